This design comes from an exercise in tuning for small area on the open sky130 flow, not from production work.
RTL that was checked went through simulation tests only; none was proved equivalent to the original.
Order is by start time. A run may have started before the one above it ended, and the first run may already hold edits.
Not every run is shown, and edits may drop behaviour that the tests do not exercise.
For runs 4 and 5, only the layout was checked, not whether the RTL still works.

--- design.v ---
module sin_cos #(
    parameter int Width = 16
) (
    input  logic                    clk,
    input  logic                    rst,
    input  logic                    phase_valid,
    input  logic signed [Width-1:0] phase,
    output logic                    sin_cos_valid,
    output logic signed [Width-1:0] cos,
    output logic signed [Width-1:0] sin
);
    localparam int ITER = Width - 2;
    localparam int G    = 4;
    localparam int XW   = Width + G + 2;
    localparam int ZW   = Width + G;
    localparam int XF   = Width - 2 + G;
    localparam int ZF   = Width - 3 + G;
    function automatic logic [63:0] atan_pow2_q40(input int i);
        case (i)
            0:       atan_pow2_q40 = 64'd863554413089;
            1:       atan_pow2_q40 = 64'd509785937287;
            2:       atan_pow2_q40 = 64'd269356888665;
            3:       atan_pow2_q40 = 64'd136729762476;
            4:       atan_pow2_q40 = 64'd68630207382;
            5:       atan_pow2_q40 = 64'd34348560106;
            6:       atan_pow2_q40 = 64'd17178471287;
            7:       atan_pow2_q40 = 64'd8589759836;
            8:       atan_pow2_q40 = 64'd4294945451;
            9:       atan_pow2_q40 = 64'd2147480917;
            default: atan_pow2_q40 = 64'd1 << (40 - i);
        endcase
    endfunction
    localparam logic [63:0] PI_Q40      = 64'd3454217652358;
    localparam logic [63:0] HALF_PI_Q40 = 64'd1727108826179;
    localparam logic [63:0] K_INV_Q40   = 64'd667681663034;
    function automatic logic [63:0] from_q40(input logic [63:0] v, input int frac);
        from_q40 = (v + (64'd1 << (39 - frac))) >> (40 - frac);
    endfunction
    function automatic logic [ITER*ZW-1:0] build_rom();
        logic [ITER*ZW-1:0] rom;
        logic [63:0]        v;
        rom = '0;
        for (int i = 0; i < ITER; i++) begin
            v = from_q40(atan_pow2_q40(i), ZF);
            rom[i*ZW +: ZW] = v[ZW-1:0];
        end
        build_rom = rom;
    endfunction
    localparam logic [ITER*ZW-1:0]      ATAN_ROM   = build_rom();
    localparam logic signed [ZW-1:0]    PI_Z       = ZW'(from_q40(PI_Q40, ZF));
    localparam logic signed [Width-1:0] HALF_PI_PH = Width'(from_q40(HALF_PI_Q40, Width - 3));
    localparam logic signed [XW-1:0]    X_INIT     = XW'(from_q40(K_INV_Q40, XF));
    localparam logic signed [XW-1:0]    ROUND_HALF = XW'(2 ** (G - 1));
    localparam logic signed [XW-1:0]    OUT_MAX    = XW'(2 ** (Width - 2));
    function automatic logic signed [Width-1:0] round_clamp(input logic signed [XW-1:0] v,
                                                            input logic neg);
        logic signed [XW-1:0] s;
        logic signed [XW-1:0] r;
        s = neg ? -v : v;
        r = (s + ROUND_HALF) >>> G;
        if (r > OUT_MAX) begin
            r = OUT_MAX;
        end else if (r < -OUT_MAX) begin
            r = -OUT_MAX;
        end
        round_clamp = r[Width-1:0];
    endfunction
    logic signed [XW-1:0]    x_pipe [ITER+1];
    logic signed [XW-1:0]    y_pipe [ITER+1];
    logic signed [ZW-1:0]    z_pipe [ITER+1];
    logic [ITER:0]           flip_pipe;
    logic [ITER:0]           valid_pipe;
    logic signed [ZW-1:0]    phase_z;
    logic signed [ZW-1:0]    z_fold;
    logic                    fold;
    logic signed [Width-1:0] cos_f;
    logic signed [Width-1:0] sin_f;
    logic                    valid_f;
    assign phase_z = {phase, {G{1'b0}}};
    always_comb begin
        z_fold = phase_z;
        fold   = 1'b0;
        if (phase > HALF_PI_PH) begin
            z_fold = phase_z - PI_Z;
            fold   = 1'b1;
        end else if (phase < -HALF_PI_PH) begin
            z_fold = phase_z + PI_Z;
            fold   = 1'b1;
        end
    end
    always_ff @(posedge clk) begin
        x_pipe[0]    <= X_INIT;
        y_pipe[0]    <= '0;
        z_pipe[0]    <= z_fold;
        flip_pipe    <= {flip_pipe[ITER-1:0], fold};
        for (int i = 0; i < ITER; i++) begin
            if (!z_pipe[i][ZW-1]) begin
                x_pipe[i+1] <= x_pipe[i] - (y_pipe[i] >>> i);
                y_pipe[i+1] <= y_pipe[i] + (x_pipe[i] >>> i);
                z_pipe[i+1] <= z_pipe[i] - $signed(ATAN_ROM[i*ZW +: ZW]);
            end else begin
                x_pipe[i+1] <= x_pipe[i] + (y_pipe[i] >>> i);
                y_pipe[i+1] <= y_pipe[i] - (x_pipe[i] >>> i);
                z_pipe[i+1] <= z_pipe[i] + $signed(ATAN_ROM[i*ZW +: ZW]);
            end
        end
        cos_f <= round_clamp(x_pipe[ITER], flip_pipe[ITER]);
        sin_f <= round_clamp(y_pipe[ITER], flip_pipe[ITER]);
    end
    always_ff @(posedge clk) begin
        if (rst) begin
            valid_pipe    <= '0;
            valid_f       <= 1'b0;
            sin_cos_valid <= 1'b0;
            cos           <= '0;
            sin           <= '0;
        end else begin
            valid_pipe    <= {valid_pipe[ITER-1:0], phase_valid};
            valid_f       <= valid_pipe[ITER];
            sin_cos_valid <= valid_f;
            if (valid_f) begin
                cos <= cos_f;
                sin <= sin_f;
            end
        end
    end
endmodule
--- config.mk ---
export PLATFORM = sky130hd
export DESIGN_NAME = sin_cos
export DESIGN_NICKNAME = sin_cos
export VERILOG_FILES = /design/flow/design.v
export SDC_FILE = /design/flow/constraint.sdc
export NUM_CORES = 4
export LEC_CHECK = 0
export CAP_MARGIN = 20
export CORE_MARGIN = 2
export CORE_UTILIZATION = 40
export SLEW_MARGIN = 20
--- run.sh ---
#!/bin/bash
# synth_recipe.tcl (not shown) runs the flow's synth.tcl, then flattens the netlist and writes it again
# the make line also repeats each setting of config.mk as NAME=value (left out here)
make -C /OpenROAD-flow-scripts/flow DESIGN_CONFIG=/design/flow/config.mk WORK_HOME=/design/flow/orfs CLKGATE_MAP_FILE= SYNTH_SCRIPT=/design/flow/synth_recipe.tcl finish
--- constraint.sdc ---
create_clock -name core_clock -period 4.5 [get_ports {clk}]
set_input_delay 0.9000 -clock core_clock [delete_from_list [all_inputs] [get_ports {clk}]]
set_output_delay 0.9000 -clock core_clock [all_outputs]
set_load 0.01 [all_outputs]
==> flow_summary.ini, run 1 <==
[drt]
vias = 45430
remaining_drc_errors = 0
first_pass_iters = 5
antenna_left = 0
wl_mm = 131
wl_per_cell_um = 15.2
via_per_inst = 5.25
drt-initial-drc-count = 2178

[worst_setup_path]
crit_family = simple AND/OR/NAND/NOR gates
critPathBufInv = 1
regToRegSetupSlack_ns = 0.28
worstSetupStartpointType = flip-flop
worstSetupEndpoint = x_pipe[14][20]
worstReg2RegEnd = x_pipe[14][20]
path_cells = inv_1 -> ha_1 -> nand2b_1 -> or4_1 -> or3_1 -> ha_1 -> mux2i_1 -> ha_1 -> a21oi_1 -> o21a_1 -> nor2_1 -> a21oi_1 -> o31ai_1 -> or4_1 -> o311ai_0 -> o21ai_1 -> o41ai_2 -> xnor2_1
path_depth = 18
worstRegToRegCells = 18
timing_worst_setup_path_type = reg -> reg
crit_start = y_pipe[13][13]
crit_required_ns = 5.14
cp_slowest_cell = or4_1
cp_slowest_stage_delay_ns = 0.44
r2r_start = y_pipe[13][13]
cp.arrival_ns = 4.86
cp_common_cell = ha_1
end_kind = flip-flop
critPathMaxFanout = 5

[clock_network]
numCtsBuffers = 100
clockBufferDepth = 3
cts_hold_buf = 0
clock_sinks = 878
cts_tree = done
cts_setup_buffers = 0
cts-root-buf = clkbuf_16
h-tree-depth = 3
clkSlewWorstSetupHoldPaths_ns = 0.06
cts_resized = 0
worstSkewPairLatency_ns = 0.71

[global_routing]
grt_first_pass_wirelength_mm = 215
grt_usage_pct = 17.5
grt_max_degree = 50
grt.overflow.total = 0
antenna_found_initial = 0
grt_pass1_vias = 43724

[synthesis]
synth.distinct_cells = 89
ys_ff_latch = 878
yosysSeqAreaShare_pct = 30.5
synth_edf_count = 0
synth_warnings = 4
netlist_instances = 6589
synth_ff_type = dfxtp_1
synth.avg_cell_area_um2 = 8.74
async_flop_share_pct = 0
syn_nets = 7359
synth_area_um2 = 57600

[floorplan]
dieArea_um2 = 147000
die_w_um = 384
row_count = 139
die_h_um = 384
start_util_pct = 40.2
core_area_um2 = 143000
io_pins = 52

[final_layout]
nFillCells = 13982
final_area_um2 = 64000
final_common_cell = dfxtp_1
fin_util_pct = 44.7
mostFrequentLayoutCells = 874 x dfxtp_1, 712 x ha_1, 662 x nor2_1
area_delta_synth_final_pct = 11.1
diodes = 0
drive_gt1_share_pct = 5.49
nNetsFinal = 7440

[min_path]
hold_path.class = reg -> reg
min_from = z_pipe[11][5]

[sta]
grt_setup_unrepaired = false
worstMarginPinSlew_ns = 1.00
fmaxAchievable_mhz = 237
setup_tns_ns = 0
slew_viol_final = 0
finalHoldViolCount = 0
slew_headroom_pct = 33.3
setup_viol = 0
finalCritPeriodShare_pct = 93.8
fin_skew_ns = 0.0504
fin_crit_ns = 4.22

[place]
numPortBuffers = 51
placed_area_um2 = 60400
finalWeightedCongestion = 0.861
dp.final_hpwl_mm = 105

[outcome]
status = finished clean

[job]
cap_violations = 0
-- synthesized netlist by cell type (13+ instances only) --
library cell,n,area (um2)
or4_1,19,143
a31o_2,15,131
clkbuf_1,103,387
mux2i_1,76,761
o31ai_1,28,210
and2_1,42,263
dfxtp_1,878,17600
a21oi_1,605,3030
nor3_1,232,1160
or3_1,52,325
fa_1,39,781
a211oi_1,61,458
a21boi_0,16,120
a31oi_1,60,375
nor2b_1,122,763
o21a_1,103,773
and3_1,56,350
o21ai_0,266,1330
mux2_2,37,417
buf_1,21,78.8
xnor2_1,641,5610
o22ai_1,14,87.6
nor4_1,35,219
o41ai_1,37,324
xor2_1,305,2670
nand3_1,105,526
nand2_1,302,1130
nor2_1,662,2480
o21bai_1,82,616
a211o_1,15,131
a311oi_1,13,114
inv_1,302,1130
ha_1,712,8910
o211ai_1,22,165
or2_2,30,188
a21o_1,151,1130
o31a_1,15,131
nand2b_1,83,519
a41o_1,13,130
nand4_1,19,119
-- worst min path at each step --
stage                     slack [ns]  cells past startpoint            end
after floorplan                 0.31                      0  flip_pipe[10]
after global placement          0.31                      0  z_pipe[11][5]
after detailed placement        0.31                      0  flip_pipe[11]
after CTS                       0.33                      0  flip_pipe[13]
after global routing            0.33                      0   z_pipe[8][8]
final                           0.32                      0  z_pipe[12][5]
-- worst register-to-register path, stage by stage, from the launching register on --
cell,delay (ns)
dfxtp_1,0.35
inv_1,0.07
ha_1,0.16
nand2b_1,0.07
or4_1,0.44
or3_1,0.42
ha_1,0.31
mux2i_1,0.14
ha_1,0.30
a21oi_1,0.24
o21a_1,0.23
nor2_1,0.06
a21oi_1,0.11
o31ai_1,0.11
or4_1,0.41
o311ai_0,0.14
o21ai_1,0.19
o41ai_2,0.29
xnor2_1,0.15
-- metal layers --
metal	vias up	GRT usage [%]	wire length [um]	share of wire (%)
li1	23530	-	-	-
met1	21056	21.1	58700	45
met2	599	31.7	64200	49
met3	245	2.35	3890	3.0
met4	0	6.10	4420	3.4
met5	-	0	0	0
-- metrics by stage --
stage	std cells	hold slack (ns)	setup slack, ns
after CTS	8655	0.326	0.0347
after detailed placement	8471	0.312	0.0693
after global routing	8655	0.327	0.00610
after floorplan	6589	0.310	0.0334
final	8655	0.322	0.277
after global placement	8471	0.310	0.149
-- flip-flops by register name, indices dropped and copies added (netlist names) --
name and count:
z_pipe 222, sin_f 16, valid_pipe 15, cos_f 16, x_pipe 276, sin_cos_valid 1, cos 16, flip_pipe 13
y_pipe 286, valid_f 1, sin 16
-- kinds of logic after synthesis --
logic type | synth area share, %
adders and majority gates | 16.8
other | 0.00651
and+or+nand+nor | 15.1
DFF | 30.5
muxes | 2.04
xor gates and xnor gates | 14.4
buffers and inverters | 2.87
AOI/OAI and AO/OA | 18.3
-- area by class of cell --
type / count / area, um2 / share of cell area, %
inverters: 303 / 1140 / 1.78
well taps: 1903 / 2380 / 3.72
clock buffers: 131 / 2870 / 4.48
multi-input cells: 5278 / 38500 / 60.1
clock inverters: 53 / 659 / 1.03
repair buffers: 109 / 941 / 1.47
flip-flops and latches: 878 / 17600 / 27.5
Power of run 1 is not shown: default switching activity piles up to over one toggle a cycle in this logic, so the estimate is an artifact.
==> run 2, diff against run 1 <==
==> design.v (replaced) <==
module sin_cos #(
    parameter int Width = 16
) (
    input  logic                    clk,
    input  logic                    rst,
    input  logic                    phase_valid,
    input  logic signed [Width-1:0] phase,
    output logic                    sin_cos_valid,
    output logic signed [Width-1:0] cos,
    output logic signed [Width-1:0] sin
);
    function automatic logic [19:0] add_bk(input logic [19:0] a, input logic [19:0] b,
                                           input logic sub);
        logic [19:0] bb, p, g, gg, pp;
        logic [20:0] c;
        bb = b ^ {20{sub}};
        p  = a ^ bb;
        g  = a & bb;
        gg = g;
        pp = p;
        gg[0] = g[0] | (p[0] & sub);
        for (int l = 1; l < 20; l = l * 2) begin
            for (int j = 2 * l - 1; j < 20; j = j + 2 * l) begin
                gg[j] = gg[j] | (pp[j] & gg[j-l]);
                pp[j] = pp[j] & pp[j-l];
            end
        end
        for (int l = 8; l >= 1; l = l / 2) begin
            for (int j = 3 * l - 1; j < 20; j = j + 2 * l) begin
                gg[j] = gg[j] | (pp[j] & gg[j-l]);
                pp[j] = pp[j] & pp[j-l];
            end
        end
        c[0] = sub;
        for (int j = 0; j < 20; j++) c[j+1] = gg[j];
        add_bk = p ^ c[19:0];
    endfunction
    function automatic logic [19:0] add_ks(input logic [19:0] a, input logic [19:0] b,
                                           input logic sub);
        add_ks = a + (b ^ {20{sub}}) + {19'd0, sub};
    endfunction
    function automatic logic [19:0] add_rc(input logic [19:0] a, input logic [19:0] b,
                                           input logic sub);
        logic [19:0] bb, p, g;
        logic [20:0] c;
        bb = b ^ {20{sub}};
        p  = a ^ bb;
        g  = a & bb;
        c[0] = sub;
        for (int j = 0; j < 20; j++) c[j+1] = g[j] | (p[j] & c[j]);
        add_rc = p ^ c[19:0];
    endfunction
    function automatic logic [19:0] add_la(input logic [19:0] a, input logic [19:0] b,
                                           input logic sub);
        logic [19:0] bb, p, g;
        logic [20:0] c;
        bb = b ^ {20{sub}};
        p  = a ^ bb;
        g  = a & bb;
        c[0] = sub;
        for (int j = 0; j < 20; j += 2) begin
            c[j+1] = g[j] | (p[j] & c[j]);
            c[j+2] = g[j+1] | (p[j+1] & g[j]) | (p[j+1] & p[j] & c[j]);
        end
        add_la = p ^ c[19:0];
    endfunction
    function automatic logic [15:0] round_neg(input logic [19:0] v, input logic neg);
        logic [19:0] s;
        s = (v ^ {20{neg}}) + {16'd0, 1'b1, 2'b00, neg};
        round_neg = s[19:4];
    endfunction
    logic [0:0] fold;
    logic [0:0] s0;
    logic [0:0] s1;
    logic [16:0] c2;
    logic [16:0] z2;
    logic [16:0] z2_q1;
    logic [0:0] s2;
    logic [0:0] s3;
    logic [0:0] s4;
    logic [0:0] s5;
    logic [12:0] c6;
    logic [12:0] z6;
    logic [0:0] s0_q1;
    logic [0:0] s1_q1;
    localparam logic [2559:0] XY_TABLE = 2560'h2d4712d37b2d37fd2b8f15dd73c2363c238ea2293d3ad1297612977c2c5306dd23f9ec3f9eef922e3703d20ae620ae8c8fc323fec34e7e34e7edc0133fec002f2702f28c0140fef353ffb23ffb4010ca328e2273a6273a8cd71e1d2ec38f2b38f2be2d143f1160ad2a0ad29c0eea0ebb63e4553e455f144a3aa7e1993b1993bc55822a4d73003330031d5b2a0000000000000000000000000000000000000000300332a4d72a4d9cffcd1993b3aa7e3aa7ee66c53e4550ebb60ebb5c1bab0ad2a3f1163f116f52d638f2b1d2ec1d2ecc70d5273a6328e2328e0d8c593ffb2fef35fef34c004e02f273fec03fec0fd0d834e7e23fec23feccb18220ae63703d3703bdf51a3f9ec06dd206dcfc0614129763d3ad3d3abed68a3c23615dd715dd5c3dca2d37b2d4712d46dd2c8600000000000000000000;
    logic [19:0] x6;
    logic [19:0] y6;
    logic [12:0] z6_q2;
    logic [19:0] x6_q2;
    logic [19:0] y6_q2;
    logic [19:0] x7;
    logic [19:0] y7;
    logic [12:0] z6_q3;
    logic [19:0] x7_q3;
    logic [19:0] y7_q3;
    logic [19:0] x8;
    logic [19:0] y8;
    logic [12:0] z6_q4;
    logic [19:0] x8_q4;
    logic [19:0] y8_q4;
    logic [19:0] x9;
    logic [19:0] y9;
    logic [12:0] z6_q5;
    logic [19:0] x9_q5;
    logic [19:0] y9_q5;
    logic [19:0] x10;
    logic [19:0] y10;
    logic [12:0] z6_q6;
    logic [19:0] x10_q6;
    logic [19:0] y10_q6;
    logic [19:0] x11;
    logic [19:0] y11;
    logic [12:0] z6_q7;
    logic [19:0] x11_q7;
    logic [19:0] y11_q7;
    logic [19:0] x12;
    logic [19:0] y12;
    logic [12:0] z6_q8;
    logic [19:0] x12_q8;
    logic [19:0] y12_q8;
    logic [19:0] x13;
    logic [19:0] y13;
    logic [12:0] z6_q9;
    logic [19:0] x13_q9;
    logic [19:0] y13_q9;
    logic [19:0] x14;
    logic [19:0] y14;
    logic [0:0] fold_q1;
    logic [0:0] fold_q2;
    logic [0:0] fold_q3;
    logic [0:0] fold_q4;
    logic [0:0] fold_q5;
    logic [0:0] fold_q6;
    logic [0:0] fold_q7;
    logic [0:0] fold_q8;
    logic [0:0] fold_q9;
    logic [0:0] fold_q10;
    logic [19:0] x14_q10;
    logic [19:0] y14_q10;
    logic [15:0] cos_r;
    logic [15:0] sin_r;
    logic v1;
    logic v2;
    logic v3;
    logic v4;
    logic v5;
    logic v6;
    logic v7;
    logic v8;
    logic v9;
    logic v10;
    wire pa_ge0 = $signed(phase) >= -$signed(16'sd32169);
    wire pa_ge1 = $signed(phase) >= -$signed(16'sd25735);
    wire pa_ge2 = $signed(phase) >= -$signed(16'sd19301);
    wire pa_ge3 = $signed(phase) >= -$signed(16'sd12868);
    wire pa_ge4 = $signed(phase) >= -$signed(16'sd6434);
    wire pa_ge5 = $signed(phase) >= $signed(16'sd0);
    wire pa_ge6 = $signed(phase) >= $signed(16'sd6434);
    wire pa_ge7 = $signed(phase) >= $signed(16'sd12869);
    wire pa_ge8 = $signed(phase) >= $signed(16'sd19302);
    wire pa_ge9 = $signed(phase) >= $signed(16'sd25736);
    wire pa_ge10 = $signed(phase) >= $signed(16'sd32170);
    assign fold = ~(pa_ge3 ^ pa_ge7);
    assign s0 = (pa_ge1 ^ pa_ge3 ^ pa_ge5 ^ pa_ge7 ^ pa_ge9);
    assign s1 = (pa_ge0 ^ pa_ge1 ^ pa_ge2 ^ pa_ge3 ^ pa_ge4 ^ pa_ge5 ^ pa_ge6 ^ pa_ge7 ^ pa_ge8 ^ pa_ge9 ^ pa_ge10);
    assign c2[0] = (pa_ge3 ^ pa_ge7);
    assign c2[1] = ~(pa_ge0 ^ pa_ge1 ^ pa_ge2 ^ pa_ge3 ^ pa_ge4 ^ pa_ge5 ^ pa_ge6 ^ pa_ge8 ^ pa_ge9 ^ pa_ge10);
    assign c2[2] = (pa_ge0 ^ pa_ge1 ^ pa_ge2 ^ pa_ge3 ^ pa_ge4 ^ pa_ge5 ^ pa_ge6);
    assign c2[3] = (pa_ge0 ^ pa_ge1 ^ pa_ge2 ^ pa_ge3 ^ pa_ge4 ^ pa_ge5 ^ pa_ge6 ^ pa_ge7 ^ pa_ge8 ^ pa_ge9 ^ pa_ge10);
    assign c2[4] = (pa_ge0 ^ pa_ge1 ^ pa_ge2 ^ pa_ge3 ^ pa_ge4 ^ pa_ge5 ^ pa_ge6 ^ pa_ge7 ^ pa_ge8 ^ pa_ge9 ^ pa_ge10);
    assign c2[5] = (pa_ge0 ^ pa_ge1 ^ pa_ge2 ^ pa_ge3 ^ pa_ge4 ^ pa_ge5 ^ pa_ge6 ^ pa_ge7 ^ pa_ge8 ^ pa_ge9 ^ pa_ge10);
    assign c2[6] = (pa_ge1 ^ pa_ge3 ^ pa_ge5 ^ pa_ge7 ^ pa_ge9);
    assign c2[7] = (pa_ge1 ^ pa_ge5 ^ pa_ge9);
    assign c2[8] = (pa_ge0 ^ pa_ge2 ^ pa_ge3 ^ pa_ge4 ^ pa_ge5 ^ pa_ge6 ^ pa_ge7 ^ pa_ge8 ^ pa_ge10);
    assign c2[9] = (pa_ge1 ^ pa_ge2 ^ pa_ge3 ^ pa_ge4 ^ pa_ge5 ^ pa_ge6 ^ pa_ge7 ^ pa_ge8 ^ pa_ge9);
    assign c2[10] = (pa_ge0 ^ pa_ge1 ^ pa_ge3 ^ pa_ge5 ^ pa_ge7 ^ pa_ge9 ^ pa_ge10);
    assign c2[11] = ~(pa_ge1 ^ pa_ge2 ^ pa_ge4 ^ pa_ge5 ^ pa_ge6 ^ pa_ge8 ^ pa_ge9);
    assign c2[12] = (pa_ge3 ^ pa_ge4 ^ pa_ge5 ^ pa_ge6 ^ pa_ge7);
    assign c2[13] = (pa_ge0 ^ pa_ge2 ^ pa_ge3 ^ pa_ge5 ^ pa_ge7 ^ pa_ge8 ^ pa_ge10);
    assign c2[14] = ~(pa_ge1 ^ pa_ge2 ^ pa_ge4 ^ pa_ge5 ^ pa_ge6 ^ pa_ge8 ^ pa_ge9);
    assign c2[15] = ~(pa_ge3 ^ pa_ge4 ^ pa_ge5 ^ pa_ge6 ^ pa_ge7);
    assign c2[16] = (pa_ge1 ^ pa_ge3 ^ pa_ge5 ^ pa_ge7 ^ pa_ge9);
    assign z2 = {phase[12:0] + c2[16:4], c2[3:0]};
    wire zb_ge0 = $signed(z2_q1) >= -$signed(17'sd56592);
    wire zb_ge1 = $signed(z2_q1) >= -$signed(17'sd48416);
    wire zb_ge2 = $signed(z2_q1) >= -$signed(17'sd40232);
    wire zb_ge3 = $signed(z2_q1) >= -$signed(17'sd32112);
    wire zb_ge4 = $signed(z2_q1) >= -$signed(17'sd23992);
    wire zb_ge5 = $signed(z2_q1) >= -$signed(17'sd15811);
    wire zb_ge6 = $signed(z2_q1) >= -$signed(17'sd7632);
    wire zb_ge7 = $signed(z2_q1) >= $signed(17'sd0);
    wire zb_ge8 = $signed(z2_q1) >= $signed(17'sd7630);
    wire zb_ge9 = $signed(z2_q1) >= $signed(17'sd15811);
    wire zb_ge10 = $signed(z2_q1) >= $signed(17'sd23992);
    wire zb_ge11 = $signed(z2_q1) >= $signed(17'sd32110);
    wire zb_ge12 = $signed(z2_q1) >= $signed(17'sd40228);
    wire zb_ge13 = $signed(z2_q1) >= $signed(17'sd48416);
    wire zb_ge14 = $signed(z2_q1) >= $signed(17'sd56592);
    assign s2 = zb_ge7;
    assign s3 = (zb_ge3 ^ zb_ge7 ^ zb_ge11);
    assign s4 = (zb_ge1 ^ zb_ge3 ^ zb_ge5 ^ zb_ge7 ^ zb_ge9 ^ zb_ge11 ^ zb_ge13);
    assign s5 = (zb_ge0 ^ zb_ge1 ^ zb_ge2 ^ zb_ge3 ^ zb_ge4 ^ zb_ge5 ^ zb_ge6 ^ zb_ge7 ^ zb_ge8 ^ zb_ge9 ^ zb_ge10 ^ zb_ge11 ^ zb_ge12 ^ zb_ge13 ^ zb_ge14);
    assign c6[0] = 1'b1;
    assign c6[1] = (zb_ge0 ^ zb_ge2 ^ zb_ge3 ^ zb_ge4 ^ zb_ge6 ^ zb_ge7 ^ zb_ge8 ^ zb_ge10 ^ zb_ge11 ^ zb_ge12 ^ zb_ge14);
    assign c6[2] = ~(zb_ge1 ^ zb_ge2 ^ zb_ge4 ^ zb_ge5 ^ zb_ge7 ^ zb_ge9 ^ zb_ge10 ^ zb_ge12 ^ zb_ge13);
    assign c6[3] = ~(zb_ge1 ^ zb_ge4 ^ zb_ge7 ^ zb_ge10 ^ zb_ge13);
    assign c6[4] = (zb_ge3 ^ zb_ge5 ^ zb_ge7 ^ zb_ge9 ^ zb_ge11);
    assign c6[5] = (zb_ge1 ^ zb_ge5 ^ zb_ge7 ^ zb_ge9 ^ zb_ge13);
    assign c6[6] = (zb_ge5 ^ zb_ge7 ^ zb_ge9);
    assign c6[7] = (zb_ge3 ^ zb_ge7 ^ zb_ge11);
    assign c6[8] = ~(zb_ge7);
    assign c6[9] = zb_ge7;
    assign c6[10] = ~(zb_ge7);
    assign c6[11] = ~(zb_ge7);
    assign c6[12] = zb_ge7;
    assign z6 = z2_q1[12:0] + c6;
    assign {x6, y6} = XY_TABLE[{s5, s4, s3, s2, s1_q1, s0_q1} * 40 +: 40];
    assign x7 = add_bk(x6_q2, $signed(y6_q2) >>> 6, ~z6_q2[12]);
    assign y7 = add_bk(y6_q2, $signed(x6_q2) >>> 6, z6_q2[12]);
    assign x8 = add_bk(x7_q3, $signed(y7_q3) >>> 7, z6_q3[11]);
    assign y8 = add_bk(y7_q3, $signed(x7_q3) >>> 7, ~z6_q3[11]);
    assign x9 = add_bk(x8_q4, $signed(y8_q4) >>> 8, z6_q4[10]);
    assign y9 = add_bk(y8_q4, $signed(x8_q4) >>> 8, ~z6_q4[10]);
    assign x10 = add_bk(x9_q5, $signed(y9_q5) >>> 9, z6_q5[9]);
    assign y10 = add_bk(y9_q5, $signed(x9_q5) >>> 9, ~z6_q5[9]);
    assign x11 = add_bk(x10_q6, $signed(y10_q6) >>> 10, z6_q6[8]);
    assign y11 = add_bk(y10_q6, $signed(x10_q6) >>> 10, ~z6_q6[8]);
    assign x12 = add_bk(x11_q7, $signed(y11_q7) >>> 11, z6_q7[7]);
    assign y12 = add_bk(y11_q7, $signed(x11_q7) >>> 11, ~z6_q7[7]);
    assign x13 = add_bk(x12_q8, $signed(y12_q8) >>> 12, z6_q8[6]);
    assign y13 = add_bk(y12_q8, $signed(x12_q8) >>> 12, ~z6_q8[6]);
    assign x14 = add_bk(x13_q9, $signed(y13_q9) >>> 13, z6_q9[5]);
    assign y14 = add_bk(y13_q9, $signed(x13_q9) >>> 13, ~z6_q9[5]);
    assign cos_r = round_neg(x14_q10, fold_q10);
    assign sin_r = round_neg(y14_q10, fold_q10);
    always_ff @(posedge clk) begin
        z2_q1 <= z2;
        s0_q1 <= s0;
        s1_q1 <= s1;
        z6_q2 <= z6;
        x6_q2 <= x6;
        y6_q2 <= y6;
        z6_q3 <= z6_q2;
        x7_q3 <= x7;
        y7_q3 <= y7;
        z6_q4 <= z6_q3;
        x8_q4 <= x8;
        y8_q4 <= y8;
        z6_q5 <= z6_q4;
        x9_q5 <= x9;
        y9_q5 <= y9;
        z6_q6 <= z6_q5;
        x10_q6 <= x10;
        y10_q6 <= y10;
        z6_q7 <= z6_q6;
        x11_q7 <= x11;
        y11_q7 <= y11;
        z6_q8 <= z6_q7;
        x12_q8 <= x12;
        y12_q8 <= y12;
        z6_q9 <= z6_q8;
        x13_q9 <= x13;
        y13_q9 <= y13;
        fold_q1 <= fold;
        fold_q2 <= fold_q1;
        fold_q3 <= fold_q2;
        fold_q4 <= fold_q3;
        fold_q5 <= fold_q4;
        fold_q6 <= fold_q5;
        fold_q7 <= fold_q6;
        fold_q8 <= fold_q7;
        fold_q9 <= fold_q8;
        fold_q10 <= fold_q9;
        x14_q10 <= x14;
        y14_q10 <= y14;
        cos <= cos_r;
        sin <= sin_r;
    end
    always_ff @(posedge clk) begin
        if (rst) begin
            v1 <= 1'b0;
            v2 <= 1'b0;
            v3 <= 1'b0;
            v4 <= 1'b0;
            v5 <= 1'b0;
            v6 <= 1'b0;
            v7 <= 1'b0;
            v8 <= 1'b0;
            v9 <= 1'b0;
            v10 <= 1'b0;
            sin_cos_valid <= 1'b0;
        end else begin
            v1 <= phase_valid;
            v2 <= v1;
            v3 <= v2;
            v4 <= v3;
            v5 <= v4;
            v6 <= v5;
            v7 <= v6;
            v8 <= v7;
            v9 <= v8;
            v10 <= v9;
            sin_cos_valid <= v10;
        end
    end
endmodule
==> run 2 against run 1 <==
  * Still clean on timing, DRC and antenna
  * Sequential cell count is 413 lower
  * Utilization is 1.2 points higher
  * Via count is 52% lower
  * Count of clock-buffer cells in the layout is 68 lower
  * Clock skew is 0.0018 ns higher
  * Design area is 47% lower
  * Global-route usage is 0.40 points higher
  * Cell count is 50% lower
  * Critical endpoint is now z2_q1[16]
==> flow_summary.ini, run 2 <==
[synthesis]
synth_ff_type = dfxtp_1
ys_ff_latch = 465
synth.distinct_cells = 85
syn_nets = 3726
yosysSeqAreaShare_pct = 31.3
synth_edf_count = 0
synth_area_leaders = dfxtp_1 31%, ha_1 12%, fa_1 11%
synth_area_um2 = 29800
netlist.top_cell.by_area = dfxtp_1
synth.avg_cell_area_um2 = 9.17
synth_warnings = 1
synth_most_common_cell = inv_1
synth_top_area_share_pct = 31.3
async_flop_share_pct = 0
netlist_instances = 3249
synth_top_cells_by_count = 488 x inv_1, 465 x dfxtp_1, 295 x ha_1

[clock_network]
numCtsBuffers = 51
cts_tree = done
worstSkewPairLatency_ns = 0.61
clockBufferDepth = 3
cts-root-buf = clkbuf_16
h-tree-depth = 2
clock_sinks = 465
clkSlewWorstSetupHoldPaths_ns = 0.06
cts_hold_buf = 0

[sta]
fin_crit_ns = 4.30
setup_tns_ns = 0
fmaxAchievable_mhz = 233
finalCritPeriodShare_pct = 95.5
setup_viol = 0
slew_viol_final = 0
fin_skew_ns = 0.0522
worstMarginPinSlew_ns = 1.05
finalHoldViolCount = 0
slew_headroom_pct = 30.2

[final_layout]
area_delta_synth_final_pct = 14.2
nNetsFinal = 3838
fin_util_pct = 45.9
final_common_cell = inv_1
nFillCells = 7131
drive_gt1_share_pct = 8.77
final_cell_count_no_fill = 4368
diodes = 0
mostFrequentLayoutCells = 488 x inv_1, 463 x dfxtp_1, 294 x ha_1

[global_routing]
grt_max_degree = 76
grt_pass1_vias = 21664
grt_first_pass_wirelength_mm = 112
antenna_found_initial = 0
grt.overflow.total = 0
grt_usage_pct = 17.9

[worst_setup_path]
r2r_start = z2_q1[4]
cp_slowest_cell = clkdlybuf4s50_1
cp_common_cell = a21oi_2
worstSetupStartpointType = input port
crit_start = phase[0]
end_kind = flip-flop
critPathMaxFanout = 5
cp.arrival_ns = 4.74
crit_required_ns = 4.94
path_cells = clkdlybuf4s50_1 -> a21oi_1 -> o21ai_0 -> a21boi_0 -> o31ai_2 -> nand2_2 -> xor2_2 -> a21boi_4 -> ha_4 -> fa_2 -> a21o_1 -> a21oi_2 -> o21bai_1 -> a21oi_2 -> nor2b_2 -> o2111ai_1 -> nand3_1 -> o41a_1 -> xnor2_1
cp_slowest_stage_delay_ns = 0.56
timing_worst_setup_path_type = in -> reg

[drt]
antenna_left = 0
drt-initial-drc-count = 1346
wl_mm = 68.9
wl_per_cell_um = 15.8
remaining_drc_errors = 0
vias = 22012
via_per_inst = 5.04
first_pass_iters = 6

[floorplan]
io_pins = 52
start_util_pct = 40.2
row_count = 100
die_h_um = 277
core_area_um2 = 74100
dieArea_um2 = 76700
die_w_um = 277

[place]
placed_cells = 4274
finalWeightedCongestion = 0.959
numPortBuffers = 51
dp.final_hpwl_mm = 54.2

[job]
cap_violations = 0

[min_path]
min_from = z6_q5[7]
hold_path.class = reg -> reg

[outcome]
status = finished clean
run 2: per-layer routing:
layer / global-route usage, % / vias up / wire, um
li1: - / 11081 / -
met1: 21.2 / 10122 / 28300
met2: 32.0 / 623 / 33500
met3: 2.53 / 186 / 3660
met4: 8.19 / 0 / 3360
met5: 0 / - / 0
run 2: final cells by class:
cell class / count / area, um2 / share of cell area (%)
Clock buffer: 63 / 1370 / 4.03
Inverter: 489 / 1840 / 5.40
Tap cell: 969 / 1210 / 3.57
Multi-Input combinational cell: 2170 / 18200 / 53.6
Sequential cell: 465 / 9310 / 27.4
Timing Repair Buffer: 184 / 1590 / 4.66
Clock inverter: 28 / 459 / 1.35
run 2: cell families (layout without fill, tap and decap cells):
kind of cell / count (synthesis) / after routing / share of synthesized area [%]
compound gates: 703 / 703 / 15.3
buf+inv: 614 / 764 / 7.95
simple gates: 604 / 604 / 10.0
flops: 465 / 465 / 31.3
fa+ha+maj: 458 / 458 / 23.3
xor+xnor: 381 / 381 / 11.2
mux: 24 / 24 / 0.912
run 2: repair_timing:
item / 4_1_cts / 5_1_grt
gates resized for setup: 0 / 29
hold endpoints to repair: 0 / 0
endpoints found under the setup margin: 0 / 7
setup buffers: 0 / 3
run 2: critical path, delay by kind of cell:
kind / cells / cell delay, ns
buffers and inverters: 1 / 0.56
AND/OR/NAND/NOR: 3 / 0.30
XOR/XNOR: 2 / 0.31
AO/OA/AOI/OAI: 11 / 2.11
adder cells (fa/ha/maj): 2 / 0.55
run 2: final timing paths:
| kind | cells past startpoint | end | slack (ns) |
|---|---|---|---|
| worst max-delay path | 19 | z2_q1[16] | 0.20 |
| worst min-delay path | 0 | z6_q6[7] | 0.32 |
| worst max register to register | 16 | z6_q2[11] | 0.35 |
| worst min register to register | 0 | z6_q6[7] | 0.32 |
run 2: through the flow:
step / area [um2] / hold slack, ns / setup WS, ns
2_1_floorplan: 29800 / 0.310 / 0.0244
3_3_place_gp: 32000 / 0.310 / -0.612
3_5_place_dp: 32000 / 0.312 / -0.575
4_1_cts: 33900 / 0.326 / 0.0105
5_1_grt: 34000 / 0.327 / -0.0234
6_report: 34000 / 0.322 / 0.204
Power of run 2 is left out for the same reason.
==> run 3, diff against run 2 <==
--- a/design.v
+++ b/design.v
@@ -70,4 +70,10 @@
         round_neg = s[19:4];
     endfunction
+    function automatic logic [15:0] last_round(input logic [19:0] a, input logic [19:0] b,
+                                               input logic sub, input logic neg);
+        logic [19:0] s;
+        s = (a ^ {20{neg}}) + (b ^ {20{sub ^ neg}}) + {16'd0, 1'b1, 1'b0, neg & ~sub, sub};
+        last_round = s[19:4];
+    endfunction
     logic [0:0] fold;
     logic [0:0] s0;
@@ -123,8 +129,4 @@
     logic [19:0] y13;
     logic [12:0] z6_q9;
-    logic [19:0] x13_q9;
-    logic [19:0] y13_q9;
-    logic [19:0] x14;
-    logic [19:0] y14;
     logic [0:0] fold_q1;
     logic [0:0] fold_q2;
@@ -136,7 +138,6 @@
     logic [0:0] fold_q8;
     logic [0:0] fold_q9;
-    logic [0:0] fold_q10;
-    logic [19:0] x14_q10;
-    logic [19:0] y14_q10;
+    logic [19:0] x13_q9;
+    logic [19:0] y13_q9;
     logic [15:0] cos_r;
     logic [15:0] sin_r;
@@ -150,5 +151,4 @@
     logic v8;
     logic v9;
-    logic v10;
     wire pa_ge0 = $signed(phase) >= -$signed(16'sd32169);
     wire pa_ge1 = $signed(phase) >= -$signed(16'sd25735);
@@ -231,8 +231,6 @@
     assign x13 = add_bk(x12_q8, $signed(y12_q8) >>> 12, z6_q8[6]);
     assign y13 = add_bk(y12_q8, $signed(x12_q8) >>> 12, ~z6_q8[6]);
-    assign x14 = add_bk(x13_q9, $signed(y13_q9) >>> 13, z6_q9[5]);
-    assign y14 = add_bk(y13_q9, $signed(x13_q9) >>> 13, ~z6_q9[5]);
-    assign cos_r = round_neg(x14_q10, fold_q10);
-    assign sin_r = round_neg(y14_q10, fold_q10);
+    assign cos_r = last_round(x13_q9, $signed(y13_q9) >>> 13, z6_q9[5], fold_q9);
+    assign sin_r = last_round(y13_q9, $signed(x13_q9) >>> 13, ~z6_q9[5], fold_q9);
     always_ff @(posedge clk) begin
         z2_q1 <= z2;
@@ -261,6 +259,4 @@
         y12_q8 <= y12;
         z6_q9 <= z6_q8;
-        x13_q9 <= x13;
-        y13_q9 <= y13;
         fold_q1 <= fold;
         fold_q2 <= fold_q1;
@@ -272,7 +268,6 @@
         fold_q8 <= fold_q7;
         fold_q9 <= fold_q8;
-        fold_q10 <= fold_q9;
-        x14_q10 <= x14;
-        y14_q10 <= y14;
+        x13_q9 <= x13;
+        y13_q9 <= y13;
         cos <= cos_r;
         sin <= sin_r;
@@ -289,5 +284,4 @@
             v8 <= 1'b0;
             v9 <= 1'b0;
-            v10 <= 1'b0;
             sin_cos_valid <= 1'b0;
         end else begin
@@ -301,6 +295,5 @@
             v8 <= v7;
             v9 <= v8;
-            v10 <= v9;
-            sin_cos_valid <= v10;
+            sin_cos_valid <= v9;
         end
     end
==> run 3 against run 2 <==
  * Utilization grew 0.66 points
  * Maximum frequency shrank 0.77%
  * Die area fell by 4.0%
  * Synthesized cell count shrank 3.9%
  * Cell count is 3.3% lower
  * First-iteration DRC count up 3.0%
  * Critical path type unchanged
  * Highest routed layer unchanged
==> flow_summary.ini, run 3 <==
[clock_network]
clockBufferDepth = 3
h-tree-depth = 2
clkSlewWorstSetupHoldPaths_ns = 0.06
numCtsBuffers = 47
clock_sinks = 423
worstSkewPairLatency_ns = 0.62
cts_tree = done
cts-root-buf = clkbuf_16

[sta]
slew_viol_final = 0
setup_viol = 0
fin_crit_ns = 4.33
worst_hold_slack_ns = 0.303
fmaxAchievable_mhz = 231
grt_setup_unrepaired = false
finalCritPeriodShare_pct = 96.2
worstMarginPinSlew_ns = 0.879
fin_ws_ns = 0.171
slew_headroom_pct = 41.0
finalHoldViolCount = 0
fin_skew_ns = 0.0494

[global_routing]
grt_max_degree = 81
grt.overflow.total = 0
grt_usage_pct = 18.8
grt_pass1_vias = 21354
grt_first_pass_wirelength_mm = 112
antenna_found_initial = 0

[job]
cap_violations = 0

[floorplan]
dieArea_um2 = 73600
row_count = 97
core_area_um2 = 70400
die_h_um = 271
start_util_pct = 40.6
die_w_um = 271
io_pins = 52

[drt]
first_pass_iters = 6
vias = 21504
drt-initial-drc-count = 1386
wl_per_cell_um = 16.4
remaining_drc_errors = 0
via_per_inst = 5.09
wl_mm = 69.3
antenna_left = 0

[min_path]
min_path_cells = 0
hold_path.class = reg -> reg

[synthesis]
yosysSeqAreaShare_pct = 29.6
synth_top_area_share_pct = 29.6
synth_ff_type = dfxtp_1
synth_area_um2 = 28600
synth_edf_count = 0
async_flop_share_pct = 0
synth_top_cells_by_count = 423 x dfxtp_1, 388 x inv_1, 333 x ha_1
netlist.top_cell.by_area = dfxtp_1
synth_area_leaders = dfxtp_1 30%, ha_1 15%, fa_1 10%
synth.avg_cell_area_um2 = 9.15
netlist_instances = 3122
synth.distinct_cells = 85
synth_warnings = 1
ys_ff_latch = 423
synth_most_common_cell = dfxtp_1
syn_nets = 3619

[place]
dp.final_hpwl_mm = 54.1
dpl_worst_slack_ns = -0.732
finalWeightedCongestion = 0.989
numPortBuffers = 51
placed_area_um2 = 30800

[worst_setup_path]
critPathMaxFanout = 10
timing_worst_setup_path_type = in -> reg
end_kind = flip-flop
cp.arrival_ns = 4.79
worstSetupStartpointType = input port
worstRegToRegCells = 15
crit_required_ns = 4.96

[final_layout]
nNetsFinal = 3740
area_delta_synth_final_pct = 14.8
fin_util_pct = 46.6
nFillCells = 6763
final_area_um2 = 32800
final_common_cell = dfxtp_1
diodes = 0
drive_gt1_share_pct = 8.90
mostFrequentLayoutCells = 420 x dfxtp_1, 388 x inv_1, 331 x ha_1

[outcome]
status = finished clean
-- run 3: cell types whose count changed after synthesis, moves of 38 or more --
cell / previous run / this run
a21oi_1: 214 / 166
a21o_1: 61 / 17
nor2_1: 152 / 204
inv_1: 488 / 388
dfxtp_1: 465 / 423
nor3_1: 57 / 96
ha_1: 295 / 333
-- run 3: path summary, 6_finish.rpt --
path	from	end	slack, ns
hold / removal	fold_q5	fold_q6	0.30
hold reg to reg	fold_q5	fold_q6	0.30
setup / recovery	phase[8]	z2_q1[16]	0.17
setup reg to reg	z6_q9[5]	sin[15]	0.33
-- run 3: layout make-up --
type	instances	area (um2)	area share (%)
clock buffer	58	1300	3.96
clock inverter	30	544	1.66
inverter	392	1470	4.49
multi-input combinational	2188	18200	55.5
sequential	423	8470	25.9
tap	940	1180	3.59
timing repair buffer	191	1620	4.94
-- run 3: repair_timing --
action	CTS	global route
setup buffers	1	1
hold endpoints to repair	0	0
hold buffers	0	0
endpoints found under the setup margin	2	8
pin swaps	1	7
gates resized for setup	1	34
-- run 3: logic make-up (layout without fill, tap and decap cells) --
group / count (synthesis) / after routing / synth area share, %
fa+ha+maj: 478 / 478 / 24.7
simple gates: 707 / 707 / 11.7
xor+xnor: 380 / 380 / 11.7
flops: 423 / 423 / 29.6
buf+inv: 511 / 671 / 7.10
compound gates: 594 / 594 / 13.5
mux: 29 / 29 / 1.60
-- run 3: routing by layer --
layer / GRT usage (%) / share of wire (%) / vias to the layer above
met5: 0 / 0 / -
met1: 24.6 / 45 / 10011
met4: 7.94 / 4.0 / 0
met2: 31.0 / 46 / 597
li1: - / - / 10729
met3: 2.72 / 5.4 / 167
-- run 3: stage by stage --
step | cells | TNS [ns]
2_1_floorplan | 3122 | 0
3_3_place_gp | 4132 | -2.88
3_5_place_dp | 4132 | -2.97
4_1_cts | 4221 | 0
5_1_grt | 4222 | 0
6_report | 4222 | 0
-- run 3: critical path: stages --
cell             delay, ns
clkdlybuf4s50_1       0.67
a31oi_1               0.22
o21ai_1               0.17
nand3_1               0.11
and2_1                0.19
nand2_1               0.10
and3_4                0.21
a31oi_4               0.05
ha_2                  0.21
fa_1                  0.38
a21o_1                0.20
a21oi_2               0.15
o21bai_1              0.09
a21oi_1               0.17
nor2b_1               0.07
o21a_1                0.18
o31a_1                0.26
o41ai_2               0.36
xnor2_1               0.10
Power of run 3 is left out for the same reason.
==> run 4, diff against run 3 <==
--- a/design.v
+++ b/design.v
@@ -76,4 +76,30 @@
         last_round = s[19:4];
     endfunction
+    function automatic logic [19:0] add_hy4(input logic [19:0] a, input logic [19:0] b,
+                                            input logic sub);
+        logic [19:0] bb, p, g, gg, pp;
+        logic [20:0] c;
+        bb = b ^ {20{sub}};
+        p  = a ^ bb;
+        g  = a & bb;
+        c[0] = sub;
+        for (int j = 0; j < 4; j++) c[j+1] = g[j] | (p[j] & c[j]);
+        gg = g;
+        pp = p;
+        for (int l = 1; l < 20 - 4; l = l * 2) begin
+            for (int r = 2 * l - 1; r < 20 - 4; r = r + 2 * l) begin
+                gg[r+4] = gg[r+4] | (pp[r+4] & gg[r+4-l]);
+                pp[r+4] = pp[r+4] & pp[r+4-l];
+            end
+        end
+        for (int l = 8; l >= 1; l = l / 2) begin
+            for (int r = 3 * l - 1; r < 20 - 4; r = r + 2 * l) begin
+                gg[r+4] = gg[r+4] | (pp[r+4] & gg[r+4-l]);
+                pp[r+4] = pp[r+4] & pp[r+4-l];
+            end
+        end
+        for (int j = 4; j < 20; j++) c[j+1] = gg[j] | (pp[j] & c[4]);
+        add_hy4 = p ^ c[19:0];
+    endfunction
     logic [0:0] fold;
     logic [0:0] s0;
@@ -217,18 +243,18 @@
     assign z6 = z2_q1[12:0] + c6;
     assign {x6, y6} = XY_TABLE[{s5, s4, s3, s2, s1_q1, s0_q1} * 40 +: 40];
-    assign x7 = add_bk(x6_q2, $signed(y6_q2) >>> 6, ~z6_q2[12]);
-    assign y7 = add_bk(y6_q2, $signed(x6_q2) >>> 6, z6_q2[12]);
-    assign x8 = add_bk(x7_q3, $signed(y7_q3) >>> 7, z6_q3[11]);
-    assign y8 = add_bk(y7_q3, $signed(x7_q3) >>> 7, ~z6_q3[11]);
-    assign x9 = add_bk(x8_q4, $signed(y8_q4) >>> 8, z6_q4[10]);
-    assign y9 = add_bk(y8_q4, $signed(x8_q4) >>> 8, ~z6_q4[10]);
-    assign x10 = add_bk(x9_q5, $signed(y9_q5) >>> 9, z6_q5[9]);
-    assign y10 = add_bk(y9_q5, $signed(x9_q5) >>> 9, ~z6_q5[9]);
-    assign x11 = add_bk(x10_q6, $signed(y10_q6) >>> 10, z6_q6[8]);
-    assign y11 = add_bk(y10_q6, $signed(x10_q6) >>> 10, ~z6_q6[8]);
-    assign x12 = add_bk(x11_q7, $signed(y11_q7) >>> 11, z6_q7[7]);
-    assign y12 = add_bk(y11_q7, $signed(x11_q7) >>> 11, ~z6_q7[7]);
-    assign x13 = add_bk(x12_q8, $signed(y12_q8) >>> 12, z6_q8[6]);
-    assign y13 = add_bk(y12_q8, $signed(x12_q8) >>> 12, ~z6_q8[6]);
+    assign x7 = add_hy4(x6_q2, $signed(y6_q2) >>> 6, ~z6_q2[12]);
+    assign y7 = add_hy4(y6_q2, $signed(x6_q2) >>> 6, z6_q2[12]);
+    assign x8 = add_hy4(x7_q3, $signed(y7_q3) >>> 7, z6_q3[11]);
+    assign y8 = add_hy4(y7_q3, $signed(x7_q3) >>> 7, ~z6_q3[11]);
+    assign x9 = add_hy4(x8_q4, $signed(y8_q4) >>> 8, z6_q4[10]);
+    assign y9 = add_hy4(y8_q4, $signed(x8_q4) >>> 8, ~z6_q4[10]);
+    assign x10 = add_hy4(x9_q5, $signed(y9_q5) >>> 9, z6_q5[9]);
+    assign y10 = add_hy4(y9_q5, $signed(x9_q5) >>> 9, ~z6_q5[9]);
+    assign x11 = add_hy4(x10_q6, $signed(y10_q6) >>> 10, z6_q6[8]);
+    assign y11 = add_hy4(y10_q6, $signed(x10_q6) >>> 10, ~z6_q6[8]);
+    assign x12 = add_hy4(x11_q7, $signed(y11_q7) >>> 11, z6_q7[7]);
+    assign y12 = add_hy4(y11_q7, $signed(x11_q7) >>> 11, ~z6_q7[7]);
+    assign x13 = add_hy4(x12_q8, $signed(y12_q8) >>> 12, z6_q8[6]);
+    assign y13 = add_hy4(y12_q8, $signed(x12_q8) >>> 12, ~z6_q8[6]);
     assign cos_r = last_round(x13_q9, $signed(y13_q9) >>> 13, z6_q9[5], fold_q9);
     assign sin_r = last_round(y13_q9, $signed(x13_q9) >>> 13, ~z6_q9[5], fold_q9);
--- a/config.mk
+++ b/config.mk
@@ -8,4 +8,7 @@
 export CAP_MARGIN = 20
 export CORE_MARGIN = 2
-export CORE_UTILIZATION = 40
+export CORE_UTILIZATION = 70
+export CTS_CLUSTER_DIAMETER = 60
+export CTS_CLUSTER_SIZE = 20
+export PLACE_DENSITY = 0.75
 export SLEW_MARGIN = 20
==> run 4 against run 3 <==
  * The flow now stops in 5_1_grt
  * Synthesized cell count fell by 2.0%
  * Synthesized area shrank 4.2%
==> flow_summary.ini, run 4 <==
[outcome]
status = stopped before the end
stop_stage = 5_1_grt
error = [ERROR GRT-0232] Routing congestion too high. Check the congestion heatmap in the GUI.

[place]
dp.final_hpwl_mm = 64.2
numPortBuffers = 51
finalWeightedCongestion = 1.02
placed_cells = 3653
dpl_worst_slack_ns = -0.895

[clock_network]
numCtsBuffers = 29
clock_sinks = 423
h-tree-depth = 1
cts_hold_buf = 0
clockBufferDepth = 3
cts-root-buf = clkbuf_16

[synthesis]
synth.distinct_cells = 88
synth_most_common_cell = dfxtp_1
synth_edf_count = 0
ys_ff_latch = 423
synth_top_area_share_pct = 30.9
syn_nets = 3456
async_flop_share_pct = 0
netlist.top_cell.by_area = dfxtp_1
yosysSeqAreaShare_pct = 30.9
synth_warnings = 1
netlist_instances = 3059
synth_area_um2 = 27400
synth_ff_type = dfxtp_1
synth.avg_cell_area_um2 = 8.95
synth_top_cells_by_count = 423 x dfxtp_1, 319 x ha_1, 287 x nor2_1
synth_area_leaders = dfxtp_1 31%, ha_1 15%, xnor2_1 6.4%

[global_routing]
grt.overflow.total = 113
grt_max_degree = 69
grt_usage_pct = 73.4
antenna_found_initial = 23

[sta]
worst_endpoint = z2_q1[16]$_DFF_P_/D
worst-ep-kind = register input

[floorplan]
io_pins = 52
start_util_pct = 70.8
die_w_um = 202
row_count = 72
die_h_um = 202
[run 4: worst max path at each step]
stage	from	end	slack, ns	cells after the start
after floorplan	phase[1]	z2_q1[16]	-0.22	20
after global placement	phase[1]	z2_q1[16]	-0.72	20
after detailed placement	phase[1]	z2_q1[16]	-0.89	20
after CTS	phase[1]	z2_q1[16]	0.01	21
[run 4: through the flow]
stage	cell area [um2]	utilization [%]
4_1_cts	30200	78.1
3_5_place_dp	29200	75.5
3_3_place_gp	29200	75.5
2_1_floorplan	27400	-
[run 4: repair_timing]
action / 4_1_cts
pin swaps: 12
resized for setup: 15
endpoints found under the setup margin: 15
setup buffers: 2
hold endpoints to repair: 0
[run 4: logic make-up after synthesis]
family / count (synthesis) / synth area share (%)
xor+xnor: 379 / 12.1
buf+inv: 300 / 4.41
flops: 423 / 30.9
mux: 67 / 2.60
compound gates: 654 / 16.1
fa+ha+maj: 379 / 18.9
simple gates: 857 / 14.9
[run 4: routing by layer]
layer / overflow / GRT usage [%]
met1: 7 / 74.9
met2: 54 / 88.2
met3: 5 / 61.8
met4: 45 / 64.9
met5: 2 / 38.9
==> run 5, diff against run 4 <==
--- a/config.mk
+++ b/config.mk
@@ -8,7 +8,6 @@
 export CAP_MARGIN = 20
 export CORE_MARGIN = 2
-export CORE_UTILIZATION = 70
+export CORE_UTILIZATION = 55
 export CTS_CLUSTER_DIAMETER = 60
 export CTS_CLUSTER_SIZE = 20
-export PLACE_DENSITY = 0.75
 export SLEW_MARGIN = 20
==> run 5 against run 4 <==
  * Synthesized area did not move
  * Now clean on timing, DRC and antenna
  * Synthesized cell count did not move
==> flow_summary.ini, run 5 <==
[drt]
first_pass_iters = 7
wl_per_cell_um = 19.1
remaining_drc_errors = 0
drt-initial-drc-count = 1539
antenna_left = 0
wl_mm = 74.2
via_per_inst = 5.82
vias = 22547

[clock_network]
clockBufferDepth = 3
cts_hold_buf = 0
h-tree-depth = 1
clock_sinks = 423
cts_tree = done
clkSlewWorstSetupHoldPaths_ns = 0.08
numCtsBuffers = 31
worstSkewPairLatency_ns = 0.59
cts-root-buf = clkbuf_16

[outcome]
status = finished clean

[final_layout]
nFillCells = 4289
final_area_um2 = 30600
area_delta_synth_final_pct = 11.9
mostFrequentLayoutCells = 416 x dfxtp_1, 317 x ha_1, 283 x nor2_1
drive_gt1_share_pct = 9.81
seqCellArea_um2 = 8480
nNetsFinal = 3587
final_common_cell = dfxtp_1
diodes = 0
multi_input_area_um2 = 17800

[worst_setup_path]
crit_start = phase[6]
timing_worst_setup_path_type = in -> reg
crit_required_ns = 4.96
regToRegSetupSlack_ns = 0.24
end_kind = flip-flop
critPathMaxFanout = 3
r2r_start = z6_q9[5]
worstSetupStartpointType = input port
cp.arrival_ns = 4.82

[floorplan]
die_h_um = 227
core_area_um2 = 49100
row_count = 81
die_w_um = 227
start_util_pct = 55.8
dieArea_um2 = 51600
io_pins = 52

[sta]
slew_viol_final = 0
fin_crit_ns = 4.36
finalCritPeriodShare_pct = 97.0
worstMarginPinSlew_ns = 1.05
fmaxAchievable_mhz = 229
slew_headroom_pct = 29.8
setup_tns_ns = 0
grt_setup_unrepaired = true
fin_skew_ns = 0.0135
setup_viol = 0
finalHoldViolCount = 0

[global_routing]
grt_pass1_vias = 22447
antenna_found_initial = 0
grt.overflow.total = 0
grt_max_degree = 91
grt_first_pass_wirelength_mm = 117
grt_usage_pct = 28.4

[place]
numPortBuffers = 51
dp.final_hpwl_mm = 57.4
placed_area_um2 = 29500
finalWeightedCongestion = 0.970

[synthesis]
synth.avg_cell_area_um2 = 8.95
synth_top_area_share_pct = 30.9
async_flop_share_pct = 0
synth_most_common_cell = dfxtp_1
netlist.top_cell.by_area = dfxtp_1
netlist_instances = 3059
synth.distinct_cells = 88
synth_ff_type = dfxtp_1
synth_area_leaders = dfxtp_1 31%, ha_1 15%, xnor2_1 6.4%
synth_area_um2 = 27400
yosysSeqAreaShare_pct = 30.9
syn_nets = 3456
synth_edf_count = 0
synth_top_cells_by_count = 423 x dfxtp_1, 319 x ha_1, 287 x nor2_1
synth_warnings = 1
ys_ff_latch = 423

[job]
cap_violations = 0

[min_path]
min_from = z6_q7[6]
hold_path.class = reg -> reg
==> run 5: cell families after synthesis <==
kind of cell / synth area share (%)
compound gates: 16.1
xor+xnor: 12.1
fa+ha+maj: 18.9
buf+inv: 4.41
flops: 30.9
mux: 2.60
simple gates: 14.9
==> run 5: critical path, cell delays in order <==
cell	delay [ns]
clkdlybuf4s50_1	0.42
nor2_1	0.10
nand2_1	0.09
a211o_1	0.30
a311o_1	0.36
and2_4	0.18
buf_4	0.14
nor2_4	0.10
o21ai_2	0.07
nor2_2	0.19
buf_6	0.13
ha_1	0.22
a21o_1	0.19
a21oi_2	0.13
o21bai_1	0.10
a21oi_2	0.15
nor2b_1	0.07
o21a_1	0.20
o31a_1	0.31
o41ai_2	0.35
xnor2_1	0.13
==> run 5: cell type report <==
type | instances | area share, %
Clock inverter | 18 | 0.682
Sequential cell | 423 | 27.7
Clock buffer | 35 | 2.58
Tap cell | 664 | 2.71
Multi-Input combinational cell | 2336 | 58.2
Timing Repair Buffer | 221 | 5.98
Inverter | 177 | 2.17
==> run 5: what timing repair did <==
| item | in CTS | in global routing |
|---|---|---|
| endpoints found under the setup margin | 2 | 8 |
| pin swaps | 10 | 17 |
| gates cloned | 0 | 0 |
| setup buffers | 5 | 2 |
| gates resized for setup | 4 | 34 |
==> run 5: metrics by stage <==
| step | setup WS (ns) | hold slack [ns] | util [%] | instances |
|---|---|---|---|---|
| finish | 0.136 | 0.324 | 62.4 | 3874 |
| global route | -0.0672 | 0.320 | 62.4 | 3874 |
| CTS | 0.00147 | 0.321 | 62.2 | 3872 |
| detailed placement | -0.829 | 0.312 | 60.1 | 3814 |
| global placement | -0.764 | 0.312 | 60.1 | 3814 |
| floorplan | -0.223 | 0.310 | - | 3059 |
==> run 5: worst paths after layout <==
path,to,cells past startpoint
setup reg to reg,sin[15],14
hold reg to reg,z6_q8[6],0
hold / removal,z6_q8[6],0
setup / recovery,z2_q1[15],21
==> run 5: routing by layer <==
layer | part of all wire (%) | GRT usage, % | vias up
met3 | 4.7 | 3.15 | 170
met4 | 3.9 | 11.3 | 0
li1 | - | - | 10981
met1 | 43 | 35.8 | 10808
met2 | 48 | 49.7 | 588
met5 | 0 | 0 | -
Power of run 5 is left out for the same reason.
==> run 6, diff against run 5 <==
--- a/design.v
+++ b/design.v
@@ -76,8 +76,123 @@
         last_round = s[19:4];
     endfunction
-    function automatic logic [19:0] add_hy4(input logic [19:0] a, input logic [19:0] b,
-                                            input logic sub);
-        logic [19:0] bb, p, g, gg, pp;
+    function automatic logic [19:0] add_sx8_6(input logic [19:0] a, input logic [19:0] b,
+                                                input logic sub);
+        logic [19:0] bb, p, g, gg, pp, s;
         logic [20:0] c;
+        logic        bs, inc, dec, all1, all0;
+        bb = b ^ {20{sub}};
+        p  = a ^ bb;
+        g  = a & bb;
+        c[0] = sub;
+        for (int j = 0; j < 6; j++) c[j+1] = g[j] | (p[j] & c[j]);
+        gg = g;
+        pp = p;
+        for (int l = 1; l < 8 - 6; l = l * 2) begin
+            for (int r = 2 * l - 1; r < 8 - 6; r = r + 2 * l) begin
+                gg[r+6] = gg[r+6] | (pp[r+6] & gg[r+6-l]);
+                pp[r+6] = pp[r+6] & pp[r+6-l];
+            end
+        end
+        for (int l = 8; l >= 1; l = l / 2) begin
+            for (int r = 3 * l - 1; r < 8 - 6; r = r + 2 * l) begin
+                gg[r+6] = gg[r+6] | (pp[r+6] & gg[r+6-l]);
+                pp[r+6] = pp[r+6] & pp[r+6-l];
+            end
+        end
+        for (int j = 6; j < 8; j++) c[j+1] = gg[j] | (pp[j] & c[6]);
+        s = p ^ c[19:0];
+        bs  = bb[8];
+        inc = c[8] & ~bs;
+        dec = ~c[8] & bs;
+        all1 = 1'b1;
+        all0 = 1'b1;
+        for (int j = 8; j < 20; j++) begin
+            s[j] = a[j] ^ ((inc & all1) | (dec & all0));
+            all1 = all1 & a[j];
+            all0 = all0 & ~a[j];
+        end
+        add_sx8_6 = s;
+    endfunction
+    function automatic logic [19:0] add_sx9_5(input logic [19:0] a, input logic [19:0] b,
+                                                input logic sub);
+        logic [19:0] bb, p, g, gg, pp, s;
+        logic [20:0] c;
+        logic        bs, inc, dec, all1, all0;
+        bb = b ^ {20{sub}};
+        p  = a ^ bb;
+        g  = a & bb;
+        c[0] = sub;
+        for (int j = 0; j < 5; j++) c[j+1] = g[j] | (p[j] & c[j]);
+        gg = g;
+        pp = p;
+        for (int l = 1; l < 9 - 5; l = l * 2) begin
+            for (int r = 2 * l - 1; r < 9 - 5; r = r + 2 * l) begin
+                gg[r+5] = gg[r+5] | (pp[r+5] & gg[r+5-l]);
+                pp[r+5] = pp[r+5] & pp[r+5-l];
+            end
+        end
+        for (int l = 8; l >= 1; l = l / 2) begin
+            for (int r = 3 * l - 1; r < 9 - 5; r = r + 2 * l) begin
+                gg[r+5] = gg[r+5] | (pp[r+5] & gg[r+5-l]);
+                pp[r+5] = pp[r+5] & pp[r+5-l];
+            end
+        end
+        for (int j = 5; j < 9; j++) c[j+1] = gg[j] | (pp[j] & c[5]);
+        s = p ^ c[19:0];
+        bs  = bb[9];
+        inc = c[9] & ~bs;
+        dec = ~c[9] & bs;
+        all1 = 1'b1;
+        all0 = 1'b1;
+        for (int j = 9; j < 20; j++) begin
+            s[j] = a[j] ^ ((inc & all1) | (dec & all0));
+            all1 = all1 & a[j];
+            all0 = all0 & ~a[j];
+        end
+        add_sx9_5 = s;
+    endfunction
+    function automatic logic [19:0] add_sx10_4(input logic [19:0] a, input logic [19:0] b,
+                                                input logic sub);
+        logic [19:0] bb, p, g, gg, pp, s;
+        logic [20:0] c;
+        logic        bs, inc, dec, all1, all0;
+        bb = b ^ {20{sub}};
+        p  = a ^ bb;
+        g  = a & bb;
+        c[0] = sub;
+        for (int j = 0; j < 4; j++) c[j+1] = g[j] | (p[j] & c[j]);
+        gg = g;
+        pp = p;
+        for (int l = 1; l < 10 - 4; l = l * 2) begin
+            for (int r = 2 * l - 1; r < 10 - 4; r = r + 2 * l) begin
+                gg[r+4] = gg[r+4] | (pp[r+4] & gg[r+4-l]);
+                pp[r+4] = pp[r+4] & pp[r+4-l];
+            end
+        end
+        for (int l = 8; l >= 1; l = l / 2) begin
+            for (int r = 3 * l - 1; r < 10 - 4; r = r + 2 * l) begin
+                gg[r+4] = gg[r+4] | (pp[r+4] & gg[r+4-l]);
+                pp[r+4] = pp[r+4] & pp[r+4-l];
+            end
+        end
+        for (int j = 4; j < 10; j++) c[j+1] = gg[j] | (pp[j] & c[4]);
+        s = p ^ c[19:0];
+        bs  = bb[10];
+        inc = c[10] & ~bs;
+        dec = ~c[10] & bs;
+        all1 = 1'b1;
+        all0 = 1'b1;
+        for (int j = 10; j < 20; j++) begin
+            s[j] = a[j] ^ ((inc & all1) | (dec & all0));
+            all1 = all1 & a[j];
+            all0 = all0 & ~a[j];
+        end
+        add_sx10_4 = s;
+    endfunction
+    function automatic logic [19:0] add_sx11_4(input logic [19:0] a, input logic [19:0] b,
+                                                input logic sub);
+        logic [19:0] bb, p, g, gg, pp, s;
+        logic [20:0] c;
+        logic        bs, inc, dec, all1, all0;
         bb = b ^ {20{sub}};
         p  = a ^ bb;
@@ -87,6 +202,6 @@
         gg = g;
         pp = p;
-        for (int l = 1; l < 20 - 4; l = l * 2) begin
-            for (int r = 2 * l - 1; r < 20 - 4; r = r + 2 * l) begin
+        for (int l = 1; l < 11 - 4; l = l * 2) begin
+            for (int r = 2 * l - 1; r < 11 - 4; r = r + 2 * l) begin
                 gg[r+4] = gg[r+4] | (pp[r+4] & gg[r+4-l]);
                 pp[r+4] = pp[r+4] & pp[r+4-l];
@@ -94,11 +209,136 @@
         end
         for (int l = 8; l >= 1; l = l / 2) begin
-            for (int r = 3 * l - 1; r < 20 - 4; r = r + 2 * l) begin
+            for (int r = 3 * l - 1; r < 11 - 4; r = r + 2 * l) begin
                 gg[r+4] = gg[r+4] | (pp[r+4] & gg[r+4-l]);
                 pp[r+4] = pp[r+4] & pp[r+4-l];
             end
         end
-        for (int j = 4; j < 20; j++) c[j+1] = gg[j] | (pp[j] & c[4]);
-        add_hy4 = p ^ c[19:0];
+        for (int j = 4; j < 11; j++) c[j+1] = gg[j] | (pp[j] & c[4]);
+        s = p ^ c[19:0];
+        bs  = bb[11];
+        inc = c[11] & ~bs;
+        dec = ~c[11] & bs;
+        all1 = 1'b1;
+        all0 = 1'b1;
+        for (int j = 11; j < 20; j++) begin
+            s[j] = a[j] ^ ((inc & all1) | (dec & all0));
+            all1 = all1 & a[j];
+            all0 = all0 & ~a[j];
+        end
+        add_sx11_4 = s;
+    endfunction
+    function automatic logic [19:0] add_sx12_3(input logic [19:0] a, input logic [19:0] b,
+                                                input logic sub);
+        logic [19:0] bb, p, g, gg, pp, s;
+        logic [20:0] c;
+        logic        bs, inc, dec, all1, all0;
+        bb = b ^ {20{sub}};
+        p  = a ^ bb;
+        g  = a & bb;
+        c[0] = sub;
+        for (int j = 0; j < 3; j++) c[j+1] = g[j] | (p[j] & c[j]);
+        gg = g;
+        pp = p;
+        for (int l = 1; l < 12 - 3; l = l * 2) begin
+            for (int r = 2 * l - 1; r < 12 - 3; r = r + 2 * l) begin
+                gg[r+3] = gg[r+3] | (pp[r+3] & gg[r+3-l]);
+                pp[r+3] = pp[r+3] & pp[r+3-l];
+            end
+        end
+        for (int l = 8; l >= 1; l = l / 2) begin
+            for (int r = 3 * l - 1; r < 12 - 3; r = r + 2 * l) begin
+                gg[r+3] = gg[r+3] | (pp[r+3] & gg[r+3-l]);
+                pp[r+3] = pp[r+3] & pp[r+3-l];
+            end
+        end
+        for (int j = 3; j < 12; j++) c[j+1] = gg[j] | (pp[j] & c[3]);
+        s = p ^ c[19:0];
+        bs  = bb[12];
+        inc = c[12] & ~bs;
+        dec = ~c[12] & bs;
+        all1 = 1'b1;
+        all0 = 1'b1;
+        for (int j = 12; j < 20; j++) begin
+            s[j] = a[j] ^ ((inc & all1) | (dec & all0));
+            all1 = all1 & a[j];
+            all0 = all0 & ~a[j];
+        end
+        add_sx12_3 = s;
+    endfunction
+    function automatic logic [19:0] add_sx13_2(input logic [19:0] a, input logic [19:0] b,
+                                                input logic sub);
+        logic [19:0] bb, p, g, gg, pp, s;
+        logic [20:0] c;
+        logic        bs, inc, dec, all1, all0;
+        bb = b ^ {20{sub}};
+        p  = a ^ bb;
+        g  = a & bb;
+        c[0] = sub;
+        for (int j = 0; j < 2; j++) c[j+1] = g[j] | (p[j] & c[j]);
+        gg = g;
+        pp = p;
+        for (int l = 1; l < 13 - 2; l = l * 2) begin
+            for (int r = 2 * l - 1; r < 13 - 2; r = r + 2 * l) begin
+                gg[r+2] = gg[r+2] | (pp[r+2] & gg[r+2-l]);
+                pp[r+2] = pp[r+2] & pp[r+2-l];
+            end
+        end
+        for (int l = 8; l >= 1; l = l / 2) begin
+            for (int r = 3 * l - 1; r < 13 - 2; r = r + 2 * l) begin
+                gg[r+2] = gg[r+2] | (pp[r+2] & gg[r+2-l]);
+                pp[r+2] = pp[r+2] & pp[r+2-l];
+            end
+        end
+        for (int j = 2; j < 13; j++) c[j+1] = gg[j] | (pp[j] & c[2]);
+        s = p ^ c[19:0];
+        bs  = bb[13];
+        inc = c[13] & ~bs;
+        dec = ~c[13] & bs;
+        all1 = 1'b1;
+        all0 = 1'b1;
+        for (int j = 13; j < 20; j++) begin
+            s[j] = a[j] ^ ((inc & all1) | (dec & all0));
+            all1 = all1 & a[j];
+            all0 = all0 & ~a[j];
+        end
+        add_sx13_2 = s;
+    endfunction
+    function automatic logic [19:0] add_sx14_1(input logic [19:0] a, input logic [19:0] b,
+                                                input logic sub);
+        logic [19:0] bb, p, g, gg, pp, s;
+        logic [20:0] c;
+        logic        bs, inc, dec, all1, all0;
+        bb = b ^ {20{sub}};
+        p  = a ^ bb;
+        g  = a & bb;
+        c[0] = sub;
+        for (int j = 0; j < 1; j++) c[j+1] = g[j] | (p[j] & c[j]);
+        gg = g;
+        pp = p;
+        for (int l = 1; l < 14 - 1; l = l * 2) begin
+            for (int r = 2 * l - 1; r < 14 - 1; r = r + 2 * l) begin
+                gg[r+1] = gg[r+1] | (pp[r+1] & gg[r+1-l]);
+                pp[r+1] = pp[r+1] & pp[r+1-l];
+            end
+        end
+        for (int l = 8; l >= 1; l = l / 2) begin
+            for (int r = 3 * l - 1; r < 14 - 1; r = r + 2 * l) begin
+                gg[r+1] = gg[r+1] | (pp[r+1] & gg[r+1-l]);
+                pp[r+1] = pp[r+1] & pp[r+1-l];
+            end
+        end
+        for (int j = 1; j < 14; j++) c[j+1] = gg[j] | (pp[j] & c[1]);
+        s = p ^ c[19:0];
+        bs  = bb[14];
+        inc = c[14] & ~bs;
+        dec = ~c[14] & bs;
+        all1 = 1'b1;
+        all0 = 1'b1;
+        for (int j = 14; j < 20; j++) begin
+            s[j] = a[j] ^ ((inc & all1) | (dec & all0));
+            all1 = all1 & a[j];
+            all0 = all0 & ~a[j];
+        end
+        add_sx14_1 = s;
     endfunction
     logic [0:0] fold;
@@ -243,18 +483,18 @@
     assign z6 = z2_q1[12:0] + c6;
     assign {x6, y6} = XY_TABLE[{s5, s4, s3, s2, s1_q1, s0_q1} * 40 +: 40];
-    assign x7 = add_hy4(x6_q2, $signed(y6_q2) >>> 6, ~z6_q2[12]);
-    assign y7 = add_hy4(y6_q2, $signed(x6_q2) >>> 6, z6_q2[12]);
-    assign x8 = add_hy4(x7_q3, $signed(y7_q3) >>> 7, z6_q3[11]);
-    assign y8 = add_hy4(y7_q3, $signed(x7_q3) >>> 7, ~z6_q3[11]);
-    assign x9 = add_hy4(x8_q4, $signed(y8_q4) >>> 8, z6_q4[10]);
-    assign y9 = add_hy4(y8_q4, $signed(x8_q4) >>> 8, ~z6_q4[10]);
-    assign x10 = add_hy4(x9_q5, $signed(y9_q5) >>> 9, z6_q5[9]);
-    assign y10 = add_hy4(y9_q5, $signed(x9_q5) >>> 9, ~z6_q5[9]);
-    assign x11 = add_hy4(x10_q6, $signed(y10_q6) >>> 10, z6_q6[8]);
-    assign y11 = add_hy4(y10_q6, $signed(x10_q6) >>> 10, ~z6_q6[8]);
-    assign x12 = add_hy4(x11_q7, $signed(y11_q7) >>> 11, z6_q7[7]);
-    assign y12 = add_hy4(y11_q7, $signed(x11_q7) >>> 11, ~z6_q7[7]);
-    assign x13 = add_hy4(x12_q8, $signed(y12_q8) >>> 12, z6_q8[6]);
-    assign y13 = add_hy4(y12_q8, $signed(x12_q8) >>> 12, ~z6_q8[6]);
+    assign x7 = add_sx14_1(x6_q2, $signed(y6_q2) >>> 6, ~z6_q2[12]);
+    assign y7 = add_sx14_1(y6_q2, $signed(x6_q2) >>> 6, z6_q2[12]);
+    assign x8 = add_sx13_2(x7_q3, $signed(y7_q3) >>> 7, z6_q3[11]);
+    assign y8 = add_sx13_2(y7_q3, $signed(x7_q3) >>> 7, ~z6_q3[11]);
+    assign x9 = add_sx12_3(x8_q4, $signed(y8_q4) >>> 8, z6_q4[10]);
+    assign y9 = add_sx12_3(y8_q4, $signed(x8_q4) >>> 8, ~z6_q4[10]);
+    assign x10 = add_sx11_4(x9_q5, $signed(y9_q5) >>> 9, z6_q5[9]);
+    assign y10 = add_sx11_4(y9_q5, $signed(x9_q5) >>> 9, ~z6_q5[9]);
+    assign x11 = add_sx10_4(x10_q6, $signed(y10_q6) >>> 10, z6_q6[8]);
+    assign y11 = add_sx10_4(y10_q6, $signed(x10_q6) >>> 10, ~z6_q6[8]);
+    assign x12 = add_sx9_5(x11_q7, $signed(y11_q7) >>> 11, z6_q7[7]);
+    assign y12 = add_sx9_5(y11_q7, $signed(x11_q7) >>> 11, ~z6_q7[7]);
+    assign x13 = add_sx8_6(x12_q8, $signed(y12_q8) >>> 12, z6_q8[6]);
+    assign y13 = add_sx8_6(y12_q8, $signed(x12_q8) >>> 12, ~z6_q8[6]);
     assign cos_r = last_round(x13_q9, $signed(y13_q9) >>> 13, z6_q9[5], fold_q9);
     assign sin_r = last_round(y13_q9, $signed(x13_q9) >>> 13, ~z6_q9[5], fold_q9);
==> run 6 against run 5 <==
  * Design area shrank 4.3%
  * Largest cell class unchanged
  * Maximum frequency grew 1.3%
  * Critical path type unchanged
  * Worst setup slack gained 0.054 ns
  * Highest routed layer unchanged
==> flow_summary.ini, run 6 <==
[worst_setup_path]
crit_required_ns = 4.97
critPathMaxFanout = 3
cp_slowest_stage_delay_ns = 0.36
timing_worst_setup_path_type = in -> reg
cp_common_cell = a21oi_2
path_cells = dlymetal6s2s_1 -> o41ai_2 -> a21boi_1 -> o311ai_1 -> buf_4 -> a21oi_2 -> a2bb2oi_4 -> o31ai_4 -> a21oi_2 -> buf_4 -> buf_4 -> fa_2 -> a21o_1 -> a21oi_2 -> o21bai_1 -> a21oi_2 -> nor2b_1 -> o21a_1 -> o31a_1 -> o41ai_2 -> xnor2_1
end_kind = flip-flop
critPathBufInv = 4
worstSetupStartpointType = input port
cp.arrival_ns = 4.78
cp_slowest_cell = o41ai_2
crit_family = compound AO/OA/AOI/OAI gates

[clock_network]
clockBufferDepth = 3
numCtsBuffers = 35
cts_hold_buf = 0
worstSkewPairLatency_ns = 0.56
cts_tree = done
clkSlewWorstSetupHoldPaths_ns = 0.08
clock_sinks = 423
h-tree-depth = 2
cts-root-buf = clkbuf_16

[synthesis]
synth_edf_count = 0
yosysSeqAreaShare_pct = 33.0
netlist_instances = 2895
async_flop_share_pct = 0
synth.distinct_cells = 76
synth_ff_type = dfxtp_1
synth_area_leaders = dfxtp_1 33%, ha_1 12%, xnor2_1 7.8%
synth_warnings = 113
synth_top_cells_by_count = 423 x dfxtp_1, 255 x nor2_1, 243 x ha_1
netlist.top_cell.by_area = dfxtp_1
synth_top_area_share_pct = 33.0
synth.avg_cell_area_um2 = 8.87
ys_ff_latch = 423
synth_most_common_cell = dfxtp_1
synth_area_um2 = 25700
syn_nets = 3210

[place]
finalWeightedCongestion = 0.974
dp.final_hpwl_mm = 52.1
numPortBuffers = 51
dpl_worst_slack_ns = -0.724

[global_routing]
grt_max_degree = 84
grt_usage_pct = 28.0
antenna_found_initial = 0
grt.overflow.total = 0
grt_pass1_vias = 20240
grt_first_pass_wirelength_mm = 108

[min_path]
hold_path.class = reg -> reg

[sta]
fin_skew_ns = 0.0316
fin_crit_ns = 4.31
fmaxAchievable_mhz = 232
fin_ws_ns = 0.190
finalHoldViolCount = 0
setup_viol = 0
finalCritPeriodShare_pct = 95.8
slew_headroom_pct = 37.0
worstMarginPinSlew_ns = 0.942
slew_viol_final = 0

[final_layout]
area_delta_synth_final_pct = 14.1
nNetsFinal = 3332
mostFrequentLayoutCells = 403 x dfxtp_1, 246 x nor2_1, 240 x ha_1
diodes = 0
drive_gt1_share_pct = 11.1
final_common_cell = dfxtp_1

[outcome]
status = finished clean

[drt]
antenna_left = 0
via_per_inst = 5.63
wl_mm = 68.0
wl_per_cell_um = 18.6
remaining_drc_errors = 0
first_pass_iters = 6
vias = 20534
drt-initial-drc-count = 1393

[floorplan]
io_pins = 52
start_util_pct = 55.4
die_w_um = 220
row_count = 79
core_area_um2 = 46400
die_h_um = 220
dieArea_um2 = 48400

[job]
cap_violations = 0
[run 6: cell count changes after synthesis, moves of 29 or more]
cell,delta
nor3_1,-65
o21ai_0,+46
nand2_1,+39
ha_1,-76
nor2_1,-32
o21a_1,-48
nand2b_1,+40
xnor2_1,+29
[run 6: worst paths after layout]
kind | startpoint | end | slack [ns] | cells after the start
hold / removal | z6_q6[7] | z6_q7[7] | 0.32 | 0
hold reg to reg | z6_q6[7] | z6_q7[7] | 0.32 | 0
setup reg to reg | z6_q8[6] | y13_q9[19] | 0.19 | 17
setup / recovery | phase[1] | z2_q1[16] | 0.19 | 21
[run 6: routing by layer]
metal	track usage, %	wire length [um]	vias to the layer above
li1	-	-	10115
met1	36.9	30300	9756
met2	47.2	32200	538
met3	3.89	3370	125
met4	9.17	2170	0
met5	0	0	-
[run 6: through the flow]
step                      TNS, ns  instances  utilization, %  cell area [um2]  hold slack (ns)
after floorplan           -0.0324       2895               -            25700            0.310
after global placement      -2.59       3572            59.5            27600            0.310
after detailed placement    -3.01       3572            59.5            27600            0.312
after CTS                 -0.0414       3635            62.3            28900            0.323
after global routing       -0.154       3650            63.2            29300            0.321
final                           0       3650            63.2            29300            0.321
[run 6: timing repair]
action | CTS | global route
setup buffers | 0 | 15
pin swaps | 1 | 30
cloned | 0 | 0
setup endpoints to repair | 5 | 49
gates resized for setup | 8 | 107
[run 6: layout make-up]
class                           count  area [um2]
Timing Repair Buffer              206        1760
Tap cell                          607         759
Sequential cell                   423        8500
Fill cell                        3948       17100
Inverter                          196         736
Clock buffer                       42         963
Multi-Input combinational cell   2155       16300
Clock inverter                     21         300
[run 6: kinds of logic after synthesis]
group,synth area share [%]
AO/OA/AOI/OAI,14.3
adder cells (fa/ha/maj),16.0
buffers and inverters,4.78
AND/OR/NAND/NOR,14.4
multiplexers,2.78
flip-flops,33.0
XOR/XNOR,14.7
[run 6: worst register-to-register path: stages, from the launching register on]
cell	delay (ns)
dfxtp_4	0.38
xor2_1	0.18
fa_1	0.42
fa_1	0.41
fa_2	0.38
fa_2	0.38
fa_2	0.36
nor2b_1	0.11
o21ai_0	0.08
nand2b_1	0.11
ha_2	0.20
nand4_1	0.16
nor2_2	0.19
and3_4	0.21
and3_1	0.21
and3_1	0.19
mux2i_1	0.09
xnor2_1	0.14
Power of run 6 is left out for the same reason.
==> run 7, diff against run 6 <==
--- a/config.mk
+++ b/config.mk
@@ -9,5 +9,5 @@
 export CORE_MARGIN = 2
 export CORE_UTILIZATION = 55
-export CTS_CLUSTER_DIAMETER = 60
-export CTS_CLUSTER_SIZE = 20
+export CTS_CLUSTER_DIAMETER = 80
+export CTS_CLUSTER_SIZE = 30
 export SLEW_MARGIN = 20
==> run 7 against run 6 <==
  * Sequential share of layout area grew 0.39 points
  * Cell count shrank 0.58%
  * Worst setup slack worse by 0.0091 ns
  * Critical path depth fell by 1
  * Largest cell class unchanged
  * Clock skew is 0.0014 ns higher
  * Die area did not move
  * Critical path type unchanged
  * Synthesized area unchanged
==> flow_summary.ini, run 7 <==
[outcome]
status = finished clean

[sta]
slew_headroom_pct = 34.7
finalHoldViolCount = 0
fmaxAchievable_mhz = 232
setup_tns_ns = 0
worstMarginPinSlew_ns = 0.976
fin_skew_ns = 0.0331
finalCritPeriodShare_pct = 96.0
fin_ws_ns = 0.181
slew_viol_final = 0
setup_viol = 0
fin_crit_ns = 4.32

[final_layout]
final_common_cell = dfxtp_1
diodes = 0
area_delta_synth_final_pct = 12.6
nNetsFinal = 3321
fin_util_pct = 62.4
drive_gt1_share_pct = 10.4
mostFrequentLayoutCells = 405 x dfxtp_1, 245 x nor2_1, 240 x ha_1
final_cell_count_no_fill = 3629

[drt]
via_per_inst = 5.64
drt-initial-drc-count = 1297
antenna_left = 0
first_pass_iters = 7
remaining_drc_errors = 0
wl_mm = 67.4
wl_per_cell_um = 18.6
vias = 20457

[clock_network]
cts-root-buf = clkbuf_16
h-tree-depth = 1
worstSkewPairLatency_ns = 0.57
clkSlewWorstSetupHoldPaths_ns = 0.10
cts_hold_buf = 0
clock_sinks = 423
cts_tree = done
clockBufferDepth = 3
numCtsBuffers = 24

[worst_setup_path]
r2r_start = z6_q8[6]
worstSetupStartpointType = input port
end_kind = flip-flop
critPathMaxFanout = 5
cp.arrival_ns = 4.78
crit_required_ns = 4.97
crit_start = phase[11]
timing_worst_setup_path_type = in -> reg

[synthesis]
synth_fa_ha_area_share_pct = 16.0
synth_compound_area_share_pct = 14.3
synth_area_um2 = 25700
synth_top_cells_by_count = 423 x dfxtp_1, 255 x nor2_1, 243 x ha_1
netlist.top_cell.by_area = dfxtp_1
ys_ff_latch = 423
synth.avg_cell_area_um2 = 8.87
synth_area_leaders = dfxtp_1 33%, ha_1 12%, xnor2_1 7.8%
synth_warnings = 113
synth-simple-area-share_pct = 14.4
synth_edf_count = 0
synth_comb_area_leader = adder cells
yosysSeqAreaShare_pct = 33.0
synthXorXnorAreaFrac_pct = 14.7
netlist_instances = 2895
synth.distinct_cells = 76
synth_ff_type = dfxtp_1
synth_top_area_share_pct = 33.0
async_flop_share_pct = 0
synth_most_common_cell = dfxtp_1
syn_nets = 3210
synth_mux_area_share_pct = 2.78

[floorplan]
row_count = 79
dieArea_um2 = 48400
die_h_um = 220
start_util_pct = 55.4
core_area_um2 = 46400
die_w_um = 220
io_pins = 52

[global_routing]
grt_pass1_vias = 19978
grt_max_degree = 84
antenna_found_initial = 0
grt_usage_pct = 27.5
grt.overflow.total = 0
grt_first_pass_wirelength_mm = 106

[job]
cap_violations = 0

[place]
dpl_worst_slack_ns = -0.724
placed_cells = 3572
numPortBuffers = 51
finalWeightedCongestion = 0.974
dp.final_hpwl_mm = 52.1

[min_path]
min_from = z6_q5[8]
hold_path.class = reg -> reg
[run 7: cell counts after synthesis]
Identical to the previous run, type by type.
[run 7: logic make-up (layout without fill, tap and decap cells)]
group,count (synthesis),count (layout)
flops,423,423
mux,64,64
xor+xnor,432,432
simple gates,789,789
compound gates,574,574
fa+ha+maj,296,296
buf+inv,317,444
[run 7: path summary, 6_finish.rpt]
path | slack [ns] | cells after the start | endpoint
worst min-delay path | 0.33 | 0 | z6_q6[8]
worst max-delay path | 0.18 | 20 | z2_q1[16]
worst max register to register | 0.22 | 17 | y13_q9[19]
worst min register to register | 0.33 | 0 | z6_q6[8]
[run 7: worst max-delay path, stage by stage]
cell and delay [ns]:
clkdlybuf4s50_1 0.51, nor2_2 0.14, nand2_2 0.07, o21bai_1 0.17, a21oi_2 0.09, a21o_1 0.20
a2bb2oi_4 0.16, o31ai_4 0.24, a21oi_2 0.08, ha_2 0.21, fa_2 0.37, a21o_1 0.17
a21oi_2 0.15, o21bai_1 0.09, a21oi_2 0.16, nor2b_1 0.06, o21a_1 0.18, o31a_1 0.31
o41ai_2 0.35, xnor2_1 0.16
[run 7: layer usage]
metal / routed length (um) / track usage, % / part of all wire [%]
met4: 2120 / 8.77 / 3.1
met3: 3090 / 2.90 / 4.6
met2: 31800 / 46.6 / 47
met1: 30400 / 36.8 / 45
met5: 0 / 0 / 0
[run 7: cell type report]
cell class / instances / area [um2]
Timing Repair Buffer: 206 / 1760
Fill cell: 3984 / 17400
Multi-Input combinational cell: 2155 / 16300
Sequential cell: 423 / 8500
Clock inverter: 14 / 229
Inverter: 196 / 736
Tap cell: 607 / 759
Clock buffer: 28 / 647
[run 7: through the flow]
| step | hold slack [ns] | cell area (um2) |
|---|---|---|
| finish | 0.330 | 28900 |
| global route | 0.332 | 28900 |
| CTS | 0.334 | 28500 |
| detailed placement | 0.312 | 27600 |
| global placement | 0.310 | 27600 |
| floorplan | 0.310 | 25700 |
[run 7: repair_timing]
action                     4_1_cts  5_1_grt
pin swaps                        1       30
setup buffers                    0       15
setup endpoints to repair        5       52
resized for setup                6      107
Power of run 7 is left out for the same reason.
==> run 8, diff against run 7 <==
--- a/design.v
+++ b/design.v
@@ -70,4 +70,17 @@
         round_neg = s[19:4];
     endfunction
+    function automatic logic [15:0] last_round_sx(input logic [19:0] a, input logic [19:0] b,
+                                                  input logic sub, input logic neg);
+        logic [19:0] aa, bb;
+        logic [8:0]  lo;
+        logic [12:0] hi;
+        logic [2:0]  d;
+        aa = a ^ {20{neg}};
+        bb = b ^ {20{sub ^ neg}};
+        lo = {2'b00, aa[6:0]} + {2'b00, bb[6:0]} + {5'd0, 1'b1, 1'b0, neg & ~sub, sub};
+        d  = {1'b0, lo[8:7]} - {2'b00, bb[7]};
+        hi = aa[19:7] + {{10{d[2]}}, d};
+        last_round_sx = {hi, lo[6:4]};
+    endfunction
     function automatic logic [15:0] last_round(input logic [19:0] a, input logic [19:0] b,
                                                input logic sub, input logic neg);
@@ -356,25 +369,32 @@
     logic [0:0] s0_q1;
     logic [0:0] s1_q1;
-    localparam logic [2559:0] XY_TABLE = 2560'h2d4712d37b2d37fd2b8f15dd73c2363c238ea2293d3ad1297612977c2c5306dd23f9ec3f9eef922e3703d20ae620ae8c8fc323fec34e7e34e7edc0133fec002f2702f28c0140fef353ffb23ffb4010ca328e2273a6273a8cd71e1d2ec38f2b38f2be2d143f1160ad2a0ad29c0eea0ebb63e4553e455f144a3aa7e1993b1993bc55822a4d73003330031d5b2a0000000000000000000000000000000000000000300332a4d72a4d9cffcd1993b3aa7e3aa7ee66c53e4550ebb60ebb5c1bab0ad2a3f1163f116f52d638f2b1d2ec1d2ecc70d5273a6328e2328e0d8c593ffb2fef35fef34c004e02f273fec03fec0fd0d834e7e23fec23feccb18220ae63703d3703bdf51a3f9ec06dd206dcfc0614129763d3ad3d3abed68a3c23615dd715dd5c3dca2d37b2d4712d46dd2c8600000000000000000000;
+    localparam logic [2559:0] XY_TABLE = 2560'h2d4712d37b2d37fd2b8f2d4712d37b2d37fd2b8f15dd73c2363c238ea2293d3ad1297612977c2c5306dd23f9ec3f9eef922e3703d20ae620ae8c8fc323fec34e7e34e7edc0133fec002f2702f28c0140fef353ffb23ffb4010ca328e2273a6273a8cd71e1d2ec38f2b38f2be2d143f1160ad2a0ad29c0eea0ebb63e4553e455f144a3aa7e1993b1993bc55822a4d73003330031d5b2a2a4d73003330031d5b2a300332a4d72a4d9cffcd300332a4d72a4d9cffcd1993b3aa7e3aa7ee66c53e4550ebb60ebb5c1bab0ad2a3f1163f116f52d638f2b1d2ec1d2ecc70d5273a6328e2328e0d8c593ffb2fef35fef34c004e02f273fec03fec0fd0d834e7e23fec23feccb18220ae63703d3703bdf51a3f9ec06dd206dcfc0614129763d3ad3d3abed68a3c23615dd715dd5c3dca2d37b2d4712d46dd2c862d37b2d4712d46dd2c86;
     logic [19:0] x6;
     logic [19:0] y6;
     logic [12:0] z6_q2;
-    logic [19:0] x6_q2;
-    logic [19:0] y6_q2;
+    logic [18:0] x6_q2;
+    wire [19:0] x6_q2_s = {{1{x6_q2[18]}}, x6_q2};
+    logic [18:0] y6_q2;
+    wire [19:0] y6_q2_s = {{1{y6_q2[18]}}, y6_q2};
     logic [19:0] x7;
     logic [19:0] y7;
     logic [12:0] z6_q3;
-    logic [19:0] x7_q3;
-    logic [19:0] y7_q3;
+    logic [18:0] x7_q3;
+    wire [19:0] x7_q3_s = {{1{x7_q3[18]}}, x7_q3};
+    logic [18:0] y7_q3;
+    wire [19:0] y7_q3_s = {{1{y7_q3[18]}}, y7_q3};
     logic [19:0] x8;
     logic [19:0] y8;
     logic [12:0] z6_q4;
-    logic [19:0] x8_q4;
-    logic [19:0] y8_q4;
+    logic [18:0] x8_q4;
+    wire [19:0] x8_q4_s = {{1{x8_q4[18]}}, x8_q4};
+    logic [18:0] y8_q4;
+    wire [19:0] y8_q4_s = {{1{y8_q4[18]}}, y8_q4};
     logic [19:0] x9;
     logic [19:0] y9;
     logic [12:0] z6_q5;
     logic [19:0] x9_q5;
-    logic [19:0] y9_q5;
+    logic [18:0] y9_q5;
+    wire [19:0] y9_q5_s = {{1{y9_q5[18]}}, y9_q5};
     logic [19:0] x10;
     logic [19:0] y10;
@@ -483,12 +503,12 @@
     assign z6 = z2_q1[12:0] + c6;
     assign {x6, y6} = XY_TABLE[{s5, s4, s3, s2, s1_q1, s0_q1} * 40 +: 40];
-    assign x7 = add_sx14_1(x6_q2, $signed(y6_q2) >>> 6, ~z6_q2[12]);
-    assign y7 = add_sx14_1(y6_q2, $signed(x6_q2) >>> 6, z6_q2[12]);
-    assign x8 = add_sx13_2(x7_q3, $signed(y7_q3) >>> 7, z6_q3[11]);
-    assign y8 = add_sx13_2(y7_q3, $signed(x7_q3) >>> 7, ~z6_q3[11]);
-    assign x9 = add_sx12_3(x8_q4, $signed(y8_q4) >>> 8, z6_q4[10]);
-    assign y9 = add_sx12_3(y8_q4, $signed(x8_q4) >>> 8, ~z6_q4[10]);
-    assign x10 = add_sx11_4(x9_q5, $signed(y9_q5) >>> 9, z6_q5[9]);
-    assign y10 = add_sx11_4(y9_q5, $signed(x9_q5) >>> 9, ~z6_q5[9]);
+    assign x7 = add_sx14_1(x6_q2_s, $signed(y6_q2_s) >>> 6, ~z6_q2[12]);
+    assign y7 = add_sx14_1(y6_q2_s, $signed(x6_q2_s) >>> 6, z6_q2[12]);
+    assign x8 = add_sx13_2(x7_q3_s, $signed(y7_q3_s) >>> 7, z6_q3[11]);
+    assign y8 = add_sx13_2(y7_q3_s, $signed(x7_q3_s) >>> 7, ~z6_q3[11]);
+    assign x9 = add_sx12_3(x8_q4_s, $signed(y8_q4_s) >>> 8, z6_q4[10]);
+    assign y9 = add_sx12_3(y8_q4_s, $signed(x8_q4_s) >>> 8, ~z6_q4[10]);
+    assign x10 = add_sx11_4(x9_q5, $signed(y9_q5_s) >>> 9, z6_q5[9]);
+    assign y10 = add_sx11_4(y9_q5_s, $signed(x9_q5) >>> 9, ~z6_q5[9]);
     assign x11 = add_sx10_4(x10_q6, $signed(y10_q6) >>> 10, z6_q6[8]);
     assign y11 = add_sx10_4(y10_q6, $signed(x10_q6) >>> 10, ~z6_q6[8]);
@@ -504,15 +524,15 @@
         s1_q1 <= s1;
         z6_q2 <= z6;
-        x6_q2 <= x6;
-        y6_q2 <= y6;
+        x6_q2 <= x6[18:0];
+        y6_q2 <= y6[18:0];
         z6_q3 <= z6_q2;
-        x7_q3 <= x7;
-        y7_q3 <= y7;
+        x7_q3 <= x7[18:0];
+        y7_q3 <= y7[18:0];
         z6_q4 <= z6_q3;
-        x8_q4 <= x8;
-        y8_q4 <= y8;
+        x8_q4 <= x8[18:0];
+        y8_q4 <= y8[18:0];
         z6_q5 <= z6_q4;
         x9_q5 <= x9;
-        y9_q5 <= y9;
+        y9_q5 <= y9[18:0];
         z6_q6 <= z6_q5;
         x10_q6 <= x10;
--- a/config.mk
+++ b/config.mk
@@ -6,8 +6,8 @@
 export NUM_CORES = 4
 export LEC_CHECK = 0
-export CAP_MARGIN = 20
+export CAP_MARGIN = 0
 export CORE_MARGIN = 2
 export CORE_UTILIZATION = 55
 export CTS_CLUSTER_DIAMETER = 80
 export CTS_CLUSTER_SIZE = 30
-export SLEW_MARGIN = 20
+export SLEW_MARGIN = 0
==> run 8 against run 7 <==
  * Still clean on timing, DRC and antenna
  * Sequential share of layout area increased by 0.17 points
  * Maximum frequency decreased by 1.6%
  * Via count decreased by 2.5%
  * Global-route usage decreased by 0.57 points
  * Register-to-register slack got worse by 0.05 ns
  * Utilization increased by 0.064 points
  * Design area decreased by 1.8%
  * Cell count decreased by 1.6%
  * Critical path type unchanged
==> flow_summary.ini, run 8 <==
[outcome]
status = finished clean

[clock_network]
clockBufferDepth = 3
clkSlewWorstSetupHoldPaths_ns = 0.10
numCtsBuffers = 23
worstSkewPairLatency_ns = 0.57
cts_hold_buf = 0
cts_tree = done
clock_sinks = 418
h-tree-depth = 1
cts-root-buf = clkbuf_16

[worst_setup_path]
cp.arrival_ns = 4.87
cp_slowest_cell = clkdlybuf4s50_1
critPathBufInv = 3
crit_required_ns = 4.99
path_depth = 19
worstRegToRegCells = 17
worstSetupStartpointType = input port
critPathMaxFanout = 7
crit_family = compound AO/OA/AOI/OAI gates
cp_slowest_stage_delay_ns = 0.44
end_kind = flip-flop
timing_worst_setup_path_type = in -> reg
path_cells = clkdlybuf4s50_1 -> buf_6 -> a211o_1 -> a311oi_2 -> buf_4 -> nor2_1 -> o31a_1 -> a21boi_4 -> ha_2 -> fa_2 -> a21o_1 -> a21oi_2 -> o21bai_1 -> a21oi_2 -> nor2b_1 -> o21a_1 -> o31a_1 -> o41ai_2 -> xnor2_1

[global_routing]
grt.overflow.total = 0
antenna_found_initial = 1
grt_usage_pct = 27.0
grt_first_pass_wirelength_mm = 104
grt_pass1_vias = 19902
grt_max_degree = 62

[sta]
fin_skew_ns = 0.0174
fin_crit_ns = 4.39
finalCritPeriodShare_pct = 97.5
worstMarginPinSlew_ns = 0.714
slew_headroom_pct = 52.4
finalHoldViolCount = 0
fmaxAchievable_mhz = 228
setup_viol = 0
slew_viol_final = 0

[place]
finalWeightedCongestion = 0.984
placed_area_um2 = 27100
numPortBuffers = 51
dp.final_hpwl_mm = 49.3

[floorplan]
start_util_pct = 55.8
die_h_um = 219
core_area_um2 = 45500
die_w_um = 219
io_pins = 52
dieArea_um2 = 47900
row_count = 78

[synthesis]
synth_edf_count = 0
synth_most_common_cell = dfxtp_1
async_flop_share_pct = 0
netlist_instances = 2842
synth.avg_cell_area_um2 = 8.93
synth_top_cells_by_count = 418 x dfxtp_1, 255 x nor2_1, 239 x xnor2_1
synth.distinct_cells = 84
synth_warnings = 113
synth_area_leaders = dfxtp_1 33%, ha_1 12%, xnor2_1 8.2%
synth_top_area_share_pct = 33.0
netlist.top_cell.by_area = dfxtp_1
syn_nets = 3149
synth_ff_type = dfxtp_1
synth_area_um2 = 25400
ys_ff_latch = 418
yosysSeqAreaShare_pct = 33.0

[final_layout]
final_area_um2 = 28400
area_delta_synth_final_pct = 11.9
drive_gt1_share_pct = 11.2
nNetsFinal = 3261
diodes = 0
mostFrequentLayoutCells = 404 x dfxtp_1, 246 x nor2_1, 239 x xnor2_1
final_common_cell = dfxtp_1

[drt]
first_pass_iters = 6
wl_mm = 64.6
wl_per_cell_um = 18.1
antenna_left = 0
drt-initial-drc-count = 1367
vias = 19953
via_per_inst = 5.59
remaining_drc_errors = 0

[min_path]
hold_path.class = reg -> reg
min_path_cells = 0

[job]
cap_violations = 0
## run 8: changes by cell type after synthesis, sizes merged, moves of 8 or more
cell   previous run  this run
o21ai           175       147
mux2i            50        64
xor2            202       188
nor3             92        80
nand3            47        37
a21oi           124       133
o31ai            21        12
xnor2           230       239
a31oi            28        36
ha              243       235
## run 8: kinds of logic after synthesis
logic type | share of synthesized area, %
flip-flops | 33.0
XOR/XNOR | 14.7
multiplexers | 3.15
AND/OR/NAND/NOR | 14.1
buffers and inverters | 5.17
AO/OA/AOI/OAI | 14.1
adder cells (fa/ha/maj) | 15.8
## run 8: cell type report
class,instances,area [um2]
clock buffers,25,593
clock inverters,16,203
fillers,3893,17100
inverters,192,721
multi-input cells,2106,16000
flip-flops and latches,418,8400
well taps,600,751
repair buffers,213,1760
## run 8: worst reg2reg max path, delay by kind of cell (launching register included)
kind / cells / cell delay [ns]
compound gates: 2 / 0.19
xor+xnor: 2 / 0.37
fa+ha+maj: 6 / 2.21
flops: 1 / 0.39
simple gates: 7 / 1.12
## run 8: path summary, 6_finish.rpt
kind	start	endpoint	slack, ns
worst max-delay path	phase[8]	z2_q1[16]	0.11
worst min-delay path	z6_q2[6]	z6_q3[6]	0.32
worst max register to register	z6_q8[6]	y13_q9[18]	0.17
worst min register to register	z6_q2[6]	z6_q3[6]	0.32
## run 8: what timing repair did
action / in CTS / in global routing
setup endpoints to repair: 7 / 48
setup buffers: 26 / 10
pin swaps: 14 / 33
endpoints found under the hold margin: 0 / 0
gates resized for setup: 16 / 100
## run 8: metal layers
layer	part of all wire, %	vias to the layer above	global-route usage, %
li1	-	9850	-
met1	45	9468	36.1
met2	47	506	46.0
met3	4.5	127	2.72
met4	2.9	2	7.82
met5	0.015	-	0
## run 8: stage by stage
stage	instances	setup TNS, ns	worst slack (ns)	hold WS [ns]	util [%]
after floorplan	2842	-0.136	-0.136	0.310	-
after global placement	3493	-3.93	-0.827	0.310	59.5
after detailed placement	3493	-4.25	-0.896	0.312	59.5
after CTS	3560	0	0.00313	0.312	61.7
after global routing	3570	-0.141	-0.0675	0.318	62.4
final	3570	0	0.113	0.317	62.4
Power of run 8 is left out for the same reason.
==> run 9, diff against run 8 <==
--- a/config.mk
+++ b/config.mk
@@ -6,8 +6,8 @@
 export NUM_CORES = 4
 export LEC_CHECK = 0
-export CAP_MARGIN = 0
+export CAP_MARGIN = 20
 export CORE_MARGIN = 2
 export CORE_UTILIZATION = 55
 export CTS_CLUSTER_DIAMETER = 80
 export CTS_CLUSTER_SIZE = 30
-export SLEW_MARGIN = 0
+export SLEW_MARGIN = 20
==> run 9 against run 8 <==
  * Cell count did not move
  * Still clean on timing, DRC and antenna
  * Synthesized cell count did not move
  * Largest cell class unchanged
  * Sequential share of layout area did not move
  * Critical endpoint unchanged
  * First-iteration DRC count did not move
==> flow_summary.ini, run 9 <==
[drt]
top_layer = met5
antenna_left = 0
drt-initial-drc-count = 1367
wl_per_cell_um = 18.1
wl_mm = 64.6
wl_met2_mm = 30.5
remaining_drc_errors = 0
via_per_inst = 5.59
first_pass_iters = 6
wl_met3_mm = 2.94
vias = 19953
met1_length_mm = 29.2

[global_routing]
grt_pass1_vias = 19902
grt_usage_pct = 27.0
grt.overflow.total = 0
grt_max_degree = 62
grt_first_pass_wirelength_mm = 104
antenna_found_initial = 1

[clock_network]
h-tree-depth = 1
cts-root-buf = clkbuf_16
cts_tree = done
clockBufferDepth = 3
worstSkewPairLatency_ns = 0.57
clock_sinks = 418
numCtsBuffers = 23
cts_hold_buf = 0
clkSlewWorstSetupHoldPaths_ns = 0.10

[worst_setup_path]
regToRegSetupSlack_ns = 0.17
timing_worst_setup_path_type = in -> reg
worstReg2RegEnd = y13_q9[18]
worstSetupStartpointType = input port
path_cells = clkdlybuf4s50_1 -> buf_6 -> a211o_1 -> a311oi_2 -> buf_4 -> nor2_1 -> o31a_1 -> a21boi_4 -> ha_2 -> fa_2 -> a21o_1 -> a21oi_2 -> o21bai_1 -> a21oi_2 -> nor2b_1 -> o21a_1 -> o31a_1 -> o41ai_2 -> xnor2_1
cp.arrival_ns = 4.87
crit_required_ns = 4.99
worstRegToRegCells = 17
r2r_start = z6_q8[6]
cp_slowest_cell = clkdlybuf4s50_1
cp_slowest_stage_delay_ns = 0.44
critPathMaxFanout = 7
end_kind = flip-flop

[synthesis]
syn_nets = 3149
synth_top_area_share_pct = 33.0
async_flop_share_pct = 0
synth_area_um2 = 25400
yosysSeqAreaShare_pct = 33.0
synth_most_common_cell = dfxtp_1
synth_edf_count = 0
synth.avg_cell_area_um2 = 8.93
ys_ff_latch = 418
netlist_instances = 2842
synth.distinct_cells = 84
synth_area_leaders = dfxtp_1 33%, ha_1 12%, xnor2_1 8.2%
synth_ff_type = dfxtp_1
synth_top_cells_by_count = 418 x dfxtp_1, 255 x nor2_1, 239 x xnor2_1
synth_warnings = 113
netlist.top_cell.by_area = dfxtp_1

[sta]
fmaxAchievable_mhz = 228
fin_ws_ns = 0.113
setup_tns_ns = 0
slew_viol_final = 0
finalHoldViolCount = 0
fin_crit_ns = 4.39
fin_skew_ns = 0.0174
finalCritPeriodShare_pct = 97.5
setup_viol = 0
worstMarginPinSlew_ns = 0.714
slew_headroom_pct = 52.4

[floorplan]
die_w_um = 219
row_count = 78
io_pins = 52
dieArea_um2 = 47900
die_h_um = 219
core_area_um2 = 45500
start_util_pct = 55.8

[place]
placed_cells = 3493
finalWeightedCongestion = 0.984
dpl_worst_slack_ns = -0.896
dp.final_hpwl_mm = 49.3
numPortBuffers = 51

[min_path]
hold_path.class = reg -> reg
min_path_cells = 0
min_from = z6_q2[6]
holdPathEnd = z6_q3[6]

[job]
cap_violations = 0

[final_layout]
nNetsFinal = 3261
diodes = 0
final_common_cell = dfxtp_1
fin_util_pct = 62.4
area_delta_synth_final_pct = 11.9
final_cell_count_no_fill = 3570
nFillCells = 3893
drive_gt1_share_pct = 11.2
mostFrequentLayoutCells = 404 x dfxtp_1, 246 x nor2_1, 239 x xnor2_1

[outcome]
status = finished clean
[run 9: cell counts after synthesis]
Identical to the previous run, type by type.
[run 9: worst max-delay path by stage]
stage                        start        end  slack (ns)  cells past startpoint
after floorplan           phase[3]  z2_q1[16]       -0.14                     19
after global placement    phase[2]  z2_q1[16]       -0.83                     21
after detailed placement  phase[2]  z2_q1[16]       -0.90                     21
after CTS                 phase[5]  z2_q1[16]       0.003                     21
after global routing      phase[8]  z2_q1[16]       -0.07                     23
final                     phase[8]  z2_q1[16]        0.11                     19
[run 9: metrics by stage]
| step | area (um2) | hold slack [ns] |
|---|---|---|
| after floorplan | 25400 | 0.310 |
| after global placement | 27100 | 0.310 |
| after detailed placement | 27100 | 0.312 |
| after CTS | 28100 | 0.312 |
| after global routing | 28400 | 0.318 |
| final | 28400 | 0.317 |
[run 9: final cells by class]
class	count	area, um2	area share [%]
clock buffer	25	593	2.09
tap	600	751	2.64
inverter	192	721	2.54
clock inverter	16	203	0.714
sequential	418	8400	29.6
timing repair buffer	213	1760	6.19
multi-input combinational	2106	16000	56.2
[run 9: critical path, delay by kind of cell]
kind	cells	cell delay, ns
AO/OA/AOI/OAI	11	2.36
XOR/XNOR	1	0.15
adder cells (fa/ha/maj)	2	0.56
buffers and inverters	3	0.76
AND/OR/NAND/NOR	2	0.12
[run 9: cells by family (layout without fill, tap and decap cells)]
group / count (synthesis) / in the layout / share of synthesized area (%)
muxes: 78 / 78 / 3.15
buffers and inverters: 318 / 446 / 5.17
and+or+nand+nor: 766 / 766 / 14.1
adders and majority gates: 288 / 288 / 15.8
xor gates and xnor gates: 427 / 427 / 14.7
DFF: 418 / 418 / 33.0
AOI/OAI and AO/OA: 547 / 547 / 14.1
[run 9: routing by layer]
metal	vias to the layer above	global-route usage (%)
met4	2	7.82
met2	506	46.0
met5	-	0
li1	9850	-
met3	127	2.72
met1	9468	36.1
[run 9: repair_timing]
item | CTS | global route
pin swaps | 14 | 33
cloned | 0 | 0
gates resized for setup | 16 | 100
setup endpoints to repair | 7 | 48
setup buffers | 26 | 10
Power of run 9 is left out for the same reason.
==> run 10, diff against run 9 <==
--- a/design.v
+++ b/design.v
@@ -241,5 +241,5 @@
         add_sx11_4 = s;
     endfunction
-    function automatic logic [19:0] add_sx12_3(input logic [19:0] a, input logic [19:0] b,
+    function automatic logic [19:0] add_sx12_4(input logic [19:0] a, input logic [19:0] b,
                                                 input logic sub);
         logic [19:0] bb, p, g, gg, pp, s;
@@ -250,20 +250,20 @@
         g  = a & bb;
         c[0] = sub;
-        for (int j = 0; j < 3; j++) c[j+1] = g[j] | (p[j] & c[j]);
+        for (int j = 0; j < 4; j++) c[j+1] = g[j] | (p[j] & c[j]);
         gg = g;
         pp = p;
-        for (int l = 1; l < 12 - 3; l = l * 2) begin
-            for (int r = 2 * l - 1; r < 12 - 3; r = r + 2 * l) begin
-                gg[r+3] = gg[r+3] | (pp[r+3] & gg[r+3-l]);
-                pp[r+3] = pp[r+3] & pp[r+3-l];
+        for (int l = 1; l < 12 - 4; l = l * 2) begin
+            for (int r = 2 * l - 1; r < 12 - 4; r = r + 2 * l) begin
+                gg[r+4] = gg[r+4] | (pp[r+4] & gg[r+4-l]);
+                pp[r+4] = pp[r+4] & pp[r+4-l];
             end
         end
         for (int l = 8; l >= 1; l = l / 2) begin
-            for (int r = 3 * l - 1; r < 12 - 3; r = r + 2 * l) begin
-                gg[r+3] = gg[r+3] | (pp[r+3] & gg[r+3-l]);
-                pp[r+3] = pp[r+3] & pp[r+3-l];
+            for (int r = 3 * l - 1; r < 12 - 4; r = r + 2 * l) begin
+                gg[r+4] = gg[r+4] | (pp[r+4] & gg[r+4-l]);
+                pp[r+4] = pp[r+4] & pp[r+4-l];
             end
         end
-        for (int j = 3; j < 12; j++) c[j+1] = gg[j] | (pp[j] & c[3]);
+        for (int j = 4; j < 12; j++) c[j+1] = gg[j] | (pp[j] & c[4]);
         s = p ^ c[19:0];
         bs  = bb[12];
@@ -277,7 +277,7 @@
             all0 = all0 & ~a[j];
         end
-        add_sx12_3 = s;
+        add_sx12_4 = s;
     endfunction
-    function automatic logic [19:0] add_sx13_2(input logic [19:0] a, input logic [19:0] b,
+    function automatic logic [19:0] add_sx13_4(input logic [19:0] a, input logic [19:0] b,
                                                 input logic sub);
         logic [19:0] bb, p, g, gg, pp, s;
@@ -288,20 +288,20 @@
         g  = a & bb;
         c[0] = sub;
-        for (int j = 0; j < 2; j++) c[j+1] = g[j] | (p[j] & c[j]);
+        for (int j = 0; j < 4; j++) c[j+1] = g[j] | (p[j] & c[j]);
         gg = g;
         pp = p;
-        for (int l = 1; l < 13 - 2; l = l * 2) begin
-            for (int r = 2 * l - 1; r < 13 - 2; r = r + 2 * l) begin
-                gg[r+2] = gg[r+2] | (pp[r+2] & gg[r+2-l]);
-                pp[r+2] = pp[r+2] & pp[r+2-l];
+        for (int l = 1; l < 13 - 4; l = l * 2) begin
+            for (int r = 2 * l - 1; r < 13 - 4; r = r + 2 * l) begin
+                gg[r+4] = gg[r+4] | (pp[r+4] & gg[r+4-l]);
+                pp[r+4] = pp[r+4] & pp[r+4-l];
             end
         end
         for (int l = 8; l >= 1; l = l / 2) begin
-            for (int r = 3 * l - 1; r < 13 - 2; r = r + 2 * l) begin
-                gg[r+2] = gg[r+2] | (pp[r+2] & gg[r+2-l]);
-                pp[r+2] = pp[r+2] & pp[r+2-l];
+            for (int r = 3 * l - 1; r < 13 - 4; r = r + 2 * l) begin
+                gg[r+4] = gg[r+4] | (pp[r+4] & gg[r+4-l]);
+                pp[r+4] = pp[r+4] & pp[r+4-l];
             end
         end
-        for (int j = 2; j < 13; j++) c[j+1] = gg[j] | (pp[j] & c[2]);
+        for (int j = 4; j < 13; j++) c[j+1] = gg[j] | (pp[j] & c[4]);
         s = p ^ c[19:0];
         bs  = bb[13];
@@ -315,7 +315,7 @@
             all0 = all0 & ~a[j];
         end
-        add_sx13_2 = s;
+        add_sx13_4 = s;
     endfunction
-    function automatic logic [19:0] add_sx14_1(input logic [19:0] a, input logic [19:0] b,
+    function automatic logic [19:0] add_sx14_4(input logic [19:0] a, input logic [19:0] b,
                                                 input logic sub);
         logic [19:0] bb, p, g, gg, pp, s;
@@ -326,20 +326,20 @@
         g  = a & bb;
         c[0] = sub;
-        for (int j = 0; j < 1; j++) c[j+1] = g[j] | (p[j] & c[j]);
+        for (int j = 0; j < 4; j++) c[j+1] = g[j] | (p[j] & c[j]);
         gg = g;
         pp = p;
-        for (int l = 1; l < 14 - 1; l = l * 2) begin
-            for (int r = 2 * l - 1; r < 14 - 1; r = r + 2 * l) begin
-                gg[r+1] = gg[r+1] | (pp[r+1] & gg[r+1-l]);
-                pp[r+1] = pp[r+1] & pp[r+1-l];
+        for (int l = 1; l < 14 - 4; l = l * 2) begin
+            for (int r = 2 * l - 1; r < 14 - 4; r = r + 2 * l) begin
+                gg[r+4] = gg[r+4] | (pp[r+4] & gg[r+4-l]);
+                pp[r+4] = pp[r+4] & pp[r+4-l];
             end
         end
         for (int l = 8; l >= 1; l = l / 2) begin
-            for (int r = 3 * l - 1; r < 14 - 1; r = r + 2 * l) begin
-                gg[r+1] = gg[r+1] | (pp[r+1] & gg[r+1-l]);
-                pp[r+1] = pp[r+1] & pp[r+1-l];
+            for (int r = 3 * l - 1; r < 14 - 4; r = r + 2 * l) begin
+                gg[r+4] = gg[r+4] | (pp[r+4] & gg[r+4-l]);
+                pp[r+4] = pp[r+4] & pp[r+4-l];
             end
         end
-        for (int j = 1; j < 14; j++) c[j+1] = gg[j] | (pp[j] & c[1]);
+        for (int j = 4; j < 14; j++) c[j+1] = gg[j] | (pp[j] & c[4]);
         s = p ^ c[19:0];
         bs  = bb[14];
@@ -353,5 +353,5 @@
             all0 = all0 & ~a[j];
         end
-        add_sx14_1 = s;
+        add_sx14_4 = s;
     endfunction
     logic [0:0] fold;
@@ -503,10 +503,10 @@
     assign z6 = z2_q1[12:0] + c6;
     assign {x6, y6} = XY_TABLE[{s5, s4, s3, s2, s1_q1, s0_q1} * 40 +: 40];
-    assign x7 = add_sx14_1(x6_q2_s, $signed(y6_q2_s) >>> 6, ~z6_q2[12]);
-    assign y7 = add_sx14_1(y6_q2_s, $signed(x6_q2_s) >>> 6, z6_q2[12]);
-    assign x8 = add_sx13_2(x7_q3_s, $signed(y7_q3_s) >>> 7, z6_q3[11]);
-    assign y8 = add_sx13_2(y7_q3_s, $signed(x7_q3_s) >>> 7, ~z6_q3[11]);
-    assign x9 = add_sx12_3(x8_q4_s, $signed(y8_q4_s) >>> 8, z6_q4[10]);
-    assign y9 = add_sx12_3(y8_q4_s, $signed(x8_q4_s) >>> 8, ~z6_q4[10]);
+    assign x7 = add_sx14_4(x6_q2_s, $signed(y6_q2_s) >>> 6, ~z6_q2[12]);
+    assign y7 = add_sx14_4(y6_q2_s, $signed(x6_q2_s) >>> 6, z6_q2[12]);
+    assign x8 = add_sx13_4(x7_q3_s, $signed(y7_q3_s) >>> 7, z6_q3[11]);
+    assign y8 = add_sx13_4(y7_q3_s, $signed(x7_q3_s) >>> 7, ~z6_q3[11]);
+    assign x9 = add_sx12_4(x8_q4_s, $signed(y8_q4_s) >>> 8, z6_q4[10]);
+    assign y9 = add_sx12_4(y8_q4_s, $signed(x8_q4_s) >>> 8, ~z6_q4[10]);
     assign x10 = add_sx11_4(x9_q5, $signed(y9_q5_s) >>> 9, z6_q5[9]);
     assign y10 = add_sx11_4(y9_q5_s, $signed(x9_q5) >>> 9, ~z6_q5[9]);
==> run 10 against run 9 <==
  * Clock skew is 0.0037 ns higher
  * Maximum frequency is 2.5% higher
  * Critical path depth stayed put
  * Worst hold slack worse by 0.0051 ns
  * Synthesized cell count is 0.81% lower
  * Highest routed layer is now met4
  * Non-clock buffer count is 3 higher
  * Sequential share of layout area is 0.23 points higher
  * Utilization is 0.055 points higher
  * Global-route usage is 0.44 points lower
  * Sequential cell count stayed put
  * Wire length is 2.6% lower
  * Critical endpoint is now x12_q8[19]
  * Worst setup slack better by 0.11 ns
==> flow_summary.ini, run 10 <==
[clock_network]
cts_hold_buf = 0
cts-root-buf = clkbuf_16
cts_tree = done
clock_sinks = 418
worstSkewPairLatency_ns = 0.57
clockBufferDepth = 3
clkSlewWorstSetupHoldPaths_ns = 0.10
numCtsBuffers = 25
h-tree-depth = 1

[floorplan]
start_util_pct = 55.4
io_pins = 52
die_w_um = 217
core_area_um2 = 45100
dieArea_um2 = 47100
row_count = 78
die_h_um = 217

[final_layout]
fin_util_pct = 62.5
area_delta_synth_final_pct = 12.9
nNetsFinal = 3235
final_cell_count_no_fill = 3546
drive_gt1_share_pct = 10.8
final_common_cell = dfxtp_1
diodes = 0
mostFrequentLayoutCells = 403 x dfxtp_1, 235 x nor2_1, 225 x xnor2_1

[drt]
wl_per_cell_um = 17.7
drt-initial-drc-count = 1229
remaining_drc_errors = 0
vias = 19570
wl_mm = 62.9
first_pass_iters = 6
antenna_left = 0
via_per_inst = 5.52

[synthesis]
async_flop_share_pct = 0
synth.avg_cell_area_um2 = 8.85
synth_area_leaders = dfxtp_1 34%, ha_1 11%, xnor2_1 7.9%
syn_nets = 3126
synth_area_um2 = 25000
synth_top_cells_by_count = 418 x dfxtp_1, 248 x nor2_1, 226 x xnor2_1
netlist.top_cell.by_area = dfxtp_1
synth_top_area_share_pct = 33.5
synth_most_common_cell = dfxtp_1
netlist_instances = 2819
yosysSeqAreaShare_pct = 33.5
ys_ff_latch = 418
synth.distinct_cells = 82
synth_warnings = 113
synth_ff_type = dfxtp_1
synth_edf_count = 0

[sta]
worstMarginPinSlew_ns = 0.897
finalCritPeriodShare_pct = 95.1
setup_viol = 0
fmaxAchievable_mhz = 234
fin_crit_ns = 4.28
slew_headroom_pct = 40.2
finalHoldViolCount = 0
slew_viol_final = 0
fin_skew_ns = 0.0211
setup_tns_ns = 0

[worst_setup_path]
critPathMaxFanout = 7
end_kind = flip-flop
cp.arrival_ns = 4.76
timing_worst_setup_path_type = reg -> reg
crit_required_ns = 4.98
worstSetupStartpointType = flip-flop

[global_routing]
grt.overflow.total = 0
antenna_found_initial = 0
grt_usage_pct = 26.5
grt_pass1_vias = 19501
grt_max_degree = 76
grt_first_pass_wirelength_mm = 102

[place]
numPortBuffers = 51
finalWeightedCongestion = 0.931
placed_cells = 3489
dp.final_hpwl_mm = 48.2

[min_path]
hold_path.class = reg -> reg

[outcome]
status = finished clean

[job]
cap_violations = 0
-- run 10: cell types whose count changed after synthesis, moves of 9 or more --
cell      change
fa_1         +12
a21oi_1      -14
nor4_1       +10
ha_1         -12
nor2b_1      +11
mux2i_1      -43
o21ai_0      +20
or2_2         -9
nor3_1       -11
inv_1        +29
xnor2_1      -13
mux2_2       -13
clkbuf_1     +15
nand3_1      +23
-- run 10: cell type report --
type | count | area, um2
Timing Repair Buffer | 216 | 1820
Inverter | 218 | 818
Tap cell | 600 | 751
Clock buffer | 25 | 626
Sequential cell | 418 | 8400
Clock inverter | 20 | 267
Multi-Input combinational cell | 2049 | 15500
Fill cell | 3914 | 16900
-- run 10: kinds of logic after synthesis --
logic type | share of synthesized area [%]
flip-flops | 33.5
multiplexers | 1.65
adder cells (fa/ha/maj) | 16.4
XOR/XNOR | 14.5
AND/OR/NAND/NOR | 14.6
AO/OA/AOI/OAI | 13.9
buffers and inverters | 5.45
-- run 10: what timing repair did --
action / 4_1_cts / 5_1_grt
pin swaps: 0 / 23
endpoints found under the setup margin: 16 / 64
gates resized for setup: 14 / 103
setup buffers: 0 / 11
endpoints found under the hold margin: 0 / 0
-- run 10: worst max-delay path: stages (launching register included) --
cell and delay, ns:
dfxtp_4 0.40, xnor2_1 0.15, fa_1 0.41, fa_1 0.41, fa_1 0.42, fa_1 0.41
nor2b_1 0.13, o21ai_0 0.09, nand2b_1 0.12, and2_1 0.15, o21ai_0 0.11, nand2b_1 0.13
ha_2 0.20, nand2_1 0.10, nor2_4 0.16, nand3_1 0.13, nor2_2 0.17, nand4_1 0.12
o41ai_1 0.10, xor2_1 0.27
-- run 10: routing by layer --
metal,routed length (um),up-vias,GRT usage (%)
li1,-,9696,-
met2,29700,445,45.0
met5,0,-,0
met1,28700,9311,35.8
met3,2680,118,2.74
met4,1780,0,7.60
-- run 10: worst paths after layout --
kind | startpoint | endpoint | slack, ns | cells past startpoint
max | z6_q7[7] | x12_q8[19] | 0.22 | 19
min | fold_q1 | fold_q2 | 0.31 | 0
max reg2reg | z6_q7[7] | x12_q8[19] | 0.22 | 19
min reg2reg | fold_q1 | fold_q2 | 0.31 | 0
-- run 10: metrics by stage --
step	hold WS, ns	worst slack [ns]	cell area, um2
3_5_place_dp	0.312	-0.737	26900
2_1_floorplan	0.310	0.00659	25000
4_1_cts	0.313	0.00488	27800
3_3_place_gp	0.311	-0.687	26900
5_1_grt	0.310	-0.107	28200
6_report	0.312	0.219	28200
Power of run 10 is left out for the same reason.
==> run 11, diff against run 10 <==
--- a/config.mk
+++ b/config.mk
@@ -8,6 +8,7 @@
 export CAP_MARGIN = 20
 export CORE_MARGIN = 2
-export CORE_UTILIZATION = 55
+export CORE_UTILIZATION = 62
 export CTS_CLUSTER_DIAMETER = 80
 export CTS_CLUSTER_SIZE = 30
+export PLACE_DENSITY = 0.7
 export SLEW_MARGIN = 20
==> run 11 against run 10 <==
  * Critical path type unchanged
  * Non-clock buffer count decreased by 19
  * Critical endpoint is now y13_q9[18]
  * Sequential cell count unchanged
  * First-iteration DRC count grew 7.3%
  * Via count increased by 0.92%
  * Register-to-register slack about the same
  * Worst setup slack lost 0.013 ns
  * Largest cell class unchanged
  * Global-route usage grew 3.0 points
  * Design area is 1.7% lower
==> flow_summary.ini, run 11 <==
[worst_setup_path]
critPathMaxFanout = 7
timing_worst_setup_path_type = reg -> reg
worstSetupStartpointType = flip-flop
crit_required_ns = 4.99
cp.arrival_ns = 4.78
end_kind = flip-flop

[sta]
worst_hold_slack_ns = 0.323
grt_setup_unrepaired = true
setup_viol = 0
slew_headroom_pct = 43.9
worstMarginPinSlew_ns = 0.842
fin_crit_ns = 4.29
fin_skew_ns = 0.0336
finalCritPeriodShare_pct = 95.4
fmaxAchievable_mhz = 233
slew_viol_final = 0
finalHoldViolCount = 0

[global_routing]
antenna_found_initial = 1
grt_first_pass_wirelength_mm = 101
grt.overflow.total = 0
grt_pass1_vias = 19734
grt_max_degree = 59
grt_usage_pct = 29.5

[synthesis]
ys_ff_latch = 418
synth_ff_type = dfxtp_1
netlist_instances = 2819
synth_mux_area_share_pct = 1.65
async_flop_share_pct = 0
synth_comb_area_leader = adder cells
synth.avg_cell_area_um2 = 8.85
syn_nets = 3126
netlist.top_cell.by_area = dfxtp_1
synth_edf_count = 0
synth_top_cells_by_count = 418 x dfxtp_1, 248 x nor2_1, 226 x xnor2_1
synth_compound_area_share_pct = 13.9
synth_area_um2 = 25000
synth.distinct_cells = 82
synth_warnings = 113
synth_top_area_share_pct = 33.5
synthXorXnorAreaFrac_pct = 14.5
yosysSeqAreaShare_pct = 33.5
synth-simple-area-share_pct = 14.6
synth_area_leaders = dfxtp_1 34%, ha_1 11%, xnor2_1 7.9%
synth_most_common_cell = dfxtp_1
synth_fa_ha_area_share_pct = 16.4

[place]
numPortBuffers = 51
finalWeightedCongestion = 0.972
dp.final_hpwl_mm = 47.5

[drt]
wl_mm = 62.5
antenna_left = 0
first_pass_iters = 5
vias = 19750
via_per_inst = 5.73
drt-initial-drc-count = 1319
wl_per_cell_um = 18.1
remaining_drc_errors = 0

[final_layout]
drive_gt1_share_pct = 9.70
diodes = 0
final_common_cell = dfxtp_1
area_delta_synth_final_pct = 10.9
mostFrequentLayoutCells = 401 x dfxtp_1, 235 x nor2_1, 224 x xnor2_1
nNetsFinal = 3212
nFillCells = 3045

[clock_network]
cts-root-buf = clkbuf_16
clock_sinks = 418
cts_hold_buf = 0
cts_tree = done
worstSkewPairLatency_ns = 0.57
numCtsBuffers = 21
clockBufferDepth = 3
clkSlewWorstSetupHoldPaths_ns = 0.11
h-tree-depth = 1

[floorplan]
dieArea_um2 = 41900
die_w_um = 205
core_area_um2 = 39700
io_pins = 52
die_h_um = 205
row_count = 73
start_util_pct = 62.8

[job]
cap_violations = 0

[min_path]
hold_path.class = reg -> reg

[outcome]
status = finished clean
-- run 11: area by class of cell --
cell class / count / area (um2) / area share (%)
clock buffer: 25 / 551 / 1.99
clock inverter: 12 / 159 / 0.574
inverter: 218 / 818 / 2.96
multi-input combinational: 2049 / 15400 / 55.8
sequential: 418 / 8400 / 30.4
tap: 525 / 657 / 2.37
timing repair buffer: 197 / 1640 / 5.94
-- run 11: cell families (layout without fill, tap and decap cells) --
logic type | after synthesis | in the layout
compound gates | 541 | 541
xor+xnor | 411 | 411
fa+ha+maj | 288 | 288
buf+inv | 352 | 452
flops | 418 | 418
mux | 31 | 31
simple gates | 778 | 778
-- run 11: routing by layer --
metal / global-route usage [%] / vias to the layer above / wire length (um) / share of wire [%]
met2: 50.2 / 549 / 29800 / 48
met3: 3.07 / 141 / 3050 / 4.9
met1: 39.1 / 9390 / 27500 / 44
met4: 10.2 / 2 / 2060 / 3.3
li1: - / 9668 / - / -
met5: 0 / - / 12 / 0.019
-- run 11: metrics by stage --
step	std cells	TNS, ns	cell area, um2	utilization [%]	worst slack, ns
final	3444	0	27700	69.7	0.205
after global routing	3444	-0.151	27700	69.7	-0.0649
after global placement	3400	-2.67	26700	67.2	-0.608
after floorplan	2819	0	25000	-	0.00659
after detailed placement	3400	-3.30	26700	67.2	-0.716
after CTS	3437	0	27400	69.0	0.00783
-- run 11: repair_timing --
action                                  CTS  global route
pin swaps                                 0            17
gates resized for setup                  11            91
endpoints found under the setup margin   21            65
setup buffers                             0             7
-- run 11: worst max-delay path, cell delays in order, from the launching register on --
cell and delay [ns]:
dfxtp_4 0.39, buf_4 0.18, nor2_1 0.10, a21oi_1 0.06, fa_2 0.35, fa_2 0.35, fa_2 0.36, fa_2 0.36
fa_2 0.41, nor2b_1 0.12, o21ai_0 0.08, nand2b_1 0.10, ha_1 0.19, nand3_1 0.11, nor2_2 0.15, and3_1 0.22
and4_1 0.29, nand3_1 0.10, o21ai_0 0.12, xor2_1 0.16
-- run 11: worst paths after layout --
kind	end	cells past startpoint	from	slack [ns]
max	y13_q9[18]	19	z6_q8[6]	0.21
min	z6_q7[5]	0	z6_q6[5]	0.32
max reg2reg	y13_q9[18]	19	z6_q8[6]	0.21
min reg2reg	z6_q7[5]	0	z6_q6[5]	0.32
Power of run 11 is left out for the same reason.
==> run 12, diff against run 11 <==
--- a/config.mk
+++ b/config.mk
@@ -9,4 +9,5 @@
 export CORE_MARGIN = 2
 export CORE_UTILIZATION = 62
+export CTS_BUF_LIST = sky130_fd_sc_hd__clkbuf_8 sky130_fd_sc_hd__clkbuf_16
 export CTS_CLUSTER_DIAMETER = 80
 export CTS_CLUSTER_SIZE = 30
==> run 12 against run 11 <==
  * Still clean on timing, DRC and antenna
  * Critical path type unchanged
  * Count of clock-buffer cells in the layout fell by 3
  * Wire length barely moved
  * Critical path depth unchanged
  * Register-to-register slack is essentially flat
  * Sequential cell count unchanged
  * Synthesized cell count did not move
==> flow_summary.ini, run 12 <==
[final_layout]
final_area_um2 = 27700
final_cell_count_no_fill = 3444
mostFrequentLayoutCells = 401 x dfxtp_1, 235 x nor2_1, 224 x xnor2_1
diodes = 0
nNetsFinal = 3212
drive_gt1_share_pct = 9.70
area_delta_synth_final_pct = 10.9
final_common_cell = dfxtp_1
nFillCells = 3045

[sta]
slew_viol_final = 0
fin_ws_ns = 0.205
slew_headroom_pct = 43.9
finalCritPeriodShare_pct = 95.4
fmaxAchievable_mhz = 233
setup_viol = 0
fin_crit_ns = 4.29
worstMarginPinSlew_ns = 0.841
grt_setup_unrepaired = true
finalHoldViolCount = 0
worst_hold_slack_ns = 0.323
fin_skew_ns = 0.0324

[drt]
drt-initial-drc-count = 1313
vias = 19759
first_pass_iters = 7
via_per_inst = 5.74
antenna_left = 0
remaining_drc_errors = 0
wl_mm = 62.5
wl_per_cell_um = 18.1

[global_routing]
grt_usage_pct = 29.5
antenna_found_initial = 1
grt_pass1_vias = 19734
grt.overflow.total = 0
grt_first_pass_wirelength_mm = 101
grt_max_degree = 59

[worst_setup_path]
cp_common_cell = fa_2
cp_slowest_cell = fa_2
critPathMaxFanout = 7
timing_worst_setup_path_type = reg -> reg
crit_required_ns = 4.99
cp_slowest_stage_delay_ns = 0.41
cp.arrival_ns = 4.79
end_kind = flip-flop
worstSetupStartpointType = flip-flop
path_cells = buf_4 -> nor2_1 -> a21oi_1 -> fa_2 -> fa_2 -> fa_2 -> fa_2 -> fa_2 -> nor2b_1 -> o21ai_0 -> nand2b_1 -> ha_1 -> nand3_1 -> nor2_2 -> and3_1 -> and4_1 -> nand3_1 -> o21ai_0 -> xor2_1

[place]
placed_area_um2 = 26700
numPortBuffers = 51
dpl_worst_slack_ns = -0.716
finalWeightedCongestion = 0.972
dp.final_hpwl_mm = 47.5
placed_cells = 3400

[floorplan]
dieArea_um2 = 41900
die_w_um = 205
core_area_um2 = 39700
io_pins = 52
start_util_pct = 62.8
row_count = 73
die_h_um = 205

[synthesis]
synth_top_cells_by_count = 418 x dfxtp_1, 248 x nor2_1, 226 x xnor2_1
synth_mux_area_share_pct = 1.65
synth-simple-area-share_pct = 14.6
syn_nets = 3126
synth_area_um2 = 25000
ys_ff_latch = 418
synth_edf_count = 0
synth_most_common_cell = dfxtp_1
netlist_instances = 2819
synth_comb_area_leader = adder cells
synth_area_leaders = dfxtp_1 34%, ha_1 11%, xnor2_1 7.9%
synth_ff_type = dfxtp_1
synth_top_area_share_pct = 33.5
yosysSeqAreaShare_pct = 33.5
synth.distinct_cells = 82
synth_fa_ha_area_share_pct = 16.4
synth_compound_area_share_pct = 13.9
async_flop_share_pct = 0
netlist.top_cell.by_area = dfxtp_1
synthXorXnorAreaFrac_pct = 14.5
synth_warnings = 113
synth.avg_cell_area_um2 = 8.85

[clock_network]
clockBufferDepth = 3
numCtsBuffers = 21
cts_tree = done
cts-root-buf = clkbuf_16
clock_sinks = 418
clkSlewWorstSetupHoldPaths_ns = 0.11
h-tree-depth = 1
worstSkewPairLatency_ns = 0.57

[min_path]
hold_path.class = reg -> reg

[outcome]
status = finished clean

[job]
cap_violations = 0
==> run 12: cell count changes in the layout (fill, tap and decap cells not counted), sizes merged <==
cell / delta
inv: +3
clkbuf: -3
==> run 12: layer usage <==
metal	GRT usage (%)	vias up	share of wire [%]
met2	50.2	542	48
li1	-	9668	-
met1	39.1	9397	44
met5	0	-	0.019
met4	10.2	2	3.4
met3	3.07	150	4.8
==> run 12: stage by stage <==
step,util (%),TNS [ns]
after floorplan,-,0
after global placement,67.2,-2.67
after detailed placement,67.2,-3.30
after CTS,69.0,0
after global routing,69.7,-0.151
final,69.7,0
==> run 12: cells by family (layout without fill, tap and decap cells) <==
logic type               after synthesis  count (layout)
AND/OR/NAND/NOR                      778             778
AO/OA/AOI/OAI                        541             541
flip-flops                           418             418
adder cells (fa/ha/maj)              288             288
buffers and inverters                352             452
multiplexers                          31              31
XOR/XNOR                             411             411
==> run 12: final timing paths <==
check / startpoint / to / slack (ns) / cells after the start
worst max-delay path: z6_q8[6] / y13_q9[18] / 0.21 / 19
worst min-delay path: z6_q6[5] / z6_q7[5] / 0.32 / 0
worst max register to register: z6_q8[6] / y13_q9[18] / 0.21 / 19
worst min register to register: z6_q6[5] / z6_q7[5] / 0.32 / 0
==> run 12: timing repair <==
item	4_1_cts	5_1_grt
pin swaps	0	17
gates cloned	0	0
setup endpoints to repair	21	65
hold buffers	0	0
setup buffers	0	7
resized for setup	11	91
==> run 12: final cells by class <==
type	count	area, um2	share of cell area (%)
Timing Repair Buffer	197	1640	5.94
Tap cell	525	657	2.37
Sequential cell	418	8400	30.4
Clock buffer	22	539	1.95
Multi-Input combinational cell	2049	15400	55.8
Clock inverter	15	170	0.615
Inverter	218	818	2.96
==> run 12: critical path, delay by kind of cell (launching register included) <==
| family | cells | cell delay (ns) |
|---|---|---|
| adders and majority gates | 6 | 2.02 |
| and+or+nand+nor | 8 | 1.19 |
| DFF | 1 | 0.39 |
| AOI/OAI and AO/OA | 3 | 0.26 |
| buffers and inverters | 1 | 0.18 |
| xor gates and xnor gates | 1 | 0.16 |
Power of run 12 is left out for the same reason.
==> run 13, diff against run 12 <==
--- a/config.mk
+++ b/config.mk
@@ -9,7 +9,6 @@
 export CORE_MARGIN = 2
 export CORE_UTILIZATION = 62
-export CTS_BUF_LIST = sky130_fd_sc_hd__clkbuf_8 sky130_fd_sc_hd__clkbuf_16
-export CTS_CLUSTER_DIAMETER = 80
-export CTS_CLUSTER_SIZE = 30
+export CTS_CLUSTER_DIAMETER = 100
+export CTS_CLUSTER_SIZE = 24
 export PLACE_DENSITY = 0.7
 export SLEW_MARGIN = 20
==> run 13 against run 12 <==
  * Critical endpoint is now x10_q6[19]
  * Sequential cell count is the same
  * First-iteration DRC count grew 14%
  * Via count is the same
  * Still clean
  * Wire length shrank 0.35%
  * Count of clock-buffer cells in the layout is the same
==> flow_summary.ini, run 13 <==
[final_layout]
final_common_cell = dfxtp_1
nNetsFinal = 3209
diodes = 0
area_delta_synth_final_pct = 10.2
mostFrequentLayoutCells = 401 x dfxtp_1, 236 x nor2_1, 225 x xnor2_1
drive_gt1_share_pct = 9.30

[synthesis]
synth_ff_type = dfxtp_1
synth_edf_count = 0
synth_most_common_cell = dfxtp_1
synth.avg_cell_area_um2 = 8.85
netlist.top_cell.by_area = dfxtp_1
synth_top_area_share_pct = 33.5
yosysSeqAreaShare_pct = 33.5
syn_nets = 3126
async_flop_share_pct = 0
synth_warnings = 113
synth_area_um2 = 25000
ys_ff_latch = 418
synth.distinct_cells = 82
synth_area_leaders = dfxtp_1 34%, ha_1 11%, xnor2_1 7.9%
synth_top_cells_by_count = 418 x dfxtp_1, 248 x nor2_1, 226 x xnor2_1
netlist_instances = 2819

[drt]
via_per_inst = 5.76
wl_per_cell_um = 18.2
remaining_drc_errors = 0
drt-initial-drc-count = 1499
antenna_left = 0
vias = 19759
wl_mm = 62.3
first_pass_iters = 6

[worst_setup_path]
end_kind = flip-flop
timing_worst_setup_path_type = reg -> reg
crit_required_ns = 4.99
cp_common_cell = fa_1
cp.arrival_ns = 4.79
cp_slowest_cell = fa_1
crit_family = adder cells
path_cells = xnor2_1 -> fa_1 -> fa_1 -> fa_1 -> nor2b_1 -> o21ai_0 -> a21boi_1 -> o21ai_0 -> nand2b_1 -> and2_1 -> o21a_1 -> o21a_1 -> or2_2 -> ha_1 -> nand3_1 -> nor2_2 -> and3_2 -> nand3_1 -> mux2i_1 -> xor2_1
critPathMaxFanout = 8
critPathBufInv = 0
cp_slowest_stage_delay_ns = 0.45
worstSetupStartpointType = flip-flop

[sta]
worstMarginPinSlew_ns = 0.850
fin_skew_ns = 0.0349
slew_headroom_pct = 43.3
fin_crit_ns = 4.31
fmaxAchievable_mhz = 232
finalCritPeriodShare_pct = 95.7
slew_viol_final = 0
grt_setup_unrepaired = true
setup_tns_ns = 0
finalHoldViolCount = 0
setup_viol = 0

[clock_network]
h-tree-depth = 1
cts-root-buf = clkbuf_16
cts_hold_buf = 0
clock_sinks = 418
clkSlewWorstSetupHoldPaths_ns = 0.09
clockBufferDepth = 3
numCtsBuffers = 21
cts_tree = done
worstSkewPairLatency_ns = 0.57

[floorplan]
dieArea_um2 = 41900
die_w_um = 205
die_h_um = 205
start_util_pct = 62.8
row_count = 73
core_area_um2 = 39700
io_pins = 52

[global_routing]
antenna_found_initial = 1
grt_max_degree = 59
grt.overflow.total = 0
grt_first_pass_wirelength_mm = 100
grt_usage_pct = 29.4
grt_pass1_vias = 19676

[place]
finalWeightedCongestion = 0.972
dp.final_hpwl_mm = 47.5
numPortBuffers = 51

[job]
cap_violations = 0

[min_path]
hold_path.class = reg -> reg

[outcome]
status = finished clean
[run 13: cell counts after synthesis]
Identical to the previous run, type by type.
[run 13: kinds of logic after synthesis]
group,after synthesis,share of synthesized area [%]
AO/OA/AOI/OAI,541,13.9
buffers and inverters,352,5.45
multiplexers,31,1.65
AND/OR/NAND/NOR,778,14.6
adder cells (fa/ha/maj),288,16.4
XOR/XNOR,411,14.5
flip-flops,418,33.5
[run 13: worst reg2reg max path, delay by kind of cell (launching register included)]
| kind | cells | cell delay, ns |
|---|---|---|
| adders and majority gates | 4 | 1.44 |
| DFF | 1 | 0.39 |
| AOI/OAI and AO/OA | 5 | 0.73 |
| xor gates and xnor gates | 2 | 0.32 |
| muxes | 1 | 0.17 |
| and+or+nand+nor | 8 | 1.19 |
[run 13: timing repair]
| item | CTS | global route |
|---|---|---|
| pin swaps | 0 | 19 |
| setup endpoints to repair | 19 | 65 |
| setup buffers | 0 | 4 |
| resized for setup | 10 | 94 |
[run 13: area by class of cell]
type | instances | area, um2
Sequential cell | 418 | 8400
Multi-Input combinational cell | 2049 | 15500
Clock inverter | 2 | 25.0
Tap cell | 525 | 657
Fill cell | 3075 | 12200
Clock buffer | 22 | 529
Inverter | 218 | 818
Timing Repair Buffer | 194 | 1620
[run 13: stage by stage]
stage / utilization (%) / worst slack, ns / cell area (um2) / cells / hold slack, ns
detailed placement: 67.2 / -0.716 / 26700 / 3400 / 0.313
finish: 69.2 / 0.193 / 27500 / 3428 / 0.324
global route: 69.2 / -0.0973 / 27500 / 3428 / 0.335
floorplan: - / 0.00659 / 25000 / 2819 / 0.310
CTS: 68.6 / 0.00976 / 27300 / 3424 / 0.331
global placement: 67.2 / -0.608 / 26700 / 3400 / 0.310
[run 13: final timing paths]
kind	start	end	slack [ns]	cells past startpoint
setup / recovery	z6_q5[9]	x10_q6[19]	0.19	20
setup reg to reg	z6_q5[9]	x10_q6[19]	0.19	20
hold reg to reg	z6_q6[7]	z6_q7[7]	0.32	0
hold / removal	z6_q6[7]	z6_q7[7]	0.32	0
[run 13: per-layer routing]
metal / vias up / share of wire, % / track usage [%]
met5: - / 0.019 / 0
met1: 9414 / 44 / 38.8
met3: 151 / 4.9 / 3.13
met4: 2 / 3.5 / 10.0
met2: 567 / 48 / 50.2
li1: 9625 / - / -
Power of run 13 is left out for the same reason.
==> run 14, diff against run 13 <==
--- a/config.mk
+++ b/config.mk
@@ -9,6 +9,6 @@
 export CORE_MARGIN = 2
 export CORE_UTILIZATION = 62
-export CTS_CLUSTER_DIAMETER = 100
-export CTS_CLUSTER_SIZE = 24
+export CTS_CLUSTER_DIAMETER = 200
+export CTS_CLUSTER_SIZE = 18
 export PLACE_DENSITY = 0.7
 export SLEW_MARGIN = 20
==> run 14 against run 13 <==
  * Critical path depth fell by 3
  * Clock skew fell by 0.013 ns
  * Critical path type unchanged
  * Sequential share of layout area fell by 0.17 points
==> flow_summary.ini, run 14 <==
[floorplan]
die_w_um = 205
row_count = 73
start_util_pct = 62.8
io_pins = 52
core_area_um2 = 39700
die_h_um = 205
dieArea_um2 = 41900

[drt]
via_per_inst = 5.80
wl_mm = 62.6
remaining_drc_errors = 0
first_pass_iters = 5
wl_per_cell_um = 18.2
antenna_left = 0
vias = 19920
drt-initial-drc-count = 1301

[sta]
finalHoldViolCount = 0
fin_skew_ns = 0.0216
grt_setup_unrepaired = true
slew_viol_final = 0
fin_crit_ns = 4.29
slew_headroom_pct = 41.9
setup_viol = 0
fin_ws_ns = 0.210
fmaxAchievable_mhz = 233
finalCritPeriodShare_pct = 95.3
worstMarginPinSlew_ns = 0.871

[synthesis]
synth_most_common_cell = dfxtp_1
synth.distinct_cells = 82
ys_ff_latch = 418
synth.avg_cell_area_um2 = 8.85
netlist.top_cell.by_area = dfxtp_1
synth_area_um2 = 25000
yosysSeqAreaShare_pct = 33.5
synth_top_cells_by_count = 418 x dfxtp_1, 248 x nor2_1, 226 x xnor2_1
synth_top_area_share_pct = 33.5
async_flop_share_pct = 0
synth_warnings = 113
netlist_instances = 2819
syn_nets = 3126
synth_ff_type = dfxtp_1
synth_area_leaders = dfxtp_1 34%, ha_1 11%, xnor2_1 7.9%
synth_edf_count = 0

[place]
finalWeightedCongestion = 0.972
numPortBuffers = 51
dp.final_hpwl_mm = 47.5
placed_cells = 3400
dpl_worst_slack_ns = -0.716

[final_layout]
diodes = 0
nFillCells = 3031
area_delta_synth_final_pct = 10.8
drive_gt1_share_pct = 9.48
final_cell_count_no_fill = 3435
nNetsFinal = 3217
final_common_cell = dfxtp_1
mostFrequentLayoutCells = 402 x dfxtp_1, 235 x nor2_1, 225 x xnor2_1

[min_path]
min_from = z6_q2[8]
hold_path.class = reg -> reg

[worst_setup_path]
cp.arrival_ns = 4.76
path_cells = xnor2_1 -> fa_1 -> fa_1 -> fa_1 -> nor2b_1 -> o21ai_0 -> a21boi_0 -> o21ai_0 -> a21boi_1 -> o21ai_0 -> a21oi_1 -> o31a_1 -> or2_2 -> ha_1 -> nand4_1 -> mux2i_1 -> xor2_1
worstSetupStartpointType = flip-flop
crit_family = adder cells
timing_worst_setup_path_type = reg -> reg
end_kind = flip-flop
crit_required_ns = 4.97
crit_start = z6_q2[12]
cp_slowest_stage_delay_ns = 0.43
cp_slowest_cell = fa_1
critPathMaxFanout = 9
r2r_start = z6_q2[12]
critPathBufInv = 0

[clock_network]
clockBufferDepth = 3
numCtsBuffers = 27
cts-root-buf = clkbuf_16
h-tree-depth = 1
clock_sinks = 418
worstSkewPairLatency_ns = 0.57
cts_hold_buf = 0
cts_tree = done
clkSlewWorstSetupHoldPaths_ns = 0.07

[global_routing]
grt_usage_pct = 29.6
grt.overflow.total = 0
grt_pass1_vias = 19723
grt_max_degree = 59
antenna_found_initial = 2
grt_first_pass_wirelength_mm = 101

[outcome]
status = finished clean

[job]
cap_violations = 0
run 14: cell counts after synthesis:
Identical to the previous run, type by type.
run 14: worst paths after layout:
check                    to  slack (ns)  cells past startpoint
setup / recovery  y7_q3[18]        0.21                     17
hold / removal     z6_q3[8]        0.31                      0
setup reg to reg  y7_q3[18]        0.21                     17
hold reg to reg    z6_q3[8]        0.31                      0
run 14: final cells by class:
type	count	area (um2)	share of cell area (%)
Clock buffer	28	679	2.46
Clock inverter	1	16.3	0.0588
Inverter	218	818	2.96
Multi-Input combinational cell	2049	15400	55.9
Sequential cell	418	8400	30.4
Tap cell	525	657	2.38
Timing Repair Buffer	196	1630	5.91
run 14: cells by family (layout without fill, tap and decap cells):
family                   count (synthesis)  after routing  synth area share, %
XOR/XNOR                               411            411                 14.5
AND/OR/NAND/NOR                        778            778                 14.6
flip-flops                             418            418                 33.5
buffers and inverters                  352            443                 5.45
adder cells (fa/ha/maj)                288            288                 16.4
AO/OA/AOI/OAI                          541            541                 13.9
multiplexers                            31             31                 1.65
run 14: worst register-to-register path: cells and delay by family (launching register included):
kind | cells | cell delay, ns
fa+ha+maj | 4 | 1.42
compound gates | 7 | 1.37
xor+xnor | 2 | 0.41
flops | 1 | 0.39
simple gates | 3 | 0.38
mux | 1 | 0.21
run 14: timing repair:
action	CTS	global route
pin swaps	0	15
resized for setup	10	91
setup buffers	0	6
endpoints found under the setup margin	16	64
run 14: per-layer routing:
metal	vias up	part of all wire, %	global-route usage, %
li1	9657	-	-
met1	9496	44	38.9
met2	605	48	50.4
met3	158	5.4	3.42
met4	4	3.3	10.3
met5	-	0.043	0
run 14: per-stage QoR:
step	utilization [%]	hold slack, ns	cell area, um2	TNS (ns)
after global routing	69.6	0.326	27700	-0.135
final	69.6	0.312	27700	0
after global placement	67.2	0.310	26700	-2.67
after detailed placement	67.2	0.313	26700	-3.30
after floorplan	-	0.310	25000	0
after CTS	69.0	0.321	27400	0
Power of run 14 is left out for the same reason.
==> run 15, diff against run 14 <==
--- a/config.mk
+++ b/config.mk
@@ -9,6 +9,6 @@
 export CORE_MARGIN = 2
 export CORE_UTILIZATION = 62
-export CTS_CLUSTER_DIAMETER = 200
-export CTS_CLUSTER_SIZE = 18
+export CTS_CLUSTER_DIAMETER = 150
+export CTS_CLUSTER_SIZE = 24
 export PLACE_DENSITY = 0.7
 export SLEW_MARGIN = 20
==> run 15 against run 14 <==
  * Register-to-register slack improved by 0.04 ns
  * Worst hold slack improved by 0.018 ns
  * Via count fell by 0.90%
  * Synthesized cell count did not move
==> flow_summary.ini, run 15 <==
[sta]
slew_headroom_pct = 43.6
setup_viol = 0
fin_skew_ns = 0.0309
grt_setup_unrepaired = true
fmaxAchievable_mhz = 235
fin_crit_ns = 4.26
worst_hold_slack_ns = 0.331
slew_viol_final = 0
finalHoldViolCount = 0
finalCritPeriodShare_pct = 94.6
worstMarginPinSlew_ns = 0.847

[synthesis]
synth_warnings = 113
synth_ff_type = dfxtp_1
synth_top_area_share_pct = 33.5
ys_ff_latch = 418
synth-simple-area-share_pct = 14.6
synth_top_cells_by_count = 418 x dfxtp_1, 248 x nor2_1, 226 x xnor2_1
synth_area_um2 = 25000
netlist_instances = 2819
synth.distinct_cells = 82
syn_nets = 3126
synthXorXnorAreaFrac_pct = 14.5
async_flop_share_pct = 0
synth_most_common_cell = dfxtp_1
synth_fa_ha_area_share_pct = 16.4
synth_mux_area_share_pct = 1.65
synth.avg_cell_area_um2 = 8.85
synth_comb_area_leader = adder cells
synth_edf_count = 0
synth_area_leaders = dfxtp_1 34%, ha_1 11%, xnor2_1 7.9%
synth_compound_area_share_pct = 13.9
yosysSeqAreaShare_pct = 33.5
netlist.top_cell.by_area = dfxtp_1

[worst_setup_path]
cp_slowest_cell = clkdlybuf4s50_1
end_kind = flip-flop
critPathBufInv = 3
regToRegSetupSlack_ns = 0.25
worstSetupEndpoint = z2_q1[15]
timing_worst_setup_path_type = in -> reg
critPathMaxFanout = 8
path_cells = clkdlybuf4s50_1 -> buf_4 -> a211o_1 -> a211oi_2 -> nor2_1 -> nor4_2 -> a41o_1 -> nor3_2 -> o21a_1 -> buf_4 -> ha_1 -> a21o_1 -> a21oi_2 -> o21ai_1 -> a21oi_1 -> nand2b_1 -> a21boi_1 -> o31a_1 -> o41ai_2 -> xnor2_1
cp_common_cell = buf_4
crit_family = compound AO/OA/AOI/OAI gates
worstRegToRegCells = 19
cp.arrival_ns = 4.68
cp_slowest_stage_delay_ns = 0.43
path_depth = 20
worstSetupStartpointType = input port
r2r_start = z6_q8[6]
crit_required_ns = 4.93
worstReg2RegEnd = y13_q9[18]
crit_start = phase[7]

[floorplan]
die_h_um = 205
row_count = 73
die_w_um = 205
dieArea_um2 = 41900
io_pins = 52
core_area_um2 = 39700
start_util_pct = 62.8

[global_routing]
grt.overflow.total = 0
grt_max_degree = 59
grt_pass1_vias = 19668
antenna_found_initial = 2
grt_first_pass_wirelength_mm = 100
grt_usage_pct = 29.4

[clock_network]
cts-root-buf = clkbuf_16
clockBufferDepth = 3
worstSkewPairLatency_ns = 0.56
clkSlewWorstSetupHoldPaths_ns = 0.09
cts_hold_buf = 0
cts_tree = done
numCtsBuffers = 21
h-tree-depth = 1
clock_sinks = 418

[drt]
vias = 19741
first_pass_iters = 5
wl_mm = 62.1
via_per_inst = 5.76
antenna_left = 0
wl_per_cell_um = 18.1
remaining_drc_errors = 0
drt-initial-drc-count = 1406

[final_layout]
drive_gt1_share_pct = 9.29
mostFrequentLayoutCells = 401 x dfxtp_1, 236 x nor2_1, 225 x xnor2_1
nNetsFinal = 3211
diodes = 0
area_delta_synth_final_pct = 10.3
final_common_cell = dfxtp_1

[place]
finalWeightedCongestion = 0.972
numPortBuffers = 51
dp.final_hpwl_mm = 47.5

[outcome]
status = finished clean

[job]
cap_violations = 0

[min_path]
hold_path.class = reg -> reg
[run 15: cell counts after synthesis]
Identical to the previous run, type by type.
[run 15: worst min-delay path by stage]
stage / startpoint / cells past startpoint / end / slack, ns
finish: z6_q6[7] / 0 / z6_q7[7] / 0.33
global route: fold_q4 / 0 / fold_q5 / 0.34
CTS: z6_q6[5] / 0 / z6_q7[5] / 0.33
detailed placement: z6_q3[9] / 0 / z6_q4[9] / 0.31
global placement: z6_q6[5] / 0 / z6_q7[5] / 0.31
floorplan: fold_q1 / 0 / fold_q2 / 0.31
[run 15: worst reg2reg max path: cells and delay by family (launching register included)]
family	cells	cell delay, ns
fa+ha+maj	6	2.02
simple gates	8	1.16
flops	1	0.38
compound gates	3	0.26
buf+inv	1	0.18
xor+xnor	1	0.16
[run 15: cell type report]
type	instances	area (um2)
Inverter	218	818
Fill cell	3076	12200
Tap cell	525	657
Clock buffer	22	529
Timing Repair Buffer	196	1640
Sequential cell	418	8410
Multi-Input combinational cell	2049	15500
Clock inverter	2	25.0
[run 15: stage by stage]
| step | utilization [%] | instance area, um2 | std cells | setup slack (ns) | setup TNS, ns |
|---|---|---|---|---|---|
| 2_1_floorplan | - | 25000 | 2819 | 0.00659 | 0 |
| 3_3_place_gp | 67.2 | 26700 | 3400 | -0.608 | -2.67 |
| 3_5_place_dp | 67.2 | 26700 | 3400 | -0.716 | -3.30 |
| 4_1_cts | 68.6 | 27300 | 3424 | 0.0183 | 0 |
| 5_1_grt | 69.3 | 27500 | 3430 | -0.0309 | -0.0309 |
| 6_report | 69.3 | 27500 | 3430 | 0.245 | 0 |
[run 15: repair_timing]
action                     4_1_cts  5_1_grt
resized for setup               10       92
setup endpoints to repair       17       66
pin swaps                        0       15
setup buffers                    0        6
gates cloned                     0        0
[run 15: cells by family after synthesis]
| kind of cell | Yosys count |
|---|---|
| compound gates | 541 |
| xor+xnor | 411 |
| buf+inv | 352 |
| fa+ha+maj | 288 |
| simple gates | 778 |
| mux | 31 |
| flops | 418 |
[run 15: routing by layer]
layer / up-vias / track usage (%) / wire length (um)
met4: 4 / 10.6 / 2380
met5: - / 0 / 22
met1: 9370 / 38.9 / 27400
met2: 564 / 49.8 / 29300
met3: 157 / 3.28 / 3010
li1: 9646 / - / -
Power of run 15 is left out for the same reason.
==> run 16, diff against run 15 <==
--- a/design.v
+++ b/design.v
@@ -360,5 +360,12 @@
     logic [16:0] c2;
     logic [16:0] z2;
-    logic [16:0] z2_q1;
+    logic [12:0] z2h;
+    logic [0:0] pneg;
+    logic [0:0] fold_q1;
+    logic [0:0] s1_q1;
+    logic [0:0] pneg_q1;
+    logic [12:0] z2h_q1;
+    logic [3:0] z2l;
+    logic [16:0] z2b;
     logic [0:0] s2;
     logic [0:0] s3;
@@ -368,5 +375,4 @@
     logic [12:0] z6;
     logic [0:0] s0_q1;
-    logic [0:0] s1_q1;
     localparam logic [2559:0] XY_TABLE = 2560'h2d4712d37b2d37fd2b8f2d4712d37b2d37fd2b8f15dd73c2363c238ea2293d3ad1297612977c2c5306dd23f9ec3f9eef922e3703d20ae620ae8c8fc323fec34e7e34e7edc0133fec002f2702f28c0140fef353ffb23ffb4010ca328e2273a6273a8cd71e1d2ec38f2b38f2be2d143f1160ad2a0ad29c0eea0ebb63e4553e455f144a3aa7e1993b1993bc55822a4d73003330031d5b2a2a4d73003330031d5b2a300332a4d72a4d9cffcd300332a4d72a4d9cffcd1993b3aa7e3aa7ee66c53e4550ebb60ebb5c1bab0ad2a3f1163f116f52d638f2b1d2ec1d2ecc70d5273a6328e2328e0d8c593ffb2fef35fef34c004e02f273fec03fec0fd0d834e7e23fec23feccb18220ae63703d3703bdf51a3f9ec06dd206dcfc0614129763d3ad3d3abed68a3c23615dd715dd5c3dca2d37b2d4712d46dd2c862d37b2d4712d46dd2c86;
     logic [19:0] x6;
@@ -415,5 +421,4 @@
     logic [19:0] y13;
     logic [12:0] z6_q9;
-    logic [0:0] fold_q1;
     logic [0:0] fold_q2;
     logic [0:0] fold_q3;
@@ -468,20 +473,26 @@
     assign c2[15] = ~(pa_ge3 ^ pa_ge4 ^ pa_ge5 ^ pa_ge6 ^ pa_ge7);
     assign c2[16] = (pa_ge1 ^ pa_ge3 ^ pa_ge5 ^ pa_ge7 ^ pa_ge9);
-    assign z2 = {phase[12:0] + c2[16:4], c2[3:0]};
-    wire zb_ge0 = $signed(z2_q1) >= -$signed(17'sd56592);
-    wire zb_ge1 = $signed(z2_q1) >= -$signed(17'sd48416);
-    wire zb_ge2 = $signed(z2_q1) >= -$signed(17'sd40232);
-    wire zb_ge3 = $signed(z2_q1) >= -$signed(17'sd32112);
-    wire zb_ge4 = $signed(z2_q1) >= -$signed(17'sd23992);
-    wire zb_ge5 = $signed(z2_q1) >= -$signed(17'sd15811);
-    wire zb_ge6 = $signed(z2_q1) >= -$signed(17'sd7632);
-    wire zb_ge7 = $signed(z2_q1) >= $signed(17'sd0);
-    wire zb_ge8 = $signed(z2_q1) >= $signed(17'sd7630);
-    wire zb_ge9 = $signed(z2_q1) >= $signed(17'sd15811);
-    wire zb_ge10 = $signed(z2_q1) >= $signed(17'sd23992);
-    wire zb_ge11 = $signed(z2_q1) >= $signed(17'sd32110);
-    wire zb_ge12 = $signed(z2_q1) >= $signed(17'sd40228);
-    wire zb_ge13 = $signed(z2_q1) >= $signed(17'sd48416);
-    wire zb_ge14 = $signed(z2_q1) >= $signed(17'sd56592);
+    assign z2h = phase[12:0] + c2[16:4];
+    assign pneg = phase[15];
+    assign z2l[0] = ~fold_q1;
+    assign z2l[1] = fold_q1 ? (s1_q1 ^ pneg_q1) : ~s1_q1;
+    assign z2l[2] = s1_q1 | (fold_q1 & ~pneg_q1);
+    assign z2l[3] = s1_q1;
+    assign z2b = {z2h_q1, z2l};
+    wire zb_ge0 = $signed(z2b) >= -$signed(17'sd56592);
+    wire zb_ge1 = $signed(z2b) >= -$signed(17'sd48416);
+    wire zb_ge2 = $signed(z2b) >= -$signed(17'sd40232);
+    wire zb_ge3 = $signed(z2b) >= -$signed(17'sd32112);
+    wire zb_ge4 = $signed(z2b) >= -$signed(17'sd23992);
+    wire zb_ge5 = $signed(z2b) >= -$signed(17'sd15811);
+    wire zb_ge6 = $signed(z2b) >= -$signed(17'sd7632);
+    wire zb_ge7 = $signed(z2b) >= $signed(17'sd0);
+    wire zb_ge8 = $signed(z2b) >= $signed(17'sd7630);
+    wire zb_ge9 = $signed(z2b) >= $signed(17'sd15811);
+    wire zb_ge10 = $signed(z2b) >= $signed(17'sd23992);
+    wire zb_ge11 = $signed(z2b) >= $signed(17'sd32110);
+    wire zb_ge12 = $signed(z2b) >= $signed(17'sd40228);
+    wire zb_ge13 = $signed(z2b) >= $signed(17'sd48416);
+    wire zb_ge14 = $signed(z2b) >= $signed(17'sd56592);
     assign s2 = zb_ge7;
     assign s3 = (zb_ge3 ^ zb_ge7 ^ zb_ge11);
@@ -501,5 +512,5 @@
     assign c6[11] = ~(zb_ge7);
     assign c6[12] = zb_ge7;
-    assign z6 = z2_q1[12:0] + c6;
+    assign z6 = z2b[12:0] + c6;
     assign {x6, y6} = XY_TABLE[{s5, s4, s3, s2, s1_q1, s0_q1} * 40 +: 40];
     assign x7 = add_sx14_4(x6_q2_s, $signed(y6_q2_s) >>> 6, ~z6_q2[12]);
@@ -520,7 +531,9 @@
     assign sin_r = last_round(y13_q9, $signed(x13_q9) >>> 13, ~z6_q9[5], fold_q9);
     always_ff @(posedge clk) begin
-        z2_q1 <= z2;
-        s0_q1 <= s0;
+        fold_q1 <= fold;
         s1_q1 <= s1;
+        pneg_q1 <= pneg;
+        z2h_q1 <= z2h;
+        s0_q1 <= s0;
         z6_q2 <= z6;
         x6_q2 <= x6[18:0];
@@ -545,5 +558,4 @@
         y12_q8 <= y12;
         z6_q9 <= z6_q8;
-        fold_q1 <= fold;
         fold_q2 <= fold_q1;
         fold_q3 <= fold_q2;
--- a/config.mk
+++ b/config.mk
@@ -9,5 +9,5 @@
 export CORE_MARGIN = 2
 export CORE_UTILIZATION = 62
-export CTS_CLUSTER_DIAMETER = 150
+export CTS_CLUSTER_DIAMETER = 100
 export CTS_CLUSTER_SIZE = 24
 export PLACE_DENSITY = 0.7
==> run 16 against run 15 <==
  * First-iteration DRC count grew 0.78%
  * Global-route usage decreased by 0.11 points
  * Critical path depth down 2
  * Cell count is 1.2% lower
  * Register-to-register slack worse by 0.07 ns
  * Sequential share of layout area fell by 0.17 points
  * Non-clock buffer count grew 21
  * Maximum frequency fell by 1.5%
  * Clock skew shrank 0.0087 ns
  * Highest routed layer unchanged
==> flow_summary.ini, run 16 <==
[drt]
drt-initial-drc-count = 1417
via_per_inst = 5.78
remaining_drc_errors = 0
wl_per_cell_um = 18.2
first_pass_iters = 7
antenna_left = 0
vias = 19584
wl_mm = 61.7

[synthesis]
syn_nets = 3067
synth.avg_cell_area_um2 = 8.96
synth_ff_type = dfxtp_1
synth_area_leaders = dfxtp_1 34%, ha_1 11%, xnor2_1 7.9%
synth_warnings = 113
synth_most_common_cell = dfxtp_1
synth_top_cells_by_count = 416 x dfxtp_1, 229 x nor2_1, 223 x ha_1, 223 x xnor2_1, 213 x inv_1
synth_edf_count = 0
netlist_instances = 2760
yosysSeqAreaShare_pct = 33.7
netlist.top_cell.by_area = dfxtp_1
synth_top_area_share_pct = 33.7
ys_ff_latch = 416
synth_area_um2 = 24700
async_flop_share_pct = 0
synth.distinct_cells = 87

[final_layout]
nNetsFinal = 3172
diodes = 0
area_delta_synth_final_pct = 11.4
multi_input_area_um2 = 15400
mostFrequentLayoutCells = 398 x dfxtp_1, 222 x xnor2_1, 220 x ha_1
final_common_cell = dfxtp_1
final_cell_count_no_fill = 3390
drive_gt1_share_pct = 11.7
nFillCells = 3023
seqCellArea_um2 = 8370

[worst_setup_path]
worstReg2RegEnd = y13_q9[19]
worstRegToRegCells = 18
path_depth = 18
regToRegSetupSlack_ns = 0.18
crit_start = z6_q8[6]
critPathMaxFanout = 6
worstSetupEndpoint = y13_q9[19]
worstSetupStartpointType = flip-flop
crit_family = adder cells
critPathBufInv = 0
cp.arrival_ns = 4.79
path_cells = xor2_1 -> fa_2 -> fa_1 -> fa_1 -> fa_2 -> fa_2 -> nor2b_1 -> o21ai_0 -> nand2b_1 -> ha_1 -> nand3_1 -> nor2_2 -> and3_4 -> and3_4 -> and3_4 -> nand3_1 -> o21ai_0 -> xor2_1
cp_slowest_cell = fa_2
crit_required_ns = 4.97
r2r_start = z6_q8[6]
cp_slowest_stage_delay_ns = 0.43
timing_worst_setup_path_type = reg -> reg
end_kind = flip-flop

[clock_network]
clkSlewWorstSetupHoldPaths_ns = 0.09
cts-root-buf = clkbuf_16
clockBufferDepth = 3
worstSkewPairLatency_ns = 0.54
h-tree-depth = 1
clock_sinks = 416
cts_hold_buf = 0
cts_tree = done
numCtsBuffers = 21

[sta]
slew_headroom_pct = 39.6
finalCritPeriodShare_pct = 96.0
slew_viol_final = 0
setup_viol = 0
fin_crit_ns = 4.32
fmaxAchievable_mhz = 231
fin_skew_ns = 0.0222
worstMarginPinSlew_ns = 0.903
finalHoldViolCount = 0
fin_ws_ns = 0.178

[global_routing]
grt.overflow.total = 0
grt_usage_pct = 29.3
antenna_found_initial = 1
grt_pass1_vias = 19472
grt_first_pass_wirelength_mm = 99.0
grt_max_degree = 59

[floorplan]
die_w_um = 204
core_area_um2 = 39500
dieArea_um2 = 41500
io_pins = 52
row_count = 73
start_util_pct = 62.5
die_h_um = 204

[place]
placed_cells = 3334
dp.final_hpwl_mm = 46.3
finalWeightedCongestion = 0.947
numPortBuffers = 51
dpl_worst_slack_ns = -0.702

[job]
cap_violations = 0

[outcome]
status = finished clean

[min_path]
hold_path.class = reg -> reg
-- run 16: cells by family (layout without fill, tap and decap cells) --
logic type	Yosys count	after routing	share of synthesized area [%]
flip-flops	416	416	33.7
multiplexers	28	28	1.54
adder cells (fa/ha/maj)	289	289	16.6
AO/OA/AOI/OAI	563	563	14.5
XOR/XNOR	418	418	14.8
AND/OR/NAND/NOR	697	697	13.3
buffers and inverters	349	454	5.56
-- run 16: final cells by class --
cell class / count / share of cell area [%]
inverters: 214 / 2.92
repair buffers: 217 / 6.47
well taps: 525 / 2.38
clock buffers: 22 / 1.92
clock inverters: 1 / 0.0590
flip-flops and latches: 416 / 30.4
multi-input cells: 1995 / 55.9
-- run 16: worst min path at each step --
| stage | start | end | slack [ns] | cells after the start |
|---|---|---|---|---|
| floorplan | z6_q2[0] | z6_q3[0] | 0.31 | 0 |
| finish | z6_q6[7] | z6_q7[7] | 0.33 | 0 |
| global placement | z6_q8[0] | z6_q9[0] | 0.31 | 0 |
| detailed placement | z6_q8[0] | z6_q9[0] | 0.31 | 0 |
| global route | z6_q3[10] | z6_q4[10] | 0.33 | 0 |
| CTS | z6_q8[0] | z6_q9[0] | 0.33 | 0 |
-- run 16: per-stage QoR --
stage                     cell area, um2  hold slack, ns  util, %  setup TNS, ns
after detailed placement           26400           0.312     66.7          -3.42
after global routing               27600           0.332     69.7         -0.350
final                              27600           0.328     69.7              0
after CTS                          27100           0.332     68.4              0
after floorplan                    24700           0.310        -              0
after global placement             26400           0.310     66.7          -3.26
-- run 16: timing repair --
action                     in CTS  in global routing
setup buffers                  16                 17
cloned                          0                  0
setup endpoints to repair      20                 61
resized for setup              28                115
pin swaps                      19                 44
-- run 16: worst reg2reg max path, delay by kind of cell, from the launching register on --
kind	cells	cell delay [ns]
fa+ha+maj	6	2.12
simple gates	8	1.19
flops	1	0.39
xor+xnor	2	0.35
compound gates	2	0.20
-- run 16: routing by layer --
metal  GRT usage (%)  wire, um  part of all wire, %
met2            49.3     29000                   47
met4            10.3      2100                  3.4
met5               0        13                0.021
met1            38.8     27300                   44
met3            3.80      3270                  5.3
Power of run 16 is left out for the same reason.
==> run 17, diff against run 16 <==
--- a/config.mk
+++ b/config.mk
@@ -11,4 +11,5 @@
 export CTS_CLUSTER_DIAMETER = 100
 export CTS_CLUSTER_SIZE = 24
+export GPL_TIMING_DRIVEN = 0
 export PLACE_DENSITY = 0.7
 export SLEW_MARGIN = 20
==> run 17 against run 16 <==
  * The run now fails in 5_1_grt
  * Synthesized cell count is the same
  * Synthesized area is the same
==> flow_summary.ini, run 17 <==
[outcome]
status = stopped before the end
stop_stage = 5_1_grt
error = [ERROR GRT-0232] Routing congestion too high. Check the congestion heatmap in the GUI.

[clock_network]
cts_hold_buf = 0
cts-root-buf = clkbuf_16
clock_sinks = 416
numCtsBuffers = 21
h-tree-depth = 1
clockBufferDepth = 3

[synthesis]
synth_most_common_cell = dfxtp_1
synth_warnings = 113
synth_top_area_share_pct = 33.7
synth_top_cells_by_count = 416 x dfxtp_1, 229 x nor2_1, 223 x ha_1, 223 x xnor2_1, 213 x inv_1
ys_ff_latch = 416
synth_area_um2 = 24700
syn_nets = 3067
synth_ff_type = dfxtp_1
synth.distinct_cells = 87
async_flop_share_pct = 0
synth_edf_count = 0
synth.avg_cell_area_um2 = 8.96
netlist.top_cell.by_area = dfxtp_1
netlist_instances = 2760
synth_area_leaders = dfxtp_1 34%, ha_1 11%, xnor2_1 7.9%
yosysSeqAreaShare_pct = 33.7

[global_routing]
grt.overflow.total = 105
grt_usage_pct = 75.9
antenna_found_initial = 30
grt_max_degree = 25

[sta]
worst-ep-kind = register input
worst_endpoint = x11_q7[19]$_DFF_P_/D

[floorplan]
die_w_um = 204
row_count = 73
io_pins = 52
start_util_pct = 62.5
die_h_um = 204

[place]
dpl_worst_slack_ns = -1.23
dp.final_hpwl_mm = 58.6
numPortBuffers = 49
finalWeightedCongestion = 1.04
-- run 17: cell counts after synthesis --
Identical to the previous run, type by type.
-- run 17: timing repair --
item                                    CTS
pin swaps                                48
gates resized for setup                 194
endpoints found under the setup margin  138
setup buffers                            56
hold endpoints to repair                  0
-- run 17: worst max-delay path by stage --
| stage | startpoint | slack (ns) | end | cells after the start |
|---|---|---|---|---|
| floorplan | phase[1] | 0.001 | z2h_q1[12] | 21 |
| global placement | phase[7] | -1.18 | z2h_q1[12] | 22 |
| detailed placement | phase[7] | -1.23 | z2h_q1[12] | 22 |
| CTS | phase[3] | -0.01 | z2h_q1[10] | 22 |
-- run 17: metal layers --
metal | track usage (%) | overflow
met1 | 75.6 | 3
met2 | 89.1 | 48
met3 | 67.4 | 13
met4 | 68.1 | 40
met5 | 47.6 | 1
-- run 17: logic make-up after synthesis --
| group | share of synthesized area (%) |
|---|---|
| compound gates | 14.5 |
| xor+xnor | 14.8 |
| fa+ha+maj | 16.6 |
| buf+inv | 5.56 |
| flops | 33.7 |
| mux | 1.54 |
| simple gates | 13.3 |
-- run 17: per-stage QoR --
step / cell area, um2 / util (%) / std cells
2_1_floorplan: 24700 / - / 2760
3_5_place_dp: 25900 / 65.5 / 3334
3_3_place_gp: 25900 / 65.5 / 3334
4_1_cts: 27300 / 69.1 / 3398
==> run 18, diff against run 17 <==
--- a/config.mk
+++ b/config.mk
@@ -11,5 +11,5 @@
 export CTS_CLUSTER_DIAMETER = 100
 export CTS_CLUSTER_SIZE = 24
-export GPL_TIMING_DRIVEN = 0
+export GPL_ROUTABILITY_DRIVEN = 0
 export PLACE_DENSITY = 0.7
 export SLEW_MARGIN = 20
==> run 18 against run 17 <==
  * The run now finishes clean
  * Synthesized area unchanged
  * Synthesized cell count unchanged
==> flow_summary.ini, run 18 <==
[clock_network]
h-tree-depth = 1
worstSkewPairLatency_ns = 0.55
clock_sinks = 416
cts_hold_buf = 0
cts_tree = done
cts-root-buf = clkbuf_16
clkSlewWorstSetupHoldPaths_ns = 0.09
numCtsBuffers = 21
clockBufferDepth = 3

[drt]
wl_mm = 56.8
via_per_inst = 5.72
remaining_drc_errors = 0
wl_per_cell_um = 16.9
drt-initial-drc-count = 1611
antenna_left = 0
vias = 19294
first_pass_iters = 6

[sta]
worst_hold_slack_ns = 0.325
fmaxAchievable_mhz = 230
setup_tns_ns = 0
setup_viol = 0
fin_crit_ns = 4.35
finalHoldViolCount = 0
slew_viol_final = 0
fin_skew_ns = 0.0159
slew_headroom_pct = 40.6
finalCritPeriodShare_pct = 96.6
worstMarginPinSlew_ns = 0.891

[final_layout]
area_delta_synth_final_pct = 10.6
nFillCells = 3153
final_common_cell = dfxtp_1
diodes = 0
nNetsFinal = 3153
drive_gt1_share_pct = 10.7
mostFrequentLayoutCells = 400 x dfxtp_1, 222 x xnor2_1, 220 x nor2_1
fin_util_pct = 69.2
seqCellArea_um2 = 8370
multi_input_area_um2 = 15300

[synthesis]
synth_top_area_share_pct = 33.7
synth_most_common_cell = dfxtp_1
yosysSeqAreaShare_pct = 33.7
synth.avg_cell_area_um2 = 8.96
synth.distinct_cells = 87
synth_edf_count = 0
syn_nets = 3067
ys_ff_latch = 416
synth_top_cells_by_count = 416 x dfxtp_1, 229 x nor2_1, 223 x ha_1, 223 x xnor2_1, 213 x inv_1
synth_area_um2 = 24700
synth_warnings = 113
synth_area_leaders = dfxtp_1 34%, ha_1 11%, xnor2_1 7.9%
netlist_instances = 2760
netlist.top_cell.by_area = dfxtp_1
synth_ff_type = dfxtp_1
async_flop_share_pct = 0

[floorplan]
io_pins = 52
dieArea_um2 = 41500
start_util_pct = 62.5
row_count = 73
core_area_um2 = 39500
die_h_um = 204
die_w_um = 204

[global_routing]
grt_usage_pct = 26.8
grt_max_degree = 64
grt_first_pass_wirelength_mm = 91.3
grt.overflow.total = 0
grt_pass1_vias = 18637
antenna_found_initial = 0

[worst_setup_path]
cp.arrival_ns = 4.79
cp_slowest_stage_delay_ns = 0.51
cp_slowest_cell = or4_4
regToRegSetupSlack_ns = 0.19
path_depth = 24
worstRegToRegCells = 17
timing_worst_setup_path_type = in -> reg
worstSetupStartpointType = input port
critPathMaxFanout = 2
crit_required_ns = 4.95
path_cells = clkdlybuf4s50_1 -> nor2_2 -> a21boi_1 -> o311a_1 -> or4_4 -> o2111ai_2 -> nor2_2 -> xor2_2 -> ha_2 -> inv_1 -> fa_2 -> nor2b_2 -> o21ai_2 -> a21boi_2 -> o21ai_2 -> a21boi_2 -> buf_4 -> buf_4 -> buf_4 -> buf_4 -> buf_4 -> buf_4 -> buf_4 -> nor2_1
crit_family = buffers and inverters
end_kind = flip-flop
cp_common_cell = buf_4
critPathBufInv = 9

[min_path]
min_path_cells = 0
hold_path.class = reg -> reg

[job]
cap_violations = 0

[outcome]
status = finished clean

[place]
dp.final_hpwl_mm = 43.1
numPortBuffers = 51
==> run 18: worst paths after layout <==
check,startpoint,endpoint
hold / removal,z6_q2[7],z6_q3[7]
setup reg to reg,z6_q8[6],x13_q9[18]
hold reg to reg,z6_q2[7],z6_q3[7]
setup / recovery,phase[7],z2h_q1[6]
==> run 18: area by class of cell <==
type	count	area share (%)
tap	525	2.40
timing repair buffer	198	6.08
sequential	416	30.6
multi-input combinational	1995	56.0
clock buffer	21	1.92
clock inverter	2	0.0732
inverter	214	2.94
==> run 18: cells by family (layout without fill, tap and decap cells) <==
logic type	after synthesis	in the layout	synth area share (%)
AOI/OAI and AO/OA	563	563	14.5
xor gates and xnor gates	418	418	14.8
adders and majority gates	289	289	16.6
buffers and inverters	349	435	5.56
DFF	416	416	33.7
muxes	28	28	1.54
and+or+nand+nor	697	697	13.3
==> run 18: what timing repair did <==
action / in CTS / in global routing
gates resized for setup: 18 / 106
endpoints found under the setup margin: 17 / 60
pin swaps: 8 / 33
gates cloned: 0 / 0
setup buffers: 10 / 17
==> run 18: per-layer routing <==
metal	vias to the layer above	share of wire [%]	GRT usage, %
met3	170	5.9	3.39
met2	683	48	45.9
met4	0	4.0	11.3
met1	8984	42	34.0
met5	-	0	0
li1	9457	-	-
==> run 18: through the flow <==
step | area [um2] | setup WS, ns | instances
floorplan | 24700 | 0.00121 | 2760
global placement | 26300 | -0.793 | 3321
detailed placement | 26300 | -0.958 | 3321
CTS | 27000 | 0.00258 | 3354
global route | 27400 | -0.0761 | 3371
finish | 27400 | 0.152 | 3371
Power of run 18 is left out for the same reason.
==> run 19, diff against run 18 <==
--- a/config.mk
+++ b/config.mk
@@ -8,8 +8,8 @@
 export CAP_MARGIN = 20
 export CORE_MARGIN = 2
-export CORE_UTILIZATION = 62
+export CORE_UTILIZATION = 58
 export CTS_CLUSTER_DIAMETER = 100
 export CTS_CLUSTER_SIZE = 24
-export GPL_ROUTABILITY_DRIVEN = 0
-export PLACE_DENSITY = 0.7
+export GPL_TIMING_DRIVEN = 0
+export PLACE_DENSITY = 0.65
 export SLEW_MARGIN = 20
==> run 19 against run 18 <==
  * Now fails the layout checks on setup timing
  * Count of clock-buffer cells in the layout rose by 2
  * Register-to-register slack worse by 0.22 ns
  * Synthesized area stayed put
  * Worst setup slack worse by 0.18 ns
  * Wire length increased by 35%
  * Utilization fell by 2.0 points
  * Critical path depth is 2 lower
  * Global-route usage up 5.3 points
  * Design area is 3.2% higher
  * Largest cell class unchanged
==> flow_summary.ini, run 19 <==
[outcome]
status = failed layout checks
so_faults = setup timing

[synthesis]
synth.avg_cell_area_um2 = 8.96
yosysSeqAreaShare_pct = 33.7
synth_fa_ha_area_share_pct = 16.6
synth_mux_area_share_pct = 1.54
synth_comb_area_leader = adder cells
synth_compound_area_share_pct = 14.5
synth_area_leaders = dfxtp_1 34%, ha_1 11%, xnor2_1 7.9%
netlist_instances = 2760
synth-simple-area-share_pct = 13.3
syn_nets = 3067
synth_ff_type = dfxtp_1
synth.distinct_cells = 87
synth_warnings = 113
async_flop_share_pct = 0
synth_top_cells_by_count = 416 x dfxtp_1, 229 x nor2_1, 223 x ha_1, 223 x xnor2_1, 213 x inv_1
ys_ff_latch = 416
synth_area_um2 = 24700
synthXorXnorAreaFrac_pct = 14.8
synth_most_common_cell = dfxtp_1
netlist.top_cell.by_area = dfxtp_1
synth_top_area_share_pct = 33.7
synth_edf_count = 0

[sta]
setup_tns_ns = -0.0333
fin_crit_ns = 4.53
finalCritPeriodShare_pct = 101
slew_headroom_pct = 33.3
finalHoldViolCount = 0
worst_hold_slack_ns = 0.309
fin_skew_ns = 0.0240
slew_viol_final = 0
worstMarginPinSlew_ns = 0.997
fmaxAchievable_mhz = 221
fin_ws_ns = -0.0266
setup_viol = 2
grt_setup_unrepaired = true

[floorplan]
start_util_pct = 58.8
die_h_um = 210
dieArea_um2 = 44300
io_pins = 52
die_w_um = 210
core_area_um2 = 42000
row_count = 75

[drt]
wl_mm = 76.5
via_per_inst = 6.02
antenna_left = 0
remaining_drc_errors = 0
drt-initial-drc-count = 1710
first_pass_iters = 6
wl_per_cell_um = 22.1
vias = 20856

[final_layout]
drive_gt1_share_pct = 14.2
nNetsFinal = 3231
mostFrequentLayoutCells = 405 x dfxtp_1, 219 x xnor2_1, 215 x nor2_1
final_common_cell = dfxtp_1
area_delta_synth_final_pct = 14.2
final_area_um2 = 28200

[worst_setup_path]
critPathMaxFanout = 10
end_kind = flip-flop
crit_required_ns = 4.98
worstSetupStartpointType = flip-flop
timing_worst_setup_path_type = reg -> reg
cp.arrival_ns = 5.01

[place]
dp.final_hpwl_mm = 53.9
placed_area_um2 = 25900
finalWeightedCongestion = 1.04
dpl_worst_slack_ns = -1.26
numPortBuffers = 49

[global_routing]
grt_first_pass_wirelength_mm = 111
antenna_found_initial = 2
grt_max_degree = 25
grt_usage_pct = 32.1
grt.overflow.total = 0
grt_pass1_vias = 20347

[clock_network]
clockBufferDepth = 3
cts_tree = done
h-tree-depth = 1
numCtsBuffers = 22
clkSlewWorstSetupHoldPaths_ns = 0.09
cts-root-buf = clkbuf_16
clock_sinks = 416
cts_hold_buf = 0
worstSkewPairLatency_ns = 0.55

[min_path]
hold_path.class = reg -> reg

[job]
cap_violations = 0
## run 19: changes by cell type in the layout (fill, tap and decap cells not counted), sizes merged
| cell | previous run | this run |
|---|---|---|
| clkdlybuf4s50 | 44 | 38 |
| clkbuf | 24 | 95 |
| clkinv | 1 | 2 |
| diode | 0 | 1 |
| buf | 147 | 160 |
| dlymetal6s2s | 1 | 2 |
## run 19: path summary, 6_finish.rpt
kind | cells past startpoint | to | startpoint | slack [ns]
worst min-delay path | 0 | z6_q5[8] | z6_q4[8] | 0.31
worst max register to register | 22 | x9_q5[18] | z6_q4[10] | -0.03
worst max-delay path | 22 | x9_q5[18] | z6_q4[10] | -0.03
worst min register to register | 0 | z6_q5[8] | z6_q4[8] | 0.31
## run 19: cell families after synthesis
logic type,Yosys count
AO/OA/AOI/OAI,563
XOR/XNOR,418
adder cells (fa/ha/maj),289
buffers and inverters,349
flip-flops,416
multiplexers,28
AND/OR/NAND/NOR,697
## run 19: cell type report
type                    instances  area [um2]
inverters                     214         805
diodes                          1        2.50
plain buffers                 119         754
well taps                     539         674
multi-input cells            1995       15800
clock buffers                  23         576
fillers                      3125       13800
repair buffers                156        1280
clock inverters                 3        45.0
flip-flops and latches        416        8360
## run 19: critical path, cell delays in order (launching register included)
cell,delay [ns]
dfxtp_4,0.39
buf_12,0.16
xnor2_1,0.14
fa_1,0.41
fa_2,0.36
fa_2,0.44
nor2b_1,0.12
o21ai_1,0.10
a21boi_1,0.28
o21ai_0,0.14
nand2b_1,0.13
and2_1,0.17
o21a_1,0.20
o21a_1,0.20
o21ai_1,0.10
nor2b_1,0.15
ha_1,0.19
nand2b_1,0.15
nor3_2,0.07
nand2_1,0.12
nor3_1,0.07
a31oi_1,0.22
xnor2_1,0.14
## run 19: metrics by stage
stage | instances | util, %
after floorplan | 2760 | -
after global placement | 3348 | 61.6
after detailed placement | 3348 | 61.6
after CTS | 3397 | 64.5
after global routing | 3465 | 67.2
final | 3466 | 67.2
## run 19: what timing repair did
action                                  in CTS  in global routing
setup buffers                               34                 72
pin swaps                                   33                 84
gates resized for setup                    149                192
gates cloned                                 1                  0
endpoints found under the setup margin     117                 71
## run 19: metal layers
| layer | global-route usage, % | vias up | share of wire (%) |
|---|---|---|---|
| li1 | - | 9604 | - |
| met1 | 39.5 | 10023 | 40 |
| met2 | 55.7 | 946 | 48 |
| met3 | 4.57 | 281 | 6.6 |
| met4 | 15.2 | 2 | 5.2 |
| met5 | 0 | - | 0.018 |
Power of run 19 is left out for the same reason.

## port drivers added, routing unchanged
Ports are ideal in the flow. The routed layouts listed here were re-timed in OpenROAD.
Step 1 (the two cells are an assumption about what drives the block):
set clk [get_ports {clk}]
set_driving_cell -lib_cell sky130_fd_sc_hd__clkbuf_16 $clk
set_driving_cell -lib_cell sky130_fd_sc_hd__buf_2 [delete_from_list [all_inputs] $clk]
Step 2 also shifts input and output timing later by t, the mid clock arrival at the registers, as if the neighbouring blocks saw the same clock.
a / b / c = no drivers / after step 1 / after step 2; a / b = the first two.
run	t (ns)	setup WS [ns]	latest minus earliest clock arrival (ns)	worst data-port slew with drivers (ns)	pins driven straight from the clock port
run 1	0.756	0.277 / 0.277 / 0.277	0.063 / 0.063	0.05	1
run 2	0.649	0.204 / 0.241 / -0.408	0.052 / 0.053	0.03	1
run 3	0.657	0.171 / 0.210 / -0.447	0.050 / 0.049	0.04	1
run 5	0.649	0.136 / 0.180 / -0.468	0.017 / 0.017	0.04	1
run 6	0.610	0.190 / 0.191 / -0.377	0.037 / 0.036	0.04	1
run 7	0.619	0.181 / 0.221 / -0.396	0.033 / 0.033	0.04	1
run 8	0.617	0.113 / 0.147 / -0.470	0.025 / 0.024	0.05	1
run 9	0.617	0.113 / 0.147 / -0.470	0.025 / 0.024	0.05	1
run 10	0.623	0.219 / 0.219 / -0.359	0.023 / 0.023	0.05	1
run 11	0.617	0.205 / 0.205 / -0.355	0.035 / 0.035	0.04	1
run 12	0.618	0.205 / 0.205 / -0.356	0.034 / 0.034	0.04	1
run 13	0.599	0.193 / 0.193 / -0.325	0.043 / 0.044	0.04	1
run 14	0.616	0.210 / 0.210 / -0.352	0.024 / 0.024	0.04	1
run 15	0.603	0.245 / 0.254 / -0.320	0.038 / 0.038	0.04	1
run 16	0.590	0.178 / 0.178 / -0.377	0.028 / 0.028	0.03	1
run 18	0.599	0.152 / 0.190 / -0.408	0.016 / 0.016	0.04	1
run 19	0.603	-0.027 / -0.027 / -0.394	0.025 / 0.025	0.04	1
With both steps, setup timing fails in 15 of these runs, where it was met with ideal ports. For run 3, which loses most, drivers alone change the setup slack by +0.039 ns; drivers and shift together by -0.618 ns.
